Background: an optimization exercise with open tools, aiming at small area and a short achievable clock period. Do not read the settings as production practice. Where RTL was checked, it was by simulation tests only, not by an equivalence proof against the original. Runs are listed by start time; runs that overlapped did not see each other's results, and the first one shown may already differ from the original design. The series may have gaps, and a smaller design here may also do less where the tests do not look. The RTL of runs 1, 2 and 6 to 9 was laid out without a check of its function. Power is estimated from default activity; no workload was simulated.

==> design/flow/design.v <==
module mem_responder #(
   parameter int DATA_W      = 16,
   parameter int ADDR_W      = 8,
   parameter int WAIT_CYCLES = 2,
   parameter int PROT_LIMIT  = 16
) (
   input  logic              clk,
   input  logic              reset,
   input  logic [15:0]       mem_addr,
   input  logic [DATA_W-1:0] mem_data_in,
   input  logic              mem_rd,
   input  logic              mem_wr,
   output logic [DATA_W-1:0] mem_data_out,
   output logic              mem_ready,
   output logic              mem_busy,
   output logic              mem_err
);
   localparam int NR = 64;    
   localparam int RW = 6;     
   logic c1_q, c2_q, c3_q, rdy_q, busy_q, erro_q;
   logic accept;
   assign accept = ~busy_q & (mem_rd | mem_wr);
   always_ff @(posedge clk or posedge reset) begin
      if (reset) begin
         c1_q   <= 1'b0;
         c2_q   <= 1'b0;
         c3_q   <= 1'b0;
         rdy_q  <= 1'b0;
         busy_q <= 1'b0;
         erro_q <= 1'b0;
      end else begin
         c1_q   <= accept;
         c2_q   <= c1_q;
         c3_q   <= c2_q;
         rdy_q  <= c3_q;
         busy_q <= accept | c1_q | c2_q | c3_q;
         erro_q <= c3_q & err_q;
      end
   end
   assign mem_busy  = busy_q;
   assign mem_ready = rdy_q;
   assign mem_err   = erro_q;
   logic          take;
   logic          oor_in;
   logic [RW-1:0] ring_q;
   logic [1:0]    j_q;
   logic          oor_q;
   logic          err_q;
   logic [DATA_W-1:0] wdata_q;
   logic          pw_q;       
   logic [1:0]    ph_q;       
   logic          ins_now;
   assign take    = accept & ~reset;
   assign oor_in  = mem_addr[15:8] != 8'd0;
   assign ins_now = pw_q & (ph_q == j_q);
   always_ff @(posedge clk) begin
      ph_q <= ph_q + 2'd1;
      if (take) begin
         ring_q  <= mem_addr[7:2];
         j_q     <= mem_addr[1:0];
         oor_q   <= oor_in;
         err_q   <= (mem_rd & mem_wr) | oor_in;
         wdata_q <= mem_data_in;
         pw_q    <= mem_wr & ~mem_rd & ~oor_in;
      end else if (ins_now) begin
         pw_q    <= 1'b0;
      end
   end
   logic [NR-1:0]     rsel;
   logic [DATA_W-1:0] tap0 [NR];
   logic [DATA_W-1:0] tap2 [NR];
   always_comb begin
      rsel = '0;
      rsel[ring_q] = 1'b1;
   end
   for (genvar r = 0; r < NR; r++) begin : g_ring
      logic [DATA_W-1:0] s0, s1, s2, s3;
      always_ff @(posedge clk) begin
         s0 <= s1;
         s1 <= s2;
         s2 <= s3;
         s3 <= (ins_now & rsel[r]) ? wdata_q : s0;
      end
      assign tap0[r] = s0;
      assign tap2[r] = s2;
   end
   logic [1:0]        slot;
   logic              hit;
   logic [DATA_W-1:0] rmux;
   logic [DATA_W-1:0] rdata_q;
   assign slot = j_q - ph_q;
   assign hit  = ~slot[0];
   always_comb begin
      rmux = '0;
      for (int r = 0; r < NR; r++) begin
         rmux = rmux | ({DATA_W{rsel[r]}} & (slot[1] ? tap2[r] : tap0[r]));
      end
   end
   always_ff @(posedge clk) begin
      if ((c1_q | c2_q | c3_q) & hit) begin
         rdata_q <= oor_q ? '0 : rmux;
      end
   end
   assign mem_data_out = rdata_q;
endmodule
==> design/flow/run.sh <==
#!/bin/bash
# synth_recipe.tcl (not shown) runs the flow's synth.tcl, then flattens the netlist and writes it again
# the make line also repeats each setting of config.mk as NAME=value (left out here)
make -C /OpenROAD-flow-scripts/flow DESIGN_CONFIG=/design/flow/config.mk WORK_HOME=/design/flow/orfs CLKGATE_MAP_FILE= SYNTH_SCRIPT=/design/flow/synth_recipe.tcl finish
==> design/flow/config.mk <==
export PLATFORM = sky130hd
export DESIGN_NAME = mem_responder
export DESIGN_NICKNAME = mem_responder
export VERILOG_FILES = /design/flow/design.v
export SDC_FILE = /design/flow/constraint.sdc
export NUM_CORES = 4
export LEC_CHECK = 0
export CAP_MARGIN = 20
export CORE_MARGIN = 2
export CORE_UTILIZATION = 40
export SETUP_SLACK_MARGIN = 0.25
export SLEW_MARGIN = 20
export SYNTH_MEMORY_MAX_BITS = 8192
==> design/flow/constraint.sdc <==
create_clock -name core_clock -period 4.0 [get_ports {clk}]
set_input_delay 0.8000 -clock core_clock [delete_from_list [all_inputs] [get_ports {clk}]]
set_output_delay 0.8000 -clock core_clock [all_outputs]
set_load 0.01 [all_outputs]
==> impl_metrics.py, run 1 <==
metrics = {
    "outcome": {
        "outcome": "finished clean",
    },
    "die": {
        "fp.dieH_um": 537,
        "coreArea_um2": 282000,
        "die_area_um2": 288000,
        "die_w_um": 537,
        "placement_rows": 195,
        "initial_core_util_pct": 40.2,
        "ios": 55,
    },
    "placement": {
        "port_buffers": 54,
        "dp.cells": 11900,
        "pre_cts_ws_ns": -0.345,
        "gp_congestion": 0.944,
        "dp_hpwl_mm": 235,
    },
    "pwr": {
        "p_leak_nw": 55.8,
        "peakVddDrop_mv": 0.383,
        "power_density_nw_per_um2": 618,
    },
    "sta": {
        "period_needed_ns": 3.87,
        "grt_setup_unrepaired": "true",
        "finalHoldViolations": 0,
        "layout_setup_ws_ns": 0.125,
        "max_slew_margin_pct": 18.9,
        "finClkSkew_ns": 0.0602,
        "tightest_slew_ns": 1.22,
        "fmax_mhz": 258,
        "period_share_pct": 96.9,
        "report.final.slew_viol_count": 0,
        "finalSetupTns_ns": 0,
        "setup_violations": 0,
        "whs_ns": 0.221,
    },
    "worst_setup_path": {
        "cp_num_cells": 12,
        "r2r-start": "ring_q[3]$_DFFE_PP_",
        "critPathBufInv": 5,
        "r2r_slack_ns": 0.13,
        "critPathLaunchType": "register",
        "cp-end-kind": "register",
        "crit_chain": "buf_4 > nor3_2 > buf_4 > o31ai_4 > buf_4 > o311ai_4 > buf_4 > o22ai_1 > nor4_2 > buf_4 > nand4_1 > o31a_1",
        "ff2ff_path_depth": 12,
        "slowest_delay_ns": 0.51,
        "critPathSlowestCell": "edfxtp_1",
        "critPathKind": "register to register",
        "path_common_cell": "buf_4",
        "crit_fanout": 10,
        "crit_family": "buffers and inverters",
        "r2r-end": "rdata_q[6]$_SDFFCE_PP0P_",
        "cp.required_ns": 4.66,
        "cp-startpoint": "ring_q[3]$_DFFE_PP_",
        "cp_data_arrival_time_ns": 4.53,
    },
    "drt": {
        "vias": 64600,
        "via_per_inst": 5.09,
        "drtIter0Drc": 5513,
        "antenna_left": 0,
        "route.detailed.drc": 0,
        "wire_per_inst_um": 27.6,
        "drt_wl_total_mm": 350,
        "drtPass1Iterations": 5,
    },
    "synthesis": {
        "synth_common_cells": "dfxtp_1 (4098), mux2_2 (1023), mux2i_1 (813)",
        "synth_most_common_cell": "dfxtp_1",
        "ys.flop_type": "dfxtp_1",
        "syn_inst": 7942,
        "avgSynthCellArea_um2": 14.3,
        "synth_edf_count": 43,
        "postSynth.asyncResetShare_pct": 0.145,
        "ys_seq_area_share_pct": 73.5,
        "synth_top_area_share_pct": 72.2,
        "synth_cell_types": 86,
        "yosys_warnings": 3,
        "yosys-top-cells-area": "dfxtp_1 (72%), mux2_2 (10%), mux2i_1 (7.2%)",
        "synth_seq_cells": 4147,
        "yosysTopAreaCell": "dfxtp_1",
        "synth_fp_nets": 7983,
        "synth_area_um2": 114000,
    },
    "clock_tree": {
        "cts_tree": "done",
        "cts_sinks": 4147,
        "root_buffer": "clkbuf_16",
        "htreeDepth": 5,
        "worstSkewPairLatency_ns": 0.92,
        "clk_path_buf_depth": 4,
        "cts_made_buffers": 392,
        "clkTransAtPathRegs_ns": 0.07,
    },
    "hold_path": {
        "hold_path.class": "input port to async pin",
    },
    "grt": {
        "grt_max_degree": 65,
        "grt_antenna_before_repair": 29,
        "grt.overflow.total": 0,
        "grt_first_pass_wirelength_mm": 494,
        "grt_use_total_pct": 23.9,
        "grt_pass1_vias": 66000,
    },
    "cells_and_area": {
        "fillCellCount": 24000,
        "area_delta_synth_final_pct": 21.6,
        "layout-drive-gt1-share_pct": 28.2,
        "fin_util_pct": 48.9,
        "finalNonFillerCells": 12700,
        "nets": 8650,
    },
    "run": {
        "drv_cap": 0,
    },
}
==> per-layer routing <==
| layer | vias to the layer above | wire (µm) | track usage [%] |
|---|---|---|---|
| li1 | 28900 | - | - |
| met1 | 32800 | 156000 | 32.4 |
| met2 | 2227 | 157000 | 37.7 |
| met3 | 616 | 21900 | 4.00 |
| met4 | 6 | 15800 | 9.83 |
| met5 | - | 34 | 0 |
==> area by class of cell <==
| type | instances | area (µm²) | area share (%) |
|---|---|---|---|
| flip-flops and latches | 4147 | 83500 | 60.4 |
| multi-input cells | 3344 | 29000 | 21.0 |
| clock buffers | 567 | 11600 | 8.38 |
| repair buffers | 714 | 7260 | 5.26 |
| well taps | 3743 | 4680 | 3.39 |
| clock inverters | 147 | 2090 | 1.51 |
| inverters | 10 | 37.5 | 0.0272 |
| diodes | 12 | 30.0 | 0.0217 |
==> cells by family (layout without fill, tap and decap cells) <==
family	after synthesis	after routing	share of synthesized area, %
other	0	12	0
buffers and inverters	451	1438	1.80
AND/OR/NAND/NOR	758	758	3.18
multiplexers	1837	1837	17.3
XOR/XNOR	6	6	0.0595
adder cells (fa/ha/maj)	5	5	0.0551
AO/OA/AOI/OAI	738	738	4.09
flip-flops	4147	4147	73.5
==> power by group <==
part / switching (mW) / total (mW) / internal, mW
Sequential: 0.523 / 42.9 / 42.4
Clock: 15.9 / 38.8 / 22.9
Combinational: 2.37 / 3.69 / 1.31
==> flip-flops by register name, indices dropped and copies added (netlist names), 2 cells and up <==
signal,flops
g_ring.s2,1024
ring_q,6
g_ring.s0,1024
g_ring.s3,1024
g_ring.s1,1024
j_q,2
rdata_q,16
ph_q,2
wdata_q,16
==> worst reg2reg max path, cell delays in order (launching register included) <==
cell and delay, ns:
edfxtp_1 0.51, buf_4 0.24, nor3_2 0.19, buf_4 0.19
o31ai_4 0.15, buf_4 0.23, o311ai_4 0.12, buf_4 0.37
o22ai_1 0.17, nor4_2 0.34, buf_4 0.21, nand4_1 0.47
o31a_1 0.45
==> layout by cell type (no fill, tap or decap), types with 74 or more instances in the layout <==
master,count
nor4_1,82
o22ai_1,390
buf_4,510
clkbuf_16,402
buf_12,122
clkbuf_1,74
dfxtp_1,4098
mux2_2,1023
a21oi_1,216
nand2_1,444
clkbuf_8,92
mux2i_1,793
==> stage by stage <==
step | cell area, µm² | power [mW]
floorplan | 114000 | 45.3
global placement | 123000 | 47.3
detailed placement | 123000 | 47.3
CTS | 138000 | 85.6
global route | 138000 | 87.6
finish | 138000 | 85.3
==> timing repair <==
item,in CTS,in global routing
pin swaps,16,24
gates cloned,1,1
hold buffers,0,0
setup endpoints to repair,27,16
setup buffers,21,7
resized for setup,91,55
==> worst max-delay path by stage <==
stage | end | slack [ns]
6_report | rdata_q[6]$_SDFFCE_PP0P_ | 0.13
5_1_grt | rdata_q[14]$_SDFFCE_PP0P_ | 0.21
4_1_cts | rdata_q[6]$_SDFFCE_PP0P_ | 0.23
3_5_place_dp | rdata_q[5]$_SDFFCE_PP0P_ | -0.34
3_3_place_gp | rdata_q[14]$_SDFFCE_PP0P_ | -1.19
2_1_floorplan | rdata_q[11]$_SDFFCE_PP0P_ | 0.66
==> run 2: changes to the inputs <==
--- a/design/flow/config.mk
+++ b/design/flow/config.mk
@@ -9,4 +9,4 @@
 export CORE_MARGIN = 2
-export CORE_UTILIZATION = 40
-export SETUP_SLACK_MARGIN = 0.25
+export CORE_UTILIZATION = 65
+export SETUP_SLACK_MARGIN = 2.0
 export SLEW_MARGIN = 20
==> impl_metrics.py, run 2 <==
metrics = {
    "synthesis": {
        "ys.flop_type": "dfxtp_1",
        "synth_common_cells": "dfxtp_1 (4098), mux2_2 (1023), mux2i_1 (813)",
        "synth_compound_area_share_pct": 4.09,
        "synth_edf_count": 43,
        "yosys-top-cells-area": "dfxtp_1 (72%), mux2_2 (10%), mux2i_1 (7.2%)",
        "syn_inst": 7942,
        "synth_most_common_cell": "dfxtp_1",
        "synthXorXnorAreaFrac_pct": 0.0595,
        "muxShareOfSynthArea_pct": 17.3,
        "yosys_warnings": 3,
        "synth_cell_types": 86,
        "avgSynthCellArea_um2": 14.3,
        "synth_fa_ha_area_share_pct": 0.0551,
        "synth_top_area_share_pct": 72.2,
        "synth_area_um2": 114000,
        "ys_seq_area_share_pct": 73.5,
        "synth_comb_area_leader": "multiplexers",
        "postSynth.asyncResetShare_pct": 0.145,
        "synth_fp_nets": 7983,
        "synth_simple_gate_area_share_pct": 3.18,
        "yosysTopAreaCell": "dfxtp_1",
        "synth_seq_cells": 4147,
    },
    "drt": {
        "route.detailed.drc": 0,
        "drtPass1Iterations": 6,
        "wire_per_inst_um": 30.4,
        "vias": 66600,
        "drtIter0Drc": 6258,
        "top_layer": "met5",
        "drt_wl_total_mm": 346,
        "met2_length_mm": 154,
        "via_per_inst": 5.85,
        "met1Wirelength_mm": 141,
        "antenna_left": 0,
        "routed-wl-met3_mm": 29.8,
    },
    "run": {
        "drv_cap": 0,
    },
    "cells_and_area": {
        "layout-drive-gt1-share_pct": 30.6,
        "nets": 8811,
        "area_delta_synth_final_pct": 23.5,
        "final_cell_mix": "dfxtp_1 (4098), mux2_2 (901), mux2i_1 (806)",
        "final_common_cell": "dfxtp_1",
    },
    "pwr": {
        "p_leak_nw": 57.2,
        "finalPower_mw": 83.4,
        "power_density_nw_per_um2": 594,
        "peakVddDrop_mv": 0.462,
    },
    "grt": {
        "grt_antenna_before_repair": 25,
        "grt_use_total_pct": 36.5,
        "grt_max_degree": 65,
        "grt_pass1_vias": 65300,
        "grt_first_pass_wirelength_mm": 469,
        "grt.overflow.total": 0,
    },
    "worst_setup_path": {
        "crit_chain": "inv_4 > ha_4 > or3b_4 > and3_4 > buf_4 > buf_4 > o22ai_4 > buf_12 > o22ai_1 > nor4_2 > nand4_1 > o41a_1",
        "cp.required_ns": 4.69,
        "crit_family": "simple AND/OR/NAND/NOR gates",
        "path_common_cell": "buf_4",
        "critPathLaunchType": "register",
        "cp-end-kind": "register",
        "cp_data_arrival_time_ns": 4.59,
        "critPathSlowestCell": "edfxtp_1",
        "crit_fanout": 6,
        "ff2ff_path_depth": 12,
        "critPathBufInv": 4,
        "cp-startpoint": "ring_q[0]$_DFFE_PP_",
        "slowest_delay_ns": 0.46,
        "cp_num_cells": 12,
        "critPathKind": "register to register",
        "r2r-start": "ring_q[0]$_DFFE_PP_",
    },
    "placement": {
        "dp_hpwl_mm": 212,
        "gp_congestion": 0.951,
        "port_buffers": 54,
        "pre_cts_ws_ns": -0.531,
    },
    "sta": {
        "layout_setup_ws_ns": 0.0998,
        "tightest_slew_ns": 1.02,
        "report.final.slew_viol_count": 0,
        "finClkSkew_ns": 0.0436,
        "fmax_mhz": 256,
        "grt_setup_unrepaired": "true",
        "period_needed_ns": 3.90,
        "period_share_pct": 97.5,
        "max_slew_margin_pct": 32.3,
        "setup_violations": 0,
        "finalHoldViolations": 0,
    },
    "clock_tree": {
        "cts_sinks": 4147,
        "clkTransAtPathRegs_ns": 0.06,
        "root_buffer": "clkbuf_16",
        "cts_made_buffers": 384,
        "cts_tree": "done",
        "htreeDepth": 5,
        "clk_path_buf_depth": 4,
        "worstSkewPairLatency_ns": 0.97,
    },
    "die": {
        "die_w_um": 422,
        "placement_rows": 153,
        "fp.dieH_um": 422,
        "ios": 55,
        "coreArea_um2": 174000,
        "initial_core_util_pct": 65.3,
        "die_area_um2": 178000,
    },
    "outcome": {
        "outcome": "finished clean",
    },
    "hold_path": {
        "hold_path.class": "input port to async pin",
    },
}
[run 2: changes by cell type in the layout (fill, tap and decap cells not counted), moves of 22 or more]
cell	change
nor2_2	-27
mux2_4	+122
buf_12	+84
nor2_4	+35
o22ai_1	-29
buf_4	-52
mux2_2	-122
buf_6	+81
buf_8	+22
[run 2: logic make-up after synthesis]
kind of cell	Yosys count
and+or+nand+nor	758
muxes	1837
DFF	4147
buffers and inverters	451
adders and majority gates	5
AOI/OAI and AO/OA	738
xor gates and xnor gates	6
[run 2: timing repair]
item                                     CTS  global route
cloned                                     5            28
endpoints found under the setup margin  1060          1060
setup buffers                             93           211
pin swaps                                 67           100
hold buffers                               0             0
gates resized for setup                  209           540
[run 2: per-stage QoR]
stage | TNS (ns) | area (µm²) | std cells | hold WS (ns) | utilization (%)
after floorplan | 0 | 115000 | 7942 | 0.310 | -
after global placement | -5.68 | 121000 | 10400 | 0.310 | 69.5
after detailed placement | -2.93 | 121000 | 10400 | 0.312 | 69.5
after global routing | 0 | 140000 | 11400 | 0.197 | 80.7
after CTS | 0 | 136000 | 11100 | 0.147 | 78.1
final | 0 | 140000 | 11400 | 0.183 | 80.7
[run 2: final timing paths]
kind | to | slack, ns
max in group asynchronous | c3_q$_DFF_PP0_ | 3.63
max reg2reg | rdata_q[4]$_SDFFCE_PP0P_ | 0.1
min in group core_clock | g_ring[43].s2[1]$_DFF_P_ | 0.29
min reg2reg | g_ring[43].s2[1]$_DFF_P_ | 0.29
max | rdata_q[4]$_SDFFCE_PP0P_ | 0.1
min | rdy_q$_DFF_PP0_ | 0.18
[run 2: where the power goes]
part	internal, mW	switching, mW	total, mW	leakage, nW
combinational	1.54	2.47	4.02	17.5
sequential	42.3	0.539	42.9	33.5
clock	21.3	15.2	36.5	6.21
total	65.2	18.2	83.4	57.2
[run 2: final cells by class]
class                           instances  area [µm²]
Timing Repair Buffer                  878       10400
Antenna cell                            8        20.0
Fill cell                            9835       33500
Clock buffer                          559       11300
Sequential cell                      4147       83500
Multi-Input combinational cell       3349       30800
Tap cell                             2325        2910
Inverter                               10        42.5
Clock inverter                        110        1270
[run 2: per-layer routing]
layer	track usage [%]	up-vias
met5	0	-
met4	18.2	6
met3	6.79	874
met2	56.8	2930
met1	49.3	33600
li1	-	29200
[run 2: worst reg2reg max path, stage by stage (launching register included)]
cell      delay [ns]
edfxtp_1        0.46
inv_4           0.11
ha_4            0.18
or3b_4          0.40
and3_4          0.24
buf_4           0.18
buf_4           0.18
o22ai_4         0.31
buf_12          0.20
o22ai_1         0.20
nor4_2          0.39
nand4_1         0.32
o41a_1          0.45
==> run 3: changes to the inputs <==
==> design/flow/design.v (replaced) <==
module mem_responder #(
   parameter int DATA_W      = 16,
   parameter int ADDR_W      = 8,
   parameter int WAIT_CYCLES = 2,
   parameter int PROT_LIMIT  = 16
) (
   input  logic              clk,
   input  logic              reset,
   input  logic [15:0]       mem_addr,
   input  logic [DATA_W-1:0] mem_data_in,
   input  logic              mem_rd,
   input  logic              mem_wr,
   output logic [DATA_W-1:0] mem_data_out,
   output logic              mem_ready,
   output logic              mem_busy,
   output logic              mem_err
);
   localparam int NW   = 256;            
   localparam int TSTP = 3;              
   localparam int ISTP = 5;              
   localparam int NT   = (NW - 1) / TSTP + 1;    
   localparam int NI   = (NW - 1) / ISTP + 1;    
   logic c1_q, c2_q, c3_q, rdy_q, busy_q, erro_q;
   logic accept;
   logic err_q;
   assign accept = ~busy_q & (mem_rd | mem_wr);
   always_ff @(posedge clk or posedge reset) begin
      if (reset) begin
         c1_q   <= 1'b0;
         c2_q   <= 1'b0;
         c3_q   <= 1'b0;
         rdy_q  <= 1'b0;
         busy_q <= 1'b0;
         erro_q <= 1'b0;
      end else begin
         c1_q   <= accept;
         c2_q   <= c1_q;
         c3_q   <= c2_q;
         rdy_q  <= c3_q;
         busy_q <= accept | c1_q | c2_q | c3_q;
         erro_q <= c3_q & err_q;
      end
   end
   assign mem_busy  = busy_q;
   assign mem_ready = rdy_q;
   assign mem_err   = erro_q;
   logic              take;
   logic              oor_in;
   logic [7:0]        t_q;           
   logic [7:0]        tn;
   logic [3:0]        tl_q;          
   logic [7:0]        tm_q, th_q;
   logic [3:0]        lo_q, lo_d;    
   logic [7:0]        mid_q, mid_d;
   logic [7:0]        hi_q, hi_d;
   logic              oor_q, oor_d;
   logic              pw_q, pw_d;    
   logic [DATA_W-1:0] wdata_q;
   assign take   = accept & ~reset;
   assign oor_in = mem_addr[15:8] != 8'd0;
   assign oor_d  = take ? oor_in : oor_q;
   assign pw_d   = take ? (mem_wr & ~mem_rd & ~oor_in) : pw_q;
   assign tn     = t_q + 8'd2;
   logic [3:0] wl;
   logic [7:0] wm, wh;
   logic [3:0] lo_t;
   logic [7:0] mid_t0, mid_t1, hi_t0, hi_t1;
   logic       b0, b1, mlt, mle;
   always_comb begin
      wl = 4'd1 << mem_addr[1:0];
      wm = 8'd1 << mem_addr[4:2];
      wh = 8'd1 << mem_addr[7:5];
      lo_t = '0;
      mid_t0 = '0;
      mid_t1 = '0;
      hi_t0 = '0;
      hi_t1 = '0;
      b0 = 1'b0;
      mlt = 1'b0;
      mle = 1'b0;
      for (int k = 0; k < 4; k++)
         for (int j = 0; j < 4; j++)
            lo_t[k] = lo_t[k] | (wl[j] & tl_q[(j - k + 4) % 4]);
      for (int j = 0; j < 4; j++)
         for (int m = j + 1; m < 4; m++)
            b0 = b0 | (wl[j] & tl_q[m]);
      for (int k = 0; k < 8; k++)
         for (int j = 0; j < 8; j++) begin
            mid_t0[k] = mid_t0[k] | (wm[j] & tm_q[(j - k + 8) % 8]);
            mid_t1[k] = mid_t1[k] | (wm[j] & tm_q[(j - k + 7) % 8]);
            hi_t0[k]  = hi_t0[k]  | (wh[j] & th_q[(j - k + 8) % 8]);
            hi_t1[k]  = hi_t1[k]  | (wh[j] & th_q[(j - k + 7) % 8]);
         end
      for (int j = 0; j < 8; j++)
         for (int m = j; m < 8; m++) begin
            if (m > j) mlt = mlt | (wm[j] & tm_q[m]);
            mle = mle | (wm[j] & tm_q[m]);
         end
      b1 = b0 ? mle : mlt;
   end
   always_comb begin
      if (take) begin
         lo_d  = lo_t;
         mid_d = b0 ? mid_t1 : mid_t0;
         hi_d  = b1 ? hi_t1 : hi_t0;
      end else begin
         lo_d  = {lo_q[0], lo_q[3:1]};
         mid_d = lo_q[0] ? {mid_q[0], mid_q[7:1]} : mid_q;
         hi_d  = (lo_q[0] & mid_q[0]) ? {hi_q[0], hi_q[7:1]} : hi_q;
      end
   end
   always_ff @(posedge clk) begin
      t_q   <= t_q + 8'd1;
      tl_q  <= 4'd1 << tn[1:0];
      tm_q  <= 8'd1 << tn[4:2];
      th_q  <= 8'd1 << tn[7:5];
      lo_q  <= lo_d;
      mid_q <= mid_d;
      hi_q  <= hi_d;
      oor_q <= oor_d;
      pw_q  <= pw_d;
      if (take) begin
         err_q   <= (mem_rd & mem_wr) | oor_in;
         wdata_q <= mem_data_in;
      end
   end
   logic [NI-1:0] ins_q;    
   logic [NT-1:0] tap_q;    
   for (genvar i = 0; i < NI; i++) begin : g_ins
      localparam int S = i * ISTP;
      always_ff @(posedge clk) ins_q[i] <= pw_d & hi_d[S / 32] & mid_d[(S / 4) % 8] & lo_d[S % 4];
   end
   for (genvar i = 0; i < NT; i++) begin : g_tap
      localparam int S = i * TSTP;
      always_ff @(posedge clk) tap_q[i] <= ~oor_d & hi_d[S / 32] & mid_d[(S / 4) % 8] & lo_d[S % 4];
   end
   function automatic int pol(input int s);
      int n;
      n = 0;
      for (int k = s; k < NW; k++) begin
         if (((k + 1) % NW) % ISTP == 0) n = n + 1;
      end
      pol = n % 2;
   endfunction
   logic [DATA_W-1:0] ring [NW];
   for (genvar s = 0; s < NW; s++) begin : g_slot
      localparam int NXT = (s + 1) % NW;
      if (NXT % ISTP == 0) begin : g_mux
         localparam bit P = pol(s) != 0;
         always_ff @(posedge clk) ring[s] <= ~(ins_q[NXT / ISTP] ? (wdata_q ^ {DATA_W{~P}}) : ring[NXT]);
      end else begin : g_shift
         always_ff @(posedge clk) ring[s] <= ring[NXT];
      end
   end
   logic [DATA_W-1:0] rmux;
   logic [DATA_W-1:0] rdata_q;
   always_comb begin
      rmux = '0;
      for (int i = 0; i < NT; i++) begin
         rmux = rmux | ({DATA_W{tap_q[i]}} & (ring[i * TSTP] ^ {DATA_W{pol(i * TSTP) != 0}}));
      end
   end
   always_ff @(posedge clk) begin
      rdata_q <= (c1_q ? '0 : rdata_q) | rmux;
   end
   assign mem_data_out = rdata_q;
endmodule
--- a/design/flow/config.mk
+++ b/design/flow/config.mk
@@ -10,4 +10,6 @@
 export CORE_UTILIZATION = 65
-export SETUP_SLACK_MARGIN = 2.0
+export CTS_BUF_LIST = sky130_fd_sc_hd__clkbuf_8 sky130_fd_sc_hd__clkbuf_16
+export CTS_CLUSTER_DIAMETER = 60
+export CTS_CLUSTER_SIZE = 25
+export SETUP_SLACK_MARGIN = 1.9
 export SLEW_MARGIN = 20
-export SYNTH_MEMORY_MAX_BITS = 8192
==> impl_metrics.py, run 3 <==
metrics = {
    "synthesis": {
        "avgSynthCellArea_um2": 14.6,
        "yosys-top-cells-area": "dfxtp_1 (81%), mux2i_1 (7.9%), nand2_1 (1.2%)",
        "ys_seq_area_share_pct": 81.2,
        "synth_most_common_cell": "dfxtp_1",
        "synth_common_cells": "dfxtp_1 (4300), mux2i_1 (844), nand2_1 (352)",
        "synth_cell_types": 82,
        "yosysTopAreaCell": "dfxtp_1",
        "syn_inst": 7315,
        "synth_edf_count": 17,
        "synth_area_um2": 107000,
        "synth_fp_nets": 7353,
        "yosys_warnings": 2,
        "ys.flop_type": "dfxtp_1",
        "synth_seq_cells": 4323,
        "postSynth.asyncResetShare_pct": 0.139,
        "synth_top_area_share_pct": 80.6,
    },
    "drt": {
        "vias": 61700,
        "drtIter0Drc": 9747,
        "drtPass1Iterations": 7,
        "wire_per_inst_um": 38.2,
        "via_per_inst": 6.28,
        "antenna_left": 0,
        "route.detailed.drc": 0,
        "drt_wl_total_mm": 375,
    },
    "hold_path": {
        "hold_path.class": "input port to async pin",
    },
    "die": {
        "die_area_um2": 168000,
        "placement_rows": 148,
        "initial_core_util_pct": 65.6,
        "coreArea_um2": 163000,
        "fp.dieH_um": 409,
        "die_w_um": 409,
        "ios": 55,
    },
    "worst_setup_path": {
        "critPathKind": "register to register",
        "r2r-start": "tm_q[2]$_SDFF_PP0_",
        "cp_data_arrival_time_ns": 3.23,
        "ff2ff_path_depth": 11,
        "cp.required_ns": 4.75,
        "r2r_slack_ns": 1.52,
        "r2r-end": "ins_q[4]$_DFF_P_",
        "crit_fanout": 5,
        "cp-end-kind": "register",
        "critPathLaunchType": "register",
    },
    "cells_and_area": {
        "nets": 7573,
        "top_regs": "ring x4096, tap_q x86, ins_q x52",
        "layout-drive-gt1-share_pct": 12.8,
        "final_cell_mix": "dfxtp_1 (4181), mux2i_1 (841), nand2_1 (342)",
        "regMostFlops": "ring",
        "final_common_cell": "dfxtp_1",
        "area_delta_synth_final_pct": 12.1,
        "fin_util_pct": 73.5,
        "largest_reg_flops": 4096,
    },
    "clock_tree": {
        "clkTransAtPathRegs_ns": 0.09,
        "clk_path_buf_depth": 3,
        "hold_buffers": 0,
        "cts_tree": "done",
        "worstSkewPairLatency_ns": 0.89,
        "htreeDepth": 4,
        "root_buffer": "clkbuf_16",
        "cts_made_buffers": 199,
        "cts_sinks": 4323,
    },
    "placement": {
        "port_buffers": 54,
        "dp_hpwl_mm": 232,
        "gp_congestion": 0.961,
    },
    "sta": {
        "finalHoldViolations": 0,
        "period_share_pct": 62.1,
        "grt_setup_unrepaired": "true",
        "finClkSkew_ns": 0.0396,
        "period_needed_ns": 2.48,
        "finalSetupTns_ns": 0,
        "setup_violations": 0,
        "fmax_mhz": 403,
        "tightest_slew_ns": 1.33,
        "max_slew_margin_pct": 11.7,
        "report.final.slew_viol_count": 0,
    },
    "run": {
        "drv_cap": 0,
    },
    "grt": {
        "grt_max_degree": 29,
        "grt_pass1_vias": 57200,
        "grt_first_pass_wirelength_mm": 490,
        "grt_antenna_before_repair": 54,
        "grt.overflow.total": 0,
        "grt_use_total_pct": 44.0,
    },
    "pwr": {
        "power_density_nw_per_um2": 582,
        "peakVddDrop_mv": 0.536,
        "p_leak_nw": 46.0,
    },
    "outcome": {
        "outcome": "finished clean",
    },
}
-- run 3: per-layer routing --
metal	part of all wire, %	track usage (%)	wire, µm
met1	39	59.6	145000
met2	41	61.7	156000
met3	13	13.7	48400
met4	7.1	27.1	26600
met5	0.030	0	114
-- run 3: how the worst max path moves through the flow --
stage                        endpoint  depth (start not counted)          startpoint
floorplan            tap_q[8]$_DFF_P_                          9         mem_addr[3]
global placement    tap_q[77]$_DFF_P_                          8         mem_addr[3]
detailed placement  tap_q[76]$_DFF_P_                          8         mem_addr[4]
CTS                  ins_q[0]$_DFF_P_                         12  tm_q[0]$_SDFF_PP0_
global route        tap_q[74]$_DFF_P_                         12  tm_q[2]$_SDFF_PP0_
finish               ins_q[4]$_DFF_P_                         11  tm_q[2]$_SDFF_PP0_
-- run 3: final cells by class --
type,instances,area (µm²)
sequential,4323,87000
fill,10600,43200
multi-input combinational,2535,19500
clock buffer,213,5260
timing repair buffer,382,3980
tap,2175,2720
clock inverter,58,578
inverter,94,537
antenna,42,105
-- run 3: logic make-up (layout without fill, tap and decap cells) --
logic type	after synthesis	count (layout)	synth area share, %
other	0	42	0
buffers and inverters	459	747	1.69
AO/OA/AOI/OAI	782	783	4.98
flip-flops	4323	4323	81.2
XOR/XNOR	14	14	0.115
multiplexers	869	870	8.30
adder cells (fa/ha/maj)	2	2	0.0234
AND/OR/NAND/NOR	866	866	3.71
-- run 3: worst max-delay path, cell delays in order (launching register included) --
cell and delay, ns:
dfxtp_4 0.37, mux2_4 0.27, a221o_1 0.32, a21oi_2 0.17, o2111a_2 0.26, buf_12 0.12
buf_12 0.11, buf_6 0.10, mux2i_4 0.08, buf_12 0.18, buf_8 0.13, nor4b_1 0.27
-- run 3: metrics by stage --
stage | total power [mW] | setup slack (ns) | area (µm²) | instances | hold WS (ns)
6_report | 69.7 | 1.52 | 120000 | 9822 | 0.0439
3_5_place_dp | 46.1 | 0.0786 | 111000 | 9390 | 0.312
2_1_floorplan | 45.5 | 1.27 | 107000 | 7315 | 0.310
4_1_cts | 69.2 | 1.56 | 119000 | 9748 | 0.321
5_1_grt | 71.1 | 1.49 | 120000 | 9789 | 0.0442
3_3_place_gp | 46.1 | 0.0940 | 111000 | 9390 | 0.310
-- run 3: where the power goes --
| part | switching (mW) | internal (mW) | total [mW] |
|---|---|---|---|
| Clock | 13.2 | 9.93 | 23.1 |
| Sequential | 0.101 | 43.1 | 43.2 |
| Combinational | 2.13 | 1.27 | 3.40 |
-- run 3: repair_timing --
action,4_1_cts,5_1_grt
cloned,16,1
pin swaps,30,17
endpoints found under the hold margin,0,0
resized for setup,404,133
setup buffers,71,31
endpoints found under the setup margin,364,181
==> run 4: changes to the inputs <==
--- a/design/flow/config.mk
+++ b/design/flow/config.mk
@@ -9,6 +9,6 @@
 export CORE_MARGIN = 2
-export CORE_UTILIZATION = 65
+export CORE_UTILIZATION = 60
 export CTS_BUF_LIST = sky130_fd_sc_hd__clkbuf_8 sky130_fd_sc_hd__clkbuf_16
-export CTS_CLUSTER_DIAMETER = 60
-export CTS_CLUSTER_SIZE = 25
+export CTS_CLUSTER_DIAMETER = 70
+export CTS_CLUSTER_SIZE = 30
 export SETUP_SLACK_MARGIN = 1.9
==> impl_metrics.py, run 4 <==
metrics = {
    "outcome": {
        "outcome": "finished clean",
    },
    "synthesis": {
        "ys.flop_type": "dfxtp_1",
        "synth_area_um2": 107000,
        "avgSynthCellArea_um2": 14.6,
        "synth_compound_area_share_pct": 4.98,
        "synth_edf_count": 17,
        "synthXorXnorAreaFrac_pct": 0.115,
        "synth_cell_types": 82,
        "synth_fa_ha_area_share_pct": 0.0234,
        "synth_fp_nets": 7353,
        "synth_seq_cells": 4323,
        "yosys_warnings": 2,
        "syn_inst": 7315,
        "yosys-top-cells-area": "dfxtp_1 (81%), mux2i_1 (7.9%), nand2_1 (1.2%)",
        "synth_top_area_share_pct": 80.6,
        "muxShareOfSynthArea_pct": 8.30,
        "synth_comb_area_leader": "multiplexers",
        "ys_seq_area_share_pct": 81.2,
        "yosysTopAreaCell": "dfxtp_1",
        "synth_most_common_cell": "dfxtp_1",
        "postSynth.asyncResetShare_pct": 0.139,
        "synth_common_cells": "dfxtp_1 (4300), mux2i_1 (844), nand2_1 (352)",
        "synth_simple_gate_area_share_pct": 3.71,
    },
    "drt": {
        "drt_wl_total_mm": 382,
        "via_per_inst": 6.08,
        "drtPass1Iterations": 6,
        "wire_per_inst_um": 38.4,
        "antenna_left": 0,
        "drtIter0Drc": 9061,
        "route.detailed.drc": 0,
        "vias": 60400,
    },
    "worst_setup_path": {
        "critPathKind": "register to register",
        "cp_data_arrival_time_ns": 3.17,
        "cp-end-kind": "register",
        "cp.required_ns": 4.76,
        "crit_fanout": 5,
        "critPathLaunchType": "register",
        "r2r_slack_ns": 1.59,
    },
    "die": {
        "fp.dieH_um": 426,
        "die_area_um2": 181000,
        "die_w_um": 426,
        "coreArea_um2": 176000,
        "initial_core_util_pct": 60.5,
        "ios": 55,
        "placement_rows": 154,
    },
    "sta": {
        "grt_setup_unrepaired": "true",
        "finClkSkew_ns": 0.0564,
        "max_slew_margin_pct": 10.0,
        "tightest_slew_ns": 1.35,
        "finalSetupTns_ns": 0,
        "fmax_mhz": 415,
        "report.final.slew_viol_count": 0,
        "period_needed_ns": 2.41,
        "setup_violations": 0,
        "whs_ns": 0.288,
        "period_share_pct": 60.3,
        "finalHoldViolations": 0,
    },
    "grt": {
        "grt_max_degree": 32,
        "grt_use_total_pct": 41.6,
        "grt_pass1_vias": 55900,
        "grt_antenna_before_repair": 60,
        "grt.overflow.total": 0,
        "grt_first_pass_wirelength_mm": 498,
    },
    "clock_tree": {
        "clk_path_buf_depth": 3,
        "clkTransAtPathRegs_ns": 0.11,
        "cts_made_buffers": 168,
        "cts_sinks": 4323,
        "hold_buffers": 0,
        "worstSkewPairLatency_ns": 0.89,
        "cts_tree": "done",
        "htreeDepth": 4,
        "root_buffer": "clkbuf_16",
    },
    "pwr": {
        "p_seq_share_pct": 64.5,
        "swShare_pct": 22.0,
        "comb_power_share_pct": 4.2,
        "clkPwrFrac_pct": 31.3,
        "p_sw_mw": 14.7,
        "finalPower_mw": 67.0,
        "power_density_nw_per_um2": 564,
        "p_leak_nw": 45.6,
        "internal-power_mw": 52.3,
        "peakVddDrop_mv": 0.530,
    },
    "cells_and_area": {
        "fillCellCount": 12900,
        "regArea_um2": 87000,
        "largest_reg_flops": 4096,
        "layout-drive-gt1-share_pct": 12.3,
        "final_cell_mix": "dfxtp_1 (4179), mux2i_1 (841), nand2_1 (342)",
        "nets": 7562,
        "design_area_um2": 119000,
        "multi_input_area_um2": 19300,
        "area_delta_synth_final_pct": 11.2,
        "regMostFlops": "ring",
        "final_common_cell": "dfxtp_1",
        "top_regs": "ring x4096, tap_q x86, ins_q x52",
    },
    "placement": {
        "gp_congestion": 0.946,
        "placed_area_um2": 111000,
        "dp_hpwl_mm": 241,
        "port_buffers": 54,
    },
    "hold_path": {
        "hold_path.class": "register to register",
    },
    "run": {
        "drv_cap": 0,
    },
}
-- run 4: final cells by class --
cell class | count | share of cell area [%]
multi-input combinational | 2535 | 16.2
sequential | 4323 | 73.3
inverter | 94 | 0.613
clock inverter | 46 | 0.310
antenna | 21 | 0.0442
tap | 2340 | 2.46
timing repair buffer | 402 | 3.34
clock buffer | 180 | 3.72
-- run 4: metrics by stage --
stage,worst slack (ns),instances,util [%]
final,1.59,9941,67.3
after global routing,1.51,9920,67.3
after CTS,1.58,9905,66.9
after detailed placement,0.0748,9563,62.9
after global placement,0.0605,9562,62.9
after floorplan,1.27,7315,-
-- run 4: logic make-up (layout without fill, tap and decap cells) --
| logic type | after synthesis | count (layout) |
|---|---|---|
| AO/OA/AOI/OAI | 782 | 782 |
| other | 0 | 21 |
| flip-flops | 4323 | 4323 |
| multiplexers | 869 | 870 |
| adder cells (fa/ha/maj) | 2 | 2 |
| XOR/XNOR | 14 | 14 |
| AND/OR/NAND/NOR | 866 | 867 |
| buffers and inverters | 459 | 722 |
-- run 4: worst max-delay path, stage by stage, from the launching register on --
cell and delay [ns]:
dfxtp_2 0.35, mux2_4 0.28, a221o_1 0.33, a21oi_2 0.14
o2111a_2 0.27, buf_6 0.12, buf_6 0.09, mux2i_4 0.08
buf_6 0.17, buf_12 0.12, buf_16 0.13, nor4_2 0.24
-- run 4: power by group through the flow --
| stage | registers (mW) | logic [mW] | clock network [mW] |
|---|---|---|---|
| detailed placement | 44.3 | 1.87 | 0 |
| global placement | 44.3 | 1.88 | 0 |
| CTS | 43.2 | 2.62 | 20.9 |
| global route | 43.3 | 2.84 | 22.5 |
| floorplan | 44.2 | 1.26 | 0 |
| finish | 43.3 | 2.79 | 21.0 |
-- run 4: what timing repair did --
| item | CTS | global route |
|---|---|---|
| setup endpoints to repair | 436 | 187 |
| endpoints found under the hold margin | 0 | 0 |
| resized for setup | 406 | 105 |
| pin swaps | 33 | 17 |
| cloned | 10 | 0 |
| setup buffers | 106 | 15 |
-- run 4: metal layers --
metal | global-route usage (%) | vias up | wire (µm)
met1 | 56.6 | 30600 | 152000
met3 | 9.14 | 978 | 40300
met5 | 0 | - | 140
met4 | 24.8 | 22 | 27200
met2 | 61.2 | 3762 | 163000
li1 | - | 25000 | -
-- run 4: final timing paths --
check                                     from                  end  depth (start not counted)
max                         tm_q[2]$_SDFF_PP0_    tap_q[10]$_DFF_P_                         11
min reg2reg                ring[22][7]$_DFF_P_  ring[21][7]$_DFF_P_                          0
max reg2reg                 tm_q[2]$_SDFF_PP0_    tap_q[10]$_DFF_P_                         11
max in group asynchronous                reset     busy_q$_DFF_PP0_                          3
min in group asynchronous                reset       c1_q$_DFF_PP0_                          3
min                        ring[22][7]$_DFF_P_  ring[21][7]$_DFF_P_                          0
==> run 5: changes to the inputs <==
==> design/flow/design.v (replaced) <==
module mem_responder #(
   parameter int DATA_W      = 16,
   parameter int ADDR_W      = 8,
   parameter int WAIT_CYCLES = 2,
   parameter int PROT_LIMIT  = 16
) (
   input  logic              clk,
   input  logic              reset,
   input  logic [15:0]       mem_addr,
   input  logic [DATA_W-1:0] mem_data_in,
   input  logic              mem_rd,
   input  logic              mem_wr,
   output logic [DATA_W-1:0] mem_data_out,
   output logic              mem_ready,
   output logic              mem_busy,
   output logic              mem_err
);
   localparam int NR = 32;    
   localparam int L  = 8;     
   localparam int NT = 3;     
   localparam int NI = 2;     
   localparam int TSTP = 3;
   localparam int ISTP = 5;
   logic c1_q, c2_q, c3_q, rdy_q, busy_q, erro_q;
   logic accept;
   logic err_q;
   assign accept = ~busy_q & (mem_rd | mem_wr);
   always_ff @(posedge clk or posedge reset) begin
      if (reset) begin
         c1_q   <= 1'b0;
         c2_q   <= 1'b0;
         c3_q   <= 1'b0;
         rdy_q  <= 1'b0;
         busy_q <= 1'b0;
         erro_q <= 1'b0;
      end else begin
         c1_q   <= accept;
         c2_q   <= c1_q;
         c3_q   <= c2_q;
         rdy_q  <= c3_q;
         busy_q <= accept | c1_q | c2_q | c3_q;
         erro_q <= c3_q & err_q;
      end
   end
   assign mem_busy  = busy_q;
   assign mem_ready = rdy_q;
   assign mem_err   = erro_q;
   logic              take;
   logic              oor_in;
   logic [2:0]        t_q;            
   logic [2:0]        tn;
   logic [L-1:0]      tp_q;           
   logic [L-1:0]      wj;
   logic [L-1:0]      pos_t;
   logic [L-1:0]      pos_q, pos_d;   
   logic [NR-1:0]     rsel_q, rsel_d;  
   logic              pw_q, pw_d;     
   logic [DATA_W-1:0] wdata_q;
   assign take   = accept & ~reset;
   assign oor_in = mem_addr[15:8] != 8'd0;
   assign pw_d   = take ? (mem_wr & ~mem_rd & ~oor_in) : pw_q;
   assign tn     = t_q + 3'd2;
   assign wj     = 8'd1 << mem_addr[2:0];
   always_comb begin
      pos_t = '0;
      for (int k = 0; k < L; k++)
         for (int m = 0; m < L; m++)
            pos_t[k] = pos_t[k] | (wj[m] & tp_q[(m - k + L) % L]);
   end
   assign pos_d  = take ? pos_t : {pos_q[0], pos_q[L-1:1]};    
   assign rsel_d = take ? (32'd1 << mem_addr[7:3]) : rsel_q;
   always_ff @(posedge clk) begin
      t_q    <= t_q + 3'd1;
      tp_q   <= 8'd1 << tn;
      pos_q  <= pos_d;
      rsel_q <= rsel_d;
      pw_q   <= pw_d;
      if (take) begin
         err_q   <= (mem_rd & mem_wr) | oor_in;
         wdata_q <= mem_data_in;
      end
   end
   logic [NI-1:0] ins_q [NR];
   logic [NT-1:0] tap_q [NR];
   logic          rd_ok_q, rd_ok_d;
   assign rd_ok_d = take ? ~oor_in : rd_ok_q;
   always_ff @(posedge clk) rd_ok_q <= rd_ok_d;
   for (genvar r = 0; r < NR; r++) begin : g_sel
      for (genvar m = 0; m < NI; m++) begin : g_ins
         always_ff @(posedge clk) ins_q[r][m] <= pw_d & rsel_d[r] & pos_d[m * ISTP];
      end
      for (genvar m = 0; m < NT; m++) begin : g_tap
         always_ff @(posedge clk) tap_q[r][m] <= rd_ok_d & rsel_d[r] & pos_d[m * TSTP];
      end
   end
   function automatic int pol(input int s);
      int n;
      n = 0;
      for (int k = s; k < L; k++) begin
         if (((k + 1) % L) % ISTP == 0) n = n + 1;
      end
      pol = n % 2;
   endfunction
   logic [DATA_W-1:0] ring [NR][L];
   for (genvar r = 0; r < NR; r++) begin : g_ring
      for (genvar s = 0; s < L; s++) begin : g_slot
         localparam int NXT = (s + 1) % L;
         if (NXT % ISTP == 0) begin : g_mux
            localparam bit P = pol(s) != 0;
            always_ff @(posedge clk)
               ring[r][s] <= ~(ins_q[r][NXT / ISTP] ? (wdata_q ^ {DATA_W{~P}}) : ring[r][NXT]);
         end else begin : g_shift
            always_ff @(posedge clk) ring[r][s] <= ring[r][NXT];
         end
      end
   end
   logic [DATA_W-1:0] rmux;
   logic [DATA_W-1:0] rdata_q;
   always_comb begin
      rmux = '0;
      for (int r = 0; r < NR; r++)
         for (int m = 0; m < NT; m++)
            rmux = rmux | ({DATA_W{tap_q[r][m]}} & (ring[r][m * TSTP] ^ {DATA_W{pol(m * TSTP) != 0}}));
   end
   always_ff @(posedge clk) begin
      rdata_q <= (c1_q ? '0 : rdata_q) | rmux;
   end
   assign mem_data_out = rdata_q;
endmodule
==> impl_metrics.py, run 5 <==
metrics = {
    "synthesis": {
        "yosys-top-cells-area": "dfxtp_1 (79%), mux2i_1 (9.4%), a22oi_1 (1.5%)",
        "synth_fp_nets": 7471,
        "synth_top_area_share_pct": 79.0,
        "synth_area_um2": 110000,
        "postSynth.asyncResetShare_pct": 0.138,
        "ys_seq_area_share_pct": 79.6,
        "synth_seq_cells": 4348,
        "ys.flop_type": "dfxtp_1",
        "synth_cell_types": 64,
        "yosys_warnings": 4,
        "synth_most_common_cell": "dfxtp_1",
        "synth_edf_count": 17,
        "syn_inst": 7431,
        "avgSynthCellArea_um2": 14.8,
        "synth_common_cells": "dfxtp_1 (4325), mux2i_1 (1031), clkbuf_1 (372)",
        "yosysTopAreaCell": "dfxtp_1",
    },
    "worst_setup_path": {
        "cp_num_cells": 1,
        "critPathLaunchType": "register",
        "cp_data_arrival_time_ns": 1.45,
        "critPathBufInv": 1,
        "slowest_delay_ns": 0.43,
        "cp-end-kind": "output port",
        "critPathSlowestCell": "dfxtp_4",
        "cp.required_ns": 3.20,
        "crit_family": "flip-flops",
        "critPathKind": "register to output port",
        "crit_chain": "buf_6",
        "crit_fanout": 2,
        "ff2ff_path_depth": 2,
    },
    "hold_path": {
        "hold_path.class": "register to register",
        "holdPathStages": 0,
    },
    "grt": {
        "grt.busiest_layer": "met1",
        "use_met1_pct": 63.2,
        "grt.overflow.total": 0,
        "grt_pass1_vias": 57500,
        "grt_use_total_pct": 45.1,
        "gr-usage-met3_pct": 13.8,
        "use_met2_pct": 61.7,
        "grt_max_degree": 63,
        "grt_antenna_before_repair": 63,
        "grt_first_pass_wirelength_mm": 546,
    },
    "pwr": {
        "p_leak_nw": 45.3,
        "peakVddDrop_mv": 0.447,
        "finalPower_mw": 66.9,
        "power_density_nw_per_um2": 554,
    },
    "sta": {
        "finalHoldViolations": 0,
        "finClkSkew_ns": 0.0408,
        "whs_ns": 0.308,
        "period_needed_ns": 2.25,
        "layout_setup_ws_ns": 1.75,
        "max_slew_margin_pct": 11.5,
        "report.final.slew_viol_count": 0,
        "period_share_pct": 56.2,
        "tightest_slew_ns": 1.33,
        "grt_setup_unrepaired": "true",
        "finalSetupTns_ns": 0,
        "setup_violations": 0,
        "fmax_mhz": 445,
    },
    "drt": {
        "wire_per_inst_um": 42.6,
        "via_per_inst": 6.44,
        "vias": 64600,
        "antenna_left": 0,
        "drtIter0Drc": 11500,
        "drtPass1Iterations": 5,
        "drt_wl_total_mm": 428,
        "route.detailed.drc": 0,
    },
    "clock_tree": {
        "worstSkewPairLatency_ns": 0.89,
        "root_buffer": "clkbuf_16",
        "cts_sinks": 4348,
        "cts_tree": "done",
        "hold_buffers": 0,
        "clk_path_buf_depth": 3,
        "htreeDepth": 4,
        "clkTransAtPathRegs_ns": 0.11,
        "cts_made_buffers": 169,
    },
    "cells_and_area": {
        "fillCellCount": 13100,
        "final_cell_mix": "dfxtp_1 (4175), mux2i_1 (1031), buf_4 (276)",
        "design_area_um2": 121000,
        "fin_util_pct": 66.7,
        "area_delta_synth_final_pct": 10.2,
        "largest_reg_flops": 4096,
        "top_regs": "ring x4096, tap_q x96, ins_q x64",
        "layout-drive-gt1-share_pct": 11.5,
        "finalNonFillerCells": 10000,
        "final_common_cell": "dfxtp_1",
        "nets": 7604,
        "regMostFlops": "ring",
    },
    "placement": {
        "gp_congestion": 0.998,
        "dp_hpwl_mm": 273,
        "pre_cts_ws_ns": 0.470,
        "port_buffers": 54,
        "placed_area_um2": 114000,
        "dp.cells": 9682,
    },
    "die": {
        "die_w_um": 431,
        "coreArea_um2": 181000,
        "die_area_um2": 186000,
        "ios": 55,
        "placement_rows": 156,
        "fp.dieH_um": 431,
        "initial_core_util_pct": 60.5,
    },
    "outcome": {
        "outcome": "finished clean",
    },
    "run": {
        "drv_cap": 0,
    },
}
## run 5: cell type report
cell class	count	area [µm²]	share of cell area (%)
flip-flops and latches	4348	87600	72.5
multi-input cells	2535	20900	17.3
clock buffers	187	4570	3.78
repair buffers	394	3610	2.99
well taps	2370	2970	2.45
inverters	112	587	0.486
clock inverters	53	499	0.413
diodes	37	92.6	0.0766
repair inverters	4	20.0	0.0166
## run 5: layer usage
layer  wire [µm]  part of all wire [%]
met2      172000                    40
met5         194                 0.045
met3       57500                    13
met4       29700                   6.9
met1      169000                    39
## run 5: final timing paths
check                      slack (ns)                   end                 start
max                              1.75       mem_data_out[7]    rdata_q[7]$_DFF_P_
min                              0.31  ring[185][1]$_DFF_P_  ring[186][1]$_DFF_P_
max reg2reg                      1.80   ring[31][3]$_DFF_P_   ins_q[3][0]$_DFF_P_
min reg2reg                      0.31  ring[185][1]$_DFF_P_  ring[186][1]$_DFF_P_
max in group asynchronous        3.54        c1_q$_DFF_PP0_                 reset
min in group asynchronous        0.34      busy_q$_DFF_PP0_                 reset
## run 5: cell families after synthesis
family / after synthesis / share of synthesized area, %
multiplexers: 1035 / 9.48
adder cells (fa/ha/maj): 4 / 0.0457
flip-flops: 4348 / 79.6
XOR/XNOR: 3 / 0.0240
AO/OA/AOI/OAI: 827 / 5.99
AND/OR/NAND/NOR: 666 / 2.96
buffers and inverters: 548 / 1.91
## run 5: power breakdown
group,total (mW),leakage (nW),internal (mW),switching (mW)
clock,21.8,2.54,8.68,13.1
combinational,1.58,6.41,0.404,1.18
sequential,43.5,36.3,43.4,0.0929
## run 5: what timing repair did
action / in CTS / in global routing
pin swaps: 8 / 7
gates cloned: 0 / 4
setup endpoints to repair: 226 / 228
setup buffers: 50 / 27
gates resized for setup: 303 / 73
==> run 6: changes to the inputs <==
==> design/flow/design.v (replaced) <==
module mem_responder #(
   parameter int DATA_W      = 16,
   parameter int ADDR_W      = 8,
   parameter int WAIT_CYCLES = 2,
   parameter int PROT_LIMIT  = 16
) (
   input  logic              clk,
   input  logic              reset,
   input  logic [15:0]       mem_addr,
   input  logic [DATA_W-1:0] mem_data_in,
   input  logic              mem_rd,
   input  logic              mem_wr,
   output logic [DATA_W-1:0] mem_data_out,
   output logic              mem_ready,
   output logic              mem_busy,
   output logic              mem_err
);
   localparam int NR   = 4;      
   localparam int L    = 64;     
   localparam int TSTP = 3;      
   localparam int ISTP = 5;      
   localparam int NT   = (L - 1) / TSTP + 1;    
   localparam int NI   = (L - 1) / ISTP + 1;    
   logic c1_q, c2_q, c3_q, rdy_q, busy_q, erro_q;
   logic accept;
   logic err_q;
   assign accept = ~busy_q & (mem_rd | mem_wr);
   always_ff @(posedge clk or posedge reset) begin
      if (reset) begin
         c1_q   <= 1'b0;
         c2_q   <= 1'b0;
         c3_q   <= 1'b0;
         rdy_q  <= 1'b0;
         busy_q <= 1'b0;
         erro_q <= 1'b0;
      end else begin
         c1_q   <= accept;
         c2_q   <= c1_q;
         c3_q   <= c2_q;
         rdy_q  <= c3_q;
         busy_q <= accept | c1_q | c2_q | c3_q;
         erro_q <= c3_q & err_q;
      end
   end
   assign mem_busy  = busy_q;
   assign mem_ready = rdy_q;
   assign mem_err   = erro_q;
   logic              take;
   logic              oor_in;
   logic [5:0]        t_q;            
   logic [5:0]        tn;
   logic [7:0]        tl_q, th_q;     
   logic [7:0]        lo_q, lo_d;     
   logic [7:0]        hi_q, hi_d;
   logic [NR-1:0]     rsel_q, rsel_d;
   logic              rd_ok_q, rd_ok_d;    
   logic              pw_q, pw_d;     
   logic [DATA_W-1:0] wdata_q;
   assign take    = accept & ~reset;
   assign oor_in  = mem_addr[15:8] != 8'd0;
   assign rd_ok_d = take ? ~oor_in : rd_ok_q;
   assign pw_d    = take ? (mem_wr & ~mem_rd & ~oor_in) : pw_q;
   assign tn      = t_q + 6'd2;
   logic [7:0] wl, wh;
   logic [7:0] lo_t, hi_t0, hi_t1;
   logic       b;
   always_comb begin
      wl = 8'd1 << mem_addr[2:0];
      wh = 8'd1 << mem_addr[5:3];
      lo_t  = '0;
      hi_t0 = '0;
      hi_t1 = '0;
      b = 1'b0;
      for (int k = 0; k < 8; k++)
         for (int m = 0; m < 8; m++) begin
            lo_t[k]  = lo_t[k]  | (wl[m] & tl_q[(m - k + 8) % 8]);
            hi_t0[k] = hi_t0[k] | (wh[m] & th_q[(m - k + 8) % 8]);
            hi_t1[k] = hi_t1[k] | (wh[m] & th_q[(m - k + 7) % 8]);
         end
      for (int m = 0; m < 8; m++)
         for (int n = m + 1; n < 8; n++)
            b = b | (wl[m] & tl_q[n]);
   end
   always_comb begin
      if (take) begin
         lo_d   = lo_t;
         hi_d   = b ? hi_t1 : hi_t0;
         rsel_d = 4'd1 << mem_addr[7:6];
      end else begin
         lo_d   = {lo_q[0], lo_q[7:1]};
         hi_d   = lo_q[0] ? {hi_q[0], hi_q[7:1]} : hi_q;
         rsel_d = rsel_q;
      end
   end
   always_ff @(posedge clk) begin
      t_q     <= t_q + 6'd1;
      tl_q    <= 8'd1 << tn[2:0];
      th_q    <= 8'd1 << tn[5:3];
      lo_q    <= lo_d;
      hi_q    <= hi_d;
      rsel_q  <= rsel_d;
      rd_ok_q <= rd_ok_d;
      pw_q    <= pw_d;
      if (take) begin
         err_q   <= (mem_rd & mem_wr) | oor_in;
         wdata_q <= mem_data_in;
      end
   end
   logic [NI-1:0] ins_q [NR];
   logic [NT-1:0] tap_q [NR];
   for (genvar r = 0; r < NR; r++) begin : g_sel
      for (genvar m = 0; m < NI; m++) begin : g_ins
         localparam int S = m * ISTP;
         always_ff @(posedge clk) ins_q[r][m] <= pw_d & rsel_d[r] & hi_d[S / 8] & lo_d[S % 8];
      end
      for (genvar m = 0; m < NT; m++) begin : g_tap
         localparam int S = m * TSTP;
         always_ff @(posedge clk) tap_q[r][m] <= rd_ok_d & rsel_d[r] & hi_d[S / 8] & lo_d[S % 8];
      end
   end
   function automatic int inv(input int s);
      inv = (((s + 1) % L) % ISTP == 0) && ((s + 1) % L != 0);
   endfunction
   function automatic int pol(input int s);
      int n;
      n = 0;
      for (int k = s; k < L; k++)
         if ((((k + 1) % L) % ISTP == 0) && ((k + 1) % L != 0)) n = n + 1;
      pol = n % 2;
   endfunction
   logic [DATA_W-1:0] ring [NR][L];
   for (genvar r = 0; r < NR; r++) begin : g_ring
      for (genvar s = 0; s < L; s++) begin : g_slot
         localparam int NXT = (s + 1) % L;
         if (inv(s) != 0) begin : g_imux
            localparam bit P = pol(s) != 0;
            logic [DATA_W-1:0] d;
            logic [DATA_W-1:0] x;
            assign x = wdata_q ^ {DATA_W{~P}};
            for (genvar b = 0; b < DATA_W; b++) begin : g_bit
               mem_responder_insmux u_mux (
                  .sel  (ins_q[r][NXT / ISTP]),
                  .seln (~ins_q[r][NXT / ISTP]),
                  .x    (x[b]),
                  .prev (ring[r][NXT][b]),
                  .d    (d[b])
               );
            end
            always_ff @(posedge clk) ring[r][s] <= d;
         end else if (NXT == 0) begin : g_mux
            always_ff @(posedge clk)
               ring[r][s] <= ins_q[r][0] ? (wdata_q ^ {DATA_W{pol(s) != 0}}) : ring[r][NXT];
         end else begin : g_shift
            always_ff @(posedge clk) ring[r][s] <= ring[r][NXT];
         end
      end
   end
   logic [DATA_W-1:0] rmux;
   logic [DATA_W-1:0] rdata_q, rdata_d;
   logic [DATA_W-1:0] dout_q;
   always_comb begin
      rmux = '0;
      for (int r = 0; r < NR; r++)
         for (int m = 0; m < NT; m++)
            rmux = rmux | ({DATA_W{tap_q[r][m]}} & (ring[r][m * TSTP] ^ {DATA_W{pol(m * TSTP) != 0}}));
   end
   assign rdata_d = (c1_q ? '0 : rdata_q) | rmux;
   always_ff @(posedge clk) begin
      rdata_q <= rdata_d;
      dout_q  <= c3_q ? rdata_d : '0;
   end
   assign mem_data_out = dout_q;
endmodule
module mem_responder_insmux (
   input  logic sel,
   input  logic seln,
   input  logic x,
   input  logic prev,
   output logic d
);
   assign d = ~((sel | prev) & (seln | x));
endmodule
--- a/design/flow/config.mk
+++ b/design/flow/config.mk
@@ -15 +15,3 @@
 export SLEW_MARGIN = 20
+export SYNTH_HIERARCHICAL = 1
+export SYNTH_MINIMUM_KEEP_SIZE = 0
==> impl_metrics.py, run 6 <==
metrics = {
    "worst_setup_path": {
        "critPathKind": "register to register",
        "r2r-end": "dout_q[11]$_SDFF_PN0_",
        "r2r_slack_ns": 1.62,
        "cp-end-kind": "register",
        "critPathLaunchType": "register",
        "cp.required_ns": 4.80,
        "crit_fanout": 6,
        "ff2ff_path_depth": 7,
        "crit_end": "dout_q[11]$_SDFF_PN0_",
        "slowest_delay_ns": 0.54,
        "crit_chain": "inv_4 > buf_4 > nor2_1 > a2111oi_0 > nand4_1 > or4_4 > and2_1",
        "cp-startpoint": "tap_q[0][12]$_DFF_P_",
        "cp_data_arrival_time_ns": 3.17,
        "critPathSlowestCell": "or4_4",
        "r2r-start": "tap_q[0][12]$_DFF_P_",
    },
    "die": {
        "fp.dieH_um": 420,
        "coreArea_um2": 172000,
        "die_area_um2": 177000,
        "die_w_um": 420,
        "placement_rows": 152,
        "initial_core_util_pct": 60.5,
        "ios": 55,
    },
    "grt": {
        "grt_first_pass_wirelength_mm": 579,
        "grt_antenna_before_repair": 71,
        "grt.overflow.total": 0,
        "grt_max_degree": 32,
        "grt_pass1_vias": 61500,
        "grt_use_total_pct": 51.1,
    },
    "sta": {
        "finClkSkew_ns": 0.0696,
        "report.final.slew_viol_count": 0,
        "max_slew_margin_pct": 12.8,
        "setup_violations": 0,
        "finalHoldViolations": 0,
        "fmax_mhz": 421,
        "period_needed_ns": 2.38,
        "grt_setup_unrepaired": "true",
        "tightest_slew_ns": 1.31,
        "finalSetupTns_ns": 0,
        "whs_ns": 0.146,
        "period_share_pct": 59.4,
    },
    "clock_tree": {
        "cts_tree": "done",
        "clkTransAtPathRegs_ns": 0.11,
        "clk_path_buf_depth": 3,
        "cts_made_buffers": 168,
        "cts_sinks": 4335,
        "htreeDepth": 4,
        "worstSkewPairLatency_ns": 0.90,
        "hold_buffers": 0,
        "root_buffer": "clkbuf_16",
    },
    "drt": {
        "drtPass1Iterations": 7,
        "drtIter0Drc": 13000,
        "drt_wl_total_mm": 461,
        "route.detailed.drc": 0,
        "vias": 71200,
        "antenna_left": 0,
        "wire_per_inst_um": 45.0,
        "via_per_inst": 6.96,
    },
    "synthesis": {
        "avgSynthCellArea_um2": 14.6,
        "synth_most_common_cell": "dfxtp_1",
        "synth_cell_types": 77,
        "synth_area_um2": 104000,
        "ys.flop_type": "dfxtp_1",
        "syn_inst": 7135,
        "synth_seq_cells": 4335,
        "synth_common_cells": "dfxtp_1 (4312), o22ai_1 (873), nand2_1 (317)",
        "yosysTopAreaCell": "dfxtp_1",
        "synth_edf_count": 17,
        "synth_top_area_share_pct": 83.0,
        "ys_seq_area_share_pct": 83.7,
        "yosys-top-cells-area": "dfxtp_1 (83%), o22ai_1 (5.3%), nand2_1 (1.1%)",
        "yosys_warnings": 13,
        "postSynth.asyncResetShare_pct": 0.138,
        "synth_fp_nets": 7176,
    },
    "cells_and_area": {
        "final_common_cell": "dfxtp_1",
        "final_cell_mix": "dfxtp_1 (4165), o22ai_1 (873), buf_4 (392)",
        "area_delta_synth_final_pct": 16.7,
        "largest_reg_flops": 4096,
        "regMostFlops": "ring",
        "nets": 7813,
        "multi_input_area_um2": 18200,
        "fillCellCount": 11900,
        "layout-drive-gt1-share_pct": 18.7,
        "top_regs": "ring x4096, tap_q x88, ins_q x52",
        "regArea_um2": 87400,
    },
    "run": {
        "drv_cap": 0,
    },
    "placement": {
        "port_buffers": 54,
        "gp_congestion": 1.01,
        "dp_hpwl_mm": 277,
    },
    "hold_path": {
        "hold_path.class": "input port to async pin",
    },
    "outcome": {
        "outcome": "finished clean",
    },
    "pwr": {
        "power_density_nw_per_um2": 571,
        "peakVddDrop_mv": 0.528,
        "p_leak_nw": 47.4,
    },
}
-- run 6: changes by cell type in the layout (fill, tap and decap cells not counted), moves of 61 or more --
| cell | delta |
|---|---|
| mux2_2 | +68 |
| a22oi_1 | -95 |
| buf_12 | +83 |
| mux2i_1 | -1013 |
| nor3_1 | -78 |
| a2bb2oi_1 | -61 |
| diode_2 | +70 |
| o22ai_1 | +833 |
| buf_4 | +116 |
-- run 6: repair_timing --
item                                    CTS  global route
setup buffers                           236            65
resized for setup                       674           337
cloned                                   13             2
pin swaps                                91            83
endpoints found under the setup margin  257           201
-- run 6: worst max-delay path, delay by kind of cell, from the launching register on --
family | cells | cell delay [ns]
AND/OR/NAND/NOR | 4 | 1.00
buffers and inverters | 2 | 0.46
flip-flops | 1 | 0.44
AO/OA/AOI/OAI | 1 | 0.36
-- run 6: stage by stage --
| step | instances | setup slack [ns] | utilization, % | power [mW] | cell area, µm² |
|---|---|---|---|---|---|
| 6_report | 10200 | 1.62 | 70.6 | 69.3 | 121000 |
| 5_1_grt | 10100 | 1.50 | 70.5 | 70.6 | 121000 |
| 4_1_cts | 10100 | 1.64 | 69.1 | 68.0 | 119000 |
| 3_5_place_dp | 9595 | 0.294 | 63.6 | 46.8 | 109000 |
| 3_3_place_gp | 9594 | 0.251 | 63.5 | 46.8 | 109000 |
| 2_1_floorplan | 7135 | 1.12 | - | 45.9 | 104000 |
-- run 6: layout make-up --
cell class / instances / share of cell area [%]
diodes: 107 / 0.221
multi-input cells: 2464 / 15.0
well taps: 2310 / 2.38
inverters: 142 / 0.600
clock buffers: 179 / 3.64
clock inverters: 33 / 0.293
repair buffers: 660 / 5.92
repair inverters: 1 / 0.00722
flip-flops and latches: 4335 / 72.0
-- run 6: where the power goes --
| part | leakage, nW | internal, mW | switching [mW] |
|---|---|---|---|
| Combinational | 9.51 | 1.71 | 2.74 |
| Sequential | 35.5 | 43.4 | 0.220 |
| Clock | 2.39 | 8.27 | 13.0 |
-- run 6: worst min path at each step --
stage                                     start                     to  slack, ns  cells past startpoint
after floorplan              ring[1][0]$_DFF_P_     ring[0][0]$_DFF_P_       0.31                      0
after detailed placement     ring[1][6]$_DFF_P_     ring[0][6]$_DFF_P_       0.31                      0
after global placement    ring[108][13]$_DFF_P_  ring[107][13]$_DFF_P_       0.31                      0
after CTS                                 reset        rdy_q$_DFF_PP0_       0.15                      2
after global routing                      reset        rdy_q$_DFF_PP0_       0.18                      2
final                                     reset        rdy_q$_DFF_PP0_       0.15                      2
-- run 6: per-layer routing --
metal	wire length (µm)	up-vias	track usage (%)
li1	-	26400	-
met1	160000	35300	64.5
met3	80400	2015	26.1
met4	40400	42	37.7
met2	178000	7407	66.1
met5	1200	-	1.31
-- run 6: modules after synthesis (local to each module, per instance) --
module / cells / flops+latches / copies in the design
mem_responder: 6367 / 4335 / 1
mem_responder_insmux: 1 / 0 / 768
-- run 6: cells by family after synthesis --
family	Yosys count	synth area share [%]
flops	4335	83.7
compound gates	1539	10.0
simple gates	816	3.85
buf+inv	336	1.25
mux	99	1.11
xor+xnor	5	0.0421
fa+ha+maj	5	0.0602
==> run 7: changes to the inputs <==
--- a/design/flow/config.mk
+++ b/design/flow/config.mk
@@ -13,3 +13,3 @@
 export CTS_CLUSTER_SIZE = 30
-export SETUP_SLACK_MARGIN = 1.9
+export SETUP_SLACK_MARGIN = 1.7
 export SLEW_MARGIN = 20
==> impl_metrics.py, run 7 <==
metrics = {
    "outcome": {
        "outcome": "finished clean",
    },
    "sta": {
        "tightest_slew_ns": 1.35,
        "fmax_mhz": 403,
        "max_slew_margin_pct": 9.58,
        "finalHoldViolations": 0,
        "layout_setup_ws_ns": 1.52,
        "report.final.slew_viol_count": 0,
        "period_needed_ns": 2.48,
        "period_share_pct": 62.1,
        "setup_violations": 0,
        "grt_setup_unrepaired": "true",
        "finClkSkew_ns": 0.0678,
        "finalSetupTns_ns": 0,
    },
    "cells_and_area": {
        "final_common_cell": "dfxtp_1",
        "largest_reg_flops": 4096,
        "regMostFlops": "ring",
        "final_cell_mix": "dfxtp_1 (4178), o22ai_1 (873), buf_4 (331)",
        "finalNonFillerCells": 10100,
        "layout-drive-gt1-share_pct": 15.3,
        "area_delta_synth_final_pct": 13.6,
        "nets": 7668,
        "fillCellCount": 12400,
        "top_regs": "ring x4096, tap_q x88, ins_q x52",
    },
    "synthesis": {
        "synth_top_area_share_pct": 83.0,
        "synth_most_common_cell": "dfxtp_1",
        "postSynth.asyncResetShare_pct": 0.138,
        "ys.flop_type": "dfxtp_1",
        "ys_seq_area_share_pct": 83.7,
        "yosysTopAreaCell": "dfxtp_1",
        "synth_cell_types": 77,
        "synth_fp_nets": 7176,
        "yosys_warnings": 13,
        "syn_inst": 7135,
        "synth_area_um2": 104000,
        "synth_edf_count": 17,
        "synth_seq_cells": 4335,
        "synth_common_cells": "dfxtp_1 (4312), o22ai_1 (873), nand2_1 (317)",
        "yosys-top-cells-area": "dfxtp_1 (83%), o22ai_1 (5.3%), nand2_1 (1.1%)",
        "avgSynthCellArea_um2": 14.6,
    },
    "worst_setup_path": {
        "ff2ff_path_depth": 4,
        "crit_fanout": 18,
        "cp-end-kind": "register",
        "cp_data_arrival_time_ns": 3.20,
        "r2r-end": "ring[88][2]$_DFF_P_",
        "critPathLaunchType": "register",
        "cp-startpoint": "ins_q[1][5]$_DFF_P_",
        "r2r-start": "ins_q[1][5]$_DFF_P_",
        "r2r_slack_ns": 1.52,
        "critPathKind": "register to register",
        "cp.required_ns": 4.71,
    },
    "drt": {
        "via_per_inst": 6.90,
        "route.detailed.drc": 0,
        "wire_per_inst_um": 45.1,
        "drtPass1Iterations": 6,
        "antenna_left": 0,
        "drtIter0Drc": 13600,
        "drt_wl_total_mm": 455,
        "vias": 69500,
    },
    "grt": {
        "grt_first_pass_wirelength_mm": 574,
        "grt_use_total_pct": 50.6,
        "grt_pass1_vias": 61100,
        "grt_antenna_before_repair": 86,
        "grt.overflow.total": 0,
        "grt_max_degree": 32,
    },
    "die": {
        "ios": 55,
        "die_w_um": 420,
        "initial_core_util_pct": 60.5,
        "die_area_um2": 177000,
        "coreArea_um2": 172000,
        "placement_rows": 152,
        "fp.dieH_um": 420,
    },
    "hold_path": {
        "hold_path.class": "input port to async pin",
    },
    "placement": {
        "gp_congestion": 1.01,
        "port_buffers": 54,
        "dp_hpwl_mm": 280,
        "pre_cts_ws_ns": 0.306,
        "dp.cells": 9592,
    },
    "clock_tree": {
        "hold_buffers": 0,
        "clkTransAtPathRegs_ns": 0.11,
        "cts_tree": "done",
        "root_buffer": "clkbuf_16",
        "cts_made_buffers": 167,
        "cts_sinks": 4335,
        "clk_path_buf_depth": 3,
        "worstSkewPairLatency_ns": 0.91,
        "htreeDepth": 4,
    },
    "run": {
        "drv_cap": 0,
    },
    "pwr": {
        "power_density_nw_per_um2": 578,
        "p_leak_nw": 46.0,
        "peakVddDrop_mv": 0.512,
    },
}
-- run 7: cell counts after synthesis --
No cell type changed its count.
-- run 7: what timing repair did --
| item | 4_1_cts | 5_1_grt |
|---|---|---|
| setup buffers | 119 | 41 |
| resized for setup | 374 | 216 |
| hold endpoints to repair | 0 | 0 |
| pin swaps | 22 | 36 |
| cloned | 9 | 5 |
| endpoints found under the setup margin | 203 | 172 |
-- run 7: stage by stage --
stage / util [%] / cell area, µm² / hold slack [ns] / total power, mW
floorplan: - / 104000 / 0.310 / 45.9
global placement: 63.5 / 109000 / 0.309 / 46.8
detailed placement: 63.5 / 109000 / 0.312 / 46.8
CTS: 67.7 / 116000 / 0.140 / 67.3
global route: 68.6 / 118000 / 0.185 / 69.5
finish: 68.7 / 118000 / 0.173 / 68.2
-- run 7: cell type report --
class                   count  area (µm²)  area share, %
flip-flops and latches   4335       87300           73.9
diodes                     90         225          0.191
repair inverters            1        6.26        0.00530
repair buffers            510        5010           4.24
well taps                2310        2890           2.45
clock inverters            49         589          0.499
clock buffers             174        4280           3.62
multi-input cells        2470       17200           14.5
inverters                 142         666          0.564
-- run 7: worst max-delay path, cell delays in order (launching register included) --
cell	delay, ns
dfxtp_2	0.33
buf_4	0.31
inv_1	0.98
buf_4	0.46
o22ai_1	0.15
-- run 7: layer usage --
layer / global-route usage (%) / wire length, µm / vias to the layer above
met5: 1.31 / 731 / -
met1: 63.6 / 160000 / 34300
met3: 24.1 / 75700 / 1906
met2: 66.2 / 177000 / 7164
li1: - / - / 26100
met4: 39.0 / 41500 / 53
-- run 7: worst max-delay path by stage --
stage,slack [ns],cells past startpoint,endpoint
after floorplan,1.12,9,ins_q[0][12]$_DFF_P_
after global placement,0.30,9,ins_q[2][8]$_DFF_P_
after detailed placement,0.31,9,tap_q[3][5]$_DFF_P_
after CTS,1.58,7,dout_q[11]$_SDFF_PN0_
after global routing,1.52,6,dout_q[15]$_SDFF_PN0_
final,1.52,4,ring[88][2]$_DFF_P_
-- run 7: cell families (layout without fill, tap and decap cells) --
group	count (synthesis)	in the layout	share of synthesized area [%]
other	0	90	0
DFF	4335	4335	83.7
adders and majority gates	5	5	0.0602
muxes	99	102	1.11
and+or+nand+nor	816	816	3.85
AOI/OAI and AO/OA	1539	1542	10.0
buffers and inverters	336	876	1.25
xor gates and xnor gates	5	5	0.0421
-- run 7: per-module statistics from Yosys, one instance, submodules excluded --
| module | flip-flops and latches | copies in the design |
|---|---|---|
| mem_responder | 4335 | 1 |
| mem_responder_insmux | 0 | 768 |
-- run 7: where the power goes --
part / internal, mW / total, mW / leakage, nW / switching (mW)
registers: 43.4 / 43.6 / 35.4 / 0.208
clock network: 8.34 / 21.4 / 2.43 / 13.1
logic: 1.00 / 3.20 / 8.14 / 2.20
total: 52.8 / 68.2 / 46.0 / 15.5
==> run 8: changes to the inputs <==
==> design/flow/design.v (replaced) <==
module mem_responder #(
   parameter int DATA_W      = 16,
   parameter int ADDR_W      = 8,
   parameter int WAIT_CYCLES = 2,
   parameter int PROT_LIMIT  = 16
) (
   input  logic              clk,
   input  logic              reset,
   input  logic [15:0]       mem_addr,
   input  logic [DATA_W-1:0] mem_data_in,
   input  logic              mem_rd,
   input  logic              mem_wr,
   output logic [DATA_W-1:0] mem_data_out,
   output logic              mem_ready,
   output logic              mem_busy,
   output logic              mem_err
);
   localparam int NR = 32;    
   localparam int L  = 8;     
   localparam int NT = 3;     
   localparam int NI = 2;     
   localparam int TSTP = 3;
   localparam int ISTP = 5;
   logic c1_q, c2_q, c3_q, rdy_q, busy_q, erro_q;
   logic accept;
   logic err_q;
   assign accept = ~busy_q & (mem_rd | mem_wr);
   always_ff @(posedge clk or posedge reset) begin
      if (reset) begin
         c1_q   <= 1'b0;
         c2_q   <= 1'b0;
         c3_q   <= 1'b0;
         rdy_q  <= 1'b0;
         busy_q <= 1'b0;
         erro_q <= 1'b0;
      end else begin
         c1_q   <= accept;
         c2_q   <= c1_q;
         c3_q   <= c2_q;
         rdy_q  <= c3_q;
         busy_q <= accept | c1_q | c2_q | c3_q;
         erro_q <= c3_q & err_q;
      end
   end
   assign mem_busy  = busy_q;
   assign mem_ready = rdy_q;
   assign mem_err   = erro_q;
   logic              take;
   logic              oor_in;
   logic [2:0]        t_q;            
   logic [2:0]        tn;
   logic [L-1:0]      tp_q;           
   logic [L-1:0]      wj;
   logic [L-1:0]      pos_t;
   logic [L-1:0]      pos_q, pos_d;   
   logic [NR-1:0]     rsel_q, rsel_d;  
   logic              pw_q, pw_d;     
   logic [DATA_W-1:0] wdata_q;
   assign take   = accept & ~reset;
   assign oor_in = mem_addr[15:8] != 8'd0;
   assign pw_d   = take ? (mem_wr & ~mem_rd & ~oor_in) : pw_q;
   assign tn     = t_q + 3'd2;
   assign wj     = 8'd1 << mem_addr[2:0];
   always_comb begin
      pos_t = '0;
      for (int k = 0; k < L; k++)
         for (int m = 0; m < L; m++)
            pos_t[k] = pos_t[k] | (wj[m] & tp_q[(m - k + L) % L]);
   end
   assign pos_d  = take ? pos_t : {pos_q[0], pos_q[L-1:1]};    
   assign rsel_d = take ? (32'd1 << mem_addr[7:3]) : rsel_q;
   always_ff @(posedge clk) begin
      t_q    <= t_q + 3'd1;
      tp_q   <= 8'd1 << tn;
      pos_q  <= pos_d;
      rsel_q <= rsel_d;
      pw_q   <= pw_d;
      if (take) begin
         err_q   <= (mem_rd & mem_wr) | oor_in;
         wdata_q <= mem_data_in;
      end
   end
   logic [NI-1:0] ins_q [NR];
   logic [NT-1:0] tap_q [NR];
   logic          rd_ok_q, rd_ok_d;
   assign rd_ok_d = take ? ~oor_in : rd_ok_q;
   always_ff @(posedge clk) rd_ok_q <= rd_ok_d;
   for (genvar r = 0; r < NR; r++) begin : g_sel
      for (genvar m = 0; m < NI; m++) begin : g_ins
         always_ff @(posedge clk) ins_q[r][m] <= pw_d & rsel_d[r] & pos_d[m * ISTP];
      end
      for (genvar m = 0; m < NT; m++) begin : g_tap
         always_ff @(posedge clk) tap_q[r][m] <= rd_ok_d & rsel_d[r] & pos_d[m * TSTP];
      end
   end
   function automatic int pol(input int s);
      int n;
      n = 0;
      for (int k = s; k < L; k++) begin
         if (((k + 1) % L) % ISTP == 0) n = n + 1;
      end
      pol = n % 2;
   endfunction
   logic [DATA_W-1:0] ring [NR][L];
   for (genvar r = 0; r < NR; r++) begin : g_ring
      for (genvar s = 0; s < L; s++) begin : g_slot
         localparam int NXT = (s + 1) % L;
         if (NXT % ISTP == 0) begin : g_mux
            localparam bit P = pol(s) != 0;
            logic [DATA_W-1:0] d;
            logic [DATA_W-1:0] x;
            assign x = wdata_q ^ {DATA_W{~P}};
            for (genvar b = 0; b < DATA_W; b++) begin : g_bit
               mem_responder_insmux u_mux (
                  .sel  (ins_q[r][NXT / ISTP]),
                  .seln (~ins_q[r][NXT / ISTP]),
                  .x    (x[b]),
                  .prev (ring[r][NXT][b]),
                  .d    (d[b])
               );
            end
            always_ff @(posedge clk) ring[r][s] <= d;
         end else begin : g_shift
            always_ff @(posedge clk) ring[r][s] <= ring[r][NXT];
         end
      end
   end
   logic [DATA_W-1:0] rmux;
   logic [DATA_W-1:0] rdata_q;
   always_comb begin
      rmux = '0;
      for (int r = 0; r < NR; r++)
         for (int m = 0; m < NT; m++)
            rmux = rmux | ({DATA_W{tap_q[r][m]}} & (ring[r][m * TSTP] ^ {DATA_W{pol(m * TSTP) != 0}}));
   end
   always_ff @(posedge clk) begin
      rdata_q <= (c1_q ? '0 : rdata_q) | rmux;
   end
   assign mem_data_out = rdata_q;
endmodule
module mem_responder_insmux (
   input  logic sel,
   input  logic seln,
   input  logic x,
   input  logic prev,
   output logic d
);
   assign d = ~((sel | prev) & (seln | x));
endmodule
--- a/design/flow/config.mk
+++ b/design/flow/config.mk
@@ -13,3 +13,3 @@
 export CTS_CLUSTER_SIZE = 30
-export SETUP_SLACK_MARGIN = 1.7
+export SETUP_SLACK_MARGIN = 1.8
 export SLEW_MARGIN = 20
==> impl_metrics.py, run 8 <==
metrics = {
    "outcome": {
        "outcome": "failed layout checks",
        "violations": "antenna rules",
    },
    "sta": {
        "period_needed_ns": 2.51,
        "period_share_pct": 62.8,
        "setup_violations": 0,
        "report.final.slew_viol_count": 0,
        "grt_setup_unrepaired": "true",
        "finalSetupTns_ns": 0,
        "layout_setup_ws_ns": 1.49,
        "max_slew_margin_pct": 5.55,
        "finClkSkew_ns": 0.0379,
        "tightest_slew_ns": 1.42,
        "finalHoldViolations": 0,
        "fmax_mhz": 398,
    },
    "cells_and_area": {
        "nets": 7790,
        "largest_reg_flops": 4096,
        "fillCellCount": 12600,
        "area_delta_synth_final_pct": 13.1,
        "layout-drive-gt1-share_pct": 13.0,
        "final_cell_mix": "dfxtp_1 (4167), o22ai_1 (1064), buf_4 (366)",
        "regMostFlops": "ring",
        "final_common_cell": "dfxtp_1",
        "top_regs": "ring x4096, tap_q x96, ins_q x64",
        "design_area_um2": 119000,
        "finalNonFillerCells": 10300,
    },
    "placement": {
        "dp.cells": 9758,
        "gp_congestion": 1.06,
        "placed_area_um2": 110000,
        "pre_cts_ws_ns": 0.449,
        "dp_hpwl_mm": 309,
        "port_buffers": 54,
    },
    "die": {
        "initial_core_util_pct": 60.4,
        "fp.dieH_um": 422,
        "coreArea_um2": 174000,
        "die_w_um": 422,
        "die_area_um2": 178000,
        "ios": 55,
        "placement_rows": 153,
    },
    "grt": {
        "grt.busiest_layer": "met2",
        "grt_max_degree": 46,
        "grt_use_total_pct": 55.0,
        "use_met2_pct": 67.8,
        "use_met1_pct": 67.2,
        "grt_antenna_before_repair": 105,
        "grt.overflow.total": 0,
        "grt_pass1_vias": 64500,
        "gr-usage-met3_pct": 33.2,
        "grt_first_pass_wirelength_mm": 631,
    },
    "synthesis": {
        "yosys_warnings": 13,
        "synth_fp_nets": 7300,
        "syn_inst": 7260,
        "synth_most_common_cell": "dfxtp_1",
        "ys_seq_area_share_pct": 83.0,
        "synth_top_area_share_pct": 82.4,
        "ys.flop_type": "dfxtp_1",
        "synth_area_um2": 105000,
        "postSynth.asyncResetShare_pct": 0.138,
        "synth_cell_types": 72,
        "yosysTopAreaCell": "dfxtp_1",
        "yosys-top-cells-area": "dfxtp_1 (82%), o22ai_1 (6.3%), a22oi_1 (1.5%)",
        "avgSynthCellArea_um2": 14.5,
        "synth_common_cells": "dfxtp_1 (4325), o22ai_1 (1064), nand2_1 (270)",
        "synth_edf_count": 17,
        "synth_seq_cells": 4348,
    },
    "run": {
        "drv_cap": 0,
    },
    "drt": {
        "vias": 75900,
        "drt_wl_total_mm": 503,
        "drtPass1Iterations": 10,
        "route.detailed.drc": 0,
        "via_per_inst": 7.35,
        "wire_per_inst_um": 48.7,
        "antenna_left": 1,
        "drtIter0Drc": 16200,
    },
    "worst_setup_path": {
        "cp.required_ns": 4.81,
        "critPathKind": "register to register",
        "cp-end-kind": "register",
        "cp_data_arrival_time_ns": 3.32,
        "crit_fanout": 17,
        "critPathLaunchType": "register",
    },
    "pwr": {
        "power_density_nw_per_um2": 564,
        "finalPower_mw": 67.0,
        "peakVddDrop_mv": 0.488,
        "p_leak_nw": 46.0,
    },
    "clock_tree": {
        "cts_tree": "done",
        "root_buffer": "clkbuf_16",
        "clk_path_buf_depth": 3,
        "cts_made_buffers": 171,
        "cts_sinks": 4348,
        "worstSkewPairLatency_ns": 0.92,
        "htreeDepth": 4,
        "clkTransAtPathRegs_ns": 0.11,
    },
    "hold_path": {
        "hold_path.class": "input port to async pin",
    },
}
[run 8: layout make-up]
type / count / area [µm²] / area share [%]
Inverter: 166 / 916 / 0.771
Clock inverter: 51 / 541 / 0.455
Timing Repair Buffer: 510 / 4720 / 3.97
Tap cell: 2325 / 2910 / 2.45
Sequential cell: 4348 / 87700 / 73.8
Antenna cell: 189 / 473 / 0.398
Clock buffer: 178 / 4420 / 3.72
Multi-Input combinational cell: 2553 / 17200 / 14.4
[run 8: cell families after synthesis]
kind of cell / count (synthesis) / synth area share, %
DFF: 4348 / 83.0
xor gates and xnor gates: 3 / 0.0250
muxes: 10 / 0.143
and+or+nand+nor: 691 / 3.17
AOI/OAI and AO/OA: 1843 / 12.3
adders and majority gates: 4 / 0.0476
buffers and inverters: 361 / 1.32
[run 8: final timing paths]
check | startpoint | end | slack, ns | cells past startpoint
min in group core_clock | ring[129][5]$_DFF_P_ | ring[128][5]$_DFF_P_ | 0.31 | 0
setup reg to reg | ins_q[14][1]$_DFF_P_ | ring[116][13]$_DFF_P_ | 1.49 | 4
max in group asynchronous | reset | c3_q$_DFF_PP0_ | 3.57 | 2
setup / recovery | ins_q[14][1]$_DFF_P_ | ring[116][13]$_DFF_P_ | 1.49 | 4
hold / removal | reset | erro_q$_DFF_PP0_ | 0.19 | 2
hold reg to reg | ring[129][5]$_DFF_P_ | ring[128][5]$_DFF_P_ | 0.31 | 0
[run 8: what timing repair did]
item,CTS,global route
setup buffers,97,44
hold buffers,0,0
pin swaps,11,15
endpoints found under the setup margin,207,133
gates cloned,2,0
resized for setup,393,114
[run 8: worst max-delay path, cell delays in order, from the launching register on]
cell     delay, ns
dfxtp_2       0.32
buf_4         0.53
inv_1         0.71
buf_4         0.48
o22ai_1       0.27
[run 8: routing by layer]
layer,share of wire (%),up-vias
met4,9.9,58
met1,34,37000
met2,37,9042
met3,19,2495
met5,0.25,-
li1,-,27300
[run 8: per-stage QoR]
step | hold slack (ns) | utilization [%]
final | 0.191 | 68.3
after global placement | 0.309 | 63.5
after global routing | 0.209 | 68.1
after floorplan | 0.310 | -
after detailed placement | 0.312 | 63.6
after CTS | 0.170 | 67.5
[run 8: per-module statistics from Yosys, one instance, submodules excluded]
module	area [µm²]	cells	copies in the design
mem_responder_insmux	6.26	1	1024
mem_responder	98600	6236	1
[run 8: power by group]
part / switching, mW / total (mW) / internal, mW
Sequential: 0.112 / 43.5 / 43.4
Combinational: 1.21 / 1.62 / 0.411
Clock: 13.3 / 21.8 / 8.54
==> run 9: changes to the inputs <==
--- a/design/flow/config.mk
+++ b/design/flow/config.mk
@@ -13,3 +13,3 @@
 export CTS_CLUSTER_SIZE = 30
-export SETUP_SLACK_MARGIN = 1.8
+export SETUP_SLACK_MARGIN = 1.9
 export SLEW_MARGIN = 20
==> impl_metrics.py, run 9 <==
metrics = {
    "outcome": {
        "outcome": "finished clean",
    },
    "sta": {
        "max_slew_margin_pct": 12.9,
        "period_needed_ns": 2.38,
        "tightest_slew_ns": 1.31,
        "finClkSkew_ns": 0.0483,
        "layout_setup_ws_ns": 1.62,
        "finalHoldViolations": 0,
        "fmax_mhz": 421,
        "grt_setup_unrepaired": "true",
        "setup_violations": 0,
        "period_share_pct": 59.4,
        "report.final.slew_viol_count": 0,
        "finalSetupTns_ns": 0,
    },
    "clock_tree": {
        "cts_sinks": 4348,
        "root_buffer": "clkbuf_16",
        "htreeDepth": 4,
        "cts_tree": "done",
        "worstSkewPairLatency_ns": 0.91,
        "clkTransAtPathRegs_ns": 0.11,
        "cts_made_buffers": 170,
        "clk_path_buf_depth": 3,
        "hold_buffers": 0,
    },
    "grt": {
        "grt_antenna_before_repair": 87,
        "grt_use_total_pct": 54.2,
        "grt_first_pass_wirelength_mm": 622,
        "grt_pass1_vias": 64300,
        "grt_max_degree": 50,
        "grt.overflow.total": 0,
    },
    "worst_setup_path": {
        "r2r-start": "tap_q[22][1]$_DFF_P_",
        "cp_data_arrival_time_ns": 3.16,
        "crit_family": "compound AO/OA/AOI/OAI gates",
        "critPathBufInv": 1,
        "crit_chain": "buf_4 > a22o_1 > a2111oi_1 > nand4_1 > or4_1",
        "critPathKind": "register to register",
        "crit_fanout": 9,
        "cp.required_ns": 4.78,
        "cp-startpoint": "tap_q[22][1]$_DFF_P_",
        "cp-end-kind": "register",
        "critPathLaunchType": "register",
        "critPathSlowestCell": "dfxtp_2",
        "slowest_delay_ns": 0.51,
    },
    "run": {
        "drv_cap": 0,
    },
    "drt": {
        "drtIter0Drc": 15600,
        "route.detailed.drc": 0,
        "vias": 75500,
        "via_per_inst": 7.33,
        "wire_per_inst_um": 48.5,
        "antenna_left": 0,
        "drtPass1Iterations": 13,
        "drt_wl_total_mm": 499,
    },
    "cells_and_area": {
        "regMostFlops": "ring",
        "top_regs": "ring x4096, tap_q x96, ins_q x64",
        "fillCellCount": 12500,
        "layout-drive-gt1-share_pct": 14.4,
        "final_common_cell": "dfxtp_1",
        "nets": 7831,
        "final_cell_mix": "dfxtp_1 (4166), o22ai_1 (1064), buf_4 (370)",
        "largest_reg_flops": 4096,
        "area_delta_synth_final_pct": 13.9,
    },
    "synthesis": {
        "avgSynthCellArea_um2": 14.5,
        "yosys-top-cells-area": "dfxtp_1 (82%), o22ai_1 (6.3%), a22oi_1 (1.5%)",
        "synth_seq_cells": 4348,
        "synth_top_area_share_pct": 82.4,
        "postSynth.asyncResetShare_pct": 0.138,
        "syn_inst": 7260,
        "synth_most_common_cell": "dfxtp_1",
        "synth_area_um2": 105000,
        "ys_seq_area_share_pct": 83.0,
        "synth_edf_count": 17,
        "synth_common_cells": "dfxtp_1 (4325), o22ai_1 (1064), nand2_1 (270)",
        "ys.flop_type": "dfxtp_1",
        "yosys_warnings": 13,
        "synth_fp_nets": 7300,
        "yosysTopAreaCell": "dfxtp_1",
        "synth_cell_types": 72,
    },
    "die": {
        "die_area_um2": 178000,
        "coreArea_um2": 174000,
        "initial_core_util_pct": 60.4,
        "die_w_um": 422,
        "placement_rows": 153,
        "ios": 55,
        "fp.dieH_um": 422,
    },
    "placement": {
        "pre_cts_ws_ns": 0.446,
        "port_buffers": 54,
        "gp_congestion": 1.06,
        "dp_hpwl_mm": 301,
    },
    "pwr": {
        "comb_power_share_pct": 2.8,
        "p_leak_nw": 46.4,
        "p_seq_share_pct": 65.0,
        "finalPower_mw": 66.9,
        "p_sw_mw": 14.6,
        "clkPwrFrac_pct": 32.2,
        "internal-power_mw": 52.3,
        "power_density_nw_per_um2": 559,
        "peakVddDrop_mv": 0.564,
        "swShare_pct": 21.8,
    },
    "hold_path": {
        "hold_path.class": "register to register",
        "min_from": "ring[135][5]$_DFF_P_",
    },
}
## run 9: final timing paths
kind,cells after the start,to,slack [ns]
max,5,rdata_q[15]$_DFF_P_,1.62
min,0,ring[134][5]$_DFF_P_,0.31
max reg2reg,5,rdata_q[15]$_DFF_P_,1.62
min reg2reg,0,ring[134][5]$_DFF_P_,0.31
max in group asynchronous,3,c2_q$_DFF_PP0_,3.58
min in group asynchronous,3,erro_q$_DFF_PP0_,0.32
## run 9: cell type report
type / instances / area [µm²] / area share [%]
flip-flops and latches: 4348 / 87600 / 73.2
clock inverters: 43 / 329 / 0.275
well taps: 2325 / 2910 / 2.43
multi-input cells: 2554 / 17600 / 14.7
clock buffers: 186 / 4550 / 3.80
inverters: 166 / 888 / 0.742
repair buffers: 550 / 5450 / 4.56
repair inverters: 1 / 5.00 / 0.00418
diodes: 126 / 315 / 0.263
## run 9: routing by layer
layer  vias to the layer above  routed length [µm]  GRT usage [%]
li1                      27300                   -              -
met1                     37000              169000           65.9
met2                      8645              188000           68.9
met3                      2494               91000           31.6
met4                        54               49600           42.7
met5                         -                1280           1.64
## run 9: stage by stage
step                      std cells  instance area, µm²  hold slack (ns)  utilization, %
after floorplan                7260              105000            0.310               -
after global placement         9738              110000            0.310            63.6
after detailed placement       9740              111000            0.312            63.6
after CTS                     10100              118000            0.192            68.0
after global routing          10200              119000            0.317            68.7
final                         10300              120000            0.313            68.9
## run 9: cell families (layout without fill, tap and decap cells)
kind of cell / after synthesis / after routing / share of synthesized area [%]
xor+xnor: 3 / 3 / 0.0250
simple gates: 691 / 692 / 3.17
compound gates: 1843 / 1845 / 12.3
buf+inv: 361 / 946 / 1.32
other cells: 0 / 126 / 0
fa+ha+maj: 4 / 4 / 0.0476
flops: 4348 / 4348 / 83.0
mux: 10 / 10 / 0.143
## run 9: power groups by stage
stage	registers [mW]	logic, mW	clock network, mW
2_1_floorplan	44.6	0.672	0
6_report	43.5	1.86	21.5
3_3_place_gp	44.5	1.42	0
3_5_place_dp	44.5	1.43	0
5_1_grt	43.6	1.85	22.7
4_1_cts	43.5	1.74	21.2
## run 9: per-module statistics from Yosys (local to each module, per instance)
module                cells inside  cell area (µm²)  copies in the design
mem_responder_insmux             1             6.26                  1024
mem_responder                 6236            98600                     1
## run 9: timing repair
action / 4_1_cts / 5_1_grt
cloned: 4 / 2
pin swaps: 32 / 40
gates resized for setup: 454 / 144
endpoints found under the setup margin: 252 / 244
setup buffers: 155 / 41
==> run 10: changes to the inputs <==
--- a/design/flow/design.v
+++ b/design/flow/design.v
@@ -83,2 +83,3 @@
    logic [NI-1:0] ins_q [NR];
+   logic [NI-1:0] insn_q [NR];    
    logic [NT-1:0] tap_q [NR];
@@ -89,3 +90,4 @@
       for (genvar m = 0; m < NI; m++) begin : g_ins
-         always_ff @(posedge clk) ins_q[r][m] <= pw_d & rsel_d[r] & pos_d[m * ISTP];
+         always_ff @(posedge clk) ins_q[r][m]  <= pw_d & rsel_d[r] & pos_d[m * ISTP];
+         always_ff @(posedge clk) insn_q[r][m] <= ~(pw_d & rsel_d[r] & pos_d[m * ISTP]);
       end
@@ -115,3 +117,3 @@
                   .sel  (ins_q[r][NXT / ISTP]),
-                  .seln (~ins_q[r][NXT / ISTP]),
+                  .seln (insn_q[r][NXT / ISTP]),
                   .x    (x[b]),
--- a/design/flow/config.mk
+++ b/design/flow/config.mk
@@ -13,3 +13,3 @@
 export CTS_CLUSTER_SIZE = 30
-export SETUP_SLACK_MARGIN = 1.9
+export SETUP_SLACK_MARGIN = 1.8
 export SLEW_MARGIN = 20
==> impl_metrics.py, run 10 <==
metrics = {
    "drt": {
        "via_per_inst": 7.33,
        "met2_length_mm": 191,
        "route.detailed.drc": 0,
        "drtIter0Drc": 15300,
        "drt_wl_total_mm": 507,
        "antenna_left": 0,
        "wire_per_inst_um": 49.1,
        "routed-wl-met3_mm": 89.8,
        "vias": 75700,
        "met1Wirelength_mm": 170,
        "top_layer": "met5",
        "drtPass1Iterations": 10,
    },
    "cells_and_area": {
        "layout-drive-gt1-share_pct": 12.8,
        "regMostFlops": "ring",
        "top_regs": "ring x4096, tap_q x96",
        "largest_reg_flops": 4096,
        "nets": 7829,
        "fillCellCount": 12700,
        "final_cell_mix": "dfxtp_1 (4174), o22ai_1 (1064), buf_4 (334)",
        "area_delta_synth_final_pct": 12.5,
        "final_common_cell": "dfxtp_1",
    },
    "pwr": {
        "power_density_nw_per_um2": 566,
        "peakVddDrop_mv": 0.570,
        "p_leak_nw": 46.3,
    },
    "die": {
        "die_w_um": 425,
        "coreArea_um2": 176000,
        "fp.dieH_um": 425,
        "die_area_um2": 181000,
        "placement_rows": 154,
        "ios": 55,
        "initial_core_util_pct": 60.4,
    },
    "worst_setup_path": {
        "critPathBufInv": 1,
        "crit_chain": "buf_6 > a222oi_1 > or4b_4 > nor3_2 > nand4_1",
        "cp_data_arrival_time_ns": 3.10,
        "crit_family": "simple AND/OR/NAND/NOR gates",
        "critPathKind": "register to register",
        "cp-end-kind": "register",
        "crit_fanout": 9,
        "slowest_delay_ns": 0.65,
        "cp.required_ns": 4.77,
        "critPathLaunchType": "register",
        "critPathSlowestCell": "a222oi_1",
    },
    "clock_tree": {
        "clkTransAtPathRegs_ns": 0.11,
        "cts_made_buffers": 170,
        "root_buffer": "clkbuf_16",
        "cts_sinks": 4412,
        "clk_path_buf_depth": 3,
        "htreeDepth": 4,
        "cts_tree": "done",
        "worstSkewPairLatency_ns": 0.92,
    },
    "synthesis": {
        "synth_fp_nets": 7372,
        "synth_area_um2": 106000,
        "yosys_warnings": 15,
        "synth_common_cells": "dfxtp_1 (4389), o22ai_1 (1064), nand2_1 (301)",
        "syn_inst": 7332,
        "yosysTopAreaCell": "dfxtp_1",
        "synth_top_area_share_pct": 82.5,
        "postSynth.asyncResetShare_pct": 0.136,
        "synth_most_common_cell": "dfxtp_1",
        "synth_cell_types": 70,
        "avgSynthCellArea_um2": 14.5,
        "yosys-top-cells-area": "dfxtp_1 (83%), o22ai_1 (6.3%), a22oi_1 (1.6%)",
        "synth_seq_cells": 4412,
        "ys_seq_area_share_pct": 83.1,
        "synth_edf_count": 17,
        "ys.flop_type": "dfxtp_1",
    },
    "sta": {
        "finClkSkew_ns": 0.0433,
        "period_share_pct": 58.1,
        "finalSetupTns_ns": 0,
        "report.final.slew_viol_count": 0,
        "setup_violations": 0,
        "layout_setup_ws_ns": 1.67,
        "max_slew_margin_pct": 3.28,
        "fmax_mhz": 430,
        "grt_setup_unrepaired": "true",
        "tightest_slew_ns": 1.45,
        "period_needed_ns": 2.33,
        "finalHoldViolations": 0,
    },
    "outcome": {
        "outcome": "finished clean",
    },
    "grt": {
        "grt_first_pass_wirelength_mm": 636,
        "grt_max_degree": 98,
        "grt_use_total_pct": 55.0,
        "grt_pass1_vias": 65000,
        "grt_antenna_before_repair": 72,
        "grt.overflow.total": 0,
    },
    "hold_path": {
        "hold_path.class": "input port to async pin",
    },
    "placement": {
        "pre_cts_ws_ns": 0.521,
        "gp_congestion": 1.06,
        "dp_hpwl_mm": 311,
        "port_buffers": 54,
    },
    "run": {
        "drv_cap": 0,
    },
}
[run 10: cell types whose count changed after synthesis, moves of 3 or more]
cell	change
a32oi_1	-8
nand2b_1	+33
nand2_1	+31
a22oi_1	+8
inv_2	-14
o21ai_0	+4
inv_1	-49
dfxtp_1	+64
buf_1	-3
buf_2	+9
clkbuf_1	-5
[run 10: cell type report]
type | count | area [µm²] | share of cell area (%)
Antenna cell | 135 | 338 | 0.282
Clock buffer | 186 | 4560 | 3.81
Clock inverter | 45 | 398 | 0.332
Inverter | 103 | 557 | 0.465
Multi-Input combinational cell | 2623 | 17400 | 14.5
Sequential cell | 4412 | 89000 | 74.4
Tap cell | 2340 | 2930 | 2.45
Timing Repair Buffer | 478 | 4530 | 3.78
Timing Repair inverter | 1 | 8.76 | 0.00731
[run 10: final timing paths]
| check | start | end | slack, ns | cells after the start |
|---|---|---|---|---|
| min in group core_clock | ring[97][5]$_DFF_P_ | ring[96][5]$_DFF_P_ | 0.31 | 0 |
| min reg2reg | ring[97][5]$_DFF_P_ | ring[96][5]$_DFF_P_ | 0.31 | 0 |
| min | reset | rdy_q$_DFF_PP0_ | 0.18 | 2 |
| max reg2reg | tap_q[24][1]$_DFF_P_ | rdata_q[1]$_DFF_P_ | 1.67 | 5 |
| max | tap_q[24][1]$_DFF_P_ | rdata_q[1]$_DFF_P_ | 1.67 | 5 |
| max in group asynchronous | reset | c2_q$_DFF_PP0_ | 3.62 | 2 |
[run 10: stage by stage]
| step | total power [mW] | utilization (%) | instances | hold WS [ns] | area [µm²] |
|---|---|---|---|---|---|
| floorplan | 45.9 | - | 7332 | 0.310 | 107000 |
| global placement | 46.6 | 63.3 | 9797 | 0.309 | 112000 |
| detailed placement | 46.6 | 63.3 | 9799 | 0.312 | 112000 |
| CTS | 67.3 | 67.3 | 10200 | 0.172 | 119000 |
| global route | 69.1 | 67.7 | 10200 | 0.182 | 119000 |
| finish | 67.8 | 67.9 | 10300 | 0.181 | 120000 |
[run 10: where the power goes]
part	internal (mW)	leakage (nW)	switching [mW]
sequential	44.0	36.8	0.127
clock	8.53	2.49	13.3
combinational	0.510	6.93	1.28
total	53.1	46.3	14.7
[run 10: timing repair]
item,in CTS,in global routing
hold buffers,0,0
gates resized for setup,360,91
endpoints found under the setup margin,267,188
pin swaps,14,14
setup buffers,116,34
gates cloned,5,2
[run 10: per-module statistics from Yosys, one instance, submodules excluded]
module	cells	times used	flops+latches	area [µm²]
mem_responder	6308	1	4412	100000
mem_responder_insmux	1	1024	0	6.26
[run 10: routing by layer]
metal / GRT usage (%) / vias to the layer above
li1: - / 27400
met1: 65.9 / 37000
met2: 70.1 / 8654
met3: 31.2 / 2576
met4: 46.6 / 54
met5: 1.72 / -
[run 10: cell families after synthesis]
logic type / share of synthesized area (%)
compound gates: 12.1
xor+xnor: 0.0247
fa+ha+maj: 0.0470
buf+inv: 1.10
flops: 83.1
mux: 0.132
simple gates: 3.44
[run 10: worst reg2reg max path, cell delays in order (launching register included)]
cell      delay, ns
dfxtp_4        0.49
buf_6          0.28
a222oi_1       0.67
or4b_4         0.54
nor3_2         0.12
nand4_1        0.10
==> run 11: changes to the inputs <==
--- a/design/flow/design.v
+++ b/design/flow/design.v
@@ -83,3 +83,2 @@
    logic [NI-1:0] ins_q [NR];
-   logic [NI-1:0] insn_q [NR];    
    logic [NT-1:0] tap_q [NR];
@@ -90,4 +89,3 @@
       for (genvar m = 0; m < NI; m++) begin : g_ins
-         always_ff @(posedge clk) ins_q[r][m]  <= pw_d & rsel_d[r] & pos_d[m * ISTP];
-         always_ff @(posedge clk) insn_q[r][m] <= ~(pw_d & rsel_d[r] & pos_d[m * ISTP]);
+         always_ff @(posedge clk) ins_q[r][m] <= pw_d & rsel_d[r] & pos_d[m * ISTP];
       end
@@ -111,15 +109,4 @@
             localparam bit P = pol(s) != 0;
-            logic [DATA_W-1:0] d;
-            logic [DATA_W-1:0] x;
-            assign x = wdata_q ^ {DATA_W{~P}};
-            for (genvar b = 0; b < DATA_W; b++) begin : g_bit
-               mem_responder_insmux u_mux (
-                  .sel  (ins_q[r][NXT / ISTP]),
-                  .seln (insn_q[r][NXT / ISTP]),
-                  .x    (x[b]),
-                  .prev (ring[r][NXT][b]),
-                  .d    (d[b])
-               );
-            end
-            always_ff @(posedge clk) ring[r][s] <= d;
+            always_ff @(posedge clk)
+               ring[r][s] <= ~(ins_q[r][NXT / ISTP] ? (wdata_q ^ {DATA_W{~P}}) : ring[r][NXT]);
          end else begin : g_shift
@@ -142,10 +129 @@
 endmodule
-module mem_responder_insmux (
-   input  logic sel,
-   input  logic seln,
-   input  logic x,
-   input  logic prev,
-   output logic d
-);
-   assign d = ~((sel | prev) & (seln | x));
-endmodule
--- a/design/flow/config.mk
+++ b/design/flow/config.mk
@@ -15,3 +15 @@
 export SLEW_MARGIN = 20
-export SYNTH_HIERARCHICAL = 1
-export SYNTH_MINIMUM_KEEP_SIZE = 0
==> impl_metrics.py, run 11 <==
metrics = {
    "synthesis": {
        "synth_common_cells": "dfxtp_1 (4325), mux2i_1 (1031), clkbuf_1 (372)",
        "synth_most_common_cell": "dfxtp_1",
        "avgSynthCellArea_um2": 14.8,
        "ys.flop_type": "dfxtp_1",
        "synth_top_area_share_pct": 79.0,
        "synth_area_um2": 110000,
        "yosys-top-cells-area": "dfxtp_1 (79%), mux2i_1 (9.4%), a22oi_1 (1.5%)",
        "synth_fp_nets": 7471,
        "postSynth.asyncResetShare_pct": 0.138,
        "ys_seq_area_share_pct": 79.6,
        "yosysTopAreaCell": "dfxtp_1",
        "yosys_warnings": 4,
        "synth_cell_types": 64,
        "synth_edf_count": 17,
        "syn_inst": 7431,
        "synth_seq_cells": 4348,
    },
    "die": {
        "initial_core_util_pct": 60.5,
        "die_area_um2": 186000,
        "placement_rows": 156,
        "fp.dieH_um": 431,
        "die_w_um": 431,
        "coreArea_um2": 181000,
        "ios": 55,
    },
    "sta": {
        "finClkSkew_ns": 0.0454,
        "finalHoldViolations": 0,
        "grt_setup_unrepaired": "true",
        "finalSetupTns_ns": 0,
        "max_slew_margin_pct": 10.7,
        "fmax_mhz": 426,
        "layout_setup_ws_ns": 1.65,
        "report.final.slew_viol_count": 0,
        "period_needed_ns": 2.35,
        "tightest_slew_ns": 1.34,
        "period_share_pct": 58.7,
        "setup_violations": 0,
    },
    "drt": {
        "wire_per_inst_um": 43.0,
        "route.detailed.drc": 0,
        "met2_length_mm": 176,
        "via_per_inst": 6.41,
        "drt_wl_total_mm": 430,
        "routed-wl-met3_mm": 54.8,
        "met1Wirelength_mm": 166,
        "top_layer": "met5",
        "drtPass1Iterations": 10,
        "drtIter0Drc": 11400,
        "vias": 64000,
        "antenna_left": 0,
    },
    "cells_and_area": {
        "layout-drive-gt1-share_pct": 10.3,
        "area_delta_synth_final_pct": 9.59,
        "largest_reg_flops": 4096,
        "regArea_um2": 87700,
        "multi_input_area_um2": 20600,
        "regMostFlops": "ring",
        "final_cell_mix": "dfxtp_1 (4175), mux2i_1 (1031), buf_4 (265)",
        "nets": 7569,
        "fin_util_pct": 66.3,
        "final_common_cell": "dfxtp_1",
        "design_area_um2": 120000,
        "fillCellCount": 13300,
        "top_regs": "ring x4096, tap_q x96, ins_q x64",
    },
    "clock_tree": {
        "htreeDepth": 4,
        "root_buffer": "clkbuf_16",
        "hold_buffers": 0,
        "cts_tree": "done",
        "worstSkewPairLatency_ns": 0.90,
        "cts_made_buffers": 169,
        "clk_path_buf_depth": 3,
        "clkTransAtPathRegs_ns": 0.11,
        "cts_sinks": 4348,
    },
    "grt": {
        "grt_pass1_vias": 58100,
        "grt_max_degree": 98,
        "grt_antenna_before_repair": 62,
        "grt_first_pass_wirelength_mm": 551,
        "grt_use_total_pct": 45.4,
        "grt.overflow.total": 0,
    },
    "worst_setup_path": {
        "cp.required_ns": 4.82,
        "critPathKind": "register to register",
        "crit_fanout": 9,
        "cp_data_arrival_time_ns": 3.17,
        "ff2ff_path_depth": 6,
        "cp-end-kind": "register",
        "critPathLaunchType": "register",
    },
    "pwr": {
        "finalPower_mw": 66.5,
        "p_leak_nw": 45.1,
        "peakVddDrop_mv": 0.520,
        "power_density_nw_per_um2": 554,
    },
    "placement": {
        "dp_hpwl_mm": 270,
        "pre_cts_ws_ns": 0.659,
        "gp_congestion": 0.968,
        "placed_area_um2": 114000,
        "port_buffers": 54,
    },
    "hold_path": {
        "hold_path.class": "input port to async pin",
    },
    "outcome": {
        "outcome": "finished clean",
    },
    "run": {
        "drv_cap": 0,
    },
}
-- run 11: cell count changes after synthesis, moves of 33 or more --
| cell | before | now |
|---|---|---|
| nand2b_1 | 68 | 34 |
| o22ai_1 | 1064 | 40 |
| mux2i_1 | 5 | 1031 |
| nand2_1 | 301 | 256 |
| buf_1 | 4 | 37 |
| clkbuf_1 | 166 | 372 |
| dfxtp_1 | 4389 | 4325 |
-- run 11: metal layers --
| layer | global-route usage (%) | vias to the layer above |
|---|---|---|
| li1 | - | 25500 |
| met4 | 30.8 | 28 |
| met2 | 63.3 | 4931 |
| met3 | 13.5 | 1231 |
| met5 | 0 | - |
| met1 | 61.0 | 32300 |
-- run 11: worst paths after layout --
check,start,endpoint,slack (ns)
max in group asynchronous,reset,erro_q$_DFF_PP0_,3.58
setup reg to reg,tap_q[10][2]$_DFF_P_,rdata_q[2]$_DFF_P_,1.65
hold reg to reg,ring[36][12]$_DFF_P_,ring[35][12]$_DFF_P_,0.31
setup / recovery,tap_q[10][2]$_DFF_P_,rdata_q[2]$_DFF_P_,1.65
hold / removal,reset,c2_q$_DFF_PP0_,0.20
min in group core_clock,ring[36][12]$_DFF_P_,ring[35][12]$_DFF_P_,0.31
-- run 11: critical path: stages, from the launching register on --
cell and delay [ns]:
dfxtp_1 0.81, clkinv_8 0.38, buf_4 0.34, o21ai_0 0.44
nor2_1 0.09, nand3_1 0.07, nand4b_1 0.11
-- run 11: cell type report --
cell class,count,area share (%)
tap,2370,2.47
clock inverter,53,0.391
sequential,4348,73.0
inverter,112,0.468
multi-input combinational,2535,17.2
timing repair buffer,363,2.71
clock buffer,184,3.76
antenna,30,0.0625
-- run 11: cell families (layout without fill, tap and decap cells) --
kind of cell | count (synthesis) | in the layout | share of synthesized area [%]
XOR/XNOR | 3 | 3 | 0.0240
flip-flops | 4348 | 4348 | 79.6
AND/OR/NAND/NOR | 666 | 666 | 2.96
buffers and inverters | 548 | 712 | 1.91
other | 0 | 30 | 0
AO/OA/AOI/OAI | 827 | 827 | 5.99
adder cells (fa/ha/maj) | 4 | 4 | 0.0457
multiplexers | 1035 | 1035 | 9.48
-- run 11: per-stage QoR --
step	cells	hold WS, ns
2_1_floorplan	7431	0.310
3_3_place_gp	9658	0.310
3_5_place_dp	9659	0.312
4_1_cts	9929	0.166
5_1_grt	9968	0.203
6_report	9995	0.202
-- run 11: repair_timing --
item | 4_1_cts | 5_1_grt
setup endpoints to repair | 161 | 158
pin swaps | 0 | 4
hold endpoints to repair | 0 | 0
setup buffers | 33 | 35
resized for setup | 244 | 55
-- run 11: power by group --
part	switching [mW]	internal, mW
sequential	0.0836	43.4
combinational	1.09	0.320
clock	13.1	8.57
total	14.2	52.3
==> run 12: changes to the inputs <==
--- a/design/flow/design.v
+++ b/design/flow/design.v
@@ -83,3 +83,5 @@
    logic [NI-1:0] ins_q [NR];
-   logic [NT-1:0] tap_q [NR];
+   logic [NI-1:0] insn_q [NR];    
+   logic [NT-2:0] tap_q [NR];     
+   logic [NR-1:0] tap6n_q;        
    logic          rd_ok_q, rd_ok_d;
@@ -89,7 +91,9 @@
       for (genvar m = 0; m < NI; m++) begin : g_ins
-         always_ff @(posedge clk) ins_q[r][m] <= pw_d & rsel_d[r] & pos_d[m * ISTP];
+         always_ff @(posedge clk) ins_q[r][m]  <= pw_d & rsel_d[r] & pos_d[m * ISTP];
+         always_ff @(posedge clk) insn_q[r][m] <= ~(pw_d & rsel_d[r] & pos_d[m * ISTP]);
       end
-      for (genvar m = 0; m < NT; m++) begin : g_tap
+      for (genvar m = 0; m < NT - 1; m++) begin : g_tap
          always_ff @(posedge clk) tap_q[r][m] <= rd_ok_d & rsel_d[r] & pos_d[m * TSTP];
       end
+      always_ff @(posedge clk) tap6n_q[r] <= ~(rd_ok_d & rsel_d[r] & pos_d[6]);
    end
@@ -109,4 +113,15 @@
             localparam bit P = pol(s) != 0;
-            always_ff @(posedge clk)
-               ring[r][s] <= ~(ins_q[r][NXT / ISTP] ? (wdata_q ^ {DATA_W{~P}}) : ring[r][NXT]);
+            logic [DATA_W-1:0] d;
+            logic [DATA_W-1:0] x;
+            assign x = wdata_q ^ {DATA_W{~P}};
+            for (genvar b = 0; b < DATA_W; b++) begin : g_bit
+               mem_responder_insmux u_mux (
+                  .sel  (ins_q[r][NXT / ISTP]),
+                  .seln (insn_q[r][NXT / ISTP]),
+                  .x    (x[b]),
+                  .prev (ring[r][NXT][b]),
+                  .d    (d[b])
+               );
+            end
+            always_ff @(posedge clk) ring[r][s] <= d;
          end else begin : g_shift
@@ -116,12 +131,35 @@
    end
-   logic [DATA_W-1:0] rmux;
-   logic [DATA_W-1:0] rdata_q;
-   always_comb begin
-      rmux = '0;
-      for (int r = 0; r < NR; r++)
-         for (int m = 0; m < NT; m++)
-            rmux = rmux | ({DATA_W{tap_q[r][m]}} & (ring[r][m * TSTP] ^ {DATA_W{pol(m * TSTP) != 0}}));
+   logic [DATA_W-1:0] rdata_q, rdata_d;
+   logic              hold;
+   assign hold = ~c1_q;
+   for (genvar b = 0; b < DATA_W; b++) begin : g_rd
+      logic [NR-1:0]   x;       
+      logic [NR/2-1:0] y;       
+      logic [7:0]      p;       
+      logic [3:0]      q;       
+      logic [1:0]      u;       
+      logic            f;       
+      logic            v0, v1;
+      for (genvar r = 0; r < NR; r++) begin : g_x
+         mem_responder_aoi22 u_x (.a(tap_q[r][0]), .b(ring[r][0][b]), .c(tap_q[r][1]), .d(ring[r][3][b]), .y(x[r]));
+      end
+      for (genvar k = 0; k < NR / 2; k++) begin : g_y
+         mem_responder_oai22 u_y (.a(tap6n_q[2 * k]), .b(ring[2 * k][6][b]), .c(tap6n_q[2 * k + 1]), .d(ring[2 * k + 1][6][b]), .y(y[k]));
+      end
+      for (genvar i = 0; i < 8; i++) begin : g_p
+         mem_responder_nand4 u_p (.a(x[4 * i]), .b(x[4 * i + 1]), .c(x[4 * i + 2]), .d(x[4 * i + 3]), .y(p[i]));
+      end
+      for (genvar i = 0; i < 4; i++) begin : g_q
+         mem_responder_nor4 u_q (.a(y[4 * i]), .b(y[4 * i + 1]), .c(y[4 * i + 2]), .d(y[4 * i + 3]), .y(q[i]));
+      end
+      for (genvar i = 0; i < 2; i++) begin : g_u
+         mem_responder_nor4 u_u (.a(p[4 * i]), .b(p[4 * i + 1]), .c(p[4 * i + 2]), .d(p[4 * i + 3]), .y(u[i]));
+      end
+      mem_responder_nand2 u_f (.a(hold), .b(rdata_q[b]), .y(f));
+      mem_responder_nand4 u_v0 (.a(u[0]), .b(u[1]), .c(q[0]), .d(q[1]), .y(v0));
+      mem_responder_nand3 u_v1 (.a(q[2]), .b(q[3]), .c(f), .y(v1));
+      assign rdata_d[b] = v0 | v1;
    end
    always_ff @(posedge clk) begin
-      rdata_q <= (c1_q ? '0 : rdata_q) | rmux;
+      rdata_q <= rdata_d;
    end
@@ -129 +167,28 @@
 endmodule
+module mem_responder_insmux (
+   input  logic sel,
+   input  logic seln,
+   input  logic x,
+   input  logic prev,
+   output logic d
+);
+   assign d = ~((sel | prev) & (seln | x));
+endmodule
+module mem_responder_aoi22 (input logic a, b, c, d, output logic y);
+   assign y = ~((a & b) | (c & d));
+endmodule
+module mem_responder_oai22 (input logic a, b, c, d, output logic y);
+   assign y = ~((a | b) & (c | d));
+endmodule
+module mem_responder_nand4 (input logic a, b, c, d, output logic y);
+   assign y = ~(a & b & c & d);
+endmodule
+module mem_responder_nor4 (input logic a, b, c, d, output logic y);
+   assign y = ~(a | b | c | d);
+endmodule
+module mem_responder_nand3 (input logic a, b, c, output logic y);
+   assign y = ~(a & b & c);
+endmodule
+module mem_responder_nand2 (input logic a, b, output logic y);
+   assign y = ~(a & b);
+endmodule
--- a/design/flow/config.mk
+++ b/design/flow/config.mk
@@ -13,3 +13,5 @@
 export CTS_CLUSTER_SIZE = 30
-export SETUP_SLACK_MARGIN = 1.8
+export SETUP_SLACK_MARGIN = 1.9
 export SLEW_MARGIN = 20
+export SYNTH_HIERARCHICAL = 1
+export SYNTH_MINIMUM_KEEP_SIZE = 0
==> impl_metrics.py, run 12 <==
metrics = {
    "cells_and_area": {
        "final_common_cell": "dfxtp_1",
        "multi_input_area_um2": 22300,
        "nets": 7757,
        "final_cell_mix": "dfxtp_1 (4317), o22ai_1 (1281), a22oi_2 (512)",
        "fillCellCount": 12600,
        "regArea_um2": 88700,
        "fin_util_pct": 68.9,
        "layout-drive-gt1-share_pct": 21.4,
        "largest_reg_flops": 4096,
        "area_delta_synth_final_pct": 14.0,
        "regMostFlops": "ring",
    },
    "worst_setup_path": {
        "cp_data_arrival_time_ns": 4.30,
        "critPathKind": "register to register",
        "r2r_slack_ns": 0.47,
        "crit_fanout": 9,
        "cp.required_ns": 4.77,
        "critPathLaunchType": "register",
        "cp-end-kind": "register",
    },
    "sta": {
        "finalSetupTns_ns": 0,
        "period_needed_ns": 3.53,
        "finalHoldViolations": 0,
        "setup_violations": 0,
        "layout_setup_ws_ns": 0.465,
        "period_share_pct": 88.4,
        "whs_ns": 0.307,
        "report.final.slew_viol_count": 0,
        "finClkSkew_ns": 0.0483,
        "max_slew_margin_pct": 15.6,
        "grt_setup_unrepaired": "true",
        "tightest_slew_ns": 1.26,
        "fmax_mhz": 283,
    },
    "pwr": {
        "power_density_nw_per_um2": 557,
        "finalPower_mw": 69.5,
        "p_leak_nw": 46.5,
        "peakVddDrop_mv": 0.486,
    },
    "placement": {
        "pre_cts_ws_ns": -0.0462,
        "port_buffers": 54,
        "gp_congestion": 0.976,
        "dp_hpwl_mm": 200,
    },
    "synthesis": {
        "ys_seq_area_share_pct": 80.9,
        "yosysTopAreaCell": "dfxtp_1",
        "synth_top_area_share_pct": 80.3,
        "synth_area_um2": 109000,
        "postSynth.asyncResetShare_pct": 0.136,
        "synth_common_cells": "dfxtp_1 (4389), o22ai_1 (1281), a22oi_2 (512)",
        "yosys-top-cells-area": "dfxtp_1 (80%), o22ai_1 (7.3%), a22oi_2 (5.9%)",
        "yosys_warnings": 15,
        "syn_inst": 7144,
        "synth_edf_count": 17,
        "synth_fp_nets": 7184,
        "avgSynthCellArea_um2": 15.3,
        "synth_cell_types": 61,
        "ys.flop_type": "dfxtp_1",
        "synth_most_common_cell": "dfxtp_1",
        "synth_seq_cells": 4412,
    },
    "grt": {
        "gr-usage-met3_pct": 6.34,
        "grt_pass1_vias": 60300,
        "grt.overflow.total": 0,
        "use_met2_pct": 49.2,
        "grt_max_degree": 50,
        "grt_use_total_pct": 34.0,
        "grt.busiest_layer": "met1",
        "use_met1_pct": 50.6,
        "grt_antenna_before_repair": 16,
        "grt_first_pass_wirelength_mm": 449,
    },
    "hold_path": {
        "hold_path.class": "register to register",
    },
    "clock_tree": {
        "clk_path_buf_depth": 3,
        "root_buffer": "clkbuf_16",
        "clkTransAtPathRegs_ns": 0.11,
        "worstSkewPairLatency_ns": 0.88,
        "cts_sinks": 4412,
        "htreeDepth": 4,
        "cts_made_buffers": 172,
        "cts_tree": "done",
    },
    "drt": {
        "drtPass1Iterations": 6,
        "antenna_left": 0,
        "vias": 63200,
        "via_per_inst": 6.23,
        "drt_wl_total_mm": 328,
        "route.detailed.drc": 0,
        "wire_per_inst_um": 32.4,
        "drtIter0Drc": 6765,
    },
    "die": {
        "coreArea_um2": 181000,
        "die_w_um": 431,
        "placement_rows": 156,
        "initial_core_util_pct": 60.5,
        "die_area_um2": 186000,
        "fp.dieH_um": 431,
        "ios": 55,
    },
    "run": {
        "drv_cap": 0,
    },
    "outcome": {
        "outcome": "finished clean",
    },
}
==> run 12: worst max-delay path, cell delays in order, from the launching register on <==
cell	delay, ns
dfxtp_4	0.40
buf_12	0.16
a22oi_2	0.21
nand4_1	0.53
nor4_4	0.90
nand4_1	0.74
or2_4	0.47
==> run 12: final timing paths <==
kind                       depth (start not counted)                    to                  from
hold / removal                                     0  ring[163][4]$_DFF_P_  ring[164][4]$_DFF_P_
setup / recovery                                   6    rdata_q[0]$_DFF_P_  tap_q[31][0]$_DFF_P_
setup reg to reg                                   6    rdata_q[0]$_DFF_P_  tap_q[31][0]$_DFF_P_
max in group asynchronous                          3      erro_q$_DFF_PP0_                 reset
min in group asynchronous                          3        c1_q$_DFF_PP0_                 reset
hold reg to reg                                    0  ring[163][4]$_DFF_P_  ring[164][4]$_DFF_P_
==> run 12: timing repair <==
| item | CTS | global route |
|---|---|---|
| hold endpoints to repair | 6 | 0 |
| cloned | 37 | 21 |
| setup endpoints to repair | 283 | 279 |
| hold buffers | 1 | 0 |
| setup buffers | 104 | 66 |
| pin swaps | 206 | 163 |
| gates resized for setup | 419 | 235 |
==> run 12: cell families after synthesis <==
logic type	synth area share, %
flip-flops	80.9
XOR/XNOR	0.0240
AND/OR/NAND/NOR	4.05
multiplexers	0.137
adder cells (fa/ha/maj)	0.0457
buffers and inverters	0.537
AO/OA/AOI/OAI	14.3
==> run 12: final cells by class <==
type | instances | share of cell area (%)
tap | 2370 | 2.38
timing repair buffer | 483 | 4.56
sequential | 4412 | 71.1
multi-input combinational | 2621 | 17.9
inverter | 26 | 0.107
clock inverter | 47 | 0.377
clock buffer | 180 | 3.57
timing repair inverter | 1 | 0.00702
antenna | 4 | 0.00802
==> run 12: metal layers <==
layer,part of all wire [%],vias to the layer above
met4,4.1,6
met1,45,32300
li1,-,27600
met2,42,2756
met5,0.012,-
met3,8.7,529
==> run 12: report_power, final <==
part	internal [mW]	switching, mW	total, mW
registers	44.1	0.322	44.4
clock network	8.49	12.9	21.4
logic	1.29	2.33	3.61
total	53.9	15.6	69.5
==> run 12: metrics by stage <==
step | area (µm²) | instances
after floorplan | 110000 | 7144
final | 125000 | 10100
after global routing | 125000 | 10100
after global placement | 115000 | 9684
after CTS | 123000 | 10100
after detailed placement | 115000 | 9684
==> run 12: Yosys stat by module, one instance, submodules excluded <==
module / times used / flip-flops and latches
mem_responder_insmux: 1024 / 0
mem_responder_nor4: 96 / 0
mem_responder_nand2: 16 / 0
mem_responder_oai22: 256 / 0
mem_responder_nand4: 144 / 0
mem_responder_aoi22: 512 / 0
mem_responder: 1 / 4412
mem_responder_nand3: 16 / 0
==> run 13: changes to the inputs <==
--- a/design/flow/config.mk
+++ b/design/flow/config.mk
@@ -9,3 +9,3 @@
 export CORE_MARGIN = 2
-export CORE_UTILIZATION = 60
+export CORE_UTILIZATION = 65
 export CTS_BUF_LIST = sky130_fd_sc_hd__clkbuf_8 sky130_fd_sc_hd__clkbuf_16
==> impl_metrics.py, run 13 <==
metrics = {
    "sta": {
        "finalSetupTns_ns": 0,
        "period_needed_ns": 3.18,
        "period_share_pct": 79.4,
        "setup_violations": 0,
        "finClkSkew_ns": 0.0307,
        "tightest_slew_ns": 1.24,
        "finalHoldViolations": 0,
        "report.final.slew_viol_count": 0,
        "grt_setup_unrepaired": "true",
        "max_slew_margin_pct": 17.3,
        "fmax_mhz": 315,
    },
    "clock_tree": {
        "clk_path_buf_depth": 3,
        "cts_tree": "done",
        "clkTransAtPathRegs_ns": 0.11,
        "cts_sinks": 4412,
        "htreeDepth": 4,
        "root_buffer": "clkbuf_16",
        "worstSkewPairLatency_ns": 0.87,
        "cts_made_buffers": 168,
    },
    "synthesis": {
        "synth_most_common_cell": "dfxtp_1",
        "synth_fp_nets": 7184,
        "postSynth.asyncResetShare_pct": 0.136,
        "yosys-top-cells-area": "dfxtp_1 (80%), o22ai_1 (7.3%), a22oi_2 (5.9%)",
        "avgSynthCellArea_um2": 15.3,
        "yosysTopAreaCell": "dfxtp_1",
        "ys_seq_area_share_pct": 80.9,
        "syn_inst": 7144,
        "yosys_warnings": 15,
        "synth_area_um2": 109000,
        "synth_edf_count": 17,
        "ys.flop_type": "dfxtp_1",
        "synth_cell_types": 61,
        "synth_seq_cells": 4412,
        "synth_common_cells": "dfxtp_1 (4389), o22ai_1 (1281), a22oi_2 (512)",
        "synth_top_area_share_pct": 80.3,
    },
    "pwr": {
        "power_density_nw_per_um2": 559,
        "swShare_pct": 21.7,
        "comb_power_share_pct": 3.5,
        "peakVddDrop_mv": 0.534,
        "p_leak_nw": 45.0,
        "p_sw_mw": 14.6,
        "internal-power_mw": 52.8,
        "p_seq_share_pct": 65.7,
        "finalPower_mw": 67.5,
        "clkPwrFrac_pct": 30.8,
    },
    "die": {
        "fp.dieH_um": 414,
        "ios": 55,
        "die_area_um2": 172000,
        "coreArea_um2": 167000,
        "placement_rows": 150,
        "initial_core_util_pct": 65.5,
        "die_w_um": 414,
    },
    "worst_setup_path": {
        "critPathKind": "register to register",
        "crit_fanout": 6,
        "critPathLaunchType": "register",
        "r2r-start": "tap_q[31][0]$_DFF_P_",
        "cp-end-kind": "register",
        "cp.required_ns": 4.77,
        "ff2ff_path_depth": 6,
        "cp_data_arrival_time_ns": 3.95,
        "r2r-end": "rdata_q[11]$_DFF_P_",
        "r2r_slack_ns": 0.82,
    },
    "hold_path": {
        "hold_path.class": "register to register",
        "hold-path-endpoint": "ring[16][13]$_DFF_P_",
        "holdPathStages": 0,
        "min_from": "ring[17][13]$_DFF_P_",
    },
    "placement": {
        "dp_hpwl_mm": 195,
        "port_buffers": 54,
        "gp_congestion": 0.919,
    },
    "drt": {
        "drt_wl_total_mm": 307,
        "wire_per_inst_um": 31.2,
        "drtPass1Iterations": 6,
        "via_per_inst": 6.29,
        "drtIter0Drc": 6875,
        "route.detailed.drc": 0,
        "antenna_left": 0,
        "vias": 61900,
    },
    "cells_and_area": {
        "fillCellCount": 11000,
        "final_common_cell": "dfxtp_1",
        "largest_reg_flops": 4096,
        "layout-drive-gt1-share_pct": 18.1,
        "regMostFlops": "ring",
        "final_cell_mix": "dfxtp_1 (4327), o22ai_1 (1281), a22oi_2 (512)",
        "area_delta_synth_final_pct": 10.3,
        "nets": 7628,
    },
    "grt": {
        "grt_pass1_vias": 59900,
        "grt.overflow.total": 0,
        "grt_first_pass_wirelength_mm": 430,
        "grt_use_total_pct": 34.8,
        "grt_max_degree": 130,
        "grt_antenna_before_repair": 10,
    },
    "run": {
        "drv_cap": 0,
    },
    "outcome": {
        "outcome": "finished clean",
    },
}
## run 13: repair_timing
item / CTS / global route
setup buffers: 88 / 15
cloned: 4 / 1
hold buffers: 1 / 0
resized for setup: 252 / 45
endpoints found under the setup margin: 284 / 108
hold endpoints to repair: 6 / 0
pin swaps: 86 / 64
## run 13: worst max path at each step
stage	to	startpoint	slack, ns	cells past startpoint
after floorplan	ins_q[19][0]$_DFF_P_	mem_addr[2]	1.82	8
after global placement	rdata_q[8]$_DFF_P_	tap_q[16][0]$_DFF_P_	0.05	6
after detailed placement	rdata_q[8]$_DFF_P_	tap_q[16][0]$_DFF_P_	0.08	6
after CTS	rdata_q[9]$_DFF_P_	tap_q[31][0]$_DFF_P_	0.95	6
after global routing	rdata_q[5]$_DFF_P_	tap_q[31][0]$_DFF_P_	0.98	6
final	rdata_q[11]$_DFF_P_	tap_q[31][0]$_DFF_P_	0.82	6
## run 13: logic make-up (layout without fill, tap and decap cells)
| group | count (synthesis) | in the layout | synth area share, % |
|---|---|---|---|
| adder cells (fa/ha/maj) | 4 | 4 | 0.0457 |
| multiplexers | 12 | 12 | 0.137 |
| AO/OA/AOI/OAI | 1985 | 1985 | 14.3 |
| buffers and inverters | 114 | 592 | 0.537 |
| XOR/XNOR | 3 | 3 | 0.0240 |
| other | 0 | 8 | 0 |
| AND/OR/NAND/NOR | 614 | 615 | 4.05 |
| flip-flops | 4412 | 4412 | 80.9 |
## run 13: modules after synthesis (local to each module, per instance)
module	flip-flops and latches	times used	cells inside	area (µm²)
mem_responder_nor4	0	96	1	12.5
mem_responder_nand3	0	16	1	5.00
mem_responder_nand4	0	144	1	6.26
mem_responder_aoi22	0	512	1	12.5
mem_responder_nand2	0	16	1	3.75
mem_responder	4412	1	5080	92800
mem_responder_oai22	0	256	1	6.26
mem_responder_insmux	0	1024	1	6.26
## run 13: final cells by class
class	instances	area, µm²	area share, %
multi-input cells	2619	21100	17.5
repair buffers	361	3330	2.76
well taps	2204	2760	2.28
clock buffers	182	4500	3.73
flip-flops and latches	4412	88700	73.5
clock inverters	23	170	0.141
diodes	8	20.0	0.0166
inverters	26	119	0.0985
## run 13: per-layer routing
layer | up-vias | GRT usage, % | share of wire [%]
met5 | - | 0 | 0.0088
met4 | 4 | 14.7 | 4.5
met3 | 512 | 7.37 | 9.3
met2 | 2759 | 51.4 | 43
met1 | 31400 | 49.9 | 43
li1 | 27200 | - | -
## run 13: worst max-delay path: stages (launching register included)
cell     delay, ns
dfxtp_4       0.41
buf_4         0.15
a22oi_2       0.21
nand4_1       0.49
nor4_4        0.70
nand4_1       0.64
or2_4         0.44
## run 13: power by group through the flow
stage / registers [mW] / logic [mW] / clock network (mW)
after global routing: 44.4 / 2.36 / 22.4
after CTS: 44.3 / 2.28 / 20.9
after floorplan: 45.3 / 1.04 / 0
after global placement: 45.3 / 2.08 / 0
final: 44.3 / 2.35 / 20.8
after detailed placement: 45.3 / 2.11 / 0
## run 13: metrics by stage
stage | instance area, µm² | setup WS (ns) | instances | util (%) | hold WS, ns
global placement | 114000 | 0.0479 | 9512 | 68.4 | 0.310
global route | 121000 | 0.981 | 9832 | 72.2 | 0.324
floorplan | 110000 | 1.82 | 7144 | - | 0.310
finish | 121000 | 0.823 | 9835 | 72.2 | 0.314
detailed placement | 114000 | 0.0784 | 9513 | 68.4 | 0.312
CTS | 120000 | 0.945 | 9811 | 72.0 | 0.320
==> run 14: changes to the inputs <==
==> design/flow/design.v: back to that of run 10 <==
==> impl_metrics.py, run 14 <==
metrics = {
    "synthesis": {
        "yosys-top-cells-area": "dfxtp_1 (83%), o22ai_1 (6.3%), a22oi_1 (1.6%)",
        "syn_inst": 7332,
        "synth_area_um2": 106000,
        "synth_cell_types": 70,
        "synth_seq_cells": 4412,
        "synth_compound_area_share_pct": 12.1,
        "yosysTopAreaCell": "dfxtp_1",
        "synth_comb_area_leader": "compound AO/OA/AOI/OAI gates",
        "avgSynthCellArea_um2": 14.5,
        "synth_edf_count": 17,
        "postSynth.asyncResetShare_pct": 0.136,
        "synth_fp_nets": 7372,
        "muxShareOfSynthArea_pct": 0.132,
        "synth_simple_gate_area_share_pct": 3.44,
        "synth_common_cells": "dfxtp_1 (4389), o22ai_1 (1064), nand2_1 (301)",
        "yosys_warnings": 15,
        "synth_fa_ha_area_share_pct": 0.0470,
        "synthXorXnorAreaFrac_pct": 0.0247,
        "synth_top_area_share_pct": 82.5,
        "ys.flop_type": "dfxtp_1",
        "synth_most_common_cell": "dfxtp_1",
        "ys_seq_area_share_pct": 83.1,
    },
    "placement": {
        "dp_hpwl_mm": 308,
        "port_buffers": 54,
        "gp_congestion": 1.07,
    },
    "die": {
        "ios": 55,
        "fp.dieH_um": 409,
        "coreArea_um2": 163000,
        "initial_core_util_pct": 65.4,
        "die_area_um2": 167000,
        "die_w_um": 409,
        "placement_rows": 148,
    },
    "hold_path": {
        "hold_path.class": "input port to async pin",
    },
    "pwr": {
        "finalPower_mw": 67.4,
        "power_density_nw_per_um2": 556,
        "p_leak_nw": 47.0,
        "peakVddDrop_mv": 0.543,
    },
    "cells_and_area": {
        "fillCellCount": 10500,
        "top_regs": "ring x4096, tap_q x96",
        "regMostFlops": "ring",
        "final_common_cell": "dfxtp_1",
        "final_cell_mix": "dfxtp_1 (4183), o22ai_1 (1063), buf_4 (363)",
        "nets": 7921,
        "area_delta_synth_final_pct": 13.9,
        "layout-drive-gt1-share_pct": 14.6,
        "largest_reg_flops": 4096,
    },
    "worst_setup_path": {
        "cp-startpoint": "tap_q[1][1]$_DFF_P_",
        "crit_end": "rdata_q[5]$_DFF_P_",
        "r2r-start": "tap_q[1][1]$_DFF_P_",
        "ff2ff_path_depth": 6,
        "r2r_slack_ns": 1.68,
        "cp.required_ns": 4.77,
        "cp-end-kind": "register",
        "critPathKind": "register to register",
        "r2r-end": "rdata_q[5]$_DFF_P_",
        "crit_fanout": 7,
        "cp_data_arrival_time_ns": 3.10,
        "critPathLaunchType": "register",
    },
    "clock_tree": {
        "clkTransAtPathRegs_ns": 0.11,
        "clk_path_buf_depth": 3,
        "cts_sinks": 4412,
        "hold_buffers": 0,
        "worstSkewPairLatency_ns": 0.89,
        "cts_made_buffers": 169,
        "cts_tree": "done",
        "root_buffer": "clkbuf_16",
        "htreeDepth": 4,
    },
    "outcome": {
        "violations": "antenna rules, capacitance limit, slew limit",
        "outcome": "failed layout checks",
    },
    "sta": {
        "finalHoldViolations": 0,
        "period_needed_ns": 2.32,
        "period_share_pct": 58.1,
        "report.final.slew_viol_count": 51,
        "finClkSkew_ns": 0.0493,
        "grt_setup_unrepaired": "true",
        "setup_violations": 0,
        "max_slew_margin_pct": -2.20,
        "fmax_mhz": 430,
        "tightest_slew_ns": 1.53,
        "finalSetupTns_ns": 0,
    },
    "run": {
        "drv_cap": 2,
    },
    "grt": {
        "grt_pass1_vias": 66800,
        "grt_max_degree": 35,
        "grt_use_total_pct": 59.3,
        "grt_first_pass_wirelength_mm": 638,
        "grt.overflow.total": 0,
        "grt_antenna_before_repair": 101,
    },
    "drt": {
        "antenna_left": 3,
        "vias": 79500,
        "via_per_inst": 7.73,
        "drtPass1Iterations": 20,
        "route.detailed.drc": 0,
        "drtIter0Drc": 17600,
        "wire_per_inst_um": 49.6,
        "drt_wl_total_mm": 509,
    },
}
run 14: worst min-delay path by stage:
stage,slack (ns),cells past startpoint,endpoint,from
global placement,0.31,0,ring[225][10]$_DFF_P_,ring[226][10]$_DFF_P_
finish,0.22,2,c2_q$_DFF_PP0_,reset
global route,0.23,2,c2_q$_DFF_PP0_,reset
detailed placement,0.31,0,ring[123][13]$_DFF_P_,ring[124][13]$_DFF_P_
CTS,0.19,2,c2_q$_DFF_PP0_,reset
floorplan,0.31,0,ring[0][0]$_DFF_P_,ring[1][0]$_DFF_P_
run 14: critical path, cell delays in order (launching register included):
cell and delay (ns):
dfxtp_4 0.42, buf_12 0.15, buf_4 0.24, a22oi_1 0.22, nand4_1 0.29, or4_1 0.47, or4_1 0.39
run 14: area by class of cell:
type | count | area [µm²] | area share [%]
flip-flops and latches | 4412 | 89000 | 73.4
multi-input cells | 2623 | 17900 | 14.7
repair buffers | 569 | 5780 | 4.76
clock buffers | 176 | 4390 | 3.62
well taps | 2175 | 2720 | 2.25
inverters | 103 | 594 | 0.490
diodes | 175 | 438 | 0.361
clock inverters | 41 | 365 | 0.301
repair inverters | 3 | 23.8 | 0.0196
run 14: through the flow:
step	util [%]	std cells	area [µm²]	hold slack [ns]	setup WS, ns
after floorplan	-	7332	107000	0.310	1.79
after global placement	68.4	9645	111000	0.310	0.683
after detailed placement	68.5	9650	112000	0.312	0.650
after CTS	73.4	10000	119000	0.192	1.73
after global routing	74.2	10100	121000	0.228	1.73
final	74.5	10300	121000	0.216	1.68
run 14: Yosys stat by module, one instance, submodules excluded:
module | flip-flops and latches | cells | times used
mem_responder | 4412 | 6308 | 1
mem_responder_insmux | 0 | 1 | 1024
run 14: power breakdown:
part           switching [mW]  internal, mW  total, mW
Sequential              0.141          44.0       44.2
Clock                    13.3          8.19       21.4
Combinational            1.29         0.458       1.75
run 14: cell families after synthesis:
group | Yosys count
xor+xnor | 3
simple gates | 758
buf+inv | 301
mux | 9
flops | 4412
fa+ha+maj | 4
compound gates | 1845
run 14: routing by layer:
metal / global-route usage, % / part of all wire (%)
met1: 70.0 / 32
met2: 72.3 / 36
met3: 38.7 / 20
met5: 10.1 / 0.47
met4: 50.2 / 12
run 14: what timing repair did:
action / in CTS / in global routing
pin swaps: 37 / 51
endpoints found under the setup margin: 300 / 277
setup buffers: 171 / 51
cloned: 6 / 6
resized for setup: 474 / 175
==> run 15: changes to the inputs <==
--- a/design/flow/design.v
+++ b/design/flow/design.v
@@ -83,3 +83,2 @@
    logic [NI-1:0] ins_q [NR];
-   logic [NI-1:0] insn_q [NR];    
    logic [NT-1:0] tap_q [NR];
@@ -90,4 +89,3 @@
       for (genvar m = 0; m < NI; m++) begin : g_ins
-         always_ff @(posedge clk) ins_q[r][m]  <= pw_d & rsel_d[r] & pos_d[m * ISTP];
-         always_ff @(posedge clk) insn_q[r][m] <= ~(pw_d & rsel_d[r] & pos_d[m * ISTP]);
+         always_ff @(posedge clk) ins_q[r][m] <= pw_d & rsel_d[r] & pos_d[m * ISTP];
       end
@@ -111,15 +109,4 @@
             localparam bit P = pol(s) != 0;
-            logic [DATA_W-1:0] d;
-            logic [DATA_W-1:0] x;
-            assign x = wdata_q ^ {DATA_W{~P}};
-            for (genvar b = 0; b < DATA_W; b++) begin : g_bit
-               mem_responder_insmux u_mux (
-                  .sel  (ins_q[r][NXT / ISTP]),
-                  .seln (insn_q[r][NXT / ISTP]),
-                  .x    (x[b]),
-                  .prev (ring[r][NXT][b]),
-                  .d    (d[b])
-               );
-            end
-            always_ff @(posedge clk) ring[r][s] <= d;
+            always_ff @(posedge clk)
+               ring[r][s] <= ~(ins_q[r][NXT / ISTP] ? (wdata_q ^ {DATA_W{~P}}) : ring[r][NXT]);
          end else begin : g_shift
@@ -142,10 +129 @@
 endmodule
-module mem_responder_insmux (
-   input  logic sel,
-   input  logic seln,
-   input  logic x,
-   input  logic prev,
-   output logic d
-);
-   assign d = ~((sel | prev) & (seln | x));
-endmodule
--- a/design/flow/config.mk
+++ b/design/flow/config.mk
@@ -15,3 +15 @@
 export SLEW_MARGIN = 20
-export SYNTH_HIERARCHICAL = 1
-export SYNTH_MINIMUM_KEEP_SIZE = 0
==> impl_metrics.py, run 15 <==
metrics = {
    "synthesis": {
        "synthXorXnorAreaFrac_pct": 0.0240,
        "synth_comb_area_leader": "multiplexers",
        "synth_edf_count": 17,
        "synth_fa_ha_area_share_pct": 0.0457,
        "synth_most_common_cell": "dfxtp_1",
        "avgSynthCellArea_um2": 14.8,
        "synth_fp_nets": 7471,
        "synth_top_area_share_pct": 79.0,
        "muxShareOfSynthArea_pct": 9.48,
        "yosys-top-cells-area": "dfxtp_1 (79%), mux2i_1 (9.4%), a22oi_1 (1.5%)",
        "synth_area_um2": 110000,
        "synth_common_cells": "dfxtp_1 (4325), mux2i_1 (1031), clkbuf_1 (372)",
        "postSynth.asyncResetShare_pct": 0.138,
        "yosysTopAreaCell": "dfxtp_1",
        "syn_inst": 7431,
        "synth_simple_gate_area_share_pct": 2.96,
        "synth_seq_cells": 4348,
        "synth_cell_types": 64,
        "ys.flop_type": "dfxtp_1",
        "yosys_warnings": 4,
        "ys_seq_area_share_pct": 79.6,
        "synth_compound_area_share_pct": 5.99,
    },
    "worst_setup_path": {
        "critPathSlowestCell": "or4_1",
        "cp_data_arrival_time_ns": 3.15,
        "slowest_delay_ns": 0.56,
        "critPathBufInv": 2,
        "crit_chain": "inv_1 > buf_4 > o2111ai_1 > or4_1 > or4_1",
        "crit_fanout": 9,
        "path_common_cell": "or4_1",
        "critPathLaunchType": "register",
        "cp.required_ns": 4.76,
        "critPathKind": "register to register",
        "crit_family": "simple AND/OR/NAND/NOR gates",
        "cp-end-kind": "register",
    },
    "sta": {
        "report.final.slew_viol_count": 0,
        "period_share_pct": 59.8,
        "grt_setup_unrepaired": "true",
        "period_needed_ns": 2.39,
        "finalSetupTns_ns": 0,
        "finClkSkew_ns": 0.0528,
        "finalHoldViolations": 0,
        "tightest_slew_ns": 1.33,
        "fmax_mhz": 418,
        "setup_violations": 0,
        "max_slew_margin_pct": 11.0,
    },
    "placement": {
        "dp.cells": 9492,
        "gp_congestion": 0.977,
        "port_buffers": 54,
        "dp_hpwl_mm": 266,
        "placed_area_um2": 114000,
    },
    "die": {
        "fp.dieH_um": 415,
        "die_area_um2": 172000,
        "ios": 55,
        "placement_rows": 150,
        "initial_core_util_pct": 65.5,
        "coreArea_um2": 167000,
        "die_w_um": 415,
    },
    "drt": {
        "wire_per_inst_um": 42.7,
        "drtIter0Drc": 11800,
        "drt_wl_total_mm": 420,
        "route.detailed.drc": 0,
        "vias": 65100,
        "via_per_inst": 6.62,
        "drtPass1Iterations": 6,
        "antenna_left": 0,
    },
    "cells_and_area": {
        "fin_util_pct": 71.7,
        "largest_reg_flops": 4096,
        "final_cell_mix": "dfxtp_1 (4175), mux2i_1 (1031), nand2_1 (255)",
        "fillCellCount": 11300,
        "layout-drive-gt1-share_pct": 10.7,
        "design_area_um2": 120000,
        "regMostFlops": "ring",
        "final_common_cell": "dfxtp_1",
        "area_delta_synth_final_pct": 9.50,
        "nets": 7567,
        "top_regs": "ring x4096, tap_q x96, ins_q x64",
        "finalNonFillerCells": 9826,
    },
    "grt": {
        "grt_antenna_before_repair": 65,
        "grt_first_pass_wirelength_mm": 538,
        "grt_use_total_pct": 47.7,
        "grt_max_degree": 98,
        "grt_pass1_vias": 58800,
        "grt.overflow.total": 0,
    },
    "clock_tree": {
        "root_buffer": "clkbuf_16",
        "clk_path_buf_depth": 3,
        "hold_buffers": 0,
        "cts_sinks": 4348,
        "cts_tree": "done",
        "worstSkewPairLatency_ns": 0.89,
        "htreeDepth": 4,
        "cts_made_buffers": 167,
        "clkTransAtPathRegs_ns": 0.11,
    },
    "outcome": {
        "outcome": "finished clean",
    },
    "pwr": {
        "power_density_nw_per_um2": 550,
        "p_leak_nw": 45.0,
        "peakVddDrop_mv": 0.656,
    },
    "run": {
        "drv_cap": 0,
    },
    "hold_path": {
        "hold_path.class": "input port to async pin",
    },
}
[run 15: changes by cell type in the layout (fill, tap and decap cells not counted), moves of 40 or more]
| cell | delta |
|---|---|
| dfxtp_2 | -51 |
| buf_4 | -123 |
| o22ai_1 | -1023 |
| nand2_1 | -44 |
| mux2i_1 | +1026 |
| diode_2 | -136 |
| buf_12 | -40 |
[run 15: logic make-up (layout without fill, tap and decap cells)]
family | Yosys count | in the layout
compound gates | 827 | 827
xor+xnor | 3 | 3
fa+ha+maj | 4 | 4
buf+inv | 548 | 700
flops | 4348 | 4348
mux | 1035 | 1035
other cells | 0 | 39
simple gates | 666 | 666
[run 15: metrics by stage]
step | power, mW | hold slack [ns] | setup WS (ns)
after floorplan | 45.3 | 0.310 | 1.80
after global placement | 45.9 | 0.310 | 0.556
after detailed placement | 45.9 | 0.312 | 0.525
after CTS | 65.7 | 0.161 | 1.74
after global routing | 67.3 | 0.206 | 1.65
final | 66.1 | 0.200 | 1.61
[run 15: final cells by class]
type                       count  area, µm²  area share [%]
tap                         2204       2760            2.30
antenna                       39       97.6          0.0813
multi-input combinational   2535      20800            17.3
sequential                  4348      87700            73.0
clock buffer                 179       4430            3.69
timing repair buffer         363       3390            2.83
clock inverter                46        333           0.277
inverter                     112        542           0.451
[run 15: timing repair]
item | 4_1_cts | 5_1_grt
endpoints found under the setup margin | 216 | 188
gates resized for setup | 259 | 109
pin swaps | 6 | 14
setup buffers | 37 | 28
cloned | 0 | 5
[run 15: worst register-to-register path, stage by stage, from the launching register on]
cell and delay, ns:
dfxtp_4 0.46, inv_1 0.16, buf_4 0.44, o2111ai_1 0.20
or4_1 0.56, or4_1 0.47
[run 15: path summary, 6_finish.rpt]
path | startpoint | cells after the start | slack (ns) | to
max in group asynchronous | reset | 2 | 3.65 | c2_q$_DFF_PP0_
setup reg to reg | tap_q[17][2]$_DFF_P_ | 5 | 1.61 | rdata_q[8]$_DFF_P_
hold reg to reg | ring[220][7]$_DFF_P_ | 0 | 0.31 | ring[219][7]$_DFF_P_
min in group core_clock | ring[220][7]$_DFF_P_ | 0 | 0.31 | ring[219][7]$_DFF_P_
hold / removal | reset | 2 | 0.20 | rdy_q$_DFF_PP0_
setup / recovery | tap_q[17][2]$_DFF_P_ | 5 | 1.61 | rdata_q[8]$_DFF_P_
[run 15: power breakdown]
part	switching, mW	internal, mW	leakage (nW)
logic	1.16	0.367	6.23
clock network	12.8	8.22	2.42
registers	0.0926	43.4	36.4
[run 15: metal layers]
| metal | wire [µm] | global-route usage [%] |
|---|---|---|
| met4 | 32700 | 30.6 |
| met2 | 166000 | 64.0 |
| met1 | 156000 | 64.8 |
| met3 | 64500 | 17.5 |
| met5 | 496 | 0.417 |
==> run 16: changes to the inputs <==
--- a/design/flow/config.mk
+++ b/design/flow/config.mk
@@ -9,3 +9,3 @@
 export CORE_MARGIN = 2
-export CORE_UTILIZATION = 65
+export CORE_UTILIZATION = 60
 export CTS_BUF_LIST = sky130_fd_sc_hd__clkbuf_8 sky130_fd_sc_hd__clkbuf_16
@@ -15 +15,2 @@
 export SLEW_MARGIN = 20
+export TNS_END_PERCENT = 10
==> impl_metrics.py, run 16 <==
metrics = {
    "cells_and_area": {
        "top_regs": "ring x4096, tap_q x96, ins_q x64",
        "final_common_cell": "dfxtp_1",
        "fillCellCount": 13000,
        "area_delta_synth_final_pct": 9.65,
        "final_cell_mix": "dfxtp_1 (4173), mux2i_1 (1031), buf_4 (274)",
        "largest_reg_flops": 4096,
        "fin_util_pct": 66.4,
        "layout-drive-gt1-share_pct": 10.7,
        "regMostFlops": "ring",
        "nets": 7585,
        "multi_input_area_um2": 20600,
        "design_area_um2": 120000,
        "regArea_um2": 87600,
    },
    "sta": {
        "finalSetupTns_ns": 0,
        "grt_setup_unrepaired": "true",
        "period_needed_ns": 2.38,
        "whs_ns": 0.241,
        "fmax_mhz": 420,
        "max_slew_margin_pct": 11.0,
        "period_share_pct": 59.6,
        "setup_violations": 0,
        "finClkSkew_ns": 0.0584,
        "finalHoldViolations": 0,
        "report.final.slew_viol_count": 0,
        "tightest_slew_ns": 1.33,
    },
    "clock_tree": {
        "cts_made_buffers": 172,
        "clkTransAtPathRegs_ns": 0.11,
        "worstSkewPairLatency_ns": 0.90,
        "root_buffer": "clkbuf_16",
        "htreeDepth": 4,
        "hold_buffers": 0,
        "cts_tree": "done",
        "cts_sinks": 4348,
        "clk_path_buf_depth": 3,
    },
    "placement": {
        "dp_hpwl_mm": 275,
        "port_buffers": 54,
        "gp_congestion": 0.977,
        "placed_area_um2": 114000,
    },
    "drt": {
        "met2_length_mm": 173,
        "drtPass1Iterations": 8,
        "met1Wirelength_mm": 168,
        "wire_per_inst_um": 42.7,
        "antenna_left": 0,
        "drtIter0Drc": 11100,
        "routed-wl-met3_mm": 55.5,
        "vias": 63900,
        "via_per_inst": 6.39,
        "drt_wl_total_mm": 428,
        "top_layer": "met5",
        "route.detailed.drc": 0,
    },
    "synthesis": {
        "yosys-top-cells-area": "dfxtp_1 (79%), mux2i_1 (9.4%), a22oi_1 (1.5%)",
        "ys.flop_type": "dfxtp_1",
        "postSynth.asyncResetShare_pct": 0.138,
        "synth_edf_count": 17,
        "syn_inst": 7431,
        "synth_common_cells": "dfxtp_1 (4325), mux2i_1 (1031), clkbuf_1 (372)",
        "avgSynthCellArea_um2": 14.8,
        "synth_area_um2": 110000,
        "ys_seq_area_share_pct": 79.6,
        "synth_seq_cells": 4348,
        "synth_most_common_cell": "dfxtp_1",
        "synth_cell_types": 64,
        "yosysTopAreaCell": "dfxtp_1",
        "synth_fp_nets": 7471,
        "synth_top_area_share_pct": 79.0,
        "yosys_warnings": 4,
    },
    "grt": {
        "grt_antenna_before_repair": 68,
        "grt_first_pass_wirelength_mm": 547,
        "grt_use_total_pct": 45.1,
        "grt_max_degree": 98,
        "grt.overflow.total": 0,
        "grt_pass1_vias": 58300,
    },
    "worst_setup_path": {
        "critPathSlowestCell": "dfxtp_4",
        "crit_fanout": 10,
        "slowest_delay_ns": 0.54,
        "critPathKind": "register to register",
        "cp.required_ns": 4.77,
        "critPathLaunchType": "register",
        "cp_data_arrival_time_ns": 3.16,
        "crit_family": "compound AO/OA/AOI/OAI gates",
        "crit_chain": "buf_4 > a22oi_1 > o221ai_1 > a2111oi_1 > and4_1 > nand4_1",
        "critPathBufInv": 1,
        "cp-end-kind": "register",
    },
    "pwr": {
        "peakVddDrop_mv": 0.463,
        "power_density_nw_per_um2": 556,
        "p_leak_nw": 45.1,
    },
    "die": {
        "fp.dieH_um": 431,
        "ios": 55,
        "die_area_um2": 186000,
        "placement_rows": 156,
        "coreArea_um2": 181000,
        "initial_core_util_pct": 60.5,
        "die_w_um": 431,
    },
    "run": {
        "drv_cap": 0,
    },
    "hold_path": {
        "hold_path.class": "input port to async pin",
    },
    "outcome": {
        "outcome": "finished clean",
    },
}
[run 16: layout make-up]
cell class,instances,share of cell area (%)
sequential,4348,72.9
clock buffer,186,3.77
tap,2370,2.47
multi-input combinational,2535,17.2
timing repair buffer,375,2.76
timing repair inverter,1,0.00625
antenna,29,0.0604
inverter,112,0.432
clock inverter,54,0.437
[run 16: repair_timing]
action,in CTS,in global routing
gates resized for setup,255,44
pin swaps,4,2
setup endpoints to repair,217,242
setup buffers,51,14
cloned,0,1
[run 16: layer usage]
| metal | vias to the layer above | track usage [%] |
|---|---|---|
| met1 | 32500 | 61.6 |
| li1 | 25600 | - |
| met5 | - | 0.625 |
| met4 | 28 | 28.4 |
| met2 | 4727 | 61.9 |
| met3 | 1100 | 14.5 |
[run 16: logic make-up (layout without fill, tap and decap cells)]
group           count (synthesis)  in the layout  synth area share (%)
simple gates                  666            666                  2.96
xor+xnor                        3              3                0.0240
compound gates                827            827                  5.99
mux                          1035           1035                  9.48
buf+inv                       548            728                  1.91
fa+ha+maj                       4              4                0.0457
flops                        4348           4348                  79.6
other cells                     0             29                     0
[run 16: worst register-to-register path: cells and delay by family, from the launching register on]
| kind | cells | cell delay [ns] |
|---|---|---|
| AO/OA/AOI/OAI | 3 | 1.02 |
| buffers and inverters | 1 | 0.41 |
| flip-flops | 1 | 0.54 |
| AND/OR/NAND/NOR | 2 | 0.33 |
[run 16: power by group]
part           internal (mW)  leakage, nW  switching (mW)
registers               43.4         36.3           0.100
logic                  0.352         6.24            1.10
clock network           8.64         2.54            13.2
total                   52.4         45.1            14.4
[run 16: final timing paths]
kind	slack [ns]	endpoint	start	cells after the start
setup / recovery	1.62	rdata_q[7]$_DFF_P_	tap_q[2][0]$_DFF_P_	6
hold / removal	0.24	rdy_q$_DFF_PP0_	reset	2
setup reg to reg	1.62	rdata_q[7]$_DFF_P_	tap_q[2][0]$_DFF_P_	6
hold reg to reg	0.30	ring[112][8]$_DFF_P_	ring[113][8]$_DFF_P_	0
max in group asynchronous	3.57	c1_q$_DFF_PP0_	reset	2
min in group core_clock	0.30	ring[112][8]$_DFF_P_	ring[113][8]$_DFF_P_	0
[run 16: through the flow]
| stage | cells | total power [mW] | setup WS (ns) |
|---|---|---|---|
| 2_1_floorplan | 7431 | 45.3 | 1.80 |
| 6_report | 10000 | 66.8 | 1.62 |
| 4_1_cts | 9966 | 66.5 | 1.73 |
| 3_3_place_gp | 9673 | 45.9 | 0.651 |
| 3_5_place_dp | 9675 | 45.9 | 0.653 |
| 5_1_grt | 9983 | 68.3 | 1.69 |

[static timing again, ports no longer ideal]
In the flow no input, the clock included, has a driving cell. The finished layouts below were timed again as built, in two steps.
Step 1, drivers: a clkbuf_16 drives clk and a buf_2 each remaining input, both assumed.
Step 2 moves the port delays by t, midway between the first and last clock arrival at a register: inputs arrive t later, outputs are due t later. That takes back most of the time a late clock gives input paths.
Slacks: ideal / step 1 / step 2; pairs: ideal / step 1.
run	t (ns)	setup slack, ns	hold slack, ns	worst data-port slew with drivers (ns)	cell pins on the clock port's net
run 1	0.994	0.125 / 0.125 / 0.125	0.221 / 0.141 / 0.283	0.05	1
run 2	1.046	0.100 / 0.100 / 0.100	0.183 / 0.107 / 0.288	0.05	1
run 3	0.964	1.516 / 1.516 / 0.754	0.044 / -0.032 / 0.315	0.05	1
run 4	0.946	1.590 / 1.590 / 0.738	0.288 / 0.288 / 0.288	0.09	1
run 5	0.972	1.753 / 1.659 / 1.068	0.308 / 0.273 / 0.308	0.06	1
run 6	0.958	1.622 / 1.622 / 0.800	0.146 / 0.080 / 0.276	0.05	1
run 7	0.976	1.517 / 1.517 / 0.675	0.173 / 0.100 / 0.289	0.05	1
run 8	0.998	1.488 / 1.488 / 0.994	0.191 / 0.114 / 0.309	0.05	1
run 9	0.983	1.624 / 1.624 / 1.031	0.313 / 0.245 / 0.313	0.05	1
run 10	0.999	1.675 / 1.623 / 0.895	0.181 / 0.100 / 0.306	0.05	1
run 11	0.970	1.651 / 1.651 / 0.969	0.202 / 0.129 / 0.307	0.06	1
run 12	0.945	0.465 / 0.465 / 0.465	0.307 / 0.307 / 0.307	0.20	1
run 13	0.947	0.823 / 0.823 / 0.823	0.314 / 0.314 / 0.314	0.34	1
run 14	0.977	1.676 / 1.619 / 0.938	0.216 / 0.133 / 0.318	0.05	1
run 15	0.968	1.608 / 1.608 / 1.025	0.200 / 0.118 / 0.311	0.07	1
run 16	0.961	1.617 / 1.617 / 0.999	0.241 / 0.173 / 0.297	0.07	1
The setup slack of run 4, which loses most, moves by 0.000 ns with the drivers and by -0.852 ns with both steps.
